This is an optimization exercise on Yosys and OpenROAD, whose aim is small area, a short achievable clock period and few clock cycles per item, not a production implementation. RTL that was checked went through simulation tests only; none was proved equivalent to the original. The runs stand in the order in which they began. Some may have run side by side, so a run need not build on the results above it, and the first need not be the original design. The series may have gaps, and a smaller design here may also do less where the tests do not look. Function not checked in runs 2 to 4: the RTL went through the layout flow alone. Power and IR drop assume default switching activity.

## config.mk

```make
export PLATFORM = sky130hd
export DESIGN_NAME = rv_exec_top
export DESIGN_NICKNAME = rv_exec_top
export VERILOG_FILES = /design/flow/design.v
export SDC_FILE = /design/flow/constraint.sdc
export NUM_CORES = 4
export LEC_CHECK = 0
export CAP_MARGIN = 20
export CORE_MARGIN = 2
export CORE_UTILIZATION = 40
export SLEW_MARGIN = 20
```

## constraint.sdc

```tcl
create_clock -name core_clock -period 5.0 [get_ports {clk}]
set_input_delay 1.0000 -clock core_clock [delete_from_list [all_inputs] [get_ports {clk}]]
set_output_delay 1.0000 -clock core_clock [all_outputs]
set_load 0.01 [all_outputs]
```

## design.v

```verilog
`default_nettype none
package rv_pkg;
  localparam int XLEN      = 32;
  localparam int REG_IDX_W = 5;
  typedef logic [XLEN-1:0]      xlen_t;
  typedef logic [REG_IDX_W-1:0] reg_idx_t;
  localparam xlen_t INSN_STEP = 32'd4;
  localparam logic [6:0] OPC_OP     = 7'b0110011;
  localparam logic [6:0] OPC_OP_IMM = 7'b0010011;
  localparam logic [6:0] OPC_LUI    = 7'b0110111;
  localparam logic [6:0] OPC_AUIPC  = 7'b0010111;
  localparam logic [6:0] OPC_JAL    = 7'b1101111;
  localparam logic [6:0] OPC_JALR   = 7'b1100111;
  localparam logic [6:0] OPC_BRANCH = 7'b1100011;
  localparam logic [2:0] F3_ADD_SUB = 3'b000;
  localparam logic [2:0] F3_SLL     = 3'b001;
  localparam logic [2:0] F3_SLT     = 3'b010;
  localparam logic [2:0] F3_SLTU    = 3'b011;
  localparam logic [2:0] F3_XOR     = 3'b100;
  localparam logic [2:0] F3_SRL_SRA = 3'b101;
  localparam logic [2:0] F3_OR      = 3'b110;
  localparam logic [2:0] F3_AND     = 3'b111;
  localparam logic [2:0] F3_BEQ  = 3'b000;
  localparam logic [2:0] F3_BNE  = 3'b001;
  localparam logic [2:0] F3_BLT  = 3'b100;
  localparam logic [2:0] F3_BGE  = 3'b101;
  localparam logic [2:0] F3_BLTU = 3'b110;
  localparam logic [2:0] F3_BGEU = 3'b111;
  localparam logic [2:0] F3_JALR = 3'b000;
  localparam logic [6:0] F7_BASE = 7'b0000000;
  localparam logic [6:0] F7_ALT  = 7'b0100000;
  typedef enum logic [3:0] {
    ALU_ADD,
    ALU_SUB,
    ALU_SLL,
    ALU_SLT,
    ALU_SLTU,
    ALU_XOR,
    ALU_SRL,
    ALU_SRA,
    ALU_OR,
    ALU_AND,
    ALU_PASS_B
  } alu_op_e;
  typedef enum logic [3:0] {
    BR_NONE,
    BR_BEQ,
    BR_BNE,
    BR_BLT,
    BR_BGE,
    BR_BLTU,
    BR_BGEU,
    BR_JAL,
    BR_JALR
  } br_op_e;
  typedef struct packed {
    xlen_t insn;
    xlen_t pc;
    xlen_t rs1_data;
    xlen_t rs2_data;
  } issue_t;
  typedef struct packed {
    alu_op_e  alu_op;
    br_op_e   br_op;
    xlen_t    op_a;
    xlen_t    op_b;
    xlen_t    rs1_data;
    xlen_t    rs2_data;
    xlen_t    pc;
    xlen_t    imm;
    reg_idx_t rd;
    logic     wb_en;
    logic     illegal;
  } dec_t;
  typedef struct packed {
    reg_idx_t rd;
    logic     wb_en;
    xlen_t    wdata;
    logic     br_taken;
    xlen_t    next_pc;
    logic     illegal;
  } res_t;
endpackage
`default_nettype wire
`timescale 1ns/10ps
`default_nettype none
module pipe_stage #(
  parameter int WIDTH = 32
) (
  input  wire logic clk,
  input  wire logic rst_n,
  input  wire logic             in_valid,
  output logic                  in_ready,
  input  wire logic [WIDTH-1:0] in,
  output logic                  out_valid,
  input  wire logic             out_ready,
  output logic [WIDTH-1:0]      out
);
  logic load;
  assign in_ready = ~out_valid | out_ready;
  assign load     = in_valid & in_ready;
  always_ff @(posedge clk or negedge rst_n) begin
    if (!rst_n) begin
      out_valid <= 1'b0;
    end else if (in_ready) begin
      out_valid <= in_valid;
    end
  end
  always_ff @(posedge clk) begin
    if (load) begin
      out <= in;
    end
  end
endmodule
`default_nettype wire
`timescale 1ns/10ps
`default_nettype none
module inst_decode (
  input  rv_pkg::issue_t issue,
  output rv_pkg::dec_t   dec
);
  logic [6:0]       opcode;
  logic [2:0]       func3;
  logic [6:0]       func7;
  rv_pkg::reg_idx_t rd;
  logic [4:0]       shamt;
  assign opcode = issue.insn[6:0];
  assign rd     = issue.insn[11:7];
  assign func3  = issue.insn[14:12];
  assign shamt  = issue.insn[24:20];
  assign func7  = issue.insn[31:25];
  logic f7_base;
  logic f7_alt;
  assign f7_base = (func7 == rv_pkg::F7_BASE);
  assign f7_alt  = (func7 == rv_pkg::F7_ALT);
  rv_pkg::xlen_t imm_i;
  rv_pkg::xlen_t imm_u;
  rv_pkg::xlen_t imm_b;
  rv_pkg::xlen_t imm_j;
  assign imm_i = {{20{issue.insn[31]}}, issue.insn[31:20]};
  assign imm_u = {issue.insn[31:12], 12'b0};
  assign imm_b = {{19{issue.insn[31]}}, issue.insn[31], issue.insn[7],
                  issue.insn[30:25], issue.insn[11:8], 1'b0};
  assign imm_j = {{11{issue.insn[31]}}, issue.insn[31], issue.insn[19:12],
                  issue.insn[20], issue.insn[30:21], 1'b0};
  logic writes;
  always_comb begin
    dec          = '0;
    dec.alu_op   = rv_pkg::ALU_ADD;
    dec.br_op    = rv_pkg::BR_NONE;
    dec.op_a     = issue.rs1_data;
    dec.op_b     = issue.rs2_data;
    dec.rs1_data = issue.rs1_data;
    dec.rs2_data = issue.rs2_data;
    dec.pc       = issue.pc;
    dec.rd       = rd;
    dec.illegal  = 1'b0;
    writes       = 1'b0;
    case (opcode)
      rv_pkg::OPC_OP: begin
        writes = 1'b1;
        case (func3)
          rv_pkg::F3_ADD_SUB: dec.alu_op = f7_alt ? rv_pkg::ALU_SUB : rv_pkg::ALU_ADD;
          rv_pkg::F3_SRL_SRA: dec.alu_op = f7_alt ? rv_pkg::ALU_SRA : rv_pkg::ALU_SRL;
          rv_pkg::F3_SLL:     dec.alu_op = rv_pkg::ALU_SLL;
          rv_pkg::F3_SLT:     dec.alu_op = rv_pkg::ALU_SLT;
          rv_pkg::F3_SLTU:    dec.alu_op = rv_pkg::ALU_SLTU;
          rv_pkg::F3_XOR:     dec.alu_op = rv_pkg::ALU_XOR;
          rv_pkg::F3_OR:      dec.alu_op = rv_pkg::ALU_OR;
          default:            dec.alu_op = rv_pkg::ALU_AND;
        endcase
        if (f7_alt) begin
          dec.illegal = (func3 != rv_pkg::F3_ADD_SUB) && (func3 != rv_pkg::F3_SRL_SRA);
        end else begin
          dec.illegal = !f7_base;
        end
      end
      rv_pkg::OPC_OP_IMM: begin
        writes   = 1'b1;
        dec.imm  = imm_i;
        dec.op_b = imm_i;
        case (func3)
          rv_pkg::F3_ADD_SUB: dec.alu_op = rv_pkg::ALU_ADD;
          rv_pkg::F3_SLT:     dec.alu_op = rv_pkg::ALU_SLT;
          rv_pkg::F3_SLTU:    dec.alu_op = rv_pkg::ALU_SLTU;
          rv_pkg::F3_XOR:     dec.alu_op = rv_pkg::ALU_XOR;
          rv_pkg::F3_OR:      dec.alu_op = rv_pkg::ALU_OR;
          rv_pkg::F3_AND:     dec.alu_op = rv_pkg::ALU_AND;
          rv_pkg::F3_SLL: begin
            dec.alu_op  = rv_pkg::ALU_SLL;
            dec.op_b    = {27'd0, shamt};
            dec.illegal = !f7_base;
          end
          default: begin
            dec.alu_op  = f7_alt ? rv_pkg::ALU_SRA : rv_pkg::ALU_SRL;
            dec.op_b    = {27'd0, shamt};
            dec.illegal = !(f7_base || f7_alt);
          end
        endcase
      end
      rv_pkg::OPC_LUI: begin
        writes     = 1'b1;
        dec.alu_op = rv_pkg::ALU_PASS_B;
        dec.op_a   = '0;
        dec.op_b   = imm_u;
        dec.imm    = imm_u;
      end
      rv_pkg::OPC_AUIPC: begin
        writes   = 1'b1;
        dec.op_a = issue.pc;
        dec.op_b = imm_u;
        dec.imm  = imm_u;
      end
      rv_pkg::OPC_JAL: begin
        writes    = 1'b1;
        dec.br_op = rv_pkg::BR_JAL;
        dec.op_a  = issue.pc;
        dec.op_b  = rv_pkg::INSN_STEP;
        dec.imm   = imm_j;
      end
      rv_pkg::OPC_JALR: begin
        writes      = 1'b1;
        dec.br_op   = rv_pkg::BR_JALR;
        dec.op_a    = issue.pc;
        dec.op_b    = rv_pkg::INSN_STEP;
        dec.imm     = imm_i;
        dec.illegal = (func3 != rv_pkg::F3_JALR);
      end
      rv_pkg::OPC_BRANCH: begin
        dec.imm = imm_b;
        case (func3)
          rv_pkg::F3_BEQ:  dec.br_op = rv_pkg::BR_BEQ;
          rv_pkg::F3_BNE:  dec.br_op = rv_pkg::BR_BNE;
          rv_pkg::F3_BLT:  dec.br_op = rv_pkg::BR_BLT;
          rv_pkg::F3_BGE:  dec.br_op = rv_pkg::BR_BGE;
          rv_pkg::F3_BLTU: dec.br_op = rv_pkg::BR_BLTU;
          rv_pkg::F3_BGEU: dec.br_op = rv_pkg::BR_BGEU;
          default:         dec.illegal = 1'b1;
        endcase
      end
      default: dec.illegal = 1'b1;
    endcase
    if (dec.illegal) begin
      dec.br_op = rv_pkg::BR_NONE;
    end
    dec.wb_en = writes && !dec.illegal && (rd != '0);
  end
endmodule
`default_nettype wire
`timescale 1ns/10ps
`default_nettype none
module alu_execute (
  input  rv_pkg::dec_t  dec,
  output rv_pkg::xlen_t alu_value
);
  logic          sub;
  rv_pkg::xlen_t b_eff;
  rv_pkg::xlen_t sum;
  assign sub   = (dec.alu_op == rv_pkg::ALU_SUB);
  assign b_eff = sub ? ~dec.op_b : dec.op_b;
  assign sum   = dec.op_a + b_eff + {31'd0, sub};
  logic lt_s;
  logic lt_u;
  assign lt_s = ($signed(dec.op_a) < $signed(dec.op_b));
  assign lt_u = (dec.op_a < dec.op_b);
  logic [4:0]    shamt;
  rv_pkg::xlen_t sll_res;
  rv_pkg::xlen_t srl_res;
  rv_pkg::xlen_t sra_res;
  assign shamt   = dec.op_b[4:0];
  assign sll_res = dec.op_a << shamt;
  assign srl_res = dec.op_a >> shamt;
  assign sra_res = $signed(dec.op_a) >>> shamt;
  always_comb begin
    case (dec.alu_op)
      rv_pkg::ALU_ADD,
      rv_pkg::ALU_SUB:    alu_value = sum;
      rv_pkg::ALU_SLL:    alu_value = sll_res;
      rv_pkg::ALU_SLT:    alu_value = {31'd0, lt_s};
      rv_pkg::ALU_SLTU:   alu_value = {31'd0, lt_u};
      rv_pkg::ALU_XOR:    alu_value = dec.op_a ^ dec.op_b;
      rv_pkg::ALU_SRL:    alu_value = srl_res;
      rv_pkg::ALU_SRA:    alu_value = sra_res;
      rv_pkg::ALU_OR:     alu_value = dec.op_a | dec.op_b;
      rv_pkg::ALU_AND:    alu_value = dec.op_a & dec.op_b;
      rv_pkg::ALU_PASS_B: alu_value = dec.op_b;
      default:            alu_value = '0;
    endcase
  end
endmodule
`default_nettype wire
`timescale 1ns/10ps
`default_nettype none
module branch_resolve (
  input  rv_pkg::dec_t  dec,
  input  rv_pkg::xlen_t alu_value,
  output rv_pkg::res_t  res
);
  logic eq;
  logic lt_s;
  logic lt_u;
  assign eq   = (dec.rs1_data == dec.rs2_data);
  assign lt_s = ($signed(dec.rs1_data) < $signed(dec.rs2_data));
  assign lt_u = (dec.rs1_data < dec.rs2_data);
  logic taken;
  logic is_jump;
  always_comb begin
    case (dec.br_op)
      rv_pkg::BR_BEQ:  taken = eq;
      rv_pkg::BR_BNE:  taken = !eq;
      rv_pkg::BR_BLT:  taken = lt_s;
      rv_pkg::BR_BGE:  taken = !lt_s;
      rv_pkg::BR_BLTU: taken = lt_u;
      rv_pkg::BR_BGEU: taken = !lt_u;
      default:         taken = 1'b0;
    endcase
  end
  assign is_jump = (dec.br_op == rv_pkg::BR_JAL) || (dec.br_op == rv_pkg::BR_JALR);
  rv_pkg::xlen_t jalr_sum;
  rv_pkg::xlen_t target;
  assign jalr_sum = dec.rs1_data + dec.imm;
  assign target = (dec.br_op == rv_pkg::BR_JALR) ? {jalr_sum[31:1], 1'b0} : dec.pc + dec.imm;
  always_comb begin
    res          = '0;
    res.rd       = dec.rd;
    res.wb_en    = dec.wb_en;
    res.wdata    = alu_value;
    res.br_taken = taken;
    res.next_pc  = (taken || is_jump) ? target : dec.pc + rv_pkg::INSN_STEP;
    res.illegal  = dec.illegal;
  end
endmodule
`default_nettype wire
`timescale 1ns/10ps
`default_nettype none
module rv_exec_top (
  input  wire logic        clk,
  input  wire logic        rst_n,
  input  wire logic        in_valid,
  output logic             in_ready,
  input  wire logic [31:0] in_insn,
  input  wire logic [31:0] in_pc,
  input  wire logic [31:0] in_rs1_data,
  input  wire logic [31:0] in_rs2_data,
  output logic             out_valid,
  input  wire logic        out_ready,
  output logic [4:0]       out_rd,
  output logic             out_wb_en,
  output logic [31:0]      out_wdata,
  output logic             out_br_taken,
  output logic [31:0]      out_next_pc,
  output logic             out_illegal
);
  rv_pkg::issue_t in;
  rv_pkg::res_t   out;
  rv_pkg::dec_t   dec_d;
  rv_pkg::dec_t   dec_q;
  logic           dec_valid;
  logic           dec_ready;
  rv_pkg::xlen_t  alu_value;
  rv_pkg::res_t   res_d;
  assign in.insn     = in_insn;
  assign in.pc       = in_pc;
  assign in.rs1_data = in_rs1_data;
  assign in.rs2_data = in_rs2_data;
  assign out_rd       = out.rd;
  assign out_wb_en    = out.wb_en;
  assign out_wdata    = out.wdata;
  assign out_br_taken = out.br_taken;
  assign out_next_pc  = out.next_pc;
  assign out_illegal  = out.illegal;
  inst_decode u_decode (
    .issue (in),
    .dec   (dec_d)
  );
  pipe_stage #(
    .WIDTH ($bits(dec_d))
  ) stage_dec (
    .clk       (clk),
    .rst_n     (rst_n),
    .in_valid  (in_valid),
    .in_ready  (in_ready),
    .in        (dec_d),
    .out_valid (dec_valid),
    .out_ready (dec_ready),
    .out       (dec_q)
  );
  alu_execute u_execute (
    .dec       (dec_q),
    .alu_value (alu_value)
  );
  branch_resolve u_resolve (
    .dec       (dec_q),
    .alu_value (alu_value),
    .res       (res_d)
  );
  pipe_stage #(
    .WIDTH ($bits(res_d))
  ) stage_res (
    .clk       (clk),
    .rst_n     (rst_n),
    .in_valid  (dec_valid),
    .in_ready  (dec_ready),
    .in        (res_d),
    .out_valid (out_valid),
    .out_ready (out_ready),
    .out       (out)
  );
endmodule
`default_nettype wire
```

## run.sh

```bash
#!/bin/bash
# synth_recipe.tcl (not shown) runs the flow's synth.tcl, then flattens the netlist and writes it again
# the make line also repeats each setting of config.mk as NAME=value (left out here)
make -C /OpenROAD-flow-scripts/flow DESIGN_CONFIG=/design/flow/config.mk WORK_HOME=/design/flow/orfs CLKGATE_MAP_FILE= SYNTH_SCRIPT=/design/flow/synth_recipe.tcl finish
```

==> notes.md, run 1 <==
* Status: finished clean
* Rows at 87
* CTS Buf Count at 35
* Avg WL per Cell at 25.1 µm
* Vias in the first global route at 20,127
* Share of post-route cells with drive strength above 1 at 5.19%
* CTS max path bufs at 3
* Commonest non-fill, non-tap cell in the layout: edfxtp_1
* Comb power frac at 29.4%
* Net Count, Synth at 2,845
* Pwr Density at 288 mW/mm²
* Number of synthesized flops with an enable pin at 279
* CTS tree: built
* Post-synth top area share at 36.7%
* Mean Syn Cell Area at 9.20 µm²
* Inserted Diodes at 0
* Part of the power in the clock network at 31.8%
* Top layer reached by signal wires: met5
* CP required at 5300 ps
* CTS sink cnt at 281
* Residual DRC count at 0
* Final Power at 0.00774 W
* VDD IR max at 289 µV
* Post-synth ARST share at 0.712%
* H-tree depth at 2
* Io pins at 206
* Largest net degree at the start of global routing at 75
* CP Max Fanout at 33
* All-Layer GR Usage at 28.5%
* # setup viols final at 0
* Commonest cells after routing, fill and taps aside: edfxtp_1, nand2_1, ha_1
* Most used DFF post-synth: edfxtp_1
* Fmax at 229 MHz
* Setup TNS at 0 ps
* Via density at 6.01
* Startpoint Class: flop
* Port Buffer Count at 205
* RSZ-0062 raised after global routing: no
* Reg power frac at 38.8%
* Worst min path class: flop to flop
* Total length of routed wires at 86,100 µm
* Post-DRT Antenna Nets at 0
* Clock insertion delay at the later pin of the skew report at 570 ps
* Flop and latch count out of synthesis at 281
* Switching Power at 0.00264 W
* Core area at 0.0564 mm²
* Gate Count Post-Synth at 2,482
* First-pass GRT wire length at 127,000 µm
* Finished Cell Area at 0.0269 mm²
* # Post-CTS Setup Buffers at 0
* Skew final at 34.6 ps
* Max Slew Vio Count at 0
* Clk root buf: clkbuf_16
* Die Wd at 243 µm
* Sequential cell area fraction in the yosys report at 36.9%
* Yosys warnings at 5
* DRT iter0 DRCs at 2,014
* Gpl congestion at 0.994
* Worst slew pin tran at 1090 ps
* Period utilization at 87.5%
* Met3 routed WL at 6000 µm
* Area Growth Syn to Fin at 17.7%
* Crit Path Category: flop to flop
* Ranking of synthesized cells by area: edfxtp_1, ha_1, a21oi_1
* Post-layout min period at 4370 ps
* Remaining Overflow, GRT at 0
* Final nets at 3,017
* Hold Vio Cnt, Final at 0
* Sw Share at 34.1%
* Drt first pass iters at 6
* Worst Path Arrival at 4680 ps
* Synthesized area at 0.0228 mm²
* DIE AREA at 0.0590 mm²
* Pleak at 10.7 nW
* Met1 Wirelength at 36,600 µm
* Max transition margin at 27.2%
* Max_cap viols at 0
* Critical Path Sink Type: flop
* Initial Utilization at 40.5%
* Worst-path clk slew at 70 ps
* Initial antenna violation count at 2
* Hold Buf Count CTS at 0
* Die height at 243 µm
* Metal2 WL at 39,400 µm
* Post-DP Area at 0.0258 mm²
* Via Count at 20,637
* P_int at 0.00510 W
* Leading area contributor after synthesis: edfxtp_1
* Final HPWL DP at 67,400 µm
* Synth cell types at 74
* Post-cts sizing count at 0
-- synthesized netlist by cell type, types with 19 or more instances --
| cell type | number |
|---|---|
| edfxtp_1 | 279 |
| nand2_1 | 232 |
| ha_1 | 228 |
| nor2_1 | 226 |
| a21oi_1 | 219 |
| o21ai_0 | 179 |
| inv_1 | 136 |
| xnor2_1 | 93 |
| clkbuf_1 | 90 |
| mux2i_1 | 80 |
| a22o_1 | 49 |
| a21o_1 | 48 |
| nand3_1 | 48 |
| xor2_1 | 40 |
| nor3_1 | 39 |
| nand2b_1 | 38 |
| a211oi_1 | 36 |
| nand4_1 | 34 |
| o211ai_1 | 34 |
| nor2b_1 | 30 |
| a22oi_1 | 25 |
| a221oi_1 | 19 |
-- power groups by stage --
stage | Combinational (W) | Clock [W] | Sequential [W]
floorplan | 0.00137 | 0 | 0.00302
global placement | 0.00221 | 0 | 0.00304
detailed placement | 0.00223 | 0 | 0.00304
CTS | 0.00225 | 0.00251 | 0.00300
global route | 0.00246 | 0.00258 | 0.00302
finish | 0.00228 | 0.00246 | 0.00300
-- cell families after synthesis --
| group | share of synthesized area (%) |
|---|---|
| adder cells (fa/ha/maj) | 12.8 |
| flip-flops | 36.9 |
| XOR/XNOR | 5.10 |
| AO/OA/AOI/OAI | 21.6 |
| multiplexers | 4.84 |
| AND/OR/NAND/NOR | 14.6 |
| buffers and inverters | 4.24 |
-- layer usage --
metal  GRT usage, %  vias up
li1               -     9588
met1           38.0     9960
met2           46.4      915
met3           3.69      170
met4           12.4        4
met5              0        -
-- critical path, stage by stage, from the launching register on --
cell and delay [ps]:
edfxtp_1 540, nor4b_4 370, buf_12 280, xnor2_1 190, ha_1 290, a21o_1 210, a31o_2 250, o211ai_1 310
o2111ai_1 160, a31oi_1 400, o21ai_0 240, a21o_1 240, a21oi_1 180, xnor2_1 90, a221o_1 350
-- per-stage QoR --
stage          util, %  instances  worst slack (ps)  hold slack [ps]
3_3_place_gp      45.8       3373               715              403
6_report          47.7       3435               626              421
3_5_place_dp      45.8       3373               670              406
5_1_grt           47.7       3435               417              437
4_1_cts           47.7       3435               634              419
2_1_floorplan        -       2482               798              400
-- area by class of cell --
cell class	instances	area (µm²)
Inverter	137	514
Clock inverter	19	148
Clock buffer	43	927
Timing Repair Buffer	251	2430
Fill cell	5457	29500
Multi-Input combinational cell	1948	13500
Sequential cell	281	8430
Tap cell	756	946
-- worst paths after layout --
path                                     from                   to  slack [ps]  cells past startpoint
max                        stage_dec.out[204]    stage_res.out[62]         630                     14
min                          stage_dec.out[2]    stage_res.out[67]         420                      0
max reg2reg                stage_dec.out[204]    stage_res.out[62]         630                     14
min reg2reg                  stage_dec.out[2]    stage_res.out[67]         420                      0
max in group asynchronous               rst_n  stage_res.out_valid        4290                      1
min in group asynchronous               rst_n  stage_dec.out_valid         590                      1
-- registers in the layout (all words and copies together), names as in the netlist --
signal,count
stage_dec.out,207
stage_dec.out_valid,1
stage_res.out,72
stage_res.out_valid,1
Testbench counts, summed over its fixed seeds: cycles 8,016, items 8,000.
==> run 2, diff against run 1 <==
==> design.v (replaced) <==
`default_nettype none
package rv_pkg;
  localparam int XLEN = 32;
  typedef logic [XLEN-1:0] xlen_t;
endpackage
`default_nettype wire
`timescale 1ns/10ps
`default_nettype none
module rv_exec_top (
  input  wire logic        clk,
  input  wire logic        rst_n,
  input  wire logic        in_valid,
  output logic             in_ready,
  input  wire logic [31:0] in_insn,
  input  wire logic [31:0] in_pc,
  input  wire logic [31:0] in_rs1_data,
  input  wire logic [31:0] in_rs2_data,
  output logic             out_valid,
  input  wire logic        out_ready,
  output logic [4:0]       out_rd,
  output logic             out_wb_en,
  output logic [31:0]      out_wdata,
  output logic             out_br_taken,
  output logic [31:0]      out_next_pc,
  output logic             out_illegal
);
  logic [31:0] insn, pc, a, b;
  assign insn = in_insn;
  assign pc   = in_pc;
  assign a    = in_rs1_data;
  assign b    = in_rs2_data;
  logic [2:0] f3;
  logic [6:0] f7;
  logic       f7_base, f7_alt;
  logic       is_op, is_opimm, is_lui, is_auipc, is_jal, is_jalr, is_br;
  assign f3      = insn[14:12];
  assign f7      = insn[31:25];
  assign f7_base = (f7 == 7'b0000000);
  assign f7_alt  = (f7 == 7'b0100000);
  assign is_op    = (insn[6:0] == 7'b0110011);
  assign is_opimm = (insn[6:0] == 7'b0010011);
  assign is_lui   = (insn[6:0] == 7'b0110111);
  assign is_auipc = (insn[6:0] == 7'b0010111);
  assign is_jal   = (insn[6:0] == 7'b1101111);
  assign is_jalr  = (insn[6:0] == 7'b1100111);
  assign is_br    = (insn[6:0] == 7'b1100011);
  logic illegal;
  always_comb begin
    illegal = 1'b1;
    if (is_op)
      illegal = !(f7_base || (f7_alt && (f3 == 3'b000 || f3 == 3'b101)));
    else if (is_opimm)
      illegal = (f3 == 3'b001) ? !f7_base :
                (f3 == 3'b101) ? !(f7_base || f7_alt) : 1'b0;
    else if (is_lui || is_auipc || is_jal)
      illegal = 1'b0;
    else if (is_jalr)
      illegal = (f3 != 3'b000);
    else if (is_br)
      illegal = (f3[2:1] == 2'b01);
  end
  logic writes;
  assign writes = is_op | is_opimm | is_lui | is_auipc | is_jal | is_jalr;
  logic [31:0] imm_i, imm_u, imm_b, imm_j;
  assign imm_i = {{20{insn[31]}}, insn[31:20]};
  assign imm_u = {insn[31:12], 12'b0};
  assign imm_b = {{20{insn[31]}}, insn[7], insn[30:25], insn[11:8], 1'b0};
  assign imm_j = {{12{insn[31]}}, insn[19:12], insn[20], insn[30:21], 1'b0};
  logic [31:0] op_b;
  logic        sub;
  logic [32:0] diff;
  logic        lt_u, lt_s, eq;
  logic [31:0] x_ab;
  assign op_b = insn[5] ? b : imm_i;
  assign sub  = (f3 != 3'b000) | (insn[5] & insn[30]);
  assign diff = {1'b0, a} + {1'b0, sub ? ~op_b : op_b} + {32'd0, sub};
  assign lt_u = ~diff[32];
  assign lt_s = (a[31] ^ op_b[31]) ? a[31] : diff[31];
  assign x_ab = a ^ op_b;
  assign eq   = (x_ab == 32'd0);
  logic        sh_left;
  logic        sh_fill;
  logic [4:0]  shamt;
  logic [31:0] sh_in, sh_out, sh_res;
  assign sh_left = ~f3[2];
  assign sh_fill = insn[30] & a[31] & f3[2];
  assign shamt   = op_b[4:0];
  always_comb begin
    for (int i = 0; i < 32; i++) sh_in[i] = sh_left ? a[31-i] : a[i];
  end
  assign sh_out = 32'($signed({sh_fill, sh_in}) >>> shamt);
  always_comb begin
    for (int i = 0; i < 32; i++) sh_res[i] = sh_left ? sh_out[31-i] : sh_out[i];
  end
  logic [31:0] alu_res;
  always_comb begin
    case (f3)
      3'b000:  alu_res = diff[31:0];
      3'b010:  alu_res = {31'd0, lt_s};
      3'b011:  alu_res = {31'd0, lt_u};
      3'b100:  alu_res = x_ab;
      3'b110:  alu_res = a | op_b;
      3'b111:  alu_res = a & op_b;
      default: alu_res = sh_res;
    endcase
  end
  logic [31:0] pc_inc;
  logic [31:0] t_base, t_imm, t_sum;
  assign pc_inc = {pc[31:2] + 30'd1, pc[1:0]};
  assign t_base = is_jalr ? a : pc;
  assign t_imm  = insn[4] ? imm_u : insn[3] ? imm_j : insn[2] ? imm_i : imm_b;
  assign t_sum  = t_base + t_imm;
  logic cond, taken, redirect;
  always_comb begin
    case (f3[2:1])
      2'b00:   cond = eq;
      2'b10:   cond = lt_s;
      default: cond = lt_u;
    endcase
  end
  assign taken    = is_br & ~illegal & (cond ^ f3[0]);
  assign redirect = taken | ((is_jal | is_jalr) & ~illegal);
  logic [31:0] wdata, next_pc;
  always_comb begin
    if (is_lui)                wdata = imm_u;
    else if (is_auipc)         wdata = t_sum;
    else if (is_jal | is_jalr) wdata = pc_inc;
    else                       wdata = alu_res;
  end
  assign next_pc = redirect ? {t_sum[31:1], t_sum[0] & ~is_jalr} : pc_inc;
  assign in_ready = ~out_valid | out_ready;
  always_ff @(posedge clk or negedge rst_n) begin
    if (!rst_n) begin
      out_valid <= 1'b0;
    end else if (in_ready) begin
      out_valid <= in_valid;
    end
  end
  always_ff @(posedge clk) begin
    if (in_ready) begin
      out_rd       <= insn[11:7];
      out_wb_en    <= writes & ~illegal & (insn[11:7] != 5'd0);
      out_wdata    <= wdata;
      out_br_taken <= taken;
      out_next_pc  <= next_pc;
      out_illegal  <= illegal;
    end
  end
endmodule
`default_nettype wire
==> notes.md, run 2 <==
* CTS max path bufs at 2
* Via density at 6.11
* Critical Path Sink Type: flop
* Finished Cell Area at 0.0199 mm²
* Via Count at 16,697
* Startpoint Class: input port
* Largest net degree at the start of global routing at 74
* H-tree depth at 3
* FF-to-FF path depth at 2
* Fmax at 203 MHz
* Hold Buf Count CTS at 0
* Io pins at 206
* VDD IR max at 176 µV
* Rows at 66
* CTS sink cnt at 73
* Flop and latch count out of synthesis at 73
* FF-to-FF Start: out_valid
* Residual DRC count at 0
* Commonest cells after routing, fill and taps aside: buf_4, clkdlybuf4s50_1, nand2_1
* Synth cell types at 78
* Post-synth ARST share at 1.37%
* Post-DRT Antenna Nets at 0
* Post-synth top area share at 16.4%
* Most common cell in the netlist: nand2_1
* Core area at 0.0325 mm²
* All-Layer GR Usage at 41.9%
* Top flop regs: out_next_pc x32, out_wdata x32, out_rd x5
* Period utilization at 98.6%
* Status: finished clean
* Total length of routed wires at 73,200 µm
* DIE AREA at 0.0345 mm²
* CTS Buf Count at 9
* Post-layout min period at 4930 ps
* CP required at 5200 ps
* Most used DFF post-synth: edfxtp_1
* Register area at 0.00219 mm²
* CTS tree: built
* Critical Path Source: in_insn[31]
* Remaining Overflow, GRT at 0
* CP endpoint: out_next_pc[11]
* Crit Path Category: input port to flop
* Post-DP Area at 0.0188 mm²
* Initial antenna violation count at 6
* R2r endpoint: out_wdata[2]
* Number of synthesized flops with an enable pin at 72
* Leading area contributor after synthesis: edfxtp_1
* Worst min path class: input port to asynchronous set/reset pin
* Filler cell count at 2,963
* Gpl congestion at 1.08
* Skew final at 9.86 ps
* Clock insertion delay at the later pin of the skew report at 360 ps
* Die Wd at 186 µm
* Port Buffer Count at 205
* Final HPWL DP at 58,900 µm
* DRT iter0 DRCs at 1,894
* Worst Path Arrival at 5130 ps
* Hold Vio Cnt, Final at 0
* PnR worst setup slack at 69.4 ps
* Setup TNS at 0 ps
* Pwr Density at 208 mW/mm²
* Commonest non-fill, non-tap cell in the layout: buf_4
* Clk root buf: clkbuf_16
* Max Slew Vio Count at 0
* Net Count, Synth at 1,952
* First-pass GRT wire length at 104,000 µm
* Pleak at 8.80 nW
* Worst hold slack at 787 ps
* Avg WL per Cell at 26.8 µm
* Worst-path clk slew at 50 ps
* Area Growth Syn to Fin at 50.5%
* Initial Utilization at 40.6%
* CP Max Fanout at 15
* Share of post-route cells with drive strength above 1 at 28.7%
* Yosys warnings at 1
* Final nets at 2,543
* Sequential cell area fraction in the yosys report at 16.6%
* R2r setup slk at 3380 ps
* Vias in the first global route at 15,969
* Max_cap viols at 0
* Drt first pass iters at 6
* Die height at 186 µm
* Synth top cells by count: nand2_1, a21oi_1, nor2_1
* Gate Count Post-Synth at 1,691
* # setup viols final at 0
* Ranking of synthesized cells by area: edfxtp_1, ha_1, mux2i_1
* Synthesized area at 0.0132 mm²
* Place WS at -802 ps
* Multi-input gate area at 0.0106 mm²
* Mean Syn Cell Area at 7.80 µm²
* Worst slew pin tran at 1080 ps
* Max transition margin at 27.6%
## run 2: cell types whose count changed in the layout (fill, tap and decap cells not counted), moves of 45 or more
cell and change:
a21oi_1 -78, ha_1 -106, buf_4 +416, inv_1 -45, xnor2_1 -48, nand2_1 -71, nor2_1 -71, edfxtp_1 -207
o21ai_0 -72
## run 2: worst max-delay path, cell delays in order
cell	delay [ps]
clkdlybuf4s15_2	280
nor2b_1	190
buf_4	140
buf_12	150
a21oi_1	270
xor2_2	200
ha_1	300
nand3_4	110
o22ai_2	120
a311oi_1	250
nor2_1	80
or4_1	490
mux2_4	280
a32oi_2	160
buf_4	180
xnor2_4	80
o21ai_4	220
buf_12	140
buf_16	130
buf_6	130
mux2i_1	200
## run 2: final cells by class
type,instances,area share (%)
antenna,3,0.0378
clock buffer,11,1.22
clock inverter,5,0.284
inverter,94,1.78
multi-input combinational,1422,53.5
sequential,73,11.0
tap,442,2.78
timing repair buffer,682,29.3
## run 2: how the worst min path moves through the flow
stage                    from        end  slack [ps]  cells past startpoint
CTS                     rst_n  out_valid         790                      1
detailed placement  out_valid  out_valid        1070                      3
floorplan               rst_n  out_valid         700                      0
global placement    out_valid  out_valid        1050                      3
finish                  rst_n  out_valid         790                      1
global route            rst_n  out_valid         790                      1
## run 2: routing by layer
| layer | vias up | routed length [µm] | GRT usage, % |
|---|---|---|---|
| li1 | 7448 | - | - |
| met1 | 7879 | 28500 | 52.3 |
| met2 | 1087 | 30800 | 64.0 |
| met3 | 281 | 7440 | 8.86 |
| met4 | 2 | 6440 | 30.6 |
| met5 | - | 14 | 0 |
## run 2: where the power goes
part | total, W | switching (W) | leakage (nW) | internal [W]
logic | 0.00269 | 0.00143 | 7.91 | 0.00126
registers | 0.000776 | 0.0000192 | 0.745 | 0.000757
clock network | 0.000669 | 0.000270 | 0.146 | 0.000399
## run 2: cells by family (layout without fill, tap and decap cells)
| family | Yosys count | count (layout) | share of synthesized area [%] |
|---|---|---|---|
| compound gates | 532 | 532 | 26.0 |
| simple gates | 480 | 480 | 16.3 |
| buf+inv | 196 | 792 | 6.05 |
| mux | 169 | 169 | 15.3 |
| fa+ha+maj | 129 | 129 | 12.3 |
| xor+xnor | 112 | 112 | 7.43 |
| flops | 73 | 73 | 16.6 |
| other cells | 0 | 3 | 0 |
## run 2: stage by stage
step	utilization, %	std cells	total power [W]
floorplan	-	1691	0.00196
global placement	57.8	2686	0.00327
detailed placement	57.8	2686	0.00329
CTS	59.9	2719	0.00401
global route	61.0	2729	0.00432
finish	61.0	2732	0.00414
## run 2: repair_timing
item | 4_1_cts | 5_1_grt
setup endpoints to repair | 45 | 46
setup buffers | 14 | 10
cloned | 3 | 1
pin swaps | 21 | 35
resized for setup | 50 | 62
==> run 3, diff against run 2 <==
--- a/design.v
+++ b/design.v
@@ -107,27 +107,20 @@
   logic [31:0] pc_inc;
   logic [31:0] t_base, t_imm, t_sum;
   assign pc_inc = {pc[31:2] + 30'd1, pc[1:0]};
-  assign t_base = is_jalr ? a : pc;
+  assign t_base = is_jalr ? a : is_lui ? 32'd0 : pc;
   assign t_imm  = insn[4] ? imm_u : insn[3] ? imm_j : insn[2] ? imm_i : imm_b;
   assign t_sum  = t_base + t_imm;
-  logic cond, taken, redirect;
-  always_comb begin
-    case (f3[2:1])
-      2'b00:   cond = eq;
-      2'b10:   cond = lt_s;
-      default: cond = lt_u;
-    endcase
-  end
-  assign taken    = is_br & ~illegal & (cond ^ f3[0]);
-  assign redirect = taken | ((is_jal | is_jalr) & ~illegal);
-  logic [31:0] wdata, next_pc;
-  always_comb begin
-    if (is_lui)                wdata = imm_u;
-    else if (is_auipc)         wdata = t_sum;
-    else if (is_jal | is_jalr) wdata = pc_inc;
-    else                       wdata = alu_res;
-  end
-  assign next_pc = redirect ? {t_sum[31:1], t_sum[0] & ~is_jalr} : pc_inc;
+  logic        wsel_link_q;    
+  logic        wsel_tgt_q;     
+  logic [31:0] alu_q;
+  logic [31:0] tgt_q;
+  logic [31:0] seq_q;
+  logic        jump_q;         
+  logic        br_q;           
+  logic        inv_q;          
+  logic        sel_eq_q;       
+  logic        sel_lts_q;      
+  logic        eq_q, lts_q, ltu_q;
   assign in_ready = ~out_valid | out_ready;
   always_ff @(posedge clk or negedge rst_n) begin
     if (!rst_n) begin
@@ -138,13 +131,28 @@
   end
   always_ff @(posedge clk) begin
     if (in_ready) begin
-      out_rd       <= insn[11:7];
-      out_wb_en    <= writes & ~illegal & (insn[11:7] != 5'd0);
-      out_wdata    <= wdata;
-      out_br_taken <= taken;
-      out_next_pc  <= next_pc;
-      out_illegal  <= illegal;
+      out_rd      <= insn[11:7];
+      out_wb_en   <= writes & ~illegal & (insn[11:7] != 5'd0);
+      out_illegal <= illegal;
+      wsel_link_q <= is_jal | is_jalr;
+      wsel_tgt_q  <= is_lui | is_auipc;
+      alu_q       <= alu_res;
+      tgt_q       <= {t_sum[31:1], t_sum[0] & ~is_jalr};
+      seq_q       <= pc_inc;
+      jump_q      <= (is_jal | is_jalr) & ~illegal;
+      br_q        <= is_br & ~illegal;
+      inv_q       <= f3[0];
+      sel_eq_q    <= ~f3[2];
+      sel_lts_q   <= ~f3[1];
+      eq_q        <= eq;
+      lts_q       <= lt_s;
+      ltu_q       <= lt_u;
     end
   end
+  logic cond_q;
+  assign cond_q       = sel_eq_q ? eq_q : sel_lts_q ? lts_q : ltu_q;
+  assign out_br_taken = br_q & (cond_q ^ inv_q);
+  assign out_next_pc  = (out_br_taken | jump_q) ? tgt_q : seq_q;
+  assign out_wdata    = wsel_link_q ? seq_q : wsel_tgt_q ? tgt_q : alu_q;
 endmodule
 `default_nettype wire
==> notes.md, run 3 <==
* Status: finished clean
* Final HPWL DP at 51,900 µm
* Max transition margin at 40.5%
* Gate Count Post-Synth at 1,669
* Critical Path Sink Type: flop
* Hold Buf Count CTS at 0
* Flop and latch count out of synthesis at 114
* Area Growth Syn to Fin at 39.1%
* Commonest non-fill, non-tap cell in the layout: buf_4
* Worst Path Arrival at 5040 ps
* PnR worst setup slack at 135 ps
* Largest net degree at the start of global routing at 72
* Instance count on the critical path at 16
* Number of synthesized flops with an enable pin at 113
* # setup viols final at 0
* Top flop regs: alu_q x32, seq_q x32, tgt_q x32
* Period utilization at 97.3%
* Worst min path class: input port to asynchronous set/reset pin
* DIE AREA at 0.0368 mm²
* Final Util at 56.7%
* Slowest library cell on the worst path: or4b_2
* Setup TNS at 0 ps
* Via density at 5.90
* Pwr Density at 258 mW/mm²
* Max stage delay on crit path at 620 ps
* Io pins at 206
* Core area at 0.0346 mm²
* Startpoint Class: input port
* Mean Syn Cell Area at 8.46 µm²
* Multi-input gate area at 0.0101 mm²
* Commonest cells after routing, fill and taps aside: buf_4, nand2_1, clkdlybuf4s50_1
* Drt first pass iters at 6
* Critical Path Source: in_insn[4]
* Worst hold slack at 712 ps
* Skew final at 9.01 ps
* DRT iter0 DRCs at 1,456
* Register area at 0.00342 mm²
* Post-layout min period at 4870 ps
* Remaining Overflow, GRT at 0
* Most used DFF post-synth: edfxtp_1
* Yosys warnings at 1
* Via Count at 15,281
* CTS max path bufs at 2
* Die Wd at 192 µm
* Most common cell in the netlist: nand2_1
* CTS sink cnt at 114
* FF-to-FF path depth at 3
* Ranking of synthesized cells by area: edfxtp_1, ha_1, nand2_1
* Synthesized area at 0.0141 mm²
* Sum of buffers and inverters on the critical path at 1
* Cell breakdown of the critical path: clkdlybuf4s50_1 > and4b_1 > a21oi_1 > or3b_4 > a22o_1 > ha_4 > a211oi_4 > o21ai_2 > a211o_1 > a21oi_2 > or4_4 > a21oi_1 > or4b_2 > a31o_2 > a21oi_2 > xnor2_1
* VDD IR max at 178 µV
* Leading area contributor after synthesis: edfxtp_1
* Top delay family on crit path: compound AO/OA/AOI/OAI gates
* All-Layer GR Usage at 34.2%
* H-tree depth at 4
* First-pass GRT wire length at 92,400 µm
* Place WS at -641 ps
* CTS tree: built
* Crit Path Category: input port to flop
* R2r setup slk at 2760 ps
* Rows at 68
* CTS Buf Count at 17
* Synth cell types at 77
* Worst-path clk slew at 60 ps
* CP Max Fanout at 7
* Post-synth ARST share at 0.877%
* Initial Utilization at 40.8%
* CP required at 5170 ps
* Clk root buf: clkbuf_16
* Worst slew pin tran at 892 ps
* Max Slew Vio Count at 0
* Final nets at 2,384
* Max_cap viols at 0
* Hold Vio Cnt, Final at 0
* Filler cell count at 3,208
* Clock insertion delay at the later pin of the skew report at 440 ps
* Port Buffer Count at 205
* Pleak at 8.65 nW
* Total length of routed wires at 63,700 µm
* Synth top cells by count: nand2_1, a21oi_1, o21ai_0
* Net Count, Synth at 1,933
* Final Power at 0.00507 W
* Fmax at 206 MHz
* Die height at 192 µm
* FF-to-FF Start: out_valid
* Sequential cell area fraction in the yosys report at 24.2%
* Avg WL per Cell at 24.6 µm
* Post-synth top area share at 24.0%
* Post-DRT Antenna Nets at 0
* Gpl congestion at 1.02
* Share of post-route cells with drive strength above 1 at 22.3%
* Vias in the first global route at 14,802
* Residual DRC count at 0
* Initial antenna violation count at 2
[run 3: changes by cell type after synthesis, sizes merged, moves of 15 or more]
cell	change
nor2	-47
edfxtp	+41
mux2i	-21
a22o	+26
nand2	+53
inv	-15
[run 3: layout make-up]
cell class / instances / share of cell area [%]
antenna: 4 / 0.0510
clock buffer: 20 / 2.33
clock inverter: 12 / 0.918
inverter: 81 / 1.56
multi-input combinational: 1375 / 51.5
sequential: 114 / 17.4
tap: 455 / 2.90
timing repair buffer: 531 / 23.3
[run 3: routing by layer]
| metal | vias up | GRT usage (%) | routed length [µm] |
|---|---|---|---|
| met5 | - | 0 | 12 |
| met4 | 2 | 13.6 | 2350 |
| met3 | 120 | 4.79 | 4920 |
| met2 | 768 | 56.2 | 29300 |
| met1 | 7308 | 45.4 | 27100 |
| li1 | 7083 | - | - |
[run 3: logic make-up after synthesis]
kind of cell	count (synthesis)	share of synthesized area, %
mux	152	14.2
fa+ha+maj	132	11.8
buf+inv	180	4.96
simple gates	470	15.0
flops	114	24.2
xor+xnor	115	7.14
compound gates	506	22.7
[run 3: repair_timing]
item | CTS | global route
setup buffers | 0 | 5
pin swaps | 0 | 17
resized for setup | 4 | 25
gates cloned | 0 | 0
endpoints found under the setup margin | 12 | 16
[run 3: final timing paths]
kind / end
worst min-delay path: out_valid
worst min register to register: out_valid
worst max-delay path: tgt_q[31]
worst max register to register: alu_q[21]
min in group core_clock: out_valid
max in group asynchronous: out_valid
[run 3: power by group]
part / total, W / leakage, nW / switching [W] / internal, W
logic: 0.00242 / 7.18 / 0.00127 / 0.00114
clock network: 0.00135 / 0.307 / 0.000486 / 0.000862
registers: 0.00131 / 1.16 / 0.0000895 / 0.00122
total: 0.00507 / 8.65 / 0.00185 / 0.00322
[run 3: worst reg2reg max path: stages, from the launching register on]
cell and delay (ps):
dfrtp_1 400, nand2b_4 80, buf_4 520, buf_4 800
[run 3: stage by stage]
| stage | instances | cell area [µm²] |
|---|---|---|
| floorplan | 1669 | 14100 |
| global placement | 2551 | 18800 |
| detailed placement | 2551 | 18800 |
| CTS | 2583 | 19500 |
| global route | 2588 | 19600 |
| finish | 2592 | 19600 |
==> run 4, diff against run 3 <==
--- a/config.mk
+++ b/config.mk
@@ -5,7 +5,10 @@
 export SDC_FILE = /design/flow/constraint.sdc
 export NUM_CORES = 4
 export LEC_CHECK = 0
+export ABC_CLOCK_PERIOD_IN_PS = 3000
 export CAP_MARGIN = 20
 export CORE_MARGIN = 2
-export CORE_UTILIZATION = 40
+export CORE_UTILIZATION = 50
+export GPL_TIMING_DRIVEN = 0
+export SETUP_SLACK_MARGIN = 1.2
 export SLEW_MARGIN = 20
==> notes.md, run 4 <==
* Most used DFF post-synth: edfxtp_1
* Filler cell count at 1,932
* Area Growth Syn to Fin at 46.6%
* Startpoint Class: input port
* Critical Path Sink Type: flop
* Multi-input gate area at 0.0116 mm²
* Core area at 0.0278 mm²
* Max transition margin at 17.4%
* Post-layout min period at 4830 ps
* FF-to-FF Start: out_valid
* Hold Vio Cnt, Final at 0
* Crit Path Category: input port to flop
* Vias in the first global route at 15,107
* Mean Syn Cell Area at 8.46 µm²
* Worst-path clk slew at 70 ps
* Largest net degree at the start of global routing at 59
* # setup viols final at 0
* Register area at 0.00342 mm²
* Post-DRT Antenna Nets at 0
* Via density at 6.86
* Worst Path Arrival at 5020 ps
* Final HPWL DP at 50,700 µm
* Io pins at 206
* Reg power frac at 23.7%
* Synthesized area at 0.0141 mm²
* Inserted Diodes at 0
* Net Count, Synth at 1,933
* Most common cell in the netlist: nand2_1
* Residual DRC count at 0
* Setup TNS at 0 ps
* Flop and latch count out of synthesis at 114
* CTS tree: built
* RSZ-0062 raised after global routing: yes
* Leading area contributor after synthesis: edfxtp_1
* Status: finished clean
* Ranking of synthesized cells by area: edfxtp_1, ha_1, nand2_1
* Max_cap viols at 0
* CP required at 5200 ps
* Worst slew pin tran at 1230 ps
* First-pass GRT wire length at 96,300 µm
* Drt first pass iters at 6
* Final nets at 2,294
* DRT iter0 DRCs at 2,114
* Initial antenna violation count at 1
* Synth top cells by count: nand2_1, a21oi_1, o21ai_0
* Gate Count Post-Synth at 1,669
* DIE AREA at 0.0296 mm²
* Critical Path Source: in_insn[4]
* Yosys warnings at 1
* Commonest non-fill, non-tap cell in the layout: nand2_1
* Remaining Overflow, GRT at 0
* Fmax at 207 MHz
* CTS Buf Count at 17
* Hold Buf Count CTS at 0
* Slowest library cell on the worst path: clkbuf_1
* Rows at 61
* Avg WL per Cell at 30.0 µm
* Post-synth ARST share at 0.877%
* CP Max Fanout at 10
* Switching Power at 0.00219 W
* Die Wd at 172 µm
* Gpl congestion at 1.09
* Post-synth top area share at 24.0%
* Max stage delay on crit path at 660 ps
* Pleak at 8.59 nW
* VDD IR max at 237 µV
* Total length of routed wires at 72,700 µm
* Worst min path class: input port to asynchronous set/reset pin
* H-tree depth at 4
* All-Layer GR Usage at 45.1%
* R2r setup slk at 3500 ps
* Worst hold slack at 686 ps
* Period utilization at 96.6%
* CTS max path bufs at 2
* Sw Share at 40.3%
* Number of synthesized flops with an enable pin at 113
* Worst path most repeated cell: a21oi_4
* Sequential cell area fraction in the yosys report at 24.2%
* Top flop regs: alu_q x32, seq_q x32, tgt_q x32
* CTS sink cnt at 114
* Commonest cells after routing, fill and taps aside: nand2_1, clkdlybuf4s50_1, ha_1, edfxtp_1, a21oi_1
* Part of the power in the clock network at 24.9%
* Via Count at 16,620
* Share of post-route cells with drive strength above 1 at 26.5%
* Synth cell types at 77
* Clock insertion delay at the later pin of the skew report at 450 ps
* Die height at 172 µm
* Max Slew Vio Count at 0
* Cell breakdown of the critical path: buf_2 > clkbuf_2 > clkbuf_1 > o21ai_0 > nand2_1 > ha_1 > a21oi_1 > o21ai_1 > a311oi_2 > o21ai_2 > nor2_2 > a21oi_4 > or4b_4 > a31o_4 > a21oi_4 > xnor2_1
* Initial Utilization at 50.8%
* Comb power frac at 51.4%
* P_int at 0.00324 W
* Clk root buf: clkbuf_16
* Pwr Density at 262 mW/mm²
* Skew final at 11.1 ps
* Port Buffer Count at 202
-- run 4: cell count changes in the layout (fill, tap and decap cells not counted), sizes merged --
| cell | before | now |
|---|---|---|
| clkdlybuf4s50 | 198 | 176 |
| clkinvlp | 2 | 3 |
| bufinv | 4 | 3 |
| dlymetal6s2s | 4 | 0 |
| inv | 79 | 84 |
| clkbuf | 20 | 86 |
| buf | 329 | 175 |
| clkinv | 8 | 6 |
| clkdlybuf4s15 | 0 | 1 |
| dlygate4sd2 | 0 | 20 |
| diode | 4 | 0 |
-- run 4: repair_timing --
item	4_1_cts	5_1_grt
setup endpoints to repair	121	80
cloned	2	1
setup buffers	86	49
pin swaps	86	106
resized for setup	312	142
-- run 4: final cells by class --
class                           instances  share of cell area, %
Clock inverter                         15                  0.943
Multi-Input combinational cell       1375                   56.0
Inverter                               81                   1.54
Tap cell                              378                   2.29
Timing Repair Buffer                  342                   16.3
Clock buffer                           17                   2.06
Sequential cell                       114                   16.5
Buffer                                 99                   4.34
-- run 4: path summary, 6_finish.rpt --
kind / end / cells past startpoint
min in group core_clock: out_valid / 3
max in group asynchronous: out_valid / 1
hold reg to reg: out_valid / 3
setup reg to reg: alu_q[14] / 3
hold / removal: out_valid / 1
setup / recovery: tgt_q[31] / 16
-- run 4: kinds of logic after synthesis --
| kind of cell | count (synthesis) | synth area share (%) |
|---|---|---|
| AOI/OAI and AO/OA | 506 | 22.7 |
| adders and majority gates | 132 | 11.8 |
| DFF | 114 | 24.2 |
| xor gates and xnor gates | 115 | 7.14 |
| and+or+nand+nor | 470 | 15.0 |
| buffers and inverters | 180 | 4.96 |
| muxes | 152 | 14.2 |
-- run 4: power by group through the flow --
| stage | sequential (W) | clock [W] | combinational (W) |
|---|---|---|---|
| after global placement | 0.00129 | 0 | 0.00207 |
| after CTS | 0.00128 | 0.00133 | 0.00242 |
| after global routing | 0.00129 | 0.00137 | 0.00290 |
| after floorplan | 0.00127 | 0 | 0.00127 |
| final | 0.00128 | 0.00135 | 0.00279 |
| after detailed placement | 0.00130 | 0 | 0.00210 |
-- run 4: through the flow --
stage | utilization (%) | worst slack, ps | cells | power (W) | area, µm²
final | 74.5 | 172 | 2421 | 0.00542 | 20700
after CTS | 70.5 | 466 | 2371 | 0.00503 | 19600
after floorplan | - | 227 | 1669 | 0.00254 | 14500
after global placement | 61.3 | -1340 | 2249 | 0.00337 | 17000
after detailed placement | 61.5 | -1360 | 2251 | 0.00340 | 17100
after global routing | 74.5 | 138 | 2421 | 0.00556 | 20700
-- run 4: critical path, delay by kind of cell --
kind / cells / cell delay, ps
compound gates: 8 / 1690
xor+xnor: 1 / 70
fa+ha+maj: 1 / 280
buf+inv: 3 / 1200
simple gates: 3 / 790
-- run 4: layer usage --
layer / part of all wire (%) / track usage, % / vias up / wire, µm
met1: 35 / 53.7 / 7850 / 25200
met5: 0 / 0 / - / 0
met3: 12 / 11.5 / 451 / 8620
met4: 9.5 / 31.5 / 0 / 6900
li1: - / - / 6898 / -
met2: 44 / 71.4 / 1421 / 32000
==> run 5, diff against run 4 <==
--- a/design.v
+++ b/design.v
@@ -3,6 +3,59 @@
   localparam int XLEN = 32;
   typedef logic [XLEN-1:0] xlen_t;
 endpackage
+`default_nettype wire
+`timescale 1ns/10ps
+`default_nettype none
+module pfx_add #(
+  parameter int W    = 32,
+  parameter int KIND = 0
+) (
+  input  wire logic [W-1:0] x,
+  input  wire logic [W-1:0] y,
+  input  wire logic         ci,
+  output logic [W-1:0]      s,
+  output logic              co
+);
+  logic [W-1:0] p0, g0, p, g;
+  always_comb begin
+    p0 = x ^ y;
+    g0 = x & y;
+    p  = p0;
+    g  = g0;
+    g[0] = g0[0] | (p0[0] & ci);
+    if (KIND == 0) begin
+      for (int i = 1; (1 << i) <= W; i++)
+        for (int j = (1 << i) - 1; j < W; j += (1 << i)) begin
+          g[j] = g[j] | (p[j] & g[j - (1 << (i-1))]);
+          p[j] = p[j] & p[j - (1 << (i-1))];
+        end
+      for (int i = 6; i > 0; i--)
+        for (int j = (1 << i) + (1 << (i-1)) - 1; j < W; j += (1 << i)) begin
+          g[j] = g[j] | (p[j] & g[j - (1 << (i-1))]);
+          p[j] = p[j] & p[j - (1 << (i-1))];
+        end
+    end else if (KIND == 1) begin
+      for (int i = 0; (1 << i) < W; i++)
+        for (int j = 0; j < W; j++)
+          if (j[i]) begin
+            g[j] = g[j] | (p[j] & g[((j >> i) << i) - 1]);
+            p[j] = p[j] & p[((j >> i) << i) - 1];
+          end
+    end else if (KIND == 2) begin
+      for (int i = 0; (1 << i) < W; i++)
+        for (int j = W - 1; j >= (1 << i); j--) begin
+          g[j] = g[j] | (p[j] & g[j - (1 << i)]);
+          p[j] = p[j] & p[j - (1 << i)];
+        end
+    end else begin
+      for (int j = 1; j < W; j++) begin
+        g[j] = g[j] | (p[j] & g[j-1]);
+      end
+    end
+    s  = p0 ^ {g[W-2:0], ci};
+    co = g[W-1];
+  end
+endmodule
 `default_nettype wire
 `timescale 1ns/10ps
 `default_nettype none
@@ -73,7 +126,9 @@
   logic [31:0] x_ab;
   assign op_b = insn[5] ? b : imm_i;
   assign sub  = (f3 != 3'b000) | (insn[5] & insn[30]);
-  assign diff = {1'b0, a} + {1'b0, sub ? ~op_b : op_b} + {32'd0, sub};
+  pfx_add #(.W(32), .KIND(1)) u_alu_add (
+    .x (a), .y (sub ? ~op_b : op_b), .ci (sub), .s (diff[31:0]), .co (diff[32])
+  );
   assign lt_u = ~diff[32];
   assign lt_s = (a[31] ^ op_b[31]) ? a[31] : diff[31];
   assign x_ab = a ^ op_b;
@@ -106,21 +161,35 @@
   end
   logic [31:0] pc_inc;
   logic [31:0] t_base, t_imm, t_sum;
-  assign pc_inc = {pc[31:2] + 30'd1, pc[1:0]};
-  assign t_base = is_jalr ? a : is_lui ? 32'd0 : pc;
+  pfx_add #(.W(30), .KIND(1)) u_inc (
+    .x (pc[31:2]), .y (30'd0), .ci (1'b1), .s (pc_inc[31:2]), .co ()
+  );
+  assign pc_inc[1:0] = pc[1:0];
+  logic base_a;
+  assign base_a = insn[2] & ~insn[3] & ~insn[4];
+  assign t_base = base_a ? a : pc;
   assign t_imm  = insn[4] ? imm_u : insn[3] ? imm_j : insn[2] ? imm_i : imm_b;
-  assign t_sum  = t_base + t_imm;
-  logic        wsel_link_q;    
-  logic        wsel_tgt_q;     
-  logic [31:0] alu_q;
-  logic [31:0] tgt_q;
-  logic [31:0] seq_q;
-  logic        jump_q;         
-  logic        br_q;           
-  logic        inv_q;          
-  logic        sel_eq_q;       
-  logic        sel_lts_q;      
-  logic        eq_q, lts_q, ltu_q;
+  pfx_add #(.W(32), .KIND(1)) u_tgt_add (
+    .x (t_base), .y (t_imm), .ci (1'b0), .s (t_sum), .co ()
+  );
+  logic cond, taken, redirect;
+  always_comb begin
+    case (f3[2:1])
+      2'b00:   cond = eq;
+      2'b10:   cond = lt_s;
+      default: cond = lt_u;
+    endcase
+  end
+  assign taken    = is_br & ~illegal & (cond ^ f3[0]);
+  assign redirect = taken | ((is_jal | is_jalr) & ~illegal);
+  logic [31:0] wdata, next_pc;
+  always_comb begin
+    if (is_lui)                wdata = imm_u;
+    else if (is_auipc)         wdata = t_sum;
+    else if (is_jal | is_jalr) wdata = pc_inc;
+    else                       wdata = alu_res;
+  end
+  assign next_pc = redirect ? {t_sum[31:1], t_sum[0] & ~base_a} : pc_inc;
   assign in_ready = ~out_valid | out_ready;
   always_ff @(posedge clk or negedge rst_n) begin
     if (!rst_n) begin
@@ -131,28 +200,13 @@
   end
   always_ff @(posedge clk) begin
     if (in_ready) begin
-      out_rd      <= insn[11:7];
-      out_wb_en   <= writes & ~illegal & (insn[11:7] != 5'd0);
-      out_illegal <= illegal;
-      wsel_link_q <= is_jal | is_jalr;
-      wsel_tgt_q  <= is_lui | is_auipc;
-      alu_q       <= alu_res;
-      tgt_q       <= {t_sum[31:1], t_sum[0] & ~is_jalr};
-      seq_q       <= pc_inc;
-      jump_q      <= (is_jal | is_jalr) & ~illegal;
-      br_q        <= is_br & ~illegal;
-      inv_q       <= f3[0];
-      sel_eq_q    <= ~f3[2];
-      sel_lts_q   <= ~f3[1];
-      eq_q        <= eq;
-      lts_q       <= lt_s;
-      ltu_q       <= lt_u;
+      out_rd       <= insn[11:7];
+      out_wb_en    <= writes & ~illegal & (insn[11:7] != 5'd0);
+      out_wdata    <= wdata;
+      out_br_taken <= taken;
+      out_next_pc  <= next_pc;
+      out_illegal  <= illegal;
     end
   end
-  logic cond_q;
-  assign cond_q       = sel_eq_q ? eq_q : sel_lts_q ? lts_q : ltu_q;
-  assign out_br_taken = br_q & (cond_q ^ inv_q);
-  assign out_next_pc  = (out_br_taken | jump_q) ? tgt_q : seq_q;
-  assign out_wdata    = wsel_link_q ? seq_q : wsel_tgt_q ? tgt_q : alu_q;
 endmodule
 `default_nettype wire
--- a/config.mk
+++ b/config.mk
@@ -5,10 +5,8 @@
 export SDC_FILE = /design/flow/constraint.sdc
 export NUM_CORES = 4
 export LEC_CHECK = 0
-export ABC_CLOCK_PERIOD_IN_PS = 3000
 export CAP_MARGIN = 20
 export CORE_MARGIN = 2
 export CORE_UTILIZATION = 50
 export GPL_TIMING_DRIVEN = 0
-export SETUP_SLACK_MARGIN = 1.2
 export SLEW_MARGIN = 20
==> notes.md, run 5 <==
* Area Growth Syn to Fin at 34.2%
* Metal2 WL at 27,000 µm
* All-Layer GR Usage at 48.9%
* Io pins at 206
* Synthesized area at 0.0123 mm²
* Port Buffer Count at 200
* Top layer reached by signal wires: met5
* Leading area contributor after synthesis: edfxtp_1
* Via Count at 15,096
* Most common cell in the netlist: nand2_1
* Met1 Wirelength at 23,100 µm
* Most used DFF post-synth: edfxtp_1
* Share of post-route cells with drive strength above 1 at 15.7%
* Crit Path Category: input port to flop
* Synth cell types at 71
* H-tree depth at 3
* Flop and latch count out of synthesis at 73
* Worst min path class: input port to asynchronous set/reset pin
* Net Count, Synth at 1,827
* Post-layout min period at 5030 ps
* Residual DRC count at 0
* Layout Cells excl Fill at 2,151
* Top flop regs: out_next_pc x32, out_wdata x32, out_rd x5
* Die height at 161 µm
* CTS max path bufs at 2
* PnR worst setup slack at -26.2 ps
* Gate Count Post-Synth at 1,556
* Worst Path Arrival at 5170 ps
* Die Wd at 161 µm
* Commonest cells after routing, fill and taps aside: clkdlybuf4s50_1, nand2_1, a21oi_1
* Status: finished with violations
* CTS sink cnt at 73
* Hold Vio Cnt, Final at 0
* Core area at 0.0242 mm²
* Critical Path Sink Type: flop
* Initial Utilization at 50.7%
* DIE AREA at 0.0258 mm²
* Post-placement cell count at 2,081
* RSZ-0062 raised after global routing: yes
* Final HPWL DP at 51,000 µm
* Layout Check Fails: negative setup slack
* Drt first pass iters at 7
* Remaining Overflow, GRT at 0
* Max Slew Vio Count at 0
* Rows at 57
* Largest net degree at the start of global routing at 55
* Gpl congestion at 1.14
* Via density at 7.02
* Avg WL per Cell at 30.7 µm
* Yosys warnings at 3
* Post-synth ARST share at 1.37%
* Multi-input gate area at 0.00997 mm²
* Sequential cell area fraction in the yosys report at 17.8%
* Fmax at 199 MHz
* Number of synthesized flops with an enable pin at 72
* Setup TNS at -151 ps
* Filler cell count at 1,951
* First-pass GRT wire length at 92,600 µm
* Max_cap viols at 0
* Final nets at 2,091
* VDD IR max at 185 µV
* Met3 routed WL at 9670 µm
* DRT iter0 DRCs at 2,407
* Final Util at 68.0%
* Mean Syn Cell Area at 7.89 µm²
* Max transition margin at 26.7%
* Pleak at 6.88 nW
* Total length of routed wires at 65,900 µm
* Startpoint Class: input port
* # setup viols final at 9
* Initial antenna violation count at 3
* CTS Buf Count at 9
* Worst-path clk slew at 60 ps
* Pwr Density at 218 mW/mm²
* Worst slew pin tran at 1090 ps
* Clock insertion delay at the later pin of the skew report at 350 ps
* Post-DRT Antenna Nets at 0
* Vias in the first global route at 14,322
* Skew final at 6.04 ps
* Post-synth top area share at 17.6%
* CP required at 5140 ps
* Commonest non-fill, non-tap cell in the layout: clkdlybuf4s50_1
* CP Max Fanout at 10
* Register area at 0.00219 mm²
* Clk root buf: clkbuf_16
* Final Power at 0.00359 W
* CTS tree: built
* Synth top cells by count: nand2_1, a21oi_1, o21ai_0
* Ranking of synthesized cells by area: edfxtp_1, ha_1, mux2i_1
* Period utilization at 101%
run 5: cell types whose count changed in the layout (fill, tap and decap cells not counted), sizes merged, moves of 13 or more:
| cell | before | now |
|---|---|---|
| nor2b | 20 | 6 |
| nand2 | 215 | 188 |
| xor2 | 59 | 30 |
| a22o | 31 | 5 |
| clkbuf | 86 | 73 |
| a21o | 34 | 13 |
| xnor2 | 56 | 70 |
| edfxtp | 113 | 72 |
| buf | 175 | 90 |
run 5: through the flow:
step	cell area (µm²)	setup slack, ps	hold slack, ps
floorplan	12500	-98.7	704
global placement	14900	-2130	1150
detailed placement	15000	-2110	857
CTS	16000	0.0364	833
global route	16500	-90.1	821
finish	16500	-26.2	816
run 5: area by class of cell:
class,count,area share [%]
repair buffers,263,15.6
well taps,324,2.46
diodes,2,0.0304
clock inverters,6,0.395
plain buffers,89,4.09
flip-flops and latches,73,13.3
clock buffers,10,1.39
inverters,93,2.22
multi-input cells,1291,60.5
run 5: worst paths after layout:
| path | depth (start not counted) | to | slack (ps) | start |
|---|---|---|---|---|
| max | 16 | out_wdata[14] | -30 | in_insn[3] |
| min | 1 | out_valid | 820 | rst_n |
| max reg2reg | 2 | out_next_pc[29] | 3630 | out_valid |
| min reg2reg | 1 | out_next_pc[5] | 840 | out_valid |
| max in group asynchronous | 1 | out_valid | 4060 | rst_n |
| min in group core_clock | 1 | out_next_pc[5] | 840 | out_valid |
run 5: kinds of logic after synthesis:
| logic type | Yosys count | share of synthesized area, % |
|---|---|---|
| flops | 73 | 17.8 |
| fa+ha+maj | 139 | 14.8 |
| buf+inv | 192 | 6.32 |
| compound gates | 474 | 24.0 |
| mux | 145 | 14.4 |
| xor+xnor | 100 | 7.13 |
| simple gates | 433 | 15.5 |
run 5: per-layer routing:
| layer | up-vias | track usage (%) |
|---|---|---|
| met1 | 7030 | 60.7 |
| li1 | 6253 | - |
| met4 | 2 | 34.2 |
| met2 | 1396 | 72.2 |
| met3 | 415 | 15.3 |
| met5 | - | 0 |
run 5: repair_timing:
item	4_1_cts	5_1_grt
pin swaps	14	22
cloned	1	4
setup endpoints to repair	63	48
setup buffers	31	26
hold endpoints to repair	0	0
hold buffers	0	0
gates resized for setup	141	73
run 5: worst max-delay path, stage by stage:
cell and delay [ps]:
clkdlybuf4s50_1 570, nor2_4 230, and2_4 260, clkbuf_8 220, mux2_2 360, ha_1 340, a21oi_2 200, nand2_1 110
o21ai_2 310, a21boi_0 170, o21a_1 230, o21a_1 190, or2_2 320, o21ai_0 190, o22ai_1 150, a21oi_1 300
run 5: power breakdown:
group / leakage, nW / internal (W) / switching [W]
registers: 0.746 / 0.000757 / 0.0000201
clock network: 0.143 / 0.000389 / 0.000283
logic: 5.99 / 0.000860 / 0.00128
total: 6.88 / 0.00201 / 0.00158
Testbench counts for the RTL of run 5, summed over its fixed seeds: cycles 8,008, items 8,000.
==> run 6, diff against run 5 <==
==> flow/run.sh (new file) <==
#!/bin/bash
set -euo pipefail
extra='export BUFFER_PORTS_ARGS = -buffer_cell sky130_fd_sc_hd__buf_1
export RECOVER_POWER = 100'
printf '%s\n' "$extra" >> config.mk
bash standard.sh > standard.log 2>&1
==> standard.sh (new file) <==
#!/bin/bash
# synth_recipe.tcl (not shown) runs the flow's synth.tcl, then flattens the netlist and writes it again
# the make line also repeats each setting of config.mk as NAME=value (left out here)
make -C /OpenROAD-flow-scripts/flow DESIGN_CONFIG=/design/flow/config.mk WORK_HOME=/design/flow/orfs CLKGATE_MAP_FILE= SYNTH_SCRIPT=/design/flow/synth_recipe.tcl "${@:-finish}"
--- a/config.mk
+++ b/config.mk
@@ -10,3 +10,5 @@
 export CORE_UTILIZATION = 50
 export GPL_TIMING_DRIVEN = 0
 export SLEW_MARGIN = 20
+export BUFFER_PORTS_ARGS = -buffer_cell sky130_fd_sc_hd__buf_1
+export RECOVER_POWER = 100
removed: run.sh
==> notes.md, run 6 <==
* Mean Syn Cell Area at 7.89 µm²
* R2r setup slk at 3160 ps
* DRT iter0 DRCs at 2,206
* Final nets at 2,081
* Die height at 161 µm
* Number of synthesized flops with an enable pin at 72
* Commonest cells after routing, fill and taps aside: buf_1, nand2_1, a21oi_1
* DIE AREA at 0.0258 mm²
* Initial antenna violation count at 1
* Remaining Overflow, GRT at 0
* Post-placement cell count at 2,081
* Critical Path Sink Type: flop
* Pwr Density at 225 mW/mm²
* Commonest non-fill, non-tap cell in the layout: buf_1
* Most common cell in the netlist: nand2_1
* Clock insertion delay at the later pin of the skew report at 340 ps
* CP endpoint: out_next_pc[2]
* Leading area contributor after synthesis: edfxtp_1
* R2r endpoint: out_next_pc[26]
* Clk root buf: clkbuf_16
* Startpoint Class: input port
* Critical Path Source: in_insn[5]
* Vias in the first global route at 13,977
* Core area at 0.0242 mm²
* Final Util at 62.0%
* Filler cell count at 2,160
* Port Buffer Count at 200
* First-pass GRT wire length at 92,500 µm
* Skew final at 7.99 ps
* Fmax at 198 MHz
* Top flop regs: out_next_pc x32, out_wdata x32, out_rd x5
* Net Count, Synth at 1,827
* VDD IR max at 174 µV
* Layout Check Fails: negative setup slack
* Pleak at 6.21 nW
* CP Max Fanout at 10
* Ranking of synthesized cells by area: edfxtp_1, ha_1, mux2i_1
* # setup viols final at 5
* Drt first pass iters at 8
* FF-to-FF Start: out_valid
* Max_cap viols at 0
* Post-layout min period at 5050 ps
* Period utilization at 101%
* Gate Count Post-Synth at 1,556
* Worst Path Arrival at 5230 ps
* Io pins at 206
* Via density at 6.97
* Post-synth ARST share at 1.37%
* Post-synth top area share at 17.6%
* Synth top cells by count: nand2_1, a21oi_1, o21ai_0
* Sequential cell area fraction in the yosys report at 17.8%
* Worst slew pin tran at 1150 ps
* Hold Vio Cnt, Final at 0
* CTS tree: built
* PnR worst setup slack at -46.3 ps
* H-tree depth at 3
* Die Wd at 161 µm
* CTS max path bufs at 2
* Area Growth Syn to Fin at 22.3%
* Synth cell types at 71
* Total length of routed wires at 65,400 µm
* Avg WL per Cell at 30.6 µm
* Gpl congestion at 1.07
* All-Layer GR Usage at 49.1%
* Crit Path Category: input port to flop
* Via Count at 14,907
* FF-to-FF path depth at 2
* Flop and latch count out of synthesis at 73
* Share of post-route cells with drive strength above 1 at 14.5%
* Rows at 57
* Synthesized area at 0.0123 mm²
* Max transition margin at 22.6%
* Layout Cells excl Fill at 2,140
* Max Slew Vio Count at 0
* CTS Buf Count at 9
* Largest net degree at the start of global routing at 56
* Yosys warnings at 3
* Post-DRT Antenna Nets at 0
* CP required at 5180 ps
* Most used DFF post-synth: edfxtp_1
* Hold Buf Count CTS at 0
* CTS sink cnt at 73
* Final HPWL DP at 51,500 µm
* Initial Utilization at 50.7%
* Residual DRC count at 0
* Worst-path clk slew at 60 ps
* Status: finished with violations
* Worst min path class: input port to asynchronous set/reset pin
[run 6: cell count changes in the layout (fill, tap and decap cells not counted), moves of 4 or more]
cell,before,now
o21ai_1,26,22
inv_1,80,84
buf_1,4,201
clkbuf_2,13,8
dlygate4sd2_1,9,0
clkdlybuf4s50_1,187,0
clkbuf_1,42,50
buf_4,54,45
inv_2,9,5
o21ai_2,4,8
[run 6: critical path, cell delays in order]
cell      delay (ps)
buf_12           150
mux2i_4          260
buf_12           150
clkbuf_2         310
clkbuf_1         490
ha_1             360
nor4_1           650
nand4_1          230
nor3_1           450
or3_1            200
o221ai_2         110
and3b_2          290
buf_12           160
buf_6            110
buf_4            100
mux2i_1          200
[run 6: what timing repair did]
action | in CTS | in global routing
pin swaps | 15 | 28
setup buffers | 25 | 25
setup endpoints to repair | 63 | 45
cloned | 2 | 1
gates resized for setup | 102 | 64
[run 6: final cells by class]
class	count	area [µm²]	share of cell area (%)
repair buffers	253	1270	8.45
clock inverters	4	27.5	0.183
flip-flops and latches	73	2190	14.6
plain buffers	89	622	4.14
diodes	1	2.50	0.0167
clock buffers	12	256	1.71
inverters	93	365	2.43
multi-input cells	1291	9890	65.8
well taps	324	405	2.70
[run 6: per-stage QoR]
stage          cell area [µm²]  TNS (ps)  total power (W)  hold WS (ps)  setup WS (ps)
2_1_floorplan            12500     -1390          0.00187           704          -98.7
3_3_place_gp             13700    -74710          0.00249           763          -1680
3_5_place_dp             13700    -77520          0.00251           766          -1710
4_1_cts                  14600         0          0.00321           407          0.197
5_1_grt                  15000      -233          0.00348           407          -41.2
6_report                 15000     -76.3          0.00338           402          -46.3
[run 6: routing by layer]
layer | routed length, µm | part of all wire (%) | global-route usage [%]
met1 | 23700 | 36 | 63.4
met2 | 27100 | 41 | 73.3
met3 | 9000 | 14 | 12.7
met4 | 5620 | 8.6 | 30.7
met5 | 0 | 0 | 0
[run 6: cells by family after synthesis]
family / share of synthesized area, %
AOI/OAI and AO/OA: 24.0
and+or+nand+nor: 15.5
buffers and inverters: 6.32
muxes: 14.4
adders and majority gates: 14.8
xor gates and xnor gates: 7.13
DFF: 17.8
[run 6: worst min path at each step]
stage	start	end	depth (start not counted)
final	rst_n	out_valid	1
after global routing	rst_n	out_valid	1
after CTS	rst_n	out_valid	1
after detailed placement	rst_n	out_valid	1
after global placement	rst_n	out_valid	1
after floorplan	rst_n	out_valid	0
[run 6: report_power, final]
group	internal [W]	switching [W]	total, W
clock network	0.000365	0.000277	0.000642
registers	0.000757	0.0000203	0.000778
logic	0.000697	0.00126	0.00196
total	0.00182	0.00156	0.00338
==> run 7, diff against run 6 <==
==> design.v (replaced) <==
`default_nettype none
package rv_pkg;
  localparam int XLEN = 32;
  typedef logic [XLEN-1:0] xlen_t;
endpackage
`default_nettype wire
`timescale 1ns/10ps
`default_nettype none
module pfx_add #(
  parameter int W = 32
) (
  input  wire logic [W-1:0] x,
  input  wire logic [W-1:0] y,
  input  wire logic         ci,
  output logic [W-1:0]      s
);
  logic [W-1:0] p0, g0, p, g;
  always_comb begin
    p0 = x ^ y;
    g0 = x & y;
    p  = p0;
    g  = g0;
    g[0] = g0[0] | (p0[0] & ci);
    for (int i = 0; (1 << i) < W; i++)
      for (int j = 0; j < W; j++)
        if (j[i]) begin
          g[j] = g[j] | (p[j] & g[((j >> i) << i) - 1]);
          p[j] = p[j] & p[((j >> i) << i) - 1];
        end
    s = p0 ^ {g[W-2:0], ci};
  end
endmodule
module lt_tree #(
  parameter int W = 32
) (
  input  wire logic [W-1:0] x,
  input  wire logic [W-1:0] y,
  output logic              lt
);
  logic [W-1:0] g, p;
  always_comb begin
    g = x & ~y;
    p = ~(x ^ y);
    for (int d = 1; d < W; d = d * 2)
      for (int j = W - 1; j >= 0; j--)
        if ((j % (2 * d)) == (2 * d - 1)) begin
          g[j] = g[j] | (p[j] & g[j - d]);
          p[j] = p[j] & p[j - d];
        end
    lt = ~(g[W-1] | p[W-1]);
  end
endmodule
`default_nettype wire
`timescale 1ns/10ps
`default_nettype none
module rv_exec_top (
  input  wire logic        clk,
  input  wire logic        rst_n,
  input  wire logic        in_valid,
  output logic             in_ready,
  input  wire logic [31:0] in_insn,
  input  wire logic [31:0] in_pc,
  input  wire logic [31:0] in_rs1_data,
  input  wire logic [31:0] in_rs2_data,
  output logic             out_valid,
  input  wire logic        out_ready,
  output logic [4:0]       out_rd,
  output logic             out_wb_en,
  output logic [31:0]      out_wdata,
  output logic             out_br_taken,
  output logic [31:0]      out_next_pc,
  output logic             out_illegal
);
  logic [31:0] insn, pc, a, b;
  assign insn = in_insn;
  assign pc   = in_pc;
  assign a    = in_rs1_data;
  assign b    = in_rs2_data;
  logic [2:0] f3;
  logic [6:0] f7;
  logic       f7_base, f7_alt;
  logic       is_op, is_opimm, is_lui, is_auipc, is_jal, is_jalr, is_br;
  assign f3      = insn[14:12];
  assign f7      = insn[31:25];
  assign f7_base = (f7 == 7'b0000000);
  assign f7_alt  = (f7 == 7'b0100000);
  assign is_op    = (insn[6:0] == 7'b0110011);
  assign is_opimm = (insn[6:0] == 7'b0010011);
  assign is_lui   = (insn[6:0] == 7'b0110111);
  assign is_auipc = (insn[6:0] == 7'b0010111);
  assign is_jal   = (insn[6:0] == 7'b1101111);
  assign is_jalr  = (insn[6:0] == 7'b1100111);
  assign is_br    = (insn[6:0] == 7'b1100011);
  logic illegal;
  always_comb begin
    illegal = 1'b1;
    if (is_op)
      illegal = !(f7_base || (f7_alt && (f3 == 3'b000 || f3 == 3'b101)));
    else if (is_opimm)
      illegal = (f3 == 3'b001) ? !f7_base :
                (f3 == 3'b101) ? !(f7_base || f7_alt) : 1'b0;
    else if (is_lui || is_auipc || is_jal)
      illegal = 1'b0;
    else if (is_jalr)
      illegal = (f3 != 3'b000);
    else if (is_br)
      illegal = (f3[2:1] == 2'b01);
  end
  logic writes;
  assign writes = is_op | is_opimm | is_lui | is_auipc | is_jal | is_jalr;
  logic [31:0] imm_i, imm_u, imm_b, imm_j;
  assign imm_i = {{20{insn[31]}}, insn[31:20]};
  assign imm_u = {insn[31:12], 12'b0};
  assign imm_b = {{20{insn[31]}}, insn[7], insn[30:25], insn[11:8], 1'b0};
  assign imm_j = {{12{insn[31]}}, insn[19:12], insn[20], insn[30:21], 1'b0};
  logic [31:0] op_b;
  logic [31:0] x_ab;
  logic        lt_u, lt_s, eq;
  assign op_b = insn[5] ? b : imm_i;
  assign x_ab = a ^ op_b;
  assign eq   = (x_ab == 32'd0);
  lt_tree #(.W(32)) u_lt (
    .x (a), .y (op_b), .lt (lt_u)
  );
  assign lt_s = (a[31] ^ op_b[31]) ? a[31] : lt_u;
  logic        use_a, use_pc;
  logic        op_reg, sub;
  logic [31:0] imm, x_in, y_in, sum;
  assign use_a  = (insn[4] & ~insn[2]) | (insn[2] & ~insn[3] & ~insn[4]);
  assign use_pc = ~use_a & ~(insn[5] & insn[4] & insn[2]);
  assign op_reg = insn[5] & insn[4] & ~insn[2];
  assign sub    = op_reg & insn[30];
  always_comb begin
    if (insn[2])
      imm = insn[4] ? imm_u : insn[3] ? imm_j : imm_i;
    else
      imm = insn[6] ? imm_b : imm_i;
  end
  assign x_in = ({32{use_a}} & a) | ({32{use_pc}} & pc);
  assign y_in = op_reg ? (b ^ {32{sub}}) : imm;
  pfx_add #(.W(32)) u_add (
    .x (x_in), .y (y_in), .ci (sub), .s (sum)
  );
  logic        sh_left;
  logic        sh_fill;
  logic [4:0]  shamt;
  logic [31:0] sh_in, sh_out;
  assign sh_left = ~f3[2];
  assign sh_fill = insn[30] & a[31] & f3[2];
  assign shamt   = op_b[4:0];
  always_comb begin
    for (int i = 0; i < 32; i++) sh_in[i] = sh_left ? a[31-i] : a[i];
  end
  assign sh_out = 32'($signed({sh_fill, sh_in}) >>> shamt);
  logic [31:0] pc_inc;
  logic        cond, taken, redirect;
  pfx_add #(.W(30)) u_inc (
    .x (pc[31:2]), .y (30'd0), .ci (1'b1), .s (pc_inc[31:2])
  );
  assign pc_inc[1:0] = pc[1:0];
  always_comb begin
    case (f3[2:1])
      2'b00:   cond = eq;
      2'b10:   cond = lt_s;
      default: cond = lt_u;
    endcase
  end
  assign taken    = is_br & ~illegal & (cond ^ f3[0]);
  assign redirect = taken | ((is_jal | is_jalr) & ~illegal);
  logic [31:0] wdata, next_pc;
  logic        alu_form;
  logic        sel_sum, sel_link, sel_sll, sel_sr, sel_log, sel_slt;
  logic [31:0] log_res, sh_rev;
  assign alu_form = insn[4] & ~insn[2];
  assign sel_sum  = (insn[4] & insn[2]) | (alu_form & (f3 == 3'b000));
  assign sel_link = insn[6] & insn[2];
  assign sel_sll  = alu_form & (f3 == 3'b001);
  assign sel_sr   = alu_form & (f3 == 3'b101);
  assign sel_log  = alu_form & f3[2] & (f3[1] | ~f3[0]);
  assign sel_slt  = alu_form & (f3[2:1] == 2'b01);
  assign log_res = (x_ab & {32{~(f3[1] & f3[0])}}) | (a & op_b & {32{f3[1]}});
  always_comb begin
    for (int i = 0; i < 32; i++) sh_rev[i] = sh_out[31-i];
  end
  assign wdata = ({32{sel_sum}}  & sum)
               | ({32{sel_link}} & pc_inc)
               | ({32{sel_sll}}  & sh_rev)
               | ({32{sel_sr}}   & sh_out)
               | ({32{sel_log}}  & log_res)
               | {31'd0, sel_slt & (f3[0] ? lt_u : lt_s)};
  assign next_pc = redirect ? {sum[31:1], sum[0] & ~(insn[2] & ~insn[3])} : pc_inc;
  assign in_ready = ~out_valid | out_ready;
  always_ff @(posedge clk or negedge rst_n) begin
    if (!rst_n) begin
      out_valid <= 1'b0;
    end else if (in_ready) begin
      out_valid <= in_valid;
    end
  end
  always_ff @(posedge clk) begin
    if (in_ready) begin
      out_rd       <= insn[11:7];
      out_wb_en    <= writes & ~illegal & (insn[11:7] != 5'd0);
      out_wdata    <= wdata;
      out_br_taken <= taken;
      out_next_pc  <= next_pc;
      out_illegal  <= illegal;
    end
  end
endmodule
`default_nettype wire
==> flow/run.sh (replaced) <==
#!/bin/bash
set -euo pipefail
printf '%s\n' 'export BUFFER_PORTS_ARGS = -buffer_cell sky130_fd_sc_hd__buf_1' >> config.mk
bash standard.sh > standard.log 2>&1
--- a/config.mk
+++ b/config.mk
@@ -9,6 +9,6 @@
 export CORE_MARGIN = 2
 export CORE_UTILIZATION = 50
 export GPL_TIMING_DRIVEN = 0
+export SETUP_SLACK_MARGIN = 0.3
 export SLEW_MARGIN = 20
 export BUFFER_PORTS_ARGS = -buffer_cell sky130_fd_sc_hd__buf_1
-export RECOVER_POWER = 100
==> notes.md, run 7 <==
* CTS sink cnt at 73
* Most common cell in the netlist: nand2_1
* Met1 Use GR at 60.2%
* H-tree depth at 3
* Leading area contributor after synthesis: edfxtp_1
* Worst Path Arrival at 4840 ps
* Port Buffer Count at 202
* Post-DRT Antenna Nets at 0
* Clock insertion delay at the later pin of the skew report at 350 ps
* Period utilization at 94.8%
* Post-synth top area share at 20.5%
* R2r endpoint: out_wdata[11]
* Hold Vio Cnt, Final at 0
* Filler cell count at 1,939
* First-pass GRT wire length at 69,500 µm
* Met3 usage in global routing at 13.4%
* Final Util at 63.1%
* Avg WL per Cell at 27.4 µm
* Remaining Overflow, GRT at 0
* Sequential cell area fraction in the yosys report at 20.7%
* Number of synthesized flops with an enable pin at 72
* Via Count at 12,302
* Worst slew pin tran at 1050 ps
* Io pins at 206
* Net Count, Synth at 1,507
* Max transition margin at 29.7%
* Synthesized area at 0.0106 mm²
* Crit Path Category: input port to flop
* Worst hold slack at 400 ps
* CTS tree: built
* Flop and latch count out of synthesis at 73
* DRT iter0 DRCs at 2,003
* Final HPWL DP at 39,400 µm
* Pleak at 5.63 nW
* Top flop regs: out_next_pc x32, out_wdata x32, out_rd x5
* Vias in the first global route at 10,587
* Synth top cells by count: nand2_1, nor2_1, a21oi_1
* VDD IR max at 155 µV
* Most used DFF post-synth: edfxtp_1
* Post-DP Area at 0.0118 mm²
* CTS Buf Count at 9
* Met2 Resource Use GR at 60.2%
* Initial antenna violation count at 1
* Die Wd at 149 µm
* R2r setup slk at 3650 ps
* Startpoint Class: input port
* FF-to-FF Start: out_valid
* Status: finished clean
* Critical Path Sink Type: flop
* Inserted Diodes at 0
* Drt first pass iters at 8
* Fmax at 211 MHz
* FF-to-FF path depth at 2
* Share of post-route cells with drive strength above 1 at 15.5%
* Post-layout min period at 4740 ps
* RSZ-0062 raised after global routing: yes
* Ranking of synthesized cells by area: edfxtp_1, ha_1, mux2i_1
* Yosys warnings at 4
* Final Power at 0.00323 W
* Commonest cells after routing, fill and taps aside: buf_1, nand2_1, nor2_1
* Gpl congestion at 1.09
* Rows at 53
* Largest net degree at the start of global routing at 57
* Max Slew Vio Count at 0
* CTS max path bufs at 2
* Core area at 0.0209 mm²
* Total length of routed wires at 50,000 µm
* Max_cap viols at 0
* Post-synth ARST share at 1.37%
* Post-placement cell count at 1,749
* Die height at 149 µm
* Skew final at 5.73 ps
* All-Layer GR Usage at 43.1%
* Synth cell types at 70
* Clk root buf: clkbuf_16
* Commonest non-fill, non-tap cell in the layout: buf_1
* Worst-path clk slew at 70 ps
* Most Used Layer, Global Route: met2
* Pwr Density at 245 mW/mm²
* Initial Utilization at 50.6%
* Final nets at 1,777
* Gate Count Post-Synth at 1,271
* Worst min path class: input port to asynchronous set/reset pin
* DIE AREA at 0.0223 mm²
* Area Growth Syn to Fin at 24.8%
* Layout Cells excl Fill at 1,821
* # setup viols final at 0
* CP required at 5110 ps
* Residual DRC count at 0
* Finished Cell Area at 0.0132 mm²
* Via density at 6.76
* Mean Syn Cell Area at 8.31 µm²
* CP Max Fanout at 8
==> run 7: cell count changes in the layout (fill, tap and decap cells not counted), sizes merged, moves of 13 or more <==
cell    previous run  this run
ha               129        98
a221oi            19         3
nand2            188       149
o211ai            25        12
buf              277       290
xor2              30        50
clkbuf            77        62
mux2              38        13
o22ai             10        33
o21ai            147        58
inv               92        52
a21oi            137       101
nand3             28        53
xnor2             70        31
==> run 7: timing repair <==
| action | 4_1_cts | 5_1_grt |
|---|---|---|
| gates resized for setup | 113 | 64 |
| setup endpoints to repair | 57 | 50 |
| pin swaps | 23 | 25 |
| setup buffers | 41 | 14 |
| hold buffers | 0 | 0 |
| cloned | 1 | 0 |
==> run 7: routing by layer <==
layer	vias to the layer above	share of wire [%]
met4	2	6.1
li1	5287	-
met1	5670	39
met2	1161	39
met3	182	16
met5	-	0.034
==> run 7: layout make-up <==
class | count | area [µm²] | share of cell area [%]
Sequential cell | 73 | 2190 | 16.6
Multi-Input combinational cell | 1061 | 8250 | 62.6
Timing Repair Buffer | 259 | 1260 | 9.59
Buffer | 84 | 619 | 4.70
Clock buffer | 9 | 225 | 1.71
Tap cell | 275 | 344 | 2.61
Clock inverter | 7 | 95.1 | 0.721
Inverter | 53 | 199 | 1.51
==> run 7: worst max-delay path by stage <==
stage / startpoint / to / depth (start not counted)
after floorplan: in_insn[5] / out_next_pc[10] / 16
after global placement: in_insn[5] / out_next_pc[3] / 16
after detailed placement: in_insn[5] / out_next_pc[3] / 16
after CTS: in_insn[20] / out_next_pc[18] / 16
after global routing: in_insn[4] / out_wdata[17] / 20
final: in_insn[5] / out_next_pc[1] / 17
==> run 7: cells by family (layout without fill, tap and decap cells) <==
| group | Yosys count | after routing | synth area share (%) |
|---|---|---|---|
| and+or+nand+nor | 410 | 410 | 17.6 |
| AOI/OAI and AO/OA | 344 | 344 | 21.7 |
| buffers and inverters | 137 | 412 | 5.20 |
| muxes | 122 | 122 | 15.4 |
| adders and majority gates | 104 | 104 | 12.7 |
| xor gates and xnor gates | 81 | 81 | 6.72 |
| DFF | 73 | 73 | 20.7 |
==> run 7: stage by stage <==
stage | TNS, ps | setup WS, ps
2_1_floorplan | 0 | 302
4_1_cts | 0 | 289
3_3_place_gp | -48820 | -1340
3_5_place_dp | -47510 | -1320
6_report | 0 | 262
5_1_grt | 0 | 272
==> run 7: critical path, cell delays in order <==
cell and delay, ps:
buf_6 110, buf_12 150, clkbuf_16 160, buf_12 130, clkbuf_16 160, a21oi_4 190, ha_4 230, and2_4 160
a221o_1 320, a22o_1 200, or4_4 550, o41ai_4 280, mux2i_2 400, and2_4 220, buf_8 140, buf_6 110
mux2_2 330
==> run 7: report_power, final <==
group / internal (W) / switching, W
sequential: 0.000764 / 0.0000181
clock: 0.000437 / 0.000277
combinational: 0.000630 / 0.00110
total: 0.00183 / 0.00140
Testbench counts for the RTL of run 7, summed over its fixed seeds: cycles 8,008, items 8,000.
==> run 8, diff against run 7 <==
==> run.sh (new file) <==
#!/bin/bash
# synth_recipe.tcl (not shown) runs the flow's synth.tcl, then flattens the netlist and writes it again
# the make line also repeats each setting of config.mk as NAME=value (left out here)
make -C /OpenROAD-flow-scripts/flow DESIGN_CONFIG=/design/flow/config.mk WORK_HOME=/design/flow/orfs CLKGATE_MAP_FILE= SYNTH_SCRIPT=/design/flow/synth_recipe.tcl finish
--- a/config.mk
+++ b/config.mk
@@ -11,4 +11,3 @@
 export GPL_TIMING_DRIVEN = 0
 export SETUP_SLACK_MARGIN = 0.3
 export SLEW_MARGIN = 20
-export BUFFER_PORTS_ARGS = -buffer_cell sky130_fd_sc_hd__buf_1
removed: flow/run.sh
removed: standard.sh
==> notes.md, run 8 <==
* Clk root buf: clkbuf_16
* Die Wd at 149 µm
* Largest net degree at the start of global routing at 58
* Pwr Density at 231 mW/mm²
* Number of synthesized flops with an enable pin at 72
* Met3 routed WL at 7860 µm
* Most used DFF post-synth: edfxtp_1
* Vias in the first global route at 11,057
* Via Count at 12,216
* Commonest cells after routing, fill and taps aside: clkdlybuf4s50_1, nand2_1, nor2_1
* Initial Utilization at 50.6%
* Max transition margin at 30.8%
* CTS max path bufs at 2
* Net Count, Synth at 1,507
* Post-synth top area share at 20.5%
* Total length of routed wires at 49,200 µm
* XOR/XNOR Fraction of Synth Area at 6.72%
* Filler cell count at 1,785
* CTS sink cnt at 73
* Sequential cell area fraction in the yosys report at 20.7%
* All-Layer GR Usage at 43.0%
* Via density at 6.73
* Worst min path class: flop to flop
* Status: finished clean
* Yosys warnings at 4
* Die height at 149 µm
* Share of post-route cells with drive strength above 1 at 14.7%
* Fmax at 211 MHz
* RSZ-0062 raised after global routing: yes
* Final Util at 68.7%
* Post-synth ARST share at 1.37%
* Most common cell in the netlist: nand2_1
* Mean Syn Cell Area at 8.31 µm²
* Worst-path clk slew at 70 ps
* Final nets at 1,770
* Initial antenna violation count at 0
* Flop and latch count out of synthesis at 73
* Port Buffer Count at 202
* CTS tree: built
* Period utilization at 95.0%
* # setup viols final at 0
* Ranking of synthesized cells by area: edfxtp_1, ha_1, mux2i_1
* Max Slew Vio Count at 0
* Pleak at 6.14 nW
* Post-synthesis adder-cell area fraction at 12.7%
* Crit Path Category: input port to flop
* Complex-gate fraction of the synthesized area at 21.7%
* Synth top cells by count: nand2_1, nor2_1, a21oi_1
* Area Growth Syn to Fin at 35.8%
* Largest family of logic cells by synthesized area: compound AO/OA/AOI/OAI gates
* Commonest non-fill, non-tap cell in the layout: clkdlybuf4s50_1
* Hold Vio Cnt, Final at 0
* Post-layout min period at 4750 ps
* Gate Count Post-Synth at 1,271
* Finished Cell Area at 0.0143 mm²
* Leading area contributor after synthesis: edfxtp_1
* Io pins at 206
* Worst slew pin tran at 1030 ps
* CTS Buf Count at 9
* Synth cell types at 70
* Core area at 0.0209 mm²
* Met1 Wirelength at 18,500 µm
* Top flop regs: out_next_pc x32, out_wdata x32, out_rd x5
* Gpl congestion at 1.09
* VDD IR max at 191 µV
* CP Max Fanout at 10
* Startpoint Class: input port
* DIE AREA at 0.0223 mm²
* Residual DRC count at 0
* Clock insertion delay at the later pin of the skew report at 350 ps
* Final HPWL DP at 39,000 µm
* Critical Path Sink Type: flop
* H-tree depth at 3
* Metal2 WL at 19,400 µm
* Top layer reached by signal wires: met4
* First-pass GRT wire length at 69,700 µm
* Inserted Diodes at 0
* Post-synthesis mux area share at 15.4%
* Drt first pass iters at 9
* Rows at 53
* Hold Buf Count CTS at 0
* Skew final at 6.93 ps
* Post-DRT Antenna Nets at 0
* Max_cap viols at 0
* Worst Path Arrival at 4860 ps
* Remaining Overflow, GRT at 0
* DRT iter0 DRCs at 2,085
* Synthesized area at 0.0106 mm²
* Avg WL per Cell at 27.1 µm
* Post-DP Area at 0.0130 mm²
* Post-synthesis simple-gate area fraction at 17.6%
* CP required at 5110 ps
## run 8: cell counts after synthesis
Identical to the previous run, type by type.
## run 8: worst paths after layout
path | from | end | slack (ps) | cells after the start
worst min register to register | out_valid | out_valid | 770 | 2
worst max register to register | out_valid | out_wdata[17] | 3670 | 2
max in group asynchronous | rst_n | out_valid | 4120 | 1
worst max-delay path | in_insn[23] | out_next_pc[1] | 250 | 14
worst min-delay path | out_valid | out_valid | 770 | 2
min in group asynchronous | rst_n | out_valid | 780 | 1
## run 8: cell families (layout without fill, tap and decap cells)
| group | after synthesis | after routing |
|---|---|---|
| buf+inv | 137 | 405 |
| compound gates | 344 | 344 |
| mux | 122 | 122 |
| xor+xnor | 81 | 81 |
| fa+ha+maj | 104 | 104 |
| simple gates | 410 | 410 |
| flops | 73 | 73 |
## run 8: timing repair
| action | CTS | global route |
|---|---|---|
| setup buffers | 35 | 12 |
| pin swaps | 25 | 22 |
| gates resized for setup | 131 | 66 |
| cloned | 2 | 0 |
| endpoints found under the setup margin | 61 | 52 |
## run 8: final cells by class
class	instances	area [µm²]	share of cell area (%)
multi-input cells	1061	8200	57.2
repair buffers	252	2470	17.2
flip-flops and latches	73	2190	15.3
plain buffers	84	641	4.47
well taps	275	344	2.40
clock buffers	9	225	1.57
inverters	53	199	1.39
clock inverters	7	71.3	0.497
## run 8: stage by stage
| stage | setup WS [ps] | power, W | hold WS [ps] | TNS [ps] | std cells |
|---|---|---|---|---|---|
| floorplan | 302 | 0.00173 | 704 | 0 | 1271 |
| detailed placement | -1580 | 0.00242 | 763 | -63530 | 1749 |
| finish | 251 | 0.00332 | 770 | 0 | 1814 |
| global route | 247 | 0.00342 | 783 | 0 | 1814 |
| global placement | -1600 | 0.00241 | 1150 | -64680 | 1748 |
| CTS | 301 | 0.00319 | 781 | 0 | 1802 |
## run 8: critical path: stages
cell	delay, ps
clkdlybuf4s50_1	550
mux2i_4	320
clkbuf_4	290
ha_1	300
nor2_1	120
a211oi_1	80
a221oi_2	420
a31oi_2	200
o41ai_4	390
mux2i_2	370
and2_1	190
buf_6	150
buf_6	120
mux2_2	350
## run 8: power by group
part / switching, W / internal, W / leakage, nW
clock network: 0.000276 / 0.000385 / 0.137
logic: 0.00110 / 0.000779 / 5.26
registers: 0.0000180 / 0.000764 / 0.749
## run 8: layer usage
metal | up-vias | global-route usage [%]
li1 | 5264 | -
met1 | 5581 | 59.3
met2 | 1140 | 61.1
met3 | 231 | 13.1
met4 | 0 | 20.9
met5 | - | 0
==> run 9, diff against run 8 <==
--- a/design.v
+++ b/design.v
@@ -182,13 +182,18 @@
   always_comb begin
     for (int i = 0; i < 32; i++) sh_rev[i] = sh_out[31-i];
   end
-  assign wdata = ({32{sel_sum}}  & sum)
-               | ({32{sel_link}} & pc_inc)
-               | ({32{sel_sll}}  & sh_rev)
-               | ({32{sel_sr}}   & sh_out)
-               | ({32{sel_log}}  & log_res)
-               | {31'd0, sel_slt & (f3[0] ? lt_u : lt_s)};
-  assign next_pc = redirect ? {sum[31:1], sum[0] & ~(insn[2] & ~insn[3])} : pc_inc;
+  logic hold;
+  assign hold  = ~in_ready;
+  assign wdata = ({32{sel_sum  & in_ready}} & sum)
+               | ({32{sel_link & in_ready}} & pc_inc)
+               | ({32{sel_sll  & in_ready}} & sh_rev)
+               | ({32{sel_sr   & in_ready}} & sh_out)
+               | ({32{sel_log  & in_ready}} & log_res)
+               | {31'd0, sel_slt & in_ready & (f3[0] ? lt_u : lt_s)}
+               | ({32{hold}} & out_wdata);
+  assign next_pc = ({32{redirect & in_ready}} & {sum[31:1], sum[0] & ~(insn[2] & ~insn[3])})
+                 | ({32{~redirect & in_ready}} & pc_inc)
+                 | ({32{hold}} & out_next_pc);
   assign in_ready = ~out_valid | out_ready;
   always_ff @(posedge clk or negedge rst_n) begin
     if (!rst_n) begin
@@ -198,12 +203,14 @@
     end
   end
   always_ff @(posedge clk) begin
+    out_wdata   <= wdata;
+    out_next_pc <= next_pc;
+  end
+  always_ff @(posedge clk) begin
     if (in_ready) begin
       out_rd       <= insn[11:7];
       out_wb_en    <= writes & ~illegal & (insn[11:7] != 5'd0);
-      out_wdata    <= wdata;
       out_br_taken <= taken;
-      out_next_pc  <= next_pc;
       out_illegal  <= illegal;
     end
   end
==> flow/run.sh (new file) <==
#!/bin/bash
set -euo pipefail
printf '%s\n' 'export BUFFER_PORTS_ARGS = -buffer_cell sky130_fd_sc_hd__buf_1' >> config.mk
bash standard.sh > standard.log 2>&1
==> standard.sh (new file) <==
#!/bin/bash
# synth_recipe.tcl (not shown) runs the flow's synth.tcl, then flattens the netlist and writes it again
# the make line also repeats each setting of config.mk as NAME=value (left out here)
make -C /OpenROAD-flow-scripts/flow DESIGN_CONFIG=/design/flow/config.mk WORK_HOME=/design/flow/orfs CLKGATE_MAP_FILE= SYNTH_SCRIPT=/design/flow/synth_recipe.tcl "${@:-finish}"
--- a/config.mk
+++ b/config.mk
@@ -11,3 +11,4 @@
 export GPL_TIMING_DRIVEN = 0
 export SETUP_SLACK_MARGIN = 0.3
 export SLEW_MARGIN = 20
+export BUFFER_PORTS_ARGS = -buffer_cell sky130_fd_sc_hd__buf_1
removed: run.sh
==> notes.md, run 9 <==
* Status: finished clean
* CTS tree: built
* Worst min path class: input port to asynchronous set/reset pin
* Mean Syn Cell Area at 7.51 µm²
* CP required at 5270 ps
* Most Used Layer, Global Route: met2
* Filler cell count at 1,997
* FF-to-FF path depth at 9
* Synthesized area at 0.0103 mm²
* Residual DRC count at 0
* Synth cell types at 74
* All-Layer GR Usage at 47.2%
* Critical Path Sink Type: flop
* DRT iter0 DRCs at 1,708
* Post-synth ARST share at 1.37%
* Die Wd at 148 µm
* Initial antenna violation count at 3
* Drt first pass iters at 12
* Pwr Density at 264 mW/mm²
* Max Slew Vio Count at 0
* CP Max Fanout at 10
* Max_cap viols at 0
* VDD IR max at 149 µV
* H-tree depth at 3
* Via density at 6.81
* Worst slew pin tran at 1150 ps
* CTS max path bufs at 2
* Net Count, Synth at 1,610
* Top flop regs: out_next_pc x32, out_wdata x32, out_rd x5
* RSZ-0062 raised after global routing: yes
* Hold Vio Cnt, Final at 0
* Most common cell in the netlist: nand2_1
* Core area at 0.0202 mm²
* Die height at 148 µm
* Skew final at 7.49 ps
* Crit Path Category: input port to flop
* Remaining Overflow, GRT at 0
* Number of synthesized flops with an enable pin at 8
* Via Count at 12,757
* Ranking of synthesized cells by area: dfxtp_1, ha_1, mux2i_1
* Post-synth top area share at 12.4%
* Commonest cells after routing, fill and taps aside: buf_1, nand2_1, a21oi_1
* Area Growth Syn to Fin at 18.7%
* Gate Count Post-Synth at 1,374
* Met3 usage in global routing at 16.6%
* Post-layout min period at 4670 ps
* Yosys warnings at 4
* Pleak at 5.04 nW
* Initial Utilization at 51.0%
* Final Power at 0.00323 W
* Vias in the first global route at 11,843
* CTS Buf Count at 9
* Met1 Use GR at 58.4%
* CTS sink cnt at 73
* Max transition margin at 22.9%
* Startpoint Class: input port
* Share of post-route cells with drive strength above 1 at 10.5%
* Leading area contributor after synthesis: dfxtp_1
* Clock insertion delay at the later pin of the skew report at 360 ps
* Sequential cell area fraction in the yosys report at 15.0%
* # setup viols final at 0
* Final nets at 1,834
* Total length of routed wires at 53,000 µm
* Worst-path clk slew at 70 ps
* Met2 Resource Use GR at 69.6%
* Avg WL per Cell at 28.3 µm
* Most used DFF post-synth: dfxtp_1
* Flop and latch count out of synthesis at 73
* First-pass GRT wire length at 75,600 µm
* DIE AREA at 0.0218 mm²
* Period utilization at 93.4%
* Gpl congestion at 1.14
* Synth top cells by count: nand2_1, a21oi_1, nor2_1
* Rows at 52
* Post-DRT Antenna Nets at 0
* Worst Path Arrival at 4950 ps
* Commonest non-fill, non-tap cell in the layout: buf_1
* Fmax at 214 MHz
* Largest net degree at the start of global routing at 19
* Worst hold slack at 398 ps
* Clk root buf: clkbuf_16
* Final HPWL DP at 43,200 µm
* Port Buffer Count at 203
* Io pins at 206
## run 9: critical path: stages
cell and delay, ps:
buf_2 190, nor2_4 60, a21oi_2 180, clkbuf_4 170, clkbuf_1 370, nand3_1 280
nand2_1 150, ha_1 280, a21oi_1 170, o21ai_1 130, a221oi_1 390, or2_2 200
a41oi_2 190, o2bb2ai_1 260, or4_1 480, and4_1 250, o2111ai_1 210
## run 9: metal layers
layer  vias up  share of wire, %
met5         -                 0
met4         0               8.6
met3       296                15
met2      1028                41
met1      5898                36
li1       5535                 -
## run 9: cell families (layout without fill, tap and decap cells)
group | count (synthesis) | count (layout) | share of synthesized area (%)
XOR/XNOR | 80 | 80 | 6.79
other | 0 | 1 | 0
buffers and inverters | 149 | 378 | 5.86
AND/OR/NAND/NOR | 444 | 444 | 19.3
AO/OA/AOI/OAI | 405 | 405 | 25.3
adder cells (fa/ha/maj) | 104 | 104 | 13.0
multiplexers | 119 | 119 | 14.7
flip-flops | 73 | 73 | 15.0
## run 9: cell type report
class,instances,area [µm²],share of cell area [%]
diodes,1,2.50,0.0204
clock buffers,10,250,2.04
clock inverters,6,72.6,0.592
flip-flops and latches,73,1550,12.6
plain buffers,94,539,4.40
repair buffers,213,851,6.94
well taps,270,338,2.76
multi-input cells,1152,8440,68.9
inverters,55,209,1.71
## run 9: worst paths after layout
path | start | end | slack [ps]
worst max-delay path | in_insn[3] | out_wdata[31] | 330
worst max register to register | out_valid | out_wdata[10] | 1860
max in group asynchronous | rst_n | out_valid | 4510
min in group core_clock | out_next_pc[22] | out_next_pc[22] | 450
worst min register to register | out_next_pc[22] | out_next_pc[22] | 450
worst min-delay path | rst_n | out_valid | 400
## run 9: through the flow
stage / util (%) / TNS (ps) / setup WS (ps) / area, µm² / std cells
2_1_floorplan: - / 0 / 307 / 10400 / 1374
3_3_place_gp: 56.7 / -18370 / -722 / 11500 / 1847
3_5_place_dp: 56.7 / -19810 / -714 / 11500 / 1847
4_1_cts: 59.3 / 0 / 302 / 12000 / 1869
5_1_grt: 60.5 / 0 / 270 / 12300 / 1873
6_report: 60.6 / 0 / 329 / 12300 / 1874
## run 9: timing repair
item,4_1_cts,5_1_grt
gates resized for setup,50,71
pin swaps,5,9
setup buffers,6,4
endpoints found under the setup margin,49,40
hold buffers,0,0
## run 9: report_power, final
group | total, W | internal (W) | switching, W
combinational | 0.00176 | 0.000584 | 0.00118
clock | 0.000722 | 0.000424 | 0.000299
sequential | 0.000749 | 0.000683 | 0.0000661
Testbench counts for the RTL of run 9, summed over its fixed seeds: cycles 8,008, items 8,000.
==> run 10, diff against run 9 <==
--- a/design.v
+++ b/design.v
@@ -35,7 +35,8 @@
 ) (
   input  wire logic [W-1:0] x,
   input  wire logic [W-1:0] y,
-  output logic              lt
+  output logic              lt,
+  output logic              eq
 );
   logic [W-1:0] g, p;
   always_comb begin
@@ -48,6 +49,7 @@
           p[j] = p[j] & p[j - d];
         end
     lt = ~(g[W-1] | p[W-1]);
+    eq = p[W-1];
   end
 endmodule
 `default_nettype wire
@@ -118,9 +120,8 @@
   logic        lt_u, lt_s, eq;
   assign op_b = insn[5] ? b : imm_i;
   assign x_ab = a ^ op_b;
-  assign eq   = (x_ab == 32'd0);
   lt_tree #(.W(32)) u_lt (
-    .x (a), .y (op_b), .lt (lt_u)
+    .x (a), .y (op_b), .lt (lt_u), .eq (eq)
   );
   assign lt_s = (a[31] ^ op_b[31]) ? a[31] : lt_u;
   logic        use_a, use_pc;
--- a/config.mk
+++ b/config.mk
@@ -8,6 +8,7 @@
 export CAP_MARGIN = 20
 export CORE_MARGIN = 2
 export CORE_UTILIZATION = 50
+export CTS_BUF_LIST = sky130_fd_sc_hd__clkbuf_8
 export GPL_TIMING_DRIVEN = 0
 export SETUP_SLACK_MARGIN = 0.3
 export SLEW_MARGIN = 20
==> notes.md, run 10 <==
* Share of post-route cells with drive strength above 1 at 9.80%
* Post-synthesis simple-gate area fraction at 19.3%
* VDD IR max at 156 µV
* Most used DFF post-synth: dfxtp_1
* Fmax at 215 MHz
* Residual DRC count at 0
* Filler cell count at 2,013
* CTS sink cnt at 73
* Vias in the first global route at 11,824
* Post-synth top area share at 12.4%
* Remaining Overflow, GRT at 0
* Synthesized area at 0.0103 mm²
* Clock insertion delay at the later pin of the skew report at 360 ps
* Area Growth Syn to Fin at 17.1%
* Post-synthesis mux area share at 14.7%
* Post-synth ARST share at 1.37%
* Post-placement cell count at 1,847
* Post-layout min period at 4660 ps
* Slowest library cell on the worst path: or4_1
* Crit Path Category: input port to flop
* Cell breakdown of the critical path: buf_6 > clkbuf_2 > and2_1 > clkbuf_2 > a21oi_1 > o2bb2ai_1 > ha_1 > a21oi_1 > nor3b_2 > a21oi_4 > o211ai_1 > a41oi_1 > o2bb2ai_1 > or4_1 > and4_1 > o2111ai_1
* Clk root buf: clkbuf_8
* Sequential cell area fraction in the yosys report at 15.0%
* Top flop regs: out_next_pc x32, out_wdata x32, out_rd x5
* Synth cell types at 74
* Leading area contributor after synthesis: dfxtp_1
* CP Max Fanout at 10
* Initial antenna violation count at 4
* Die Wd at 148 µm
* Mean Syn Cell Area at 7.51 µm²
* CTS tree: built
* Commonest cells after routing, fill and taps aside: buf_1, nand2_1, a21oi_1
* PnR worst setup slack at 343 ps
* Startpoint Class: input port
* Port Buffer Count at 203
* All-Layer GR Usage at 47.1%
* Place WS at -714 ps
* Die height at 148 µm
* DRT iter0 DRCs at 1,831
* Max transition margin at 25.0%
* Commonest non-fill, non-tap cell in the layout: buf_1
* Final HPWL DP at 43,200 µm
* Max_cap viols at 0
* Io pins at 206
* Gpl congestion at 1.14
* Worst min path class: input port to asynchronous set/reset pin
* H-tree depth at 3
* Total length of routed wires at 52,800 µm
* CTS Buf Count at 9
* Number of synthesized flops with an enable pin at 8
* Status: finished clean
* Most common cell in the netlist: nand2_1
* CTS max path bufs at 2
* Final nets at 1,833
* Synth top cells by count: nand2_1, a21oi_1, nor2_1
* Yosys warnings at 4
* Pwr Density at 253 mW/mm²
* CP required at 5280 ps
* Worst Path Arrival at 4930 ps
* Gate Count Post-Synth at 1,374
* Post-DRT Antenna Nets at 0
* Max stage delay on crit path at 480 ps
* Largest family of logic cells by synthesized area: compound AO/OA/AOI/OAI gates
* RSZ-0062 raised after global routing: yes
* Complex-gate fraction of the synthesized area at 25.3%
* Ranking of synthesized cells by area: dfxtp_1, ha_1, mux2i_1
* # setup viols final at 0
* Hold Vio Cnt, Final at 0
* Period utilization at 93.1%
* Pleak at 4.97 nW
* Rows at 52
* Max Slew Vio Count at 0
* XOR/XNOR Fraction of Synth Area at 6.79%
* First-pass GRT wire length at 75,600 µm
* Via density at 6.85
* Post-synthesis adder-cell area fraction at 13.0%
* Core area at 0.0202 mm²
* Net Count, Synth at 1,610
* Worst-path clk slew at 90 ps
* Critical Path Sink Type: flop
* Initial Utilization at 51.0%
* Skew final at 10.9 ps
* Layout Cells excl Fill at 1,876
* Drt first pass iters at 6
* Largest net degree at the start of global routing at 19
* Avg WL per Cell at 28.1 µm
* DIE AREA at 0.0218 mm²
* Via Count at 12,852
* Worst slew pin tran at 1110 ps
* Flop and latch count out of synthesis at 73
run 10: worst paths after layout:
check                           startpoint         endpoint  slack, ps  depth (start not counted)
min in group core_clock    out_next_pc[22]  out_next_pc[22]        450                          2
setup / recovery                in_insn[4]    out_wdata[31]        340                         16
setup reg to reg                 out_valid    out_wdata[10]       1880                          9
hold / removal                       rst_n        out_valid        380                          1
max in group asynchronous            rst_n        out_valid       4530                          1
hold reg to reg            out_next_pc[22]  out_next_pc[22]        450                          2
run 10: cells by family after synthesis:
family | Yosys count
compound gates | 405
fa+ha+maj | 104
buf+inv | 149
xor+xnor | 80
mux | 119
flops | 73
simple gates | 444
run 10: stage by stage:
| stage | TNS, ps | total power (W) | util, % | hold WS, ps | instance area [µm²] |
|---|---|---|---|---|---|
| 6_report | 0 | 0.00305 | 59.7 | 378 | 12100 |
| 5_1_grt | 0 | 0.00315 | 59.7 | 370 | 12100 |
| 4_1_cts | 0 | 0.00292 | 58.7 | 385 | 11900 |
| 3_5_place_dp | -19810 | 0.00235 | 56.7 | 442 | 11500 |
| 3_3_place_gp | -18370 | 0.00233 | 56.7 | 437 | 11500 |
| 2_1_floorplan | 0 | 0.00169 | - | 473 | 10400 |
run 10: final cells by class:
cell class	instances	area, µm²	share of cell area, %
inverter	55	209	1.73
buffer	94	526	4.35
timing repair buffer	212	843	6.98
clock inverter	7	103	0.849
sequential	73	1550	12.8
antenna	4	10.0	0.0828
clock buffer	9	124	1.02
tap	270	338	2.79
multi-input combinational	1152	8390	69.4
run 10: repair_timing:
action	4_1_cts	5_1_grt
pin swaps	5	11
endpoints found under the setup margin	47	42
setup buffers	6	3
gates resized for setup	43	62
hold buffers	0	0
run 10: where the power goes:
group | switching, W | internal, W
registers | 0.0000652 | 0.000682
logic | 0.00117 | 0.000577
clock network | 0.000273 | 0.000288
total | 0.00151 | 0.00155
run 10: worst max-delay path, delay by kind of cell:
| family | cells | cell delay (ps) |
|---|---|---|
| AO/OA/AOI/OAI | 8 | 1740 |
| adder cells (fa/ha/maj) | 1 | 330 |
| buffers and inverters | 3 | 630 |
| AND/OR/NAND/NOR | 4 | 1210 |
run 10: per-layer routing:
metal  share of wire, %  track usage [%]  up-vias  wire (µm)
met3                 14             15.4      286       7280
met2                 41             69.4     1087      21600
met1                 37             59.0     5943      19300
li1                   -                -     5536          -
met4                8.6             30.3        0       4540
met5                  0                0        -          0
Testbench counts for the RTL of run 10, summed over its fixed seeds: cycles 8,008, items 8,000.
==> run 11, diff against run 10 <==
--- a/config.mk
+++ b/config.mk
@@ -7,7 +7,7 @@
 export LEC_CHECK = 0
 export CAP_MARGIN = 20
 export CORE_MARGIN = 2
-export CORE_UTILIZATION = 50
+export CORE_UTILIZATION = 60
 export CTS_BUF_LIST = sky130_fd_sc_hd__clkbuf_8
 export GPL_TIMING_DRIVEN = 0
 export SETUP_SLACK_MARGIN = 0.3
==> notes.md, run 11 <==
* Status: finished clean
* Most used DFF post-synth: dfxtp_1
* Slowest library cell on the worst path: mux2i_2
* Share of post-route cells with drive strength above 1 at 9.80%
* Max transition margin at 21.6%
* Commonest non-fill, non-tap cell in the layout: buf_1
* Switching Power at 0.00150 W
* Finished Cell Area at 0.0119 mm²
* Sequential cell area fraction in the yosys report at 15.0%
* Core area at 0.0167 mm²
* RSZ-0062 raised after global routing: yes
* Hold Buf Count CTS at 0
* Final nets at 1,833
* Number of synthesized flops with an enable pin at 8
* Avg WL per Cell at 28.5 µm
* Max Slew Vio Count at 0
* Clock insertion delay at the later pin of the skew report at 370 ps
* Leading area contributor after synthesis: dfxtp_1
* Die height at 135 µm
* Skew final at 8.59 ps
* Met2 Resource Use GR at 80.0%
* Total length of routed wires at 52,100 µm
* Commonest cells after routing, fill and taps aside: buf_1, nand2_1, a21oi_1
* Top delay family on crit path: compound AO/OA/AOI/OAI gates
* Fmax at 208 MHz
* Top flop regs: out_next_pc x32, out_wdata x32, out_rd x5
* Port Buffer Count at 203
* Post-layout min period at 4810 ps
* Critical Path Sink Type: flop
* Synth top cells by count: nand2_1, a21oi_1, nor2_1
* Cell breakdown of the critical path: buf_6 > mux2i_2 > clkbuf_1 > ha_1 > a21o_1 > o21ai_0 > o211ai_1 > a311oi_2 > xnor2_2 > o21ai_4 > buf_4 > mux2i_1 > o21ai_1
* Crit Path Category: input port to flop
* Post-synth ARST share at 1.37%
* Remaining Overflow, GRT at 0
* CTS max path bufs at 2
* Worst-path clk slew at 90 ps
* Max stage delay on crit path at 700 ps
* PnR worst setup slack at 194 ps
* Reg power frac at 25.3%
* Post-placement cell count at 1,797
* Flop and latch count out of synthesis at 73
* Yosys warnings at 4
* Net Count, Synth at 1,610
* Startpoint Class: input port
* Gate Count Post-Synth at 1,374
* Sum of buffers and inverters on the critical path at 3
* Filler cell count at 1,435
* First-pass GRT wire length at 74,600 µm
* Most common cell in the netlist: nand2_1
* H-tree depth at 3
* Final Power at 0.00295 W
* Post-DRT Antenna Nets at 0
* Residual DRC count at 0
* Initial antenna violation count at 2
* Sw Share at 50.9%
* Comb power frac at 58.9%
* Via Count at 13,410
* Max_cap viols at 0
* Rows at 47
* Worst min path class: input port to asynchronous set/reset pin
* CP Max Fanout at 10
* VDD IR max at 182 µV
* Place WS at -621 ps
* Hold Vio Cnt, Final at 0
* Io pins at 206
* CTS sink cnt at 73
* CTS tree: built
* Met3 usage in global routing at 21.6%
* Pleak at 4.93 nW
* Via density at 7.34
* Part of the power in the clock network at 15.7%
* DRT iter0 DRCs at 2,636
* Synthesized area at 0.0103 mm²
* Gpl congestion at 1.15
* All-Layer GR Usage at 55.5%
* Final Util at 71.5%
* P_int at 0.00145 W
* Vias in the first global route at 12,156
* Drt first pass iters at 12
* Mean Syn Cell Area at 7.51 µm²
* Initial Utilization at 61.8%
* Pwr Density at 247 mW/mm²
* # setup viols final at 0
* Post-synth top area share at 12.4%
* Most Used Layer, Global Route: met2
* Met1 Use GR at 66.7%
* Worst Path Arrival at 5040 ps
* Ranking of synthesized cells by area: dfxtp_1, ha_1, mux2i_1
* Period utilization at 96.1%
* CP required at 5230 ps
* Layout Cells excl Fill at 1,826
* Largest net degree at the start of global routing at 19
* Area Growth Syn to Fin at 15.8%
* Final HPWL DP at 41,200 µm
* Synth cell types at 74
* Worst slew pin tran at 1160 ps
* Die Wd at 135 µm
* Post-DP Area at 0.0114 mm²
* CTS Buf Count at 9
* DIE AREA at 0.0183 mm²
* Clk root buf: clkbuf_8
run 11: metrics by stage:
stage / hold slack [ps] / setup TNS [ps]
6_report: 390 / 0
5_1_grt: 386 / 0
4_1_cts: 390 / 0
3_5_place_dp: 440 / -11290
3_3_place_gp: 438 / -10570
2_1_floorplan: 473 / 0
run 11: repair_timing:
item,CTS,global route
pin swaps,3,10
endpoints found under the setup margin,43,45
cloned,0,0
setup buffers,5,4
resized for setup,32,67
run 11: routing by layer:
metal  vias to the layer above  wire length [µm]
li1                       5518                 -
met2                      1432             20300
met4                         2              5550
met3                       436              8940
met1                      6022             17200
met5                         -               101
run 11: path summary, 6_finish.rpt:
| kind | start | endpoint | slack (ps) | cells past startpoint |
|---|---|---|---|---|
| max in group asynchronous | rst_n | out_valid | 4500 | 1 |
| worst min register to register | out_next_pc[8] | out_next_pc[8] | 450 | 2 |
| worst min-delay path | rst_n | out_valid | 390 | 1 |
| worst max register to register | out_valid | out_wdata[12] | 1700 | 9 |
| worst max-delay path | in_insn[5] | out_next_pc[17] | 190 | 13 |
| min in group core_clock | out_next_pc[8] | out_next_pc[8] | 450 | 2 |
run 11: final cells by class:
cell class	instances	area, µm²	area share, %
Sequential cell	73	1550	12.9
Multi-Input combinational cell	1152	8370	70.1
Clock buffer	9	124	1.04
Antenna cell	4	10.0	0.0838
Tap cell	220	275	2.30
Clock inverter	7	61.3	0.513
Timing Repair Buffer	212	837	7.01
Buffer	94	510	4.27
Inverter	55	209	1.75
run 11: cell families (layout without fill, tap and decap cells):
| group | Yosys count | count (layout) | synth area share (%) |
|---|---|---|---|
| compound gates | 405 | 405 | 25.3 |
| xor+xnor | 80 | 80 | 6.79 |
| fa+ha+maj | 104 | 104 | 13.0 |
| buf+inv | 149 | 377 | 5.86 |
| flops | 73 | 73 | 15.0 |
| mux | 119 | 119 | 14.7 |
| other cells | 0 | 4 | 0 |
| simple gates | 444 | 444 | 19.3 |
run 11: power by group through the flow:
stage	Clock, W	Sequential (W)	Combinational [W]
4_1_cts	0.000456	0.000740	0.00157
2_1_floorplan	0	0.000779	0.000914
3_5_place_dp	0	0.000754	0.00155
6_report	0.000465	0.000748	0.00174
3_3_place_gp	0	0.000753	0.00152
5_1_grt	0.000479	0.000751	0.00179
==> run 12, diff against run 11 <==
--- a/design.v
+++ b/design.v
@@ -168,10 +168,9 @@
   end
   assign taken    = is_br & ~illegal & (cond ^ f3[0]);
   assign redirect = taken | ((is_jal | is_jalr) & ~illegal);
-  logic [31:0] wdata, next_pc;
   logic        alu_form;
   logic        sel_sum, sel_link, sel_sll, sel_sr, sel_log, sel_slt;
-  logic [31:0] log_res, sh_rev;
+  logic [31:0] log_res, sh_rev, rest;
   assign alu_form = insn[4] & ~insn[2];
   assign sel_sum  = (insn[4] & insn[2]) | (alu_form & (f3 == 3'b000));
   assign sel_link = insn[6] & insn[2];
@@ -183,18 +182,17 @@
   always_comb begin
     for (int i = 0; i < 32; i++) sh_rev[i] = sh_out[31-i];
   end
-  logic hold;
-  assign hold  = ~in_ready;
-  assign wdata = ({32{sel_sum  & in_ready}} & sum)
-               | ({32{sel_link & in_ready}} & pc_inc)
-               | ({32{sel_sll  & in_ready}} & sh_rev)
-               | ({32{sel_sr   & in_ready}} & sh_out)
-               | ({32{sel_log  & in_ready}} & log_res)
-               | {31'd0, sel_slt & in_ready & (f3[0] ? lt_u : lt_s)}
-               | ({32{hold}} & out_wdata);
-  assign next_pc = ({32{redirect & in_ready}} & {sum[31:1], sum[0] & ~(insn[2] & ~insn[3])})
-                 | ({32{~redirect & in_ready}} & pc_inc)
-                 | ({32{hold}} & out_next_pc);
+  logic        hold;
+  logic [31:0] rest_q;
+  assign hold = ~in_ready;
+  assign rest = ({32{sel_link & in_ready}} & pc_inc)
+              | ({32{sel_sll  & in_ready}} & sh_rev)
+              | ({32{sel_sr   & in_ready}} & sh_out)
+              | ({32{sel_log  & in_ready}} & log_res)
+              | {31'd0, sel_slt & in_ready & (f3[0] ? lt_u : lt_s)}
+              | ({32{hold}} & rest_q);
+  logic [31:0] sum_q, seq_q;
+  logic        wsum_q, redirect_q;
   assign in_ready = ~out_valid | out_ready;
   always_ff @(posedge clk or negedge rst_n) begin
     if (!rst_n) begin
@@ -204,8 +202,7 @@
     end
   end
   always_ff @(posedge clk) begin
-    out_wdata   <= wdata;
-    out_next_pc <= next_pc;
+    rest_q <= rest;
   end
   always_ff @(posedge clk) begin
     if (in_ready) begin
@@ -213,7 +210,13 @@
       out_wb_en    <= writes & ~illegal & (insn[11:7] != 5'd0);
       out_br_taken <= taken;
       out_illegal  <= illegal;
+      sum_q        <= {sum[31:1], sum[0] & ~(insn[2] & ~insn[3] & ~insn[4])};
+      seq_q        <= pc_inc;
+      wsum_q       <= sel_sum;
+      redirect_q   <= redirect;
     end
   end
+  assign out_wdata   = wsum_q ? sum_q : rest_q;
+  assign out_next_pc = redirect_q ? sum_q : seq_q;
 endmodule
 `default_nettype wire
--- a/config.mk
+++ b/config.mk
@@ -7,9 +7,8 @@
 export LEC_CHECK = 0
 export CAP_MARGIN = 20
 export CORE_MARGIN = 2
-export CORE_UTILIZATION = 60
-export CTS_BUF_LIST = sky130_fd_sc_hd__clkbuf_8
+export CORE_UTILIZATION = 50
 export GPL_TIMING_DRIVEN = 0
-export SETUP_SLACK_MARGIN = 0.3
+export SETUP_SLACK_MARGIN = 0.7
 export SLEW_MARGIN = 20
 export BUFFER_PORTS_ARGS = -buffer_cell sky130_fd_sc_hd__buf_1
==> notes.md, run 12 <==
* Period utilization at 86.6%
* Flop and latch count out of synthesis at 107
* Post-synth ARST share at 0.935%
* Top flop regs: rest_q x32, seq_q x32, sum_q x32
* Sequential cell area fraction in the yosys report at 25.1%
* Critical Path Sink Type: flop
* Max_cap viols at 0
* First-pass GRT wire length at 75,100 µm
* Ranking of synthesized cells by area: edfxtp_1, ha_1, mux2_2
* Mean Syn Cell Area at 9.12 µm²
* Filler cell count at 1,991
* Most common cell in the netlist: nand2_1
* Pleak at 5.40 nW
* Worst min path class: input port to asynchronous set/reset pin
* Largest net degree at the start of global routing at 43
* Io pins at 206
* Vias in the first global route at 11,540
* Share of post-route cells with drive strength above 1 at 14.0%
* Max transition margin at 31.9%
* Area Growth Syn to Fin at 16.4%
* Skew final at 5.70 ps
* Total length of routed wires at 52,900 µm
* Synth cell types at 73
* Post-synthesis mux area share at 17.3%
* CTS sink cnt at 107
* Fmax at 231 MHz
* Synth top cells by count: nand2_1, ha_1, nor2_1
* Gpl congestion at 1.04
* R2r setup slk at 1470 ps
* Core area at 0.0226 mm²
* # setup viols final at 0
* CTS tree: built
* DIE AREA at 0.0242 mm²
* Via Count at 12,293
* CTS Buf Count at 9
* Drt first pass iters at 6
* XOR/XNOR Fraction of Synth Area at 6.17%
* Hold Buf Count CTS at 0
* Crit Path Category: input port to flop
* Leading area contributor after synthesis: edfxtp_1
* Post-layout min period at 4330 ps
* Clock insertion delay at the later pin of the skew report at 370 ps
* Complex-gate fraction of the synthesized area at 22.6%
* Initial antenna violation count at 0
* Port Buffer Count at 201
* All-Layer GR Usage at 42.9%
* DRT iter0 DRCs at 1,809
* Initial Utilization at 50.8%
* Yosys warnings at 4
* Max Slew Vio Count at 0
* Startpoint Class: input port
* CTS max path bufs at 2
* Residual DRC count at 0
* Final Util at 59.1%
* CP Max Fanout at 10
* Remaining Overflow, GRT at 0
* Hold Vio Cnt, Final at 0
* VDD IR max at 208 µV
* Largest family of logic cells by synthesized area: compound AO/OA/AOI/OAI gates
* Post-synth top area share at 19.3%
* Gate Count Post-Synth at 1,261
* Avg WL per Cell at 29.8 µm
* Worst slew pin tran at 993 ps
* Die height at 156 µm
* Number of synthesized flops with an enable pin at 74
* Inserted Diodes at 0
* Net Count, Synth at 1,497
* Worst-path clk slew at 80 ps
* Post-DRT Antenna Nets at 0
* Die Wd at 156 µm
* RSZ-0062 raised after global routing: yes
* Setup TNS at 0 ps
* Clk root buf: clkbuf_16
* Post-synthesis adder-cell area fraction at 11.7%
* Post-synthesis simple-gate area fraction at 11.6%
* Most used DFF post-synth: edfxtp_1
* Final HPWL DP at 41,700 µm
* H-tree depth at 3
* CP required at 5110 ps
* Synthesized area at 0.0115 mm²
* Status: finished clean
* Rows at 55
* Final nets at 1,722
* Commonest non-fill, non-tap cell in the layout: buf_1
* Pwr Density at 278 mW/mm²
* Commonest cells after routing, fill and taps aside: buf_1, nand2_1, ha_1
* Via density at 6.92
* Worst Path Arrival at 4440 ps
==> run 12: kinds of logic after synthesis <==
logic type,after synthesis
flip-flops,107
XOR/XNOR,81
multiplexers,152
buffers and inverters,154
AO/OA/AOI/OAI,375
adder cells (fa/ha/maj),104
AND/OR/NAND/NOR,288
==> run 12: cell type report <==
class | count | area, µm² | area share (%)
Tap cell | 285 | 357 | 2.66
Clock buffer | 12 | 246 | 1.84
Sequential cell | 107 | 2890 | 21.6
Timing Repair Buffer | 214 | 883 | 6.60
Buffer | 87 | 453 | 3.38
Multi-Input combinational cell | 1000 | 8220 | 61.4
Clock inverter | 4 | 76.3 | 0.570
Inverter | 67 | 258 | 1.93
==> run 12: path summary, 6_finish.rpt <==
kind | from | end | cells past startpoint
hold reg to reg | rest_q[12] | rest_q[12] | 2
hold / removal | rst_n | out_valid | 1
setup reg to reg | out_valid | rest_q[9] | 9
setup / recovery | in_insn[2] | sum_q[31] | 16
min in group core_clock | rest_q[12] | rest_q[12] | 2
max in group asynchronous | rst_n | out_valid | 1
==> run 12: worst max-delay path: stages <==
cell and delay [ps]:
clkbuf_4 170, nor2b_4 220, nand2b_4 100, nand2_4 110, clkbuf_1 640, a22o_1 300, ha_1 280, a211oi_4 250
o211ai_1 120, buf_4 170, a31oi_4 150, buf_12 150, a211oi_4 70, or3_4 410, a31oi_4 190, xnor2_1 90
==> run 12: metal layers <==
metal	GRT usage (%)	part of all wire [%]	up-vias
li1	-	-	5253
met1	54.9	36	5729
met2	63.8	42	1059
met3	11.6	14	252
met4	28.0	8.2	0
met5	0	0	-
==> run 12: timing repair <==
item	in CTS	in global routing
pin swaps	5	11
setup buffers	7	5
gates cloned	0	0
resized for setup	46	48
setup endpoints to repair	25	21
==> run 12: metrics by stage <==
stage,setup slack [ps],instances,total power (W),hold slack (ps),cell area [µm²]
finish,672,1776,0.00372,373,13400
global route,614,1776,0.00383,387,13400
CTS,673,1771,0.00361,371,13200
detailed placement,-674,1748,0.00275,517,12700
global placement,-599,1747,0.00274,515,12600
floorplan,731,1261,0.00216,469,11500
==> run 12: where the power goes <==
group          switching [W]  internal, W
Sequential         0.0000737      0.00112
Clock               0.000384     0.000456
Combinational        0.00106     0.000628
Testbench counts for the RTL of run 12, summed over its fixed seeds: cycles 8,008, items 8,000.
==> run 13, diff against run 12 <==
--- a/config.mk
+++ b/config.mk
@@ -9,6 +9,6 @@
 export CORE_MARGIN = 2
 export CORE_UTILIZATION = 50
 export GPL_TIMING_DRIVEN = 0
-export SETUP_SLACK_MARGIN = 0.7
+export SETUP_SLACK_MARGIN = 1.0
 export SLEW_MARGIN = 20
 export BUFFER_PORTS_ARGS = -buffer_cell sky130_fd_sc_hd__buf_1
==> notes.md, run 13 <==
* Sw Share at 41.5%
* Core area at 0.0226 mm²
* Max_cap viols at 0
* Clock insertion delay at the later pin of the skew report at 380 ps
* Worst hold slack at 385 ps
* Status: finished clean
* RSZ-0062 raised after global routing: yes
* Top flop regs: rest_q x32, seq_q x32, sum_q x32
* Comb power frac at 47.4%
* Port Buffer Count at 201
* Via density at 6.87
* Final HPWL DP at 41,500 µm
* Gate Count Post-Synth at 1,261
* Hold Vio Cnt, Final at 0
* Gpl congestion at 1.02
* CP required at 5120 ps
* Layout Cells excl Fill at 1,804
* Final Power at 0.00373 W
* R2r setup slk at 1480 ps
* DIE AREA at 0.0242 mm²
* # setup viols final at 0
* Avg WL per Cell at 29.5 µm
* Synthesized area at 0.0115 mm²
* Share of post-route cells with drive strength above 1 at 18.4%
* DRT iter0 DRCs at 1,772
* Post-synth ARST share at 0.935%
* Die height at 156 µm
* Yosys warnings at 4
* Clk root buf: clkbuf_16
* CTS max path bufs at 2
* Total length of routed wires at 53,200 µm
* R2r endpoint: rest_q[9]
* Crit Path Category: input port to flop
* Max transition margin at 37.6%
* Residual DRC count at 0
* Inserted Diodes at 0
* Worst Path Arrival at 4140 ps
* Commonest non-fill, non-tap cell in the layout: buf_1
* CP Max Fanout at 10
* Pleak at 5.63 nW
* Post-DRT Antenna Nets at 0
* Final nets at 1,750
* Worst slew pin tran at 936 ps
* Commonest cells after routing, fill and taps aside: buf_1, nand2_1, ha_1
* Critical Path Sink Type: flop
* P_int at 0.00218 W
* CTS Buf Count at 9
* Largest net degree at the start of global routing at 41
* H-tree depth at 3
* CTS tree: built
* First-pass GRT wire length at 74,700 µm
* Reg power frac at 31.8%
* Remaining Overflow, GRT at 0
* Net Count, Synth at 1,497
* Post-synth top area share at 19.3%
* Sequential cell area fraction in the yosys report at 25.1%
* Die Wd at 156 µm
* Fmax at 249 MHz
* Finished Cell Area at 0.0138 mm²
* Switching Power at 0.00155 W
* Area Growth Syn to Fin at 20.4%
* Via Count at 12,389
* CTS sink cnt at 107
* Initial antenna violation count at 0
* Vias in the first global route at 11,550
* Post-layout min period at 4010 ps
* Post-placement cell count at 1,748
* FF-to-FF path depth at 9
* Drt first pass iters at 7
* Rows at 55
* Initial Utilization at 50.8%
* Skew final at 14.4 ps
* Post-DP Area at 0.0127 mm²
* Worst min path class: input port to asynchronous set/reset pin
* Leading area contributor after synthesis: edfxtp_1
* Io pins at 206
* VDD IR max at 162 µV
* Pwr Density at 269 mW/mm²
* Most used DFF post-synth: edfxtp_1
* FF-to-FF Start: out_valid
* Flop and latch count out of synthesis at 107
* Most common cell in the netlist: nand2_1
* Worst-path clk slew at 90 ps
* Number of synthesized flops with an enable pin at 74
* Startpoint Class: input port
* Ranking of synthesized cells by area: edfxtp_1, ha_1, mux2_2
* Max Slew Vio Count at 0
* Period utilization at 80.3%
* Part of the power in the clock network at 20.8%
* Synth cell types at 73
* Synth top cells by count: nand2_1, ha_1, nor2_1
* Mean Syn Cell Area at 9.12 µm²
* Final Util at 61.1%
* All-Layer GR Usage at 42.6%
-- run 13: cell count changes in the layout (fill, tap and decap cells not counted), sizes merged --
cell,delta
clkinv,+1
bufinv,-2
clkbuf,-12
inv,+3
clkinvlp,-1
buf,+38
bufbuf,+1
-- run 13: layer usage --
layer,share of wire [%],GRT usage (%),vias to the layer above
met1,37,55.1,5833
met5,0,0,-
met3,13,11.3,241
met2,42,62.9,1006
li1,-,-,5309
met4,8.0,27.4,0
-- run 13: how the worst max path moves through the flow --
| stage | slack (ps) | end | startpoint | cells past startpoint |
|---|---|---|---|---|
| 2_1_floorplan | 980 | sum_q[31] | in_insn[14] | 14 |
| 3_3_place_gp | -440 | rest_q[9] | out_ready | 9 |
| 3_5_place_dp | -470 | sum_q[23] | in_insn[2] | 14 |
| 4_1_cts | 1000 | sum_q[31] | in_insn[3] | 14 |
| 5_1_grt | 900 | sum_q[23] | in_insn[6] | 18 |
| 6_report | 990 | redirect_q | in_insn[24] | 11 |
-- run 13: worst max-delay path: stages --
cell      delay (ps)
buf_1            200
mux2i_4          420
clkbuf_2         330
buf_2            350
ha_1             310
and4_1           250
a221oi_4         350
o32ai_1          190
o32ai_2          390
xnor2_1          210
o22ai_1          130
-- run 13: timing repair --
action / CTS / global route
cloned: 1 / 0
setup buffers: 21 / 18
hold buffers: 0 / 0
pin swaps: 16 / 18
resized for setup: 94 / 62
hold endpoints to repair: 0 / 0
endpoints found under the setup margin: 26 / 21
-- run 13: cell type report --
cell class,count,area (µm²)
Clock buffer,11,254
Inverter,67,254
Fill cell,2026,8800
Clock inverter,5,42.5
Timing Repair Buffer,242,1140
Tap cell,285,357
Sequential cell,107,2890
Buffer,87,519
Multi-Input combinational cell,1000,8390
-- run 13: cells by family (layout without fill, tap and decap cells) --
kind of cell,Yosys count,in the layout,share of synthesized area [%]
flip-flops,107,107,25.1
buffers and inverters,154,412,5.39
multiplexers,152,152,17.3
XOR/XNOR,81,81,6.17
AO/OA/AOI/OAI,375,375,22.6
adder cells (fa/ha/maj),104,104,11.7
AND/OR/NAND/NOR,288,288,11.6
-- run 13: power groups by stage --
stage / Clock, W / Sequential (W) / Combinational (W)
2_1_floorplan: 0 / 0.00117 / 0.000996
3_3_place_gp: 0 / 0.00120 / 0.00154
3_5_place_dp: 0 / 0.00120 / 0.00154
4_1_cts: 0.000767 / 0.00118 / 0.00164
5_1_grt: 0.000789 / 0.00120 / 0.00185
6_report: 0.000774 / 0.00119 / 0.00177
-- run 13: through the flow --
stage | setup WS [ps] | TNS [ps]
after detailed placement | -468 | -5690
after global routing | 905 | 0
after CTS | 1000 | 0
final | 987 | 0
after floorplan | 983 | 0
after global placement | -435 | -8980
==> run 14, diff against run 13 <==
--- a/config.mk
+++ b/config.mk
@@ -7,7 +7,7 @@
 export LEC_CHECK = 0
 export CAP_MARGIN = 20
 export CORE_MARGIN = 2
-export CORE_UTILIZATION = 50
+export CORE_UTILIZATION = 45
 export GPL_TIMING_DRIVEN = 0
 export SETUP_SLACK_MARGIN = 1.0
 export SLEW_MARGIN = 20
==> notes.md, run 14 <==
* Hold Buf Count CTS at 0
* Layout Cells excl Fill at 1,839
* Core area at 0.0251 mm²
* DIE AREA at 0.0268 mm²
* Clk root buf: clkbuf_16
* Share of post-route cells with drive strength above 1 at 17.2%
* CTS max path bufs at 2
* Initial Utilization at 45.8%
* Post-synthesis simple-gate area fraction at 11.6%
* XOR/XNOR Fraction of Synth Area at 6.17%
* Vias in the first global route at 11,217
* Number of synthesized flops with an enable pin at 74
* Area Growth Syn to Fin at 20.8%
* Most used DFF post-synth: edfxtp_1
* Post-synth top area share at 19.3%
* Drt first pass iters at 7
* Post-synth ARST share at 0.935%
* Pwr Density at 265 mW/mm²
* Post-DRT Antenna Nets at 0
* H-tree depth at 3
* Crit Path Category: input port to flop
* Final nets at 1,740
* Io pins at 206
* P_int at 0.00216 W
* RSZ-0062 raised after global routing: yes
* Sequential cell area fraction in the yosys report at 25.1%
* Leading area contributor after synthesis: edfxtp_1
* Yosys warnings at 4
* Initial antenna violation count at 1
* Mean Syn Cell Area at 9.12 µm²
* Skew final at 16.1 ps
* Critical Path Sink Type: flop
* Die Wd at 164 µm
* Via density at 6.52
* Gate Count Post-Synth at 1,261
* Flop and latch count out of synthesis at 107
* Complex-gate fraction of the synthesized area at 22.6%
* Slowest library cell on the worst path: fa_2
* Post-synthesis mux area share at 17.3%
* Pleak at 5.60 nW
* Max stage delay on crit path at 380 ps
* Worst slew pin tran at 1110 ps
* Post-synthesis adder-cell area fraction at 11.7%
* Filler cell count at 2,427
* Reg power frac at 32.8%
* Ranking of synthesized cells by area: edfxtp_1, ha_1, mux2_2
* Part of the power in the clock network at 20.5%
* Remaining Overflow, GRT at 0
* Sw Share at 41.4%
* Cell breakdown of the critical path: buf_4 > buf_8 > buf_6 > xor2_1 > a22oi_2 > fa_2 > inv_2 > fa_2 > a211oi_4 > o211ai_1 > buf_4 > a31oi_4 > buf_12 > a211oi_4 > or3_4 > a31oi_4 > xnor2_2
* Switching Power at 0.00152 W
* Status: finished clean
* Final HPWL DP at 41,100 µm
* Final Power at 0.00368 W
* Avg WL per Cell at 27.8 µm
* Period utilization at 81.0%
* Post-layout min period at 4050 ps
* VDD IR max at 163 µV
* Max Slew Vio Count at 0
* Rows at 58
* Instance count on the critical path at 17
* Synthesized area at 0.0115 mm²
* Via Count at 11,986
* Worst hold slack at 366 ps
* DRT iter0 DRCs at 1,537
* Port Buffer Count at 201
* Residual DRC count at 0
* Comb power frac at 46.7%
* Largest family of logic cells by synthesized area: compound AO/OA/AOI/OAI gates
* Total length of routed wires at 51,100 µm
* CTS Buf Count at 9
* Synth cell types at 73
* R2r setup slk at 1870 ps
* Post-placement cell count at 1,793
* Largest net degree at the start of global routing at 60
* Synth top cells by count: nand2_1, ha_1, nor2_1
* Startpoint Class: input port
* Commonest non-fill, non-tap cell in the layout: buf_1
* CP Max Fanout at 10
* Inserted Diodes at 0
* Worst min path class: input port to asynchronous set/reset pin
* Top delay family on crit path: compound AO/OA/AOI/OAI gates
* CTS sink cnt at 107
* Sum of buffers and inverters on the critical path at 6
* Net Count, Synth at 1,497
* Max_cap viols at 0
* # setup viols final at 0
* Top flop regs: rest_q x32, seq_q x32, sum_q x32
* Die height at 164 µm
* Hold Vio Cnt, Final at 0
* Fmax at 247 MHz
* Clock insertion delay at the later pin of the skew report at 380 ps
* Worst Path Arrival at 4170 ps
* CTS tree: built
* FF-to-FF path depth at 9
* All-Layer GR Usage at 37.5%
* Commonest cells after routing, fill and taps aside: buf_1, nand2_1, ha_1
* Max transition margin at 25.3%
* CP required at 5120 ps
* Gpl congestion at 1.04
* Worst-path clk slew at 90 ps
* Most common cell in the netlist: nand2_1
* First-pass GRT wire length at 72,700 µm
## run 14: layout make-up
type	instances	area, µm²	share of cell area (%)
Multi-Input combinational cell	1000	8410	60.6
Sequential cell	107	2890	20.8
Timing Repair Buffer	232	1100	7.90
Buffer	87	541	3.89
Tap cell	330	413	2.97
Inverter	67	254	1.83
Clock buffer	10	229	1.65
Clock inverter	6	56.3	0.405
## run 14: cell families after synthesis
group / count (synthesis)
buffers and inverters: 154
and+or+nand+nor: 288
DFF: 107
muxes: 152
AOI/OAI and AO/OA: 375
xor gates and xnor gates: 81
adders and majority gates: 104
## run 14: final timing paths
kind | endpoint | from
worst min-delay path | out_valid | rst_n
min in group core_clock | rest_q[12] | rest_q[12]
worst max-delay path | sum_q[31] | in_insn[30]
worst min register to register | rest_q[12] | rest_q[12]
worst max register to register | rest_q[9] | out_valid
max in group asynchronous | out_valid | rst_n
## run 14: stage by stage
stage	area (µm²)	setup TNS (ps)	util [%]	worst slack [ps]
5_1_grt	13900	0	55.3	860
2_1_floorplan	11600	0	-	983
4_1_cts	13600	0	54.3	949
6_report	13900	0	55.3	952
3_5_place_dp	12800	-6850	50.9	-489
3_3_place_gp	12800	-9790	50.8	-744
## run 14: worst reg2reg max path, delay by kind of cell, from the launching register on
family,cells,cell delay [ps]
compound gates,3,830
simple gates,2,500
flops,1,350
buf+inv,4,1330
## run 14: routing by layer
layer | track usage [%] | part of all wire, % | up-vias
met5 | 0 | 0.025 | -
met4 | 16.7 | 4.8 | 2
met3 | 8.11 | 12 | 147
met2 | 56.1 | 43 | 796
met1 | 51.9 | 40 | 5759
li1 | - | - | 5282
## run 14: timing repair
item / 4_1_cts / 5_1_grt
setup buffers: 22 / 7
endpoints found under the hold margin: 0 / 0
pin swaps: 16 / 17
gates resized for setup: 92 / 54
endpoints found under the setup margin: 26 / 21
gates cloned: 1 / 0
## run 14: power by group through the flow
stage / logic (W) / registers, W / clock network, W
final: 0.00172 / 0.00121 / 0.000754
after global routing: 0.00182 / 0.00121 / 0.000783
after CTS: 0.00162 / 0.00120 / 0.000755
after detailed placement: 0.00152 / 0.00122 / 0
after global placement: 0.00152 / 0.00122 / 0
after floorplan: 0.000996 / 0.00117 / 0
==> run 15, diff against run 14 <==
--- a/config.mk
+++ b/config.mk
@@ -7,7 +7,7 @@
 export LEC_CHECK = 0
 export CAP_MARGIN = 20
 export CORE_MARGIN = 2
-export CORE_UTILIZATION = 45
+export CORE_UTILIZATION = 55
 export GPL_TIMING_DRIVEN = 0
 export SETUP_SLACK_MARGIN = 1.0
 export SLEW_MARGIN = 20
==> notes.md, run 15 <==
* Status: finished clean
* Max Slew Vio Count at 0
* Sum of buffers and inverters on the critical path at 5
* Startpoint Class: input port
* Fmax at 246 MHz
* VDD IR max at 228 µV
* Post-DRT Antenna Nets at 0
* Ranking of synthesized cells by area: edfxtp_1, ha_1, mux2_2
* Crit Path Category: input port to flop
* Worst slew pin tran at 1040 ps
* Vias in the first global route at 11,859
* Slowest library cell on the worst path: buf_2
* Die Wd at 149 µm
* Max transition margin at 30.0%
* R2r setup slk at 1490 ps
* CTS tree: built
* Place WS at -492 ps
* Remaining Overflow, GRT at 0
* Port Buffer Count at 201
* FF-to-FF Start: out_valid
* Die height at 149 µm
* Worst min path class: input port to asynchronous set/reset pin
* Post-layout min period at 4070 ps
* Initial antenna violation count at 0
* Critical Path Sink Type: flop
* Post-synth ARST share at 0.935%
* Worst Path Arrival at 4180 ps
* RSZ-0062 raised after global routing: yes
* R2r endpoint: rest_q[0]
* All-Layer GR Usage at 46.2%
* Top delay family on crit path: compound AO/OA/AOI/OAI gates
* Clk root buf: clkbuf_16
* Via density at 7.00
* Sequential cell area fraction in the yosys report at 25.1%
* Initial Utilization at 56.5%
* CTS sink cnt at 107
* Period utilization at 81.4%
* Top flop regs: rest_q x32, seq_q x32, sum_q x32
* Gate Count Post-Synth at 1,261
* Via Count at 12,480
* Max stage delay on crit path at 380 ps
* DIE AREA at 0.0221 mm²
* Gpl congestion at 1.08
* Skew final at 16.0 ps
* Commonest cells after routing, fill and taps aside: buf_1, nand2_1, ha_1
* Mean Syn Cell Area at 9.12 µm²
* Instance count on the critical path at 17
* DRT iter0 DRCs at 1,947
* FF-to-FF path depth at 9
* Core area at 0.0204 mm²
* Worst hold slack at 377 ps
* Net Count, Synth at 1,497
* Worst-path clk slew at 90 ps
* Commonest non-fill, non-tap cell in the layout: buf_1
* CP required at 5110 ps
* Drt first pass iters at 9
* Leading area contributor after synthesis: edfxtp_1
* CTS Buf Count at 9
* Pwr Density at 270 mW/mm²
* Pleak at 5.58 nW
* Share of post-route cells with drive strength above 1 at 17.2%
* Most used DFF post-synth: edfxtp_1
* Area Growth Syn to Fin at 19.7%
* Hold Vio Cnt, Final at 0
* Avg WL per Cell at 29.0 µm
* Largest net degree at the start of global routing at 42
* Worst path most repeated cell: buf_4
* First-pass GRT wire length at 74,500 µm
* Clock insertion delay at the later pin of the skew report at 380 ps
* Final HPWL DP at 39,900 µm
* Max_cap viols at 0
* CP Max Fanout at 10
* Synth top cells by count: nand2_1, ha_1, nor2_1
* Inserted Diodes at 0
* Final nets at 1,745
* Number of synthesized flops with an enable pin at 74
* Flop and latch count out of synthesis at 107
* Cell breakdown of the critical path: clkbuf_4 > nand2b_4 > nand2_4 > nor2_4 > buf_2 > a22o_1 > ha_4 > a211oi_2 > o211ai_1 > buf_4 > a31oi_4 > buf_12 > buf_4 > a21oi_2 > o21a_1 > a21oi_1 > xnor2_1
* PnR worst setup slack at 928 ps
* CP endpoint: sum_q[26]
* Most common cell in the netlist: nand2_1
* Post-placement cell count at 1,733
* Synthesized area at 0.0115 mm²
* Layout Cells excl Fill at 1,784
* Yosys warnings at 4
* Synth cell types at 73
* Post-synth top area share at 19.3%
* Residual DRC count at 0
* H-tree depth at 3
* Total length of routed wires at 51,800 µm
* # setup viols final at 0
* CTS max path bufs at 2
* Setup TNS at 0 ps
* Io pins at 206
* Rows at 52
* Critical Path Source: in_insn[3]
## run 15: cell counts after synthesis
No cell type changed its count.
## run 15: stage by stage
| step | util, % | cell area, µm² | total power [W] |
|---|---|---|---|
| global route | 67.6 | 13800 | 0.00381 |
| detailed placement | 62.4 | 12700 | 0.00274 |
| finish | 67.6 | 13800 | 0.00372 |
| CTS | 66.3 | 13500 | 0.00357 |
| global placement | 62.3 | 12700 | 0.00272 |
| floorplan | - | 11600 | 0.00217 |
## run 15: report_power, final
| group | internal [W] | total, W | switching [W] |
|---|---|---|---|
| Sequential | 0.00112 | 0.00119 | 0.0000722 |
| Combinational | 0.000675 | 0.00175 | 0.00108 |
| Clock | 0.000352 | 0.000772 | 0.000420 |
## run 15: how the worst min path moves through the flow
stage	startpoint	end	cells past startpoint
after floorplan	rest_q[28]	rest_q[28]	2
after global placement	rest_q[12]	rest_q[12]	2
after detailed placement	rest_q[19]	rest_q[19]	2
after CTS	rst_n	out_valid	1
after global routing	rst_n	out_valid	1
final	rst_n	out_valid	1
## run 15: routing by layer
layer / up-vias / track usage [%] / wire length [µm]
met1: 5805 / 59.5 / 18500
li1: 5304 / - / -
met4: 0 / 29.0 / 4450
met2: 1108 / 68.1 / 21400
met5: - / 0 / 0
met3: 263 / 13.6 / 7490
## run 15: kinds of logic after synthesis
group | after synthesis | synth area share, %
xor gates and xnor gates | 81 | 6.17
muxes | 152 | 17.3
adders and majority gates | 104 | 11.7
and+or+nand+nor | 288 | 11.6
DFF | 107 | 25.1
AOI/OAI and AO/OA | 375 | 22.6
buffers and inverters | 154 | 5.39
## run 15: layout make-up
class,count,area [µm²]
Buffer,87,510
Clock buffer,10,229
Clock inverter,6,62.6
Fill cell,1665,6610
Inverter,67,259
Multi-Input combinational cell,1000,8350
Sequential cell,107,2890
Tap cell,270,338
Timing Repair Buffer,237,1120
## run 15: repair_timing
action	CTS	global route
cloned	0	0
setup buffers	23	12
pin swaps	16	21
hold buffers	0	0
resized for setup	85	62
endpoints found under the setup margin	26	21

separate check: timing with driven ports:
How much do the figures lean on ideal ports? The routed layouts below were timed once more, with nothing changed but the port constraints. Step 1, drivers: a clkbuf_16 drives clk and a buf_2 each remaining input, both assumed. Step 2 moves the port delays by t, midway between the first and last clock arrival at a register: inputs arrive t later, outputs are due t later. That takes back most of the time a late clock gives input paths. Three values: ideal, step 1, step 2; two values: the first two.
run | t (ns) | setup slack, ns | cell pins on the clock port's net
run 1 | 0.617 | 0.626 / 0.626 / 0.626 | 1
run 2 | 0.403 | 0.069 / 0.085 / -0.318 | 1
run 3 | 0.476 | 0.135 / 0.157 / -0.319 | 1
run 4 | 0.494 | 0.172 / 0.200 / -0.294 | 1
run 5 | 0.394 | -0.026 / -0.035 / -0.429 | 1
run 6 | 0.389 | -0.046 / -0.084 / -0.473 | 1
run 7 | 0.397 | 0.262 / 0.278 / -0.119 | 1
run 8 | 0.401 | 0.251 / 0.256 / -0.145 | 1
run 9 | 0.394 | 0.329 / 0.343 / -0.051 | 1
run 10 | 0.393 | 0.343 / 0.329 / -0.064 | 1
run 11 | 0.397 | 0.194 / 0.195 / -0.202 | 1
run 12 | 0.421 | 0.672 / 0.693 / 0.272 | 1
run 13 | 0.420 | 0.987 / 0.952 / 0.532 | 1
run 14 | 0.423 | 0.952 / 0.909 / 0.485 | 1
run 15 | 0.422 | 0.928 / 0.946 / 0.524 | 1
Met with ideal ports but missed after step 2: setup timing in 8 of these runs. For run 14, which loses most, drivers alone change the setup slack by -0.043 ns; drivers and shift together by -0.467 ns.
